From an optimization exercise on the open Yosys and OpenROAD flow, aimed at small area, a short achievable clock period and few clock cycles per item; shortcuts taken in it are not production practice. The RTL was checked by simulation tests, not by an equivalence proof against the original design. Order is by start time. A run may have started before the one above it ended, and the first run may already hold edits. Not every run is shown, and edits may drop behaviour that the tests do not exercise. No activity file was given, so power comes from the tool's default toggle rates.

--- flow/run.sh ---
#!/bin/bash
# synth_recipe.tcl (not shown) runs the flow's synth.tcl, then flattens the netlist and writes it again
# the make line also repeats each setting of config.mk as NAME=value (left out here)
make -C /OpenROAD-flow-scripts/flow DESIGN_CONFIG=/design/flow/config.mk WORK_HOME=/design/flow/orfs CLKGATE_MAP_FILE= SYNTH_SCRIPT=/design/flow/synth_recipe.tcl finish
--- flow/config.mk ---
export PLATFORM = sky130hd
export DESIGN_NAME = gf_mult_top
export DESIGN_NICKNAME = gf_mult_top
export VERILOG_FILES = /design/flow/design.v
export SDC_FILE = /design/flow/constraint.sdc
export NUM_CORES = 4
export LEC_CHECK = 0
export CAP_MARGIN = 20
export CORE_MARGIN = 2
export CORE_UTILIZATION = 45
export SLEW_MARGIN = 20
--- flow/constraint.sdc ---
create_clock -name core_clock -period 8.0 [get_ports {clk}]
set_input_delay 1.6000 -clock core_clock [delete_from_list [all_inputs] [get_ports {clk}]]
set_output_delay 1.6000 -clock core_clock [all_outputs]
set_load 0.01 [all_outputs]
--- flow/design.v ---
package gf_field_pkg;
  localparam int FIELD_W = 163;
  localparam int DIGIT_W = 4;
  localparam int NUM_DIGITS = 41;
  localparam int PAD_W = NUM_DIGITS * DIGIT_W;
  localparam logic [FIELD_W-1:0] POLY_TAPS = {{(FIELD_W - 8){1'b0}}, 8'b1100_1001};
  typedef logic [FIELD_W-1:0] gf_elem_t;
  typedef logic [DIGIT_W-1:0] gf_digit_t;
  typedef union packed {
    logic [PAD_W-1:0]            flat;
    gf_digit_t [NUM_DIGITS-1:0]  digits;
  } gf_operand_u;
endpackage
package mult_seq_pkg;
  typedef logic [5:0] step_t;
  localparam step_t STEP_FIRST_DIGIT = 6'd1;
  localparam step_t STEP_LAST_DIGIT = 6'd41;
  localparam step_t STEP_DONE = 6'd42;
endpackage
`timescale 1ns/1ns
module digit_feeder
(
  input  logic      clk,
  input  logic      rst_n,
  input  logic      start,
  input  gf_field_pkg::gf_elem_t  a,
  input  gf_field_pkg::gf_elem_t  b,
  output gf_field_pkg::gf_elem_t  a_reg,
  output gf_field_pkg::gf_digit_t digit,
  output logic      acc_clear,
  output logic      acc_en,
  output mult_seq_pkg::step_t     step,
  output logic      running
);
  gf_field_pkg::gf_operand_u                     b_reg;
  logic [$clog2(gf_field_pkg::NUM_DIGITS)-1:0]   digit_idx;
  assign acc_clear = start && !running;
  assign acc_en = running && (step >= mult_seq_pkg::STEP_FIRST_DIGIT) && (step <= mult_seq_pkg::STEP_LAST_DIGIT);
  assign digit_idx = mult_seq_pkg::STEP_LAST_DIGIT - step;
  assign digit = acc_en ? b_reg.digits[digit_idx] : '0;   
  always_ff @(posedge clk or negedge rst_n) begin
    if (!rst_n) begin
      step    <= '0;
      running <= 1'b0;
    end else if (!start) begin
      step    <= '0;
      running <= 1'b0;
    end else if (!running) begin
      step    <= mult_seq_pkg::STEP_FIRST_DIGIT;
      running <= 1'b1;
    end else if (step != mult_seq_pkg::STEP_DONE) begin
      step <= step + 1'b1;   
    end
  end
  always_ff @(posedge clk) begin
    if (acc_clear) begin
      a_reg      <= a;
      b_reg.flat <= {{(gf_field_pkg::PAD_W - gf_field_pkg::FIELD_W){1'b0}}, b};   
    end
  end
endmodule
`timescale 1ns/1ns
module digit_mac
(
  input  logic      clk,
  input  logic      rst_n,
  input  gf_field_pkg::gf_elem_t  a_reg,
  input  gf_field_pkg::gf_digit_t digit,
  input  logic      acc_clear,
  input  logic      acc_en,
  output gf_field_pkg::gf_elem_t  acc
);
  localparam int PROD_W = gf_field_pkg::FIELD_W + gf_field_pkg::DIGIT_W - 1;   
  localparam int WIDE_W = gf_field_pkg::FIELD_W + gf_field_pkg::DIGIT_W;       
  logic [PROD_W-1:0] pp;
  logic [WIDE_W-1:0] wide;
  gf_field_pkg::gf_elem_t          acc_next;
  always_comb begin
    pp = '0;
    for (int i = 0; i < gf_field_pkg::DIGIT_W; i++) begin
      if (digit[i]) begin
        pp = pp ^ (PROD_W'(a_reg) << i);
      end
    end
  end
  always_comb begin
    wide     = {acc, {gf_field_pkg::DIGIT_W{1'b0}}} ^ WIDE_W'(pp);
    acc_next = wide[gf_field_pkg::FIELD_W-1:0];
    for (int j = 0; j < gf_field_pkg::DIGIT_W; j++) begin
      if (wide[gf_field_pkg::FIELD_W + j]) begin
        acc_next = acc_next ^ (gf_field_pkg::POLY_TAPS << j);
      end
    end
  end
  always_ff @(posedge clk or negedge rst_n) begin
    if (!rst_n) begin
      acc <= '0;
    end else if (acc_clear) begin
      acc <= '0;
    end else if (acc_en) begin
      acc <= acc_next;
    end
  end
endmodule
`timescale 1ns/1ns
module result_stage
(
  input  logic     clk,
  input  logic     rst_n,
  input  logic     start,
  input  mult_seq_pkg::step_t    step,
  input  logic     running,
  input  gf_field_pkg::gf_elem_t acc,
  output gf_field_pkg::gf_elem_t p,
  output logic     done
);
  logic load;
  assign load = running && (step == mult_seq_pkg::STEP_DONE) && !done;
  always_ff @(posedge clk or negedge rst_n) begin
    if (!rst_n) begin
      p    <= '0;
      done <= 1'b0;
    end else if (!start) begin
      done <= 1'b0;   
    end else if (load) begin
      p    <= acc;
      done <= 1'b1;
    end
  end
endmodule
`timescale 1ns/1ns
module gf_mult_top
(
  input  logic     clk,
  input  logic     rst_n,
  input  logic     start,
  input  gf_field_pkg::gf_elem_t a,
  input  gf_field_pkg::gf_elem_t b,
  output gf_field_pkg::gf_elem_t p,
  output logic     done
);
  gf_field_pkg::gf_elem_t  a_reg;
  gf_field_pkg::gf_digit_t digit;
  logic      acc_clear;
  logic      acc_en;
  mult_seq_pkg::step_t     step;
  logic      running;
  gf_field_pkg::gf_elem_t  acc;
  digit_feeder u_feeder (
    .clk       (clk),
    .rst_n     (rst_n),
    .start     (start),
    .a         (a),
    .b         (b),
    .a_reg     (a_reg),
    .digit     (digit),
    .acc_clear (acc_clear),
    .acc_en    (acc_en),
    .step      (step),
    .running   (running)
  );
  digit_mac u_mac (
    .clk       (clk),
    .rst_n     (rst_n),
    .a_reg     (a_reg),
    .digit     (digit),
    .acc_clear (acc_clear),
    .acc_en    (acc_en),
    .acc       (acc)
  );
  result_stage u_result (
    .clk     (clk),
    .rst_n   (rst_n),
    .start   (start),
    .step    (step),
    .running (running),
    .acc     (acc),
    .p       (p),
    .done    (done)
  );
endmodule
==> results of run 1 <==
## worst register-to-register path, delay by kind of cell, from the launching register on
kind	cells	cell delay, ns
xor+xnor	2	0.49
simple gates	2	0.46
compound gates	3	0.67
buf+inv	5	2.63
flops	1	0.34
fa+ha+maj	1	1.05
## final cells by class
class | count | area, um^2
clock buffers | 100 | 2020
fillers | 6059 | 31700
multi-input cells | 1809 | 14400
well taps | 959 | 1200
diodes | 8 | 20.0
clock inverters | 37 | 559
repair buffers | 514 | 5200
flip-flops and latches | 660 | 18100
inverters | 12 | 48.8
## cells in the final DEF (no fill, tap or decap), drive strengths merged, types with 3 or more instances in the layout
cell type and instances:
nand2 647, clkdlybuf4s50 491, dfrtp 334, xnor2 327, edfxtp 326, nand3 184, o21ai 170, mux2 168
xnor3 166, clkbuf 100, mux4 37, buf 23, clkinv 19, xor2 15, bufinv 13, nor2 13
inv 13, mux2i 10, a21oi 9, diode 8, nor3 8, nand4 7, ha 6, o211ai 4
clkinvlp 4, o21a 4, or3 3, o31ai 3
## stage by stage
step	utilization	area [um^2]	setup slack [ns]	power, mW	std cells
2_1_floorplan	-	33500	0.344	5.16	2645
3_3_place_gp	0.532	39000	2.20	5.63	3952
3_5_place_dp	0.532	39000	2.19	5.65	3954
4_1_cts	0.567	41600	2.15	9.31	4091
5_1_grt	0.568	41600	1.68	9.60	4099
6_report	0.568	41600	2.21	9.18	4099
## layer usage
metal	vias up	wire length (um)	global-route usage
met3	132	5240	0.0499
met4	18	2530	0.0768
met5	-	112	0
li1	9998	-	-
met2	674	42600	0.379
met1	10700	35600	0.291
## path summary, 6_finish.rpt
check                                             start                     endpoint  slack [ns]  cells after the start
setup reg to reg           u_feeder.step[1]$_DFFE_PN0P_    u_mac.acc[57]$_DFFE_PN0P_        2.21                     13
setup / recovery           u_feeder.step[1]$_DFFE_PN0P_    u_mac.acc[57]$_DFFE_PN0P_        2.21                     13
hold / removal               u_result.p[59]$_DFFE_PN0P_   u_result.p[59]$_DFFE_PN0P_        0.50                      1
max in group asynchronous                         rst_n   u_result.p[56]$_DFFE_PN0P_        5.70                      2
min in group asynchronous                         rst_n  u_result.p[112]$_DFFE_PN0P_        1.01                      1
hold reg to reg              u_result.p[59]$_DFFE_PN0P_   u_result.p[59]$_DFFE_PN0P_        0.50                      1
## power by group
group	internal [mW]	switching, mW	total, mW	leakage [nW]
logic	0.763	0.618	1.38	8.51
registers	3.88	0.314	4.19	7.61
clock network	2.20	1.41	3.61	1.24
total	6.84	2.34	9.18	17.4
## kinds of logic after synthesis
family	synth area share
AOI/OAI and AO/OA	0.0341
xor gates and xnor gates	0.202
adders and majority gates	0.00224
buffers and inverters	0.0276
DFF	0.542
muxes	0.0844
and+or+nand+nor	0.107
==> flow_metrics.py, run 1 <==
metrics = {
    "run_status": {
        "status": "complete, no violations",
    },
    "die": {
        "start_util": 0.456,
        "die_y_um": 277,
        "core_area_mm2": 0.0733,
        "die_area_mm2": 0.0766,
        "rows": 99,
        "ios": 493,
        "die_w_um": 277,
    },
    "setup_path": {
        "cp_common_cell": "buf_4",
        "path_max_fanout": 84,
        "cpPeakStageDelay_ns": 1.05,
        "required_ns": 8.45,
        "critical_path.slowest_cell": "ha_1",
        "path_delay_family": "buffers and inverters",
        "crit_type": "reg -> reg",
        "cp_data_arrival_time_ns": 6.24,
        "path_cells": "buf_4 -> inv_2 -> ha_1 -> inv_1 -> o2111ai_1 -> o31ai_1 -> nor2_4 -> buf_4 -> buf_4 -> nand2_1 -> xnor3_1 -> xnor2_1 -> o21ai_1",
        "crit_buf_inv": 5,
        "crit_path_end_kind": "flop",
        "start_kind": "flop",
    },
    "logic_synthesis": {
        "yosysMostFrequentCell": "nand2_1",
        "ys_async_sr_fraction": 0.506,
        "netlist_area_mm2": 0.0335,
        "synth_common_cells": "nand2_1 (647), dfrtp_1 (334), edfxtp_1 (326), xnor2_1 (326), nand3_1 (184)",
        "ys_seq_area_frac": 0.542,
        "synth_fp_nets": 2980,
        "synth_cell_types": 56,
        "syn_inst": 2645,
        "synth-seq-cells": 660,
        "synth_ff_type": "dfrtp_1",
        "ys.warnings.count": 3,
        "synth-edff-count": 326,
        "synth_top_area_share": 0.293,
        "synth_top_cell_by_area": "edfxtp_1",
        "syn_area_per_cell_um2": 12.7,
        "synth_area_leaders": "edfxtp_1 (29%), dfrtp_1 (25%), xnor3_1 (11%)",
    },
    "global_routing": {
        "grt_pass1_wl_mm": 134,
        "grt_pass1_vias": 22200,
        "track_usage": 0.226,
        "grt_max_degree": 164,
        "antenna_found_initial": 18,
        "overflow": 0,
    },
    "routing": {
        "drt-initial-drc-count": 1393,
        "drc": 0,
        "vias": 21500,
        "wl_per_cell_um": 21.0,
        "post_drt_via_cell_ratio": 5.25,
        "routed_wirelength_mm": 86.1,
        "dr.pass1.iters": 5,
        "ant_nets": 0,
    },
    "place": {
        "port_buffers": 492,
        "hpwl_mm": 58.4,
        "routabilityCongestion": 0.807,
    },
    "timing": {
        "rsz0062_at_grt": "no",
        "layout_min_cycle_time_ns": 5.79,
        "tightest_slew_ns": 1.14,
        "max_slew_margin": 0.243,
        "max_freq_mhz": 173,
        "skew_ns": 0.0280,
        "min_period_over_period": 0.723,
        "slew_violations": 0,
        "setup_viol": 0,
        "tns_ns": 0,
        "whs_ns": 0.501,
        "hold_viol_final": 0,
    },
    "clocking": {
        "numCtsBuffers": 74,
        "ctsLongestPathBuffers": 3,
        "clk_pin_slew_ns": 0.06,
        "cts_hold_buffers": 0,
        "cts_root_buf": "clkbuf_16",
        "clock-sinks": 660,
        "post_cts_buffers": 0,
        "cts_tree": "done",
        "insertion_delay_ns": 0.62,
        "htree_levels": 3,
        "cts_resized": 0,
    },
    "power": {
        "p_per_area_mw_per_mm2": 221,
        "vdd.ir_drop.worst_mv": 0.151,
        "leakage_nw": 17.4,
    },
    "final_layout": {
        "layout-drive-gt1-share": 0.113,
        "area_growth_syn_to_layout_pct": 24.4,
        "nNetsFinal": 3406,
    },
    "flow_run": {
        "cap_viol_max_count": 0,
    },
    "worst_hold_path": {
        "hold_path.class": "reg -> reg",
    },
}
Testbench counts, summed over its fixed seeds: cycles 16,896, items 384.
==> run 2, diff against run 1 <==
==> flow/design.v (replaced) <==
package gf_field_pkg;
  localparam int FIELD_W = 163;
  localparam int DIGIT_W = 28;
  localparam int NUM_DIGITS = 6;
  localparam int PAD_W = NUM_DIGITS * DIGIT_W;
  typedef logic [FIELD_W-1:0] gf_elem_t;
  typedef logic [DIGIT_W-1:0] gf_digit_t;
endpackage
package mult_seq_pkg;
  typedef logic [5:0] step_t;
endpackage
`timescale 1ns/1ns
module digit_feeder
(
  input  logic      clk,
  input  logic      rst_n,
  input  logic      start,
  input  gf_field_pkg::gf_elem_t  a,
  input  gf_field_pkg::gf_elem_t  b,
  output gf_field_pkg::gf_elem_t  a_reg,
  output gf_field_pkg::gf_digit_t digit,
  output mult_seq_pkg::step_t     step,
  output logic      running
);
  logic [gf_field_pkg::PAD_W-1:0] b_sh;
  always_ff @(posedge clk or negedge rst_n) begin
    if (!rst_n) begin
      running <= 1'b0;
      step    <= '0;
    end else begin
      running <= start;
      if (!start)
        step <= '0;
      else if (!running)
        step <= mult_seq_pkg::step_t'(1);
      else
        step <= step << 1;
    end
  end
  always_ff @(posedge clk) begin
    if (!running) begin
      a_reg <= a;
      b_sh  <= gf_field_pkg::PAD_W'(b);
    end else begin
      b_sh  <= b_sh << gf_field_pkg::DIGIT_W;
    end
  end
  assign digit = b_sh[gf_field_pkg::PAD_W-1 -: gf_field_pkg::DIGIT_W];
endmodule
`timescale 1ns/1ns
module digit_mac
(
  input  logic      clk,
  input  gf_field_pkg::gf_elem_t  a_reg,
  input  gf_field_pkg::gf_digit_t digit,
  input  logic      first,
  output gf_field_pkg::gf_elem_t  acc,
  output gf_field_pkg::gf_elem_t  acc_next
);
  localparam int W  = gf_field_pkg::FIELD_W;
  localparam int D  = gf_field_pkg::DIGIT_W;
  localparam int WW = W + D;                    
  logic [W-1:0]  acc_fb;
  logic [WW-1:0] wide;
  always_comb begin
    wide = {acc_fb, {D{1'b0}}};
    for (int i = 0; i < D; i++)
      if (digit[i]) wide = wide ^ (WW'(a_reg) << i);
  end
  assign acc_fb = first ? '0 : acc;
  always_comb begin
    acc_next = wide[W-1:0];
    for (int j = 0; j < D; j++) begin
      acc_next[j]     = acc_next[j]     ^ wide[W+j];
      acc_next[j + 3] = acc_next[j + 3] ^ wide[W+j];
      acc_next[j + 6] = acc_next[j + 6] ^ wide[W+j];
      acc_next[j + 7] = acc_next[j + 7] ^ wide[W+j];
    end
  end
  always_ff @(posedge clk) acc <= acc_next;
endmodule
`timescale 1ns/1ns
module result_stage
(
  input  logic     clk,
  input  logic     rst_n,
  input  logic     start,
  input  logic     last,
  input  gf_field_pkg::gf_elem_t acc_next,
  output gf_field_pkg::gf_elem_t p,
  output logic     done
);
  always_ff @(posedge clk or negedge rst_n) begin
    if (!rst_n) begin
      p    <= '0;
      done <= 1'b0;
    end else if (!start) begin
      done <= 1'b0;   
    end else if (last) begin
      p    <= acc_next;
      done <= 1'b1;
    end
  end
endmodule
`timescale 1ns/1ns
module gf_mult_top
(
  input  logic     clk,
  input  logic     rst_n,
  input  logic     start,
  input  gf_field_pkg::gf_elem_t a,
  input  gf_field_pkg::gf_elem_t b,
  output gf_field_pkg::gf_elem_t p,
  output logic     done
);
  gf_field_pkg::gf_elem_t  a_reg;
  gf_field_pkg::gf_digit_t digit;
  mult_seq_pkg::step_t     step;
  logic                    running;
  gf_field_pkg::gf_elem_t  acc;
  gf_field_pkg::gf_elem_t  acc_next;
  digit_feeder u_feeder (
    .clk     (clk),
    .rst_n   (rst_n),
    .start   (start),
    .a       (a),
    .b       (b),
    .a_reg   (a_reg),
    .digit   (digit),
    .step    (step),
    .running (running)
  );
  digit_mac u_mac (
    .clk      (clk),
    .a_reg    (a_reg),
    .digit    (digit),
    .first    (step[0]),
    .acc      (acc),
    .acc_next (acc_next)
  );
  result_stage u_result (
    .clk      (clk),
    .rst_n    (rst_n),
    .start    (start),
    .last     (step[5]),
    .acc_next (acc_next),
    .p        (p),
    .done     (done)
  );
endmodule
==> flow_metrics.py, run 2 <==
metrics = {
    "run_status": {
        "status": "complete, no violations",
    },
    "setup_path": {
        "path_cells": "buf_4 -> buf_4 -> nand2_1 -> xor2_1 -> xnor2_1 -> xnor2_1 -> xnor2_1 -> xnor2_1 -> mux2_2",
        "path_delay_family": "buffers and inverters",
        "crit_type": "reg -> reg",
        "ff2ff_path_depth": 9,
        "timing.rr.start": "u_feeder.b_sh[160]$_DFF_P_",
        "start_kind": "flop",
        "r2r_end": "u_result.p[127]$_DFFE_PN0P_",
        "rrSetupSlack_ns": 3.92,
        "crit_buf_inv": 2,
        "critical_path.slowest_cell": "buf_4",
        "path_max_fanout": 45,
        "required_ns": 8.66,
        "cpPeakStageDelay_ns": 0.87,
        "crit_path_end_kind": "flop",
        "cp_data_arrival_time_ns": 4.75,
        "cp_common_cell": "xnor2_1",
    },
    "clocking": {
        "cts_hold_buffers": 0,
        "ctsLongestPathBuffers": 3,
        "insertion_delay_ns": 0.79,
        "cts_resized": 0,
        "numCtsBuffers": 88,
        "clock-sinks": 665,
        "clk_pin_slew_ns": 0.06,
        "cts_root_buf": "clkbuf_16",
        "cts_tree": "done",
        "htree_levels": 3,
        "post_cts_buffers": 0,
    },
    "flow_run": {
        "cap_viol_max_count": 0,
    },
    "global_routing": {
        "track_usage": 0.376,
        "grt_pass1_vias": 78200,
        "overflow": 0,
        "grt_max_degree": 158,
        "antenna_found_initial": 16,
        "grt_pass1_wl_mm": 527,
    },
    "logic_synthesis": {
        "synth_comb_area_leader": "XOR/XNOR gates",
        "synth_top_area_share": 0.396,
        "synth_xor_area_frac": 0.494,
        "syn_area_per_cell_um2": 7.29,
        "synth_ff_type": "dfxtp_1",
        "ys.warnings.count": 3,
        "ys_async_sr_fraction": 0.257,
        "synth_cell_types": 26,
        "synth_top_cell_by_area": "xnor2_1",
        "netlist_area_mm2": 0.0829,
        "synthMuxAreaShare": 0.0402,
        "synth-compound-area-share": 0.000211,
        "synthAdderAreaFrac": 0,
        "ys_seq_area_frac": 0.191,
        "synth_common_cells": "nand2_1 (4566), xnor2_1 (3745), xor2_1 (790), buf_1 (445), dfxtp_1 (331)",
        "synth_area_leaders": "xnor2_1 (40%), nand2_1 (21%), xor2_1 (8.4%)",
        "synth-seq-cells": 665,
        "synth-edff-count": 163,
        "synth_fp_nets": 11700,
        "yosysMostFrequentCell": "nand2_1",
        "synth-simple-area-share": 0.222,
        "syn_inst": 11400,
    },
    "die": {
        "start_util": 0.453,
        "rows": 157,
        "die_area_mm2": 0.188,
        "die_y_um": 433,
        "core_area_mm2": 0.183,
        "ios": 493,
        "die_w_um": 433,
    },
    "final_layout": {
        "regMostFlops": "u_feeder.b_sh",
        "nFillCells": 17700,
        "nNetsFinal": 11500,
        "area.sequential_mm2": 0.0159,
        "multi_input_area_mm2": 0.0627,
        "area_growth_syn_to_layout_pct": 10.8,
        "final_common_cell": "nand2_1",
        "fin_cells": 13700,
        "largest_reg_flops": 168,
        "layout-drive-gt1-share": 0.0639,
        "layout_common_cells": "nand2_1 (4565), xnor2_1 (3745), xor2_1 (790)",
    },
    "worst_hold_path": {
        "hold_path.class": "reg -> reg",
        "worstHoldStart": "u_feeder.b_sh[137]$_DFF_P_",
        "hold_depth": 1,
        "whs_endpoint": "u_feeder.b_sh[165]$_SDFF_PN0_",
    },
    "place": {
        "placed_cells": 13500,
        "routabilityCongestion": 0.863,
        "port_buffers": 492,
        "hpwl_mm": 193,
    },
    "power": {
        "vdd.ir_drop.worst_mv": 0.228,
        "p_per_area_mw_per_mm2": 302,
        "leakage_nw": 34.0,
    },
    "timing": {
        "hold_viol_final": 0,
        "layout_min_cycle_time_ns": 4.08,
        "slew_violations": 0,
        "min_period_over_period": 0.510,
        "setup_viol": 0,
        "max_freq_mhz": 245,
        "max_slew_margin": 0.182,
        "tns_ns": 0,
        "skew_ns": 0.0646,
        "rsz0062_at_grt": "no",
        "tightest_slew_ns": 1.23,
    },
    "routing": {
        "vias": 78400,
        "drc": 0,
        "dr.pass1.iters": 8,
        "drt-initial-drc-count": 11300,
        "wl_per_cell_um": 26.5,
        "routed_wirelength_mm": 363,
        "ant_nets": 0,
        "post_drt_via_cell_ratio": 5.73,
    },
}
run 2: per-layer routing:
layer,global-route usage,share of wire,up-vias,wire [um]
met5,0,0.00027,-,98
met4,0.251,0.080,18,29000
met3,0.0996,0.14,1834,50400
met2,0.579,0.42,6379,153000
met1,0.461,0.36,36900,130000
li1,-,-,33300,-
run 2: worst max path at each step:
stage	cells after the start	slack [ns]	endpoint	from
after floorplan	3	3.56	u_feeder.a_reg[0]$_DFFE_PN_	u_feeder.running$_DFF_PN0_
after global placement	4	4.00	u_result.p[97]$_DFFE_PN0P_	start
after detailed placement	4	3.93	u_result.p[112]$_DFFE_PN0P_	start
after CTS	9	4.03	u_result.p[13]$_DFFE_PN0P_	u_feeder.b_sh[163]$_SDFF_PN0_
after global routing	9	3.82	u_result.p[127]$_DFFE_PN0P_	u_feeder.b_sh[160]$_DFF_P_
final	9	3.92	u_result.p[127]$_DFFE_PN0P_	u_feeder.b_sh[160]$_DFF_P_
run 2: layout make-up:
cell class                      instances  share of cell area
Multi-Input combinational cell       9656               0.683
Sequential cell                       665               0.173
Timing Repair Buffer                  726              0.0758
Tap cell                             2464              0.0336
Clock buffer                          111              0.0264
Clock inverter                         52             0.00778
Inverter                                3            0.000204
Antenna cell                            6            0.000164
run 2: logic make-up (layout without fill, tap and decap cells):
kind of cell / after synthesis / in the layout
xor gates and xnor gates: 4588 / 4588
and+or+nand+nor: 4769 / 4769
buffers and inverters: 1051 / 892
other: 0 / 6
muxes: 296 / 296
AOI/OAI and AO/OA: 3 / 3
DFF: 665 / 665
run 2: power by group:
| part | internal, mW | switching (mW) |
|---|---|---|
| sequential | 4.29 | 0.667 |
| combinational | 7.93 | 10.4 |
| clock | 2.51 | 1.87 |
| total | 14.7 | 13.0 |
run 2: stage by stage:
stage | power, mW | setup WS [ns] | util | hold WS [ns] | area, um^2
finish | 27.7 | 3.92 | 0.501 | 0.436 | 91800
global route | 28.7 | 3.82 | 0.501 | 0.445 | 91800
CTS | 27.3 | 4.03 | 0.501 | 0.434 | 91800
detailed placement | 22.8 | 3.93 | 0.484 | 0.419 | 88600
global placement | 22.5 | 4.00 | 0.484 | 0.432 | 88600
floorplan | 17.7 | 3.56 | - | 0.412 | 82900
Testbench counts for the RTL of run 2, summed over its fixed seeds: cycles 3,072, items 384.
==> run 3, diff against run 2 <==
--- a/flow/design.v
+++ b/flow/design.v
@@ -1,6 +1,6 @@
 package gf_field_pkg;
   localparam int FIELD_W = 163;
-  localparam int DIGIT_W = 28;
-  localparam int NUM_DIGITS = 6;
+  localparam int DIGIT_W = 33;
+  localparam int NUM_DIGITS = 5;
   localparam int PAD_W = NUM_DIGITS * DIGIT_W;
   typedef logic [FIELD_W-1:0] gf_elem_t;
@@ -8,5 +8,5 @@
 endpackage
 package mult_seq_pkg;
-  typedef logic [5:0] step_t;
+  typedef logic [4:0] step_t;
 endpackage
 `timescale 1ns/1ns
@@ -19,5 +19,8 @@
   input  gf_field_pkg::gf_elem_t  b,
   output gf_field_pkg::gf_elem_t  a_reg,
+  output logic [gf_field_pkg::FIELD_W:0] a_x1,
   output gf_field_pkg::gf_digit_t digit,
+  output gf_field_pkg::gf_digit_t sel_a,
+  output gf_field_pkg::gf_digit_t sel_b,
   output mult_seq_pkg::step_t     step,
   output logic      running
@@ -46,5 +49,17 @@
     end
   end
+  assign a_x1 = {a_reg, 1'b0} ^ {1'b0, a_reg};
   assign digit = b_sh[gf_field_pkg::PAD_W-1 -: gf_field_pkg::DIGIT_W];
+  always_comb begin
+    sel_a = '0;
+    sel_b = '0;
+    for (int g = 0; g < gf_field_pkg::DIGIT_W / 2; g++) begin
+      sel_a[2*g]   =  digit[2*g] & ~digit[2*g+1];
+      sel_a[2*g+1] = ~digit[2*g] &  digit[2*g+1];
+      sel_b[g]     =  digit[2*g] &  digit[2*g+1];
+    end
+    if (gf_field_pkg::DIGIT_W % 2 == 1)
+      sel_a[gf_field_pkg::DIGIT_W-1] = digit[gf_field_pkg::DIGIT_W-1];
+  end
 endmodule
 `timescale 1ns/1ns
@@ -53,5 +68,8 @@
   input  logic      clk,
   input  gf_field_pkg::gf_elem_t  a_reg,
+  input  logic [gf_field_pkg::FIELD_W:0] a_x1,
   input  gf_field_pkg::gf_digit_t digit,
+  input  gf_field_pkg::gf_digit_t sel_a,
+  input  gf_field_pkg::gf_digit_t sel_b,
   input  logic      first,
   output gf_field_pkg::gf_elem_t  acc,
@@ -63,8 +81,19 @@
   logic [W-1:0]  acc_fb;
   logic [WW-1:0] wide;
+  localparam int G = D / 2;                     
+  logic [WW-1:0] pp [G];
+  always_comb begin
+    for (int g = 0; g < G; g++) begin
+      pp[g] = ((WW'(a_reg) << (2*g))     & {WW{sel_a[2*g]}}) |
+              ((WW'(a_reg) << (2*g + 1)) & {WW{sel_a[2*g+1]}})  |
+              ((WW'(a_x1)  << (2*g))     & {WW{sel_b[g]}});
+    end
+  end
   always_comb begin
     wide = {acc_fb, {D{1'b0}}};
-    for (int i = 0; i < D; i++)
-      if (digit[i]) wide = wide ^ (WW'(a_reg) << i);
+    for (int g = 0; g < G; g++)
+      wide = wide ^ pp[g];
+    if (D % 2 == 1)
+      wide = wide ^ ((WW'(a_reg) << (D - 1)) & {WW{sel_a[D-1]}});
   end
   assign acc_fb = first ? '0 : acc;
@@ -115,5 +144,8 @@
 );
   gf_field_pkg::gf_elem_t  a_reg;
+  logic [gf_field_pkg::FIELD_W:0] a_x1;
   gf_field_pkg::gf_digit_t digit;
+  gf_field_pkg::gf_digit_t sel_a;
+  gf_field_pkg::gf_digit_t sel_b;
   mult_seq_pkg::step_t     step;
   logic                    running;
@@ -127,5 +159,8 @@
     .b       (b),
     .a_reg   (a_reg),
+    .a_x1    (a_x1),
     .digit   (digit),
+    .sel_a   (sel_a),
+    .sel_b   (sel_b),
     .step    (step),
     .running (running)
@@ -134,5 +169,8 @@
     .clk      (clk),
     .a_reg    (a_reg),
+    .a_x1     (a_x1),
     .digit    (digit),
+    .sel_a    (sel_a),
+    .sel_b    (sel_b),
     .first    (step[0]),
     .acc      (acc),
@@ -143,5 +181,5 @@
     .rst_n    (rst_n),
     .start    (start),
-    .last     (step[5]),
+    .last     (step[4]),
     .acc_next (acc_next),
     .p        (p),
--- a/flow/config.mk
+++ b/flow/config.mk
@@ -9,3 +9,5 @@
 export CORE_MARGIN = 2
 export CORE_UTILIZATION = 45
+export SETUP_SLACK_MARGIN = 5
 export SLEW_MARGIN = 20
+export SYNTH_HIERARCHICAL = 1
==> flow_metrics.py, run 3 <==
metrics = {
    "run_status": {
        "status": "stopped before the end",
        "lastStage": "5_1_grt",
        "tool.error": "[ERROR GRT-0116] Global routing finished with congestion. Check the congestion regions in the DRC Viewer.",
    },
    "clocking": {
        "cts_hold_buffers": 0,
        "htree_levels": 3,
        "ctsLongestPathBuffers": 3,
        "clock-sinks": 661,
        "numCtsBuffers": 82,
        "cts_root_buf": "clkbuf_16",
    },
    "die": {
        "die_y_um": 429,
        "ios": 493,
        "start_util": 0.451,
        "rows": 156,
        "die_w_um": 429,
    },
    "logic_synthesis": {
        "synth_fp_nets": 8996,
        "syn_inst": 8667,
        "ys.warnings.count": 10,
        "netlist_area_mm2": 0.0813,
        "syn_area_per_cell_um2": 9.38,
    },
    "global_routing": {
        "grt_max_degree": 131,
        "grt_pass1_vias": 114000,
        "overflow": 329,
        "grt_pass1_wl_mm": 1030,
        "track_usage": 0.785,
    },
    "place": {
        "hpwl_mm": 274,
        "port_buffers": 492,
        "routabilityCongestion": 1.00,
    },
}
[run 3: metrics by stage]
step | utilization | cell area (um^2) | hold WS (ns) | setup slack, ns | instances
detailed placement | 0.486 | 87600 | 0.437 | 3.52 | 10300
floorplan | - | 81300 | 0.412 | 4.52 | 8667
global placement | 0.486 | 87600 | 0.437 | 3.58 | 10300
CTS | 0.590 | 106000 | 0.449 | 4.53 | 11200
[run 3: worst max-delay path by stage]
| stage | startpoint | endpoint | slack (ns) | depth (start not counted) |
|---|---|---|---|---|
| 2_1_floorplan | u_feeder.running$_DFF_PN0_ | u_feeder.a_reg[0]$_DFFE_PN_ | 4.52 | 4 |
| 3_3_place_gp | u_feeder.b_sh[145]$_DFF_P_ | u_result.p[19]$_DFFE_PN0P_ | 3.58 | 11 |
| 3_5_place_dp | u_feeder.b_sh[145]$_DFF_P_ | u_result.p[19]$_DFFE_PN0P_ | 3.52 | 11 |
| 4_1_cts | u_feeder.a_reg[152]$_DFFE_PN_ | u_result.p[6]$_DFFE_PN0P_ | 4.53 | 11 |
[run 3: repair_timing]
action,4_1_cts
gates cloned,204
pin swaps,456
gates resized for setup,1883
endpoints found under the setup margin,516
setup buffers,500
[run 3: per-layer routing]
metal | global-route usage | overflow
met4 | 0.702 | 113
met2 | 0.862 | 113
met1 | 0.803 | 45
met3 | 0.730 | 49
met5 | 0.607 | 9
Testbench counts for the RTL of run 3, summed over its fixed seeds: cycles 2,688, items 384.
==> run 4, diff against run 3 <==
==> flow/design.v (replaced) <==
package gf_field_pkg;
  localparam int FIELD_W = 163;
  localparam int DIGIT_W = 28;
  localparam int NUM_DIGITS = 6;
  localparam int REST_W = (NUM_DIGITS - 1) * DIGIT_W;
  localparam int TOP_W  = FIELD_W - REST_W;
  typedef logic [FIELD_W-1:0] gf_elem_t;
  typedef logic [DIGIT_W-1:0] gf_digit_t;
endpackage
package mult_seq_pkg;
  localparam int NUM_STEPS = 6;
  typedef logic [NUM_STEPS-1:0] step_t;
endpackage
`timescale 1ns/1ns
module digit_feeder
(
  input  logic      clk,
  input  logic      rst_n,
  input  logic      start,
  input  gf_field_pkg::gf_elem_t  a,
  input  gf_field_pkg::gf_elem_t  b,
  output gf_field_pkg::gf_elem_t  a_reg,
  output gf_field_pkg::gf_digit_t digit,
  output mult_seq_pkg::step_t     step,
  output logic      running
);
  localparam int D = gf_field_pkg::DIGIT_W;
  localparam int R = gf_field_pkg::REST_W;
  logic [R-1:0]                        b_sh;       
  gf_field_pkg::gf_digit_t             nxt;        
  always_ff @(posedge clk or negedge rst_n) begin
    if (!rst_n) begin
      running <= 1'b0;
      step    <= '0;
    end else begin
      running <= start;
      if (!start)
        step <= '0;
      else if (!running)
        step <= mult_seq_pkg::step_t'(1);
      else
        step <= step << 1;
    end
  end
  assign nxt = running ? b_sh[R-1 -: D] : D'(b[gf_field_pkg::FIELD_W-1:R]);
  always_ff @(posedge clk) begin
    if (!running) begin
      a_reg <= a;
      b_sh  <= b[R-1:0];
    end else begin
      b_sh  <= b_sh << D;
    end
    digit <= nxt;
  end
endmodule
`timescale 1ns/1ns
module digit_mac
(
  input  logic      clk,
  input  gf_field_pkg::gf_elem_t  a_reg,
  input  gf_field_pkg::gf_digit_t digit,
  input  logic      first,
  output gf_field_pkg::gf_elem_t  acc,
  output gf_field_pkg::gf_elem_t  acc_next
);
  localparam int W  = gf_field_pkg::FIELD_W;
  localparam int D  = gf_field_pkg::DIGIT_W;
  localparam int WW = W + D;                    
  logic [W-1:0]  acc_fb;
  logic [WW-1:0] wide;
  assign acc_fb = first ? '0 : acc;
  always_comb begin
    wide = {acc_fb, {D{1'b0}}};
    for (int i = 0; i < D; i++)
      wide = wide ^ ((WW'(a_reg) << i) & {WW{digit[i]}});
  end
  always_comb begin
    acc_next = wide[W-1:0];
    for (int j = 0; j < D; j++) begin
      acc_next[j]     = acc_next[j]     ^ wide[W+j];
      acc_next[j + 3] = acc_next[j + 3] ^ wide[W+j];
      acc_next[j + 6] = acc_next[j + 6] ^ wide[W+j];
      acc_next[j + 7] = acc_next[j + 7] ^ wide[W+j];
    end
  end
  always_ff @(posedge clk) acc <= acc_next;
endmodule
`timescale 1ns/1ns
module result_stage
(
  input  logic     clk,
  input  logic     rst_n,
  input  logic     start,
  input  logic     last,
  input  gf_field_pkg::gf_elem_t acc_next,
  output gf_field_pkg::gf_elem_t p,
  output logic     done
);
  always_ff @(posedge clk or negedge rst_n) begin
    if (!rst_n) begin
      p    <= '0;
      done <= 1'b0;
    end else if (!start) begin
      done <= 1'b0;   
    end else if (last) begin
      p    <= acc_next;
      done <= 1'b1;
    end
  end
endmodule
`timescale 1ns/1ns
module gf_mult_top
(
  input  logic     clk,
  input  logic     rst_n,
  input  logic     start,
  input  gf_field_pkg::gf_elem_t a,
  input  gf_field_pkg::gf_elem_t b,
  output gf_field_pkg::gf_elem_t p,
  output logic     done
);
  gf_field_pkg::gf_elem_t              a_reg;
  gf_field_pkg::gf_digit_t             digit;
  mult_seq_pkg::step_t                 step;
  logic                                running;
  gf_field_pkg::gf_elem_t              acc;
  gf_field_pkg::gf_elem_t              acc_next;
  digit_feeder u_feeder (
    .clk     (clk),
    .rst_n   (rst_n),
    .start   (start),
    .a       (a),
    .b       (b),
    .a_reg   (a_reg),
    .digit   (digit),
    .step    (step),
    .running (running)
  );
  digit_mac u_mac (
    .clk      (clk),
    .a_reg    (a_reg),
    .digit    (digit),
    .first    (step[0]),
    .acc      (acc),
    .acc_next (acc_next)
  );
  result_stage u_result (
    .clk      (clk),
    .rst_n    (rst_n),
    .start    (start),
    .last     (step[gf_field_pkg::NUM_DIGITS-1]),
    .acc_next (acc_next),
    .p        (p),
    .done     (done)
  );
endmodule
--- a/flow/config.mk
+++ b/flow/config.mk
@@ -8,6 +8,5 @@
 export CAP_MARGIN = 20
 export CORE_MARGIN = 2
-export CORE_UTILIZATION = 45
-export SETUP_SLACK_MARGIN = 5
+export CORE_UTILIZATION = 50
+export SETUP_SLACK_MARGIN = 4.5
 export SLEW_MARGIN = 20
-export SYNTH_HIERARCHICAL = 1
==> flow_metrics.py, run 4 <==
metrics = {
    "run_status": {
        "status": "complete, no violations",
    },
    "clocking": {
        "cts_root_buf": "clkbuf_16",
        "insertion_delay_ns": 0.81,
        "numCtsBuffers": 87,
        "cts_hold_buffers": 0,
        "htree_levels": 3,
        "clk_pin_slew_ns": 0.06,
        "ctsLongestPathBuffers": 3,
        "cts_tree": "done",
        "clock-sinks": 665,
    },
    "setup_path": {
        "crit_type": "reg -> reg",
        "start_kind": "flop",
        "crit_path_end_kind": "flop",
        "required_ns": 8.66,
        "path_max_fanout": 28,
        "cp_data_arrival_time_ns": 4.28,
    },
    "logic_synthesis": {
        "syn_inst": 11400,
        "syn_area_per_cell_um2": 7.28,
        "ys_async_sr_fraction": 0.257,
        "synth_top_cell_by_area": "xnor2_1",
        "synth_top_area_share": 0.399,
        "yosysMostFrequentCell": "nand2_1",
        "synth_cell_types": 26,
        "synth_area_leaders": "xnor2_1 (40%), nand2_1 (21%), xor2_1 (8.1%)",
        "synth_ff_type": "dfxtp_1",
        "synth_common_cells": "nand2_1 (4567), xnor2_1 (3776), xor2_1 (762), buf_1 (462), dfxtp_1 (331)",
        "ys_seq_area_frac": 0.191,
        "synth_fp_nets": 11700,
        "synth-seq-cells": 665,
        "ys.warnings.count": 3,
        "netlist_area_mm2": 0.0828,
        "synth-edff-count": 163,
    },
    "power": {
        "vdd.ir_drop.worst_mv": 0.269,
        "p_per_area_mw_per_mm2": 305,
        "leakage_nw": 34.6,
    },
    "timing": {
        "tns_ns": 0,
        "skew_ns": 0.0857,
        "layout_min_cycle_time_ns": 3.62,
        "max_slew_margin": 0.357,
        "rsz0062_at_grt": "yes",
        "max_freq_mhz": 276,
        "min_period_over_period": 0.453,
        "tightest_slew_ns": 0.958,
        "setup_viol": 0,
        "slew_violations": 0,
        "hold_viol_final": 0,
        "whs_ns": 0.437,
    },
    "global_routing": {
        "grt_max_degree": 120,
        "grt_pass1_wl_mm": 536,
        "overflow": 0,
        "grt_pass1_vias": 78300,
        "antenna_found_initial": 25,
        "track_usage": 0.426,
    },
    "final_layout": {
        "nNetsFinal": 11500,
        "stdcell_area_mm2": 0.0928,
        "layout_common_cells": "nand2_1 (4566), xnor2_1 (3766), xor2_1 (762)",
        "layout-drive-gt1-share": 0.0709,
        "area_growth_syn_to_layout_pct": 12.1,
        "final_common_cell": "nand2_1",
        "nFillCells": 15400,
        "fin_cells": 13500,
    },
    "routing": {
        "drt-initial-drc-count": 11900,
        "post_drt_via_cell_ratio": 5.94,
        "drc": 0,
        "wl_per_cell_um": 28.1,
        "ant_nets": 0,
        "vias": 80100,
        "routed_wirelength_mm": 379,
        "dr.pass1.iters": 9,
    },
    "place": {
        "routabilityCongestion": 0.898,
        "placed_cells": 13300,
        "port_buffers": 492,
        "dpl_cell_area_mm2": 0.0883,
        "hpwl_mm": 195,
    },
    "die": {
        "die_y_um": 411,
        "rows": 149,
        "start_util": 0.502,
        "die_w_um": 411,
        "ios": 493,
        "core_area_mm2": 0.165,
        "die_area_mm2": 0.169,
    },
    "flow_run": {
        "cap_viol_max_count": 0,
    },
    "worst_hold_path": {
        "hold_path.class": "reg -> reg",
    },
}
-- run 4: timing repair --
item | 4_1_cts | 5_1_grt
setup buffers | 22 | 16
resized for setup | 63 | 38
endpoints found under the setup margin | 150 | 83
cloned | 5 | 4
-- run 4: metal layers --
layer | part of all wire | vias up | track usage
met5 | 0.00053 | - | 0
met4 | 0.087 | 32 | 0.291
met3 | 0.15 | 2096 | 0.121
met2 | 0.41 | 6993 | 0.644
met1 | 0.35 | 37500 | 0.525
li1 | - | 33400 | -
-- run 4: final timing paths --
| path | startpoint | to | slack (ns) | cells past startpoint |
|---|---|---|---|---|
| worst max-delay path | u_feeder.digit[4]$_DFF_P_ | u_result.p[117]$_DFFE_PN0P_ | 4.38 | 9 |
| worst min-delay path | u_feeder.b_sh[137]$_DFF_P_ | u_feeder.digit[25]$_SDFF_PN0_ | 0.44 | 1 |
| worst max register to register | u_feeder.digit[4]$_DFF_P_ | u_result.p[117]$_DFFE_PN0P_ | 4.38 | 9 |
| worst min register to register | u_feeder.b_sh[137]$_DFF_P_ | u_feeder.digit[25]$_SDFF_PN0_ | 0.44 | 1 |
| max in group asynchronous | rst_n | u_result.p[22]$_DFFE_PN0P_ | 6.02 | 2 |
| min in group asynchronous | rst_n | u_result.p[101]$_DFFE_PN0P_ | 0.81 | 1 |
-- run 4: cell families after synthesis --
logic type / Yosys count / share of synthesized area
muxes: 296 / 0.0403
AOI/OAI and AO/OA: 3 / 0.000211
and+or+nand+nor: 4769 / 0.222
buffers and inverters: 1051 / 0.0526
DFF: 665 / 0.191
xor gates and xnor gates: 4589 / 0.494
-- run 4: per-stage QoR --
stage | power (mW) | util | worst slack (ns)
floorplan | 17.7 | - | 4.51
global placement | 22.8 | 0.536 | 3.76
detailed placement | 22.9 | 0.536 | 3.69
CTS | 27.6 | 0.560 | 4.44
global route | 29.2 | 0.563 | 4.44
finish | 28.3 | 0.563 | 4.38
-- run 4: area by class of cell --
type	instances	area, um^2	share of cell area
timing repair buffer	785	8230	0.0887
antenna	17	42.5	0.000458
clock buffer	111	2350	0.0253
clock inverter	51	751	0.00809
tap	2189	2740	0.0295
sequential	665	15900	0.172
multi-input combinational	9657	62700	0.676
inverter	3	15.0	0.000162
-- run 4: critical path: stages (launching register included) --
cell and delay [ns]:
dfxtp_4 0.62, buf_4 0.57, buf_4 0.52, nand2_1 0.12
xor2_1 0.17, xnor2_1 0.21, xnor2_1 0.17, xnor2_1 0.13
xnor2_1 0.67, mux2_2 0.28
-- run 4: report_power, final --
group	switching, mW	total [mW]	internal, mW
registers	0.740	5.04	4.30
logic	10.8	19.0	8.14
clock network	1.86	4.34	2.48
Testbench counts for the RTL of run 4, summed over its fixed seeds: cycles 3,072, items 384.
==> run 5, diff against run 4 <==
--- a/flow/design.v
+++ b/flow/design.v
@@ -70,8 +70,60 @@
   logic [WW-1:0] wide;
   assign acc_fb = first ? '0 : acc;
+  localparam int H  = D / 2;                    
+  localparam int NP = (W + D - 1) / D;          
+  logic [NP*D-1:0] a_pad;
+  logic [2*H-2:0]  p_hh [NP];
+  logic [2*H-2:0]  p_ll [NP];
+  logic [2*H-2:0]  p_mm [NP];
+  logic [H-1:0]    d_sum;
+  localparam int Q = H / 2;                     
+  function automatic logic [2*H-2:0] kmul(input logic [H-1:0] x, input logic [H-1:0] y);
+    logic [2*Q-2:0] hh, ll, mm;
+    logic [Q-1:0]   xs, ys;
+    logic [2*H-2:0] r;
+    xs = x[2*Q-1:Q] ^ x[Q-1:0];
+    ys = y[2*Q-1:Q] ^ y[Q-1:0];
+    hh = '0;
+    ll = '0;
+    mm = '0;
+    for (int i = 0; i < Q; i++) begin
+      hh = hh ^ (((2*Q-1)'(x[2*Q-1:Q]) << i) & {(2*Q-1){y[Q+i]}});
+      ll = ll ^ (((2*Q-1)'(x[Q-1:0]) << i) & {(2*Q-1){y[i]}});
+      mm = mm ^ (((2*Q-1)'(xs) << i) & {(2*Q-1){ys[i]}});
+    end
+    r = (2*H-1)'(ll) ^ ((2*H-1)'(ll ^ hh ^ mm) << Q) ^ ((2*H-1)'(hh) << (2*Q));
+    if (H % 2 == 1) begin
+      for (int i = 0; i < H; i++) begin
+        if (i < H - 1) r = r ^ (((2*H-1)'(x[i] & y[H-1])) << (i + H - 1));
+        r = r ^ (((2*H-1)'(x[H-1] & y[i])) << (i + H - 1));
+      end
+    end
+    kmul = r;
+  endfunction
+  assign a_pad = (NP*D)'(a_reg);
+  assign d_sum = digit[2*H-1:H] ^ digit[H-1:0];
+  always_comb begin
+    for (int m = 0; m < NP; m++) begin
+      logic [H-1:0] a_l, a_h, a_s;
+      a_l = a_pad[m*D +: H];
+      a_h = a_pad[m*D + H +: H];
+      a_s = a_l ^ a_h;
+      p_hh[m] = '0;
+      p_ll[m] = '0;
+      p_mm[m] = '0;
+      p_hh[m] = kmul(a_h, digit[2*H-1:H]);
+      p_ll[m] = kmul(a_l, digit[H-1:0]);
+      p_mm[m] = kmul(a_s, d_sum);
+    end
+  end
   always_comb begin
     wide = {acc_fb, {D{1'b0}}};
-    for (int i = 0; i < D; i++)
-      wide = wide ^ ((WW'(a_reg) << i) & {WW{digit[i]}});
+    for (int m = 0; m < NP; m++) begin
+      wide = wide ^ (WW'(p_ll[m]) << (m*D))
+                  ^ (WW'(p_ll[m] ^ p_hh[m] ^ p_mm[m]) << (m*D + H))
+                  ^ (WW'(p_hh[m]) << (m*D + 2*H));
+    end
+    if (D % 2 == 1)
+      wide = wide ^ ((WW'(a_reg) << (D - 1)) & {WW{digit[D-1]}});
   end
   always_comb begin
==> flow_metrics.py, run 5 <==
metrics = {
    "final_layout": {
        "area_growth_syn_to_layout_pct": 30.0,
        "nNetsFinal": 8705,
        "layout-drive-gt1-share": 0.187,
        "layout_common_cells": "xnor2_1 (2129), nor2_1 (1342), nand2_1 (1290)",
        "final_common_cell": "xnor2_1",
        "fin_util": 0.652,
        "fin_cells": 10100,
    },
    "worst_hold_path": {
        "hold_path.class": "reg -> reg",
        "worstHoldStart": "u_feeder.b_sh[136]$_DFF_P_",
    },
    "setup_path": {
        "timing.rr.start": "u_feeder.digit[10]$_DFF_P_",
        "path_delay_family": "XOR/XNOR gates",
        "cp_common_cell": "xnor2_1",
        "worstSetupStartpoint": "u_feeder.digit[10]$_DFF_P_",
        "crit_type": "reg -> reg",
        "start_kind": "flop",
        "crit_path_end_kind": "flop",
        "cp-endpoint": "u_result.p[123]$_DFFE_PN0P_",
        "path_cells": "buf_12 -> bufbuf_16 -> nand2_1 -> xor2_1 -> xnor2_1 -> xnor2_1 -> xor2_1 -> xnor2_2 -> xnor2_1 -> xnor2_1 -> mux2_2",
        "path_max_fanout": 20,
        "ff2ff_path_depth": 11,
        "cp_data_arrival_time_ns": 4.30,
        "cp.depth": 11,
        "critical_path.slowest_cell": "xnor2_1",
        "cpPeakStageDelay_ns": 0.60,
        "r2r_end": "u_result.p[123]$_DFFE_PN0P_",
        "rrSetupSlack_ns": 4.34,
        "crit_buf_inv": 2,
        "required_ns": 8.64,
    },
    "logic_synthesis": {
        "syn_area_per_cell_um2": 8.23,
        "synth-simple-area-share": 0.177,
        "synth_xor_area_frac": 0.481,
        "synth_common_cells": "xnor2_1 (2556), nor2_1 (1348), nand2_1 (1293), xor2_1 (663), dfxtp_1 (331)",
        "synth_comb_area_leader": "XOR/XNOR gates",
        "yosysMostFrequentCell": "xnor2_1",
        "synthAdderAreaFrac": 0,
        "synthMuxAreaShare": 0.0559,
        "netlist_area_mm2": 0.0639,
        "ys_async_sr_fraction": 0.257,
        "syn_inst": 7762,
        "synth-edff-count": 163,
        "synth-compound-area-share": 0.00509,
        "synth_fp_nets": 8091,
        "ys_seq_area_frac": 0.247,
        "synth-seq-cells": 665,
        "synth_ff_type": "dfxtp_1",
        "ys.warnings.count": 6,
        "synth_top_area_share": 0.351,
        "synth_top_cell_by_area": "xnor2_1",
        "synth_area_leaders": "xnor2_1 (35%), dfxtp_1 (10%), xor2_1 (9.1%)",
        "synth_cell_types": 36,
    },
    "timing": {
        "min_period_over_period": 0.458,
        "skew_ns": 0.0570,
        "max_freq_mhz": 273,
        "layout_min_cycle_time_ns": 3.66,
        "slew_violations": 0,
        "tightest_slew_ns": 1.21,
        "hold_viol_final": 0,
        "setup_viol": 0,
        "max_slew_margin": 0.188,
        "rsz0062_at_grt": "yes",
        "tns_ns": 0,
    },
    "clocking": {
        "cts_hold_buffers": 0,
        "htree_levels": 3,
        "cts_tree": "done",
        "cts_root_buf": "clkbuf_16",
        "numCtsBuffers": 77,
        "clk_pin_slew_ns": 0.06,
        "ctsLongestPathBuffers": 3,
        "insertion_delay_ns": 0.73,
        "clock-sinks": 665,
    },
    "die": {
        "start_util": 0.502,
        "die_w_um": 361,
        "rows": 131,
        "core_area_mm2": 0.127,
        "die_area_mm2": 0.131,
        "die_y_um": 361,
        "ios": 493,
    },
    "place": {
        "hpwl_mm": 209,
        "placed_cells": 9559,
        "port_buffers": 492,
        "routabilityCongestion": 1.06,
    },
    "routing": {
        "post_drt_via_cell_ratio": 5.71,
        "dr.pass1.iters": 6,
        "wl_per_cell_um": 29.8,
        "drt-initial-drc-count": 8583,
        "routed_wirelength_mm": 301,
        "drc": 0,
        "ant_nets": 0,
        "vias": 57700,
    },
    "flow_run": {
        "cap_viol_max_count": 0,
    },
    "global_routing": {
        "grt_pass1_vias": 53400,
        "overflow": 0,
        "antenna_found_initial": 15,
        "track_usage": 0.436,
        "grt_pass1_wl_mm": 405,
        "grt_max_degree": 165,
    },
    "run_status": {
        "status": "complete, no violations",
    },
}
run 5: timing repair:
item                                    4_1_cts  5_1_grt
pin swaps                                    55      107
cloned                                       25       16
endpoints found under the setup margin      320      137
gates resized for setup                     551      241
setup buffers                               207      152
run 5: per-stage QoR:
stage	hold WS [ns]	area, um^2	setup slack, ns
global route	0.436	83000	4.31
global placement	0.420	70300	3.19
floorplan	0.412	63900	4.51
detailed placement	0.424	70400	3.36
finish	0.427	83000	4.34
CTS	0.424	79500	4.26
run 5: worst min-delay path by stage:
stage | endpoint | slack, ns | depth (start not counted)
after floorplan | u_feeder.digit[23]$_SDFF_PN0_ | 0.41 | 1
final | u_feeder.digit[24]$_SDFF_PN0_ | 0.43 | 1
after global routing | u_feeder.digit[24]$_SDFF_PN0_ | 0.44 | 1
after CTS | u_feeder.digit[24]$_SDFF_PN0_ | 0.42 | 1
after global placement | u_feeder.digit[26]$_SDFF_PN0_ | 0.42 | 1
after detailed placement | u_feeder.digit[23]$_SDFF_PN0_ | 0.42 | 1
run 5: logic make-up after synthesis:
group                     after synthesis
AOI/OAI and AO/OA                      53
buffers and inverters                 526
and+or+nand+nor                      2864
DFF                                   665
muxes                                 317
xor gates and xnor gates             3337
run 5: layout make-up:
class | instances | area (um^2)
well taps | 1662 | 2080
clock inverters | 37 | 395
clock buffers | 105 | 2160
multi-input cells | 6571 | 50700
repair buffers | 1046 | 11600
flip-flops and latches | 665 | 15900
fillers | 10500 | 44200
inverters | 15 | 60.1
diodes | 4 | 10.0
run 5: layer usage:
layer	vias up	GRT usage	wire [um]	part of all wire
met2	4273	0.633	123000	0.41
li1	24800	-	-	-
met4	16	0.206	19900	0.066
met3	938	0.144	44000	0.15
met1	27600	0.583	114000	0.38
met5	-	0	122	0.00041
Testbench counts for the RTL of run 5, summed over its fixed seeds: cycles 3,072, items 384.
Power of run 5 is not shown: the default activity estimate is doubtful for this run.
==> run 6, diff against run 5 <==
--- a/flow/design.v
+++ b/flow/design.v
@@ -77,28 +77,4 @@
   logic [2*H-2:0]  p_mm [NP];
   logic [H-1:0]    d_sum;
-  localparam int Q = H / 2;                     
-  function automatic logic [2*H-2:0] kmul(input logic [H-1:0] x, input logic [H-1:0] y);
-    logic [2*Q-2:0] hh, ll, mm;
-    logic [Q-1:0]   xs, ys;
-    logic [2*H-2:0] r;
-    xs = x[2*Q-1:Q] ^ x[Q-1:0];
-    ys = y[2*Q-1:Q] ^ y[Q-1:0];
-    hh = '0;
-    ll = '0;
-    mm = '0;
-    for (int i = 0; i < Q; i++) begin
-      hh = hh ^ (((2*Q-1)'(x[2*Q-1:Q]) << i) & {(2*Q-1){y[Q+i]}});
-      ll = ll ^ (((2*Q-1)'(x[Q-1:0]) << i) & {(2*Q-1){y[i]}});
-      mm = mm ^ (((2*Q-1)'(xs) << i) & {(2*Q-1){ys[i]}});
-    end
-    r = (2*H-1)'(ll) ^ ((2*H-1)'(ll ^ hh ^ mm) << Q) ^ ((2*H-1)'(hh) << (2*Q));
-    if (H % 2 == 1) begin
-      for (int i = 0; i < H; i++) begin
-        if (i < H - 1) r = r ^ (((2*H-1)'(x[i] & y[H-1])) << (i + H - 1));
-        r = r ^ (((2*H-1)'(x[H-1] & y[i])) << (i + H - 1));
-      end
-    end
-    kmul = r;
-  endfunction
   assign a_pad = (NP*D)'(a_reg);
   assign d_sum = digit[2*H-1:H] ^ digit[H-1:0];
@@ -112,7 +88,9 @@
       p_ll[m] = '0;
       p_mm[m] = '0;
-      p_hh[m] = kmul(a_h, digit[2*H-1:H]);
-      p_ll[m] = kmul(a_l, digit[H-1:0]);
-      p_mm[m] = kmul(a_s, d_sum);
+      for (int i = 0; i < H; i++) begin
+        p_hh[m] = p_hh[m] ^ ((2*H-1)'(a_h) << i & {(2*H-1){digit[H+i]}});
+        p_ll[m] = p_ll[m] ^ ((2*H-1)'(a_l) << i & {(2*H-1){digit[i]}});
+        p_mm[m] = p_mm[m] ^ ((2*H-1)'(a_s) << i & {(2*H-1){d_sum[i]}});
+      end
     end
   end
==> flow_metrics.py, run 6 <==
metrics = {
    "global_routing": {
        "track_usage": 0.405,
        "grt_pass1_vias": 60100,
        "antenna_found_initial": 9,
        "grt_pass1_wl_mm": 433,
        "overflow": 0,
        "grt_max_degree": 139,
    },
    "place": {
        "routabilityCongestion": 0.968,
        "port_buffers": 492,
        "dpl_cell_area_mm2": 0.0766,
        "hpwl_mm": 194,
        "placed_cells": 10900,
        "place_ws_ns": 3.69,
    },
    "timing": {
        "hold_viol_final": 0,
        "whs_ns": 0.447,
        "rsz0062_at_grt": "yes",
        "setup_ws_ns": 4.43,
        "skew_ns": 0.0489,
        "slew_violations": 0,
        "max_freq_mhz": 280,
        "tns_ns": 0,
        "min_period_over_period": 0.446,
        "setup_viol": 0,
        "tightest_slew_ns": 1.25,
        "max_slew_margin": 0.167,
        "layout_min_cycle_time_ns": 3.57,
    },
    "power": {
        "vdd.ir_drop.worst_mv": 0.622,
        "p_per_area_mw_per_mm2": 423,
        "leakage_nw": 32.5,
        "totalPowerFinal_mw": 35.4,
    },
    "setup_path": {
        "ff2ff_path_depth": 8,
        "r2r_end": "u_result.p[139]$_DFFE_PN0P_",
        "cpPeakStageDelay_ns": 1.06,
        "worstSetupStartpoint": "u_feeder.a_reg[114]$_DFFE_PN_",
        "cp_data_arrival_time_ns": 4.18,
        "path_cells": "xnor2_2 -> nor2_1 -> xnor2_1 -> xnor2_1 -> xnor2_1 -> xnor2_1 -> xnor2_2 -> mux2_2",
        "crit_buf_inv": 0,
        "rrSetupSlack_ns": 4.43,
        "start_kind": "flop",
        "path_max_fanout": 15,
        "required_ns": 8.61,
        "timing.rr.start": "u_feeder.a_reg[114]$_DFFE_PN_",
        "crit_type": "reg -> reg",
        "cp-endpoint": "u_result.p[139]$_DFFE_PN0P_",
        "cp_common_cell": "xnor2_1",
        "path_delay_family": "XOR/XNOR gates",
        "cp.depth": 8,
        "critical_path.slowest_cell": "xnor2_2",
        "crit_path_end_kind": "flop",
    },
    "logic_synthesis": {
        "ys.warnings.count": 6,
        "synth_area_leaders": "xnor2_1 (38%), nand2_1 (13%), dfxtp_1 (9.4%)",
        "synth_ff_type": "dfxtp_1",
        "synthAdderAreaFrac": 0,
        "synth_common_cells": "xnor2_1 (3084), nand2_1 (2391), nor2_1 (1083), xor2_1 (598), clkbuf_1 (388)",
        "synthMuxAreaShare": 0.0474,
        "syn_area_per_cell_um2": 7.69,
        "ys_async_sr_fraction": 0.257,
        "netlist_area_mm2": 0.0706,
        "synth-simple-area-share": 0.203,
        "synth-compound-area-share": 0.000815,
        "synth-edff-count": 163,
        "synth_top_area_share": 0.383,
        "synth_cell_types": 30,
        "ys_seq_area_frac": 0.224,
        "synth_xor_area_frac": 0.480,
        "syn_inst": 9180,
        "synth_top_cell_by_area": "xnor2_1",
        "yosysMostFrequentCell": "xnor2_1",
        "synth_fp_nets": 9509,
        "synth_comb_area_leader": "XOR/XNOR gates",
        "synth-seq-cells": 665,
    },
    "clocking": {
        "insertion_delay_ns": 0.75,
        "cts_root_buf": "clkbuf_16",
        "cts_tree": "done",
        "numCtsBuffers": 78,
        "ctsLongestPathBuffers": 3,
        "htree_levels": 3,
        "clock-sinks": 665,
        "clk_pin_slew_ns": 0.06,
    },
    "die": {
        "rows": 137,
        "die_y_um": 380,
        "die_w_um": 380,
        "ios": 493,
        "die_area_mm2": 0.144,
        "core_area_mm2": 0.140,
        "start_util": 0.505,
    },
    "routing": {
        "post_drt_via_cell_ratio": 5.64,
        "drc": 0,
        "wl_per_cell_um": 27.1,
        "dr.pass1.iters": 6,
        "ant_nets": 0,
        "routed_wirelength_mm": 304,
        "drt-initial-drc-count": 9141,
        "vias": 63400,
    },
    "worst_hold_path": {
        "hold_path.class": "reg -> reg",
    },
    "final_layout": {
        "fin_util": 0.599,
        "fin_cells": 11300,
        "layout-drive-gt1-share": 0.109,
        "nNetsFinal": 9631,
        "final_common_cell": "xnor2_1",
        "area_growth_syn_to_layout_pct": 18.6,
        "stdcell_area_mm2": 0.0837,
        "layout_common_cells": "xnor2_1 (2878), nand2_1 (2390), nor2_1 (1083)",
    },
    "run_status": {
        "status": "complete, no violations",
    },
    "flow_run": {
        "cap_viol_max_count": 0,
    },
}
[run 6: cell type report]
class                      count  area [um^2]
inverter                       6         26.3
multi-input combinational   7743        53700
timing repair buffer         808         8940
tap                         1876         2350
clock inverter                45          596
fill                       12500        56200
clock buffer                 101         2130
antenna                        7         17.5
sequential                   665        15900
[run 6: cell families after synthesis]
group / after synthesis
AND/OR/NAND/NOR: 3678
AO/OA/AOI/OAI: 9
buffers and inverters: 773
flip-flops: 665
multiplexers: 297
XOR/XNOR: 3758
[run 6: worst register-to-register path, delay by kind of cell, from the launching register on]
family                    cells  cell delay [ns]
xor gates and xnor gates      6             2.28
DFF                           1             0.73
muxes                         1             0.31
and+or+nand+nor               1             0.14
[run 6: layer usage]
layer | share of wire | up-vias | GRT usage
met5 | 0.00057 | - | 0
met4 | 0.060 | 8 | 0.214
met3 | 0.15 | 935 | 0.146
met2 | 0.41 | 4564 | 0.576
met1 | 0.38 | 30200 | 0.535
li1 | - | 27700 | -
[run 6: worst min path at each step]
stage,startpoint,end,slack (ns),depth (start not counted)
2_1_floorplan,u_feeder.b_sh[135]$_DFF_P_,u_feeder.digit[23]$_SDFF_PN0_,0.41,1
3_3_place_gp,u_feeder.b_sh[136]$_DFF_P_,u_feeder.digit[24]$_SDFF_PN0_,0.42,1
3_5_place_dp,u_feeder.b_sh[136]$_DFF_P_,u_feeder.digit[24]$_SDFF_PN0_,0.43,1
4_1_cts,u_feeder.b_sh[103]$_DFF_P_,u_feeder.b_sh[131]$_DFF_P_,0.45,1
5_1_grt,u_feeder.b_sh[74]$_DFF_P_,u_feeder.b_sh[102]$_DFF_P_,0.46,1
6_report,u_feeder.b_sh[136]$_DFF_P_,u_feeder.digit[24]$_SDFF_PN0_,0.45,1
[run 6: repair_timing]
item                                    CTS  global route
endpoints found under the setup margin  310           127
setup buffers                           125            44
pin swaps                                 8            10
gates resized for setup                 211            89
hold buffers                              0             0
endpoints found under the hold margin     0             0
gates cloned                              7             0
[run 6: where the power goes]
part / leakage [nW] / switching [mW] / internal (mW)
Sequential: 6.77 / 0.634 / 4.44
Clock: 1.32 / 1.69 / 2.18
Combinational: 24.4 / 15.6 / 10.9
Total: 32.5 / 17.9 / 17.5
Testbench counts for the RTL of run 6, summed over its fixed seeds: cycles 3,072, items 384.
==> run 7, diff against run 6 <==
--- a/flow/design.v
+++ b/flow/design.v
@@ -1,13 +1,14 @@
 package gf_field_pkg;
   localparam int FIELD_W = 163;
-  localparam int DIGIT_W = 28;
-  localparam int NUM_DIGITS = 6;
+  localparam int DIGIT_W = 41;
+  localparam int NUM_DIGITS = 4;
   localparam int REST_W = (NUM_DIGITS - 1) * DIGIT_W;
   localparam int TOP_W  = FIELD_W - REST_W;
+  localparam int KARATSUBA_LEVELS = 3;
   typedef logic [FIELD_W-1:0] gf_elem_t;
   typedef logic [DIGIT_W-1:0] gf_digit_t;
 endpackage
 package mult_seq_pkg;
-  localparam int NUM_STEPS = 6;
+  localparam int NUM_STEPS = 4;
   typedef logic [NUM_STEPS-1:0] step_t;
 endpackage
@@ -70,38 +71,19 @@
   logic [WW-1:0] wide;
   assign acc_fb = first ? '0 : acc;
-  localparam int H  = D / 2;                    
-  localparam int NP = (W + D - 1) / D;          
-  logic [NP*D-1:0] a_pad;
-  logic [2*H-2:0]  p_hh [NP];
-  logic [2*H-2:0]  p_ll [NP];
-  logic [2*H-2:0]  p_mm [NP];
-  logic [H-1:0]    d_sum;
-  assign a_pad = (NP*D)'(a_reg);
-  assign d_sum = digit[2*H-1:H] ^ digit[H-1:0];
-  always_comb begin
-    for (int m = 0; m < NP; m++) begin
-      logic [H-1:0] a_l, a_h, a_s;
-      a_l = a_pad[m*D +: H];
-      a_h = a_pad[m*D + H +: H];
-      a_s = a_l ^ a_h;
-      p_hh[m] = '0;
-      p_ll[m] = '0;
-      p_mm[m] = '0;
-      for (int i = 0; i < H; i++) begin
-        p_hh[m] = p_hh[m] ^ ((2*H-1)'(a_h) << i & {(2*H-1){digit[H+i]}});
-        p_ll[m] = p_ll[m] ^ ((2*H-1)'(a_l) << i & {(2*H-1){digit[i]}});
-        p_mm[m] = p_mm[m] ^ ((2*H-1)'(a_s) << i & {(2*H-1){d_sum[i]}});
-      end
-    end
+  localparam int NC = (W + D - 1) / D;          
+  logic [NC*D-1:0] a_pad;
+  logic [2*D-2:0]  prod [NC];
+  assign a_pad = (NC*D)'(a_reg);
+  for (genvar m = 0; m < NC; m++) begin : g_chunk
+    clmul_kara #(.N(D), .LEVELS(gf_field_pkg::KARATSUBA_LEVELS)) u_mul (
+      .x (a_pad[m*D +: D]),
+      .y (digit),
+      .z (prod[m])
+    );
   end
   always_comb begin
     wide = {acc_fb, {D{1'b0}}};
-    for (int m = 0; m < NP; m++) begin
-      wide = wide ^ (WW'(p_ll[m]) << (m*D))
-                  ^ (WW'(p_ll[m] ^ p_hh[m] ^ p_mm[m]) << (m*D + H))
-                  ^ (WW'(p_hh[m]) << (m*D + 2*H));
-    end
-    if (D % 2 == 1)
-      wide = wide ^ ((WW'(a_reg) << (D - 1)) & {WW{digit[D-1]}});
+    for (int m = 0; m < NC; m++)
+      wide = wide ^ (WW'(prod[m]) << (m*D));
   end
   always_comb begin
@@ -115,4 +97,43 @@
   end
   always_ff @(posedge clk) acc <= acc_next;
+endmodule
+module clmul_kara #(
+  parameter int N      = 28,
+  parameter int LEVELS = 2
+) (
+  input  logic [N-1:0]   x,
+  input  logic [N-1:0]   y,
+  output logic [2*N-2:0] z
+);
+  if (LEVELS == 0 || N < 4) begin : g_school
+    always_comb begin
+      z = '0;
+      for (int i = 0; i < N; i++)
+        z = z ^ (((2*N-1)'(x) << i) & {(2*N-1){y[i]}});
+    end
+  end else begin : g_split
+    localparam int L = N / 2;
+    localparam int U = N - L;
+    logic [2*L-2:0] zl;
+    logic [2*U-2:0] zh, zm;
+    clmul_kara #(.N(L), .LEVELS(LEVELS - 1)) u_lo (
+      .x (x[L-1:0]),
+      .y (y[L-1:0]),
+      .z (zl)
+    );
+    clmul_kara #(.N(U), .LEVELS(LEVELS - 1)) u_hi (
+      .x (x[N-1:L]),
+      .y (y[N-1:L]),
+      .z (zh)
+    );
+    clmul_kara #(.N(U), .LEVELS(LEVELS - 1)) u_mid (
+      .x (x[N-1:L] ^ U'(x[L-1:0])),
+      .y (y[N-1:L] ^ U'(y[L-1:0])),
+      .z (zm)
+    );
+    assign z = (2*N-1)'(zl)
+             ^ ((2*N-1)'(zm ^ zh ^ (2*U-1)'(zl)) << L)
+             ^ ((2*N-1)'(zh) << (2*L));
+  end
 endmodule
 `timescale 1ns/1ns
--- a/flow/config.mk
+++ b/flow/config.mk
@@ -9,4 +9,4 @@
 export CORE_MARGIN = 2
 export CORE_UTILIZATION = 50
-export SETUP_SLACK_MARGIN = 4.5
+export SETUP_SLACK_MARGIN = 5
 export SLEW_MARGIN = 20
==> flow_metrics.py, run 7 <==
metrics = {
    "clocking": {
        "numCtsBuffers": 75,
        "htree_levels": 3,
        "cts_root_buf": "clkbuf_16",
        "clock-sinks": 659,
        "cts_hold_buffers": 0,
        "ctsLongestPathBuffers": 3,
    },
    "logic_synthesis": {
        "ys_seq_area_frac": 0.204,
        "synth-seq-cells": 659,
        "synth_fp_nets": 9555,
        "netlist_area_mm2": 0.0770,
        "synth_top_cell_by_area": "xnor2_1",
        "synth-edff-count": 163,
        "synth_top_area_share": 0.389,
        "synth_cell_types": 47,
        "syn_inst": 9226,
        "yosysMostFrequentCell": "xnor2_1",
        "ys.warnings.count": 6,
        "synth_common_cells": "xnor2_1 (3420), nor2_1 (1844), nand2_1 (1078), xor2_1 (634), dfxtp_1 (327)",
        "synth_area_leaders": "xnor2_1 (39%), nor2_1 (9.0%), dfxtp_1 (8.5%)",
        "syn_area_per_cell_um2": 8.34,
        "synth_ff_type": "dfxtp_1",
        "ys_async_sr_fraction": 0.256,
    },
    "global_routing": {
        "grt_max_degree": 136,
        "track_usage": 0.699,
        "overflow": 211,
        "grt_pass1_wl_mm": 781,
        "grt_pass1_vias": 96200,
    },
    "die": {
        "start_util": 0.505,
        "rows": 143,
        "ios": 493,
        "die_y_um": 396,
        "die_w_um": 396,
    },
    "run_status": {
        "status": "stopped before the end",
        "tool.error": "[ERROR GRT-0116] Global routing finished with congestion. Check the congestion regions in the DRC Viewer.",
        "lastStage": "5_1_grt",
    },
    "place": {
        "port_buffers": 492,
        "hpwl_mm": 300,
        "routabilityCongestion": 1.13,
    },
}
run 7: cell types whose count changed after synthesis, moves of 52 or more:
cell | previous run | this run
buf_2 | 202 | 150
nand2_1 | 2391 | 1078
nor2_1 | 1083 | 1844
xnor3_1 | 64 | 189
clkbuf_1 | 388 | 261
nor2b_1 | 155 | 214
nand2b_1 | 37 | 118
xnor2_2 | 7 | 86
buf_1 | 166 | 85
xnor2_1 | 3084 | 3420
run 7: cells by family after synthesis:
family	count (synthesis)	share of synthesized area
AO/OA/AOI/OAI	74	0.00592
multiplexers	293	0.0428
XOR/XNOR	4358	0.543
buffers and inverters	549	0.0320
flip-flops	659	0.204
AND/OR/NAND/NOR	3293	0.173
run 7: metal layers:
layer	GRT usage	GRT overflow
met5	0.172	0
met4	0.670	107
met3	0.501	0
met2	0.892	103
met1	0.719	1
run 7: stage by stage:
step	hold WS [ns]	setup slack [ns]	instance area (um^2)	utilization	cells
after floorplan	0.412	4.47	80300	-	9226
after detailed placement	0.440	2.69	87000	0.571	11400
after CTS	0.454	4.12	129000	0.848	13500
after global placement	0.429	2.71	87000	0.571	11400
run 7: repair_timing:
item / CTS
setup buffers: 1795
gates resized for setup: 3453
gates cloned: 84
endpoints found under the setup margin: 490
pin swaps: 1248
run 7: worst max path at each step:
stage | from | endpoint | slack, ns | depth (start not counted)
2_1_floorplan | u_feeder.running$_DFF_PN0_ | u_feeder.a_reg[0]$_DFFE_PN_ | 4.47 | 4
3_3_place_gp | u_feeder.digit[36]$_DFF_P_ | u_result.p[40]$_DFFE_PN0P_ | 2.71 | 12
3_5_place_dp | u_feeder.digit[36]$_DFF_P_ | u_result.p[40]$_DFFE_PN0P_ | 2.69 | 12
4_1_cts | u_feeder.a_reg[147]$_DFFE_PN_ | u_result.p[9]$_DFFE_PN0P_ | 4.12 | 13
Testbench counts for the RTL of run 7, summed over its fixed seeds: cycles 2,304, items 384.
==> run 8, diff against run 7 <==
--- a/flow/design.v
+++ b/flow/design.v
@@ -1,6 +1,6 @@
 package gf_field_pkg;
   localparam int FIELD_W = 163;
-  localparam int DIGIT_W = 41;
-  localparam int NUM_DIGITS = 4;
+  localparam int DIGIT_W = 55;
+  localparam int NUM_DIGITS = 3;
   localparam int REST_W = (NUM_DIGITS - 1) * DIGIT_W;
   localparam int TOP_W  = FIELD_W - REST_W;
@@ -10,5 +10,5 @@
 endpackage
 package mult_seq_pkg;
-  localparam int NUM_STEPS = 4;
+  localparam int NUM_STEPS = 3;
   typedef logic [NUM_STEPS-1:0] step_t;
 endpackage
==> flow_metrics.py, run 8 <==
metrics = {
    "logic_synthesis": {
        "synth-simple-area-share": 0.182,
        "synth_area_leaders": "xnor2_1 (39%), nor2_1 (11%), xor2_1 (8.4%)",
        "synth_xor_area_frac": 0.574,
        "synthMuxAreaShare": 0.0362,
        "syn_area_per_cell_um2": 8.09,
        "ys_async_sr_fraction": 0.255,
        "synth_fp_nets": 11600,
        "synth_common_cells": "xnor2_1 (4042), nor2_1 (2618), nand2_1 (1276), xor2_1 (873), clkbuf_1 (375)",
        "netlist_area_mm2": 0.0910,
        "yosysMostFrequentCell": "xnor2_1",
        "synth_top_cell_by_area": "xnor2_1",
        "syn_inst": 11200,
        "synth-compound-area-share": 0.00414,
        "ys.warnings.count": 6,
        "synth_cell_types": 39,
        "synth_comb_area_leader": "XOR/XNOR gates",
        "synth_ff_type": "dfxtp_1",
        "synth-edff-count": 163,
        "ys_seq_area_frac": 0.172,
        "synthAdderAreaFrac": 0,
        "synth_top_area_share": 0.389,
        "synth-seq-cells": 659,
    },
    "clocking": {
        "ctsLongestPathBuffers": 3,
        "cts_hold_buffers": 0,
        "htree_levels": 3,
        "cts_root_buf": "clkbuf_16",
        "numCtsBuffers": 79,
        "clock-sinks": 659,
    },
    "global_routing": {
        "grt_max_degree": 166,
        "track_usage": 0.884,
        "grt_pass1_vias": 129000,
        "grt_pass1_wl_mm": 1190,
        "overflow": 3570,
    },
    "run_status": {
        "status": "stopped before the end",
        "tool.error": "[ERROR GRT-0116] Global routing finished with congestion. Check the congestion regions in the DRC Viewer.",
        "lastStage": "5_1_grt",
    },
    "die": {
        "ios": 493,
        "die_w_um": 431,
        "die_y_um": 431,
        "rows": 156,
        "start_util": 0.503,
    },
    "place": {
        "port_buffers": 492,
        "routabilityCongestion": 1.24,
        "hpwl_mm": 427,
    },
}
run 8: cell count changes after synthesis, moves of 22 or more:
cell / change
buf_1: +48
buf_4: -22
clkbuf_1: +114
nand2_1: +198
nand2b_1: -22
nor2_1: +774
xnor2_1: +622
xnor3_1: +142
xor2_1: +239
run 8: routing by layer:
| metal | GRT overflow | GRT usage |
|---|---|---|
| met5 | 13 | 0.589 |
| met4 | 1145 | 0.884 |
| met3 | 127 | 0.789 |
| met2 | 2181 | 1.01 |
| met1 | 104 | 0.864 |
run 8: repair_timing:
item                       4_1_cts
setup buffers                 1827
pin swaps                     1284
setup endpoints to repair      492
resized for setup             4204
cloned                          73
run 8: per-stage QoR:
stage	util	hold WS [ns]	instance area (um^2)	instances	setup slack [ns]
2_1_floorplan	-	0.412	96100	11200	4.29
3_3_place_gp	0.575	0.436	104000	13900	2.01
3_5_place_dp	0.576	0.442	104000	13900	2.17
4_1_cts	0.824	0.417	149000	15900	3.54
run 8: worst max path at each step:
stage / from / to / slack (ns) / depth (start not counted)
3_5_place_dp: u_feeder.digit[51]$_DFF_P_ / u_result.p[8]$_DFFE_PN0P_ / 2.17 / 13
4_1_cts: u_feeder.a_reg[153]$_DFFE_PN_ / u_result.p[6]$_DFFE_PN0P_ / 3.54 / 13
3_3_place_gp: u_feeder.digit[13]$_DFF_P_ / u_result.p[132]$_DFFE_PN0P_ / 2.01 / 14
2_1_floorplan: u_feeder.a_reg[143]$_DFFE_PN_ / u_result.p[8]$_DFFE_PN0P_ / 4.29 / 12
run 8: cell families after synthesis:
logic type	count (synthesis)
XOR/XNOR	5340
AND/OR/NAND/NOR	4208
buffers and inverters	679
flip-flops	659
multiplexers	293
AO/OA/AOI/OAI	61
Testbench counts for the RTL of run 8, summed over its fixed seeds: cycles 1,920, items 384.
==> run 9, diff against run 8 <==
--- a/flow/design.v
+++ b/flow/design.v
@@ -1,14 +1,17 @@
 package gf_field_pkg;
   localparam int FIELD_W = 163;
-  localparam int DIGIT_W = 55;
-  localparam int NUM_DIGITS = 3;
+  localparam int DIGIT_W = 33;
+  localparam int NUM_DIGITS = 5;
   localparam int REST_W = (NUM_DIGITS - 1) * DIGIT_W;
   localparam int TOP_W  = FIELD_W - REST_W;
-  localparam int KARATSUBA_LEVELS = 3;
+  localparam int CHUNKS  = (FIELD_W + DIGIT_W - 1) / DIGIT_W;
+  localparam int HALF_LO = DIGIT_W / 2;
+  localparam int HALF_HI = DIGIT_W - HALF_LO;
+  localparam int KARATSUBA_LEVELS = 1;
   typedef logic [FIELD_W-1:0] gf_elem_t;
   typedef logic [DIGIT_W-1:0] gf_digit_t;
 endpackage
 package mult_seq_pkg;
-  localparam int NUM_STEPS = 3;
+  localparam int NUM_STEPS = 5;
   typedef logic [NUM_STEPS-1:0] step_t;
 endpackage
@@ -22,5 +25,7 @@
   input  gf_field_pkg::gf_elem_t  b,
   output gf_field_pkg::gf_elem_t  a_reg,
+  output logic [gf_field_pkg::CHUNKS*gf_field_pkg::HALF_HI-1:0] a_sum,
   output gf_field_pkg::gf_digit_t digit,
+  output logic [gf_field_pkg::HALF_HI-1:0] d_sum,
   output mult_seq_pkg::step_t     step,
   output logic      running
@@ -28,4 +33,9 @@
   localparam int D = gf_field_pkg::DIGIT_W;
   localparam int R = gf_field_pkg::REST_W;
+  localparam int C = gf_field_pkg::CHUNKS;
+  localparam int L = gf_field_pkg::HALF_LO;
+  localparam int U = gf_field_pkg::HALF_HI;
+  logic [C*D-1:0] a_pad;
+  logic [C*U-1:0] a_sum_in;
   logic [R-1:0]                        b_sh;       
   gf_field_pkg::gf_digit_t             nxt;        
@@ -45,7 +55,13 @@
   end
   assign nxt = running ? b_sh[R-1 -: D] : D'(b[gf_field_pkg::FIELD_W-1:R]);
+  assign a_pad = (C*D)'(a);
+  always_comb begin
+    for (int m = 0; m < C; m++)
+      a_sum_in[m*U +: U] = a_pad[m*D + L +: U] ^ U'(a_pad[m*D +: L]);
+  end
   always_ff @(posedge clk) begin
     if (!running) begin
       a_reg <= a;
+      a_sum <= a_sum_in;
       b_sh  <= b[R-1:0];
     end else begin
@@ -53,4 +69,5 @@
     end
     digit <= nxt;
+    d_sum <= nxt[D-1:L] ^ U'(nxt[L-1:0]);
   end
 endmodule
@@ -60,5 +77,7 @@
   input  logic      clk,
   input  gf_field_pkg::gf_elem_t  a_reg,
+  input  logic [gf_field_pkg::CHUNKS*gf_field_pkg::HALF_HI-1:0] a_sum,
   input  gf_field_pkg::gf_digit_t digit,
+  input  logic [gf_field_pkg::HALF_HI-1:0] d_sum,
   input  logic      first,
   output gf_field_pkg::gf_elem_t  acc,
@@ -71,14 +90,31 @@
   logic [WW-1:0] wide;
   assign acc_fb = first ? '0 : acc;
-  localparam int NC = (W + D - 1) / D;          
+  localparam int NC = gf_field_pkg::CHUNKS;
+  localparam int L  = gf_field_pkg::HALF_LO;
+  localparam int U  = gf_field_pkg::HALF_HI;
   logic [NC*D-1:0] a_pad;
   logic [2*D-2:0]  prod [NC];
   assign a_pad = (NC*D)'(a_reg);
   for (genvar m = 0; m < NC; m++) begin : g_chunk
-    clmul_kara #(.N(D), .LEVELS(gf_field_pkg::KARATSUBA_LEVELS)) u_mul (
-      .x (a_pad[m*D +: D]),
-      .y (digit),
-      .z (prod[m])
-    );
+    logic [2*L-2:0] zl;
+    logic [2*U-2:0] zh, zm;
+    clmul_kara #(.N(L), .LEVELS(gf_field_pkg::KARATSUBA_LEVELS)) u_lo (
+      .x (a_pad[m*D +: L]),
+      .y (digit[L-1:0]),
+      .z (zl)
+    );
+    clmul_kara #(.N(U), .LEVELS(gf_field_pkg::KARATSUBA_LEVELS)) u_hi (
+      .x (a_pad[m*D + L +: U]),
+      .y (digit[D-1:L]),
+      .z (zh)
+    );
+    clmul_kara #(.N(U), .LEVELS(gf_field_pkg::KARATSUBA_LEVELS)) u_mid (
+      .x (a_sum[m*U +: U]),
+      .y (d_sum),
+      .z (zm)
+    );
+    assign prod[m] = (2*D-1)'(zl)
+                   ^ ((2*D-1)'(zm ^ zh ^ (2*U-1)'(zl)) << L)
+                   ^ ((2*D-1)'(zh) << (2*L));
   end
   always_comb begin
@@ -173,4 +209,6 @@
   gf_field_pkg::gf_elem_t              a_reg;
   gf_field_pkg::gf_digit_t             digit;
+  logic [gf_field_pkg::CHUNKS*gf_field_pkg::HALF_HI-1:0] a_sum;
+  logic [gf_field_pkg::HALF_HI-1:0]    d_sum;
   mult_seq_pkg::step_t                 step;
   logic                                running;
@@ -184,5 +222,7 @@
     .b       (b),
     .a_reg   (a_reg),
+    .a_sum   (a_sum),
     .digit   (digit),
+    .d_sum   (d_sum),
     .step    (step),
     .running (running)
@@ -191,5 +231,7 @@
     .clk      (clk),
     .a_reg    (a_reg),
+    .a_sum    (a_sum),
     .digit    (digit),
+    .d_sum    (d_sum),
     .first    (step[0]),
     .acc      (acc),
--- a/flow/config.mk
+++ b/flow/config.mk
@@ -8,5 +8,5 @@
 export CAP_MARGIN = 20
 export CORE_MARGIN = 2
-export CORE_UTILIZATION = 50
-export SETUP_SLACK_MARGIN = 5
+export CORE_UTILIZATION = 45
+export SETUP_SLACK_MARGIN = 4.5
 export SLEW_MARGIN = 20
==> flow_metrics.py, run 9 <==
metrics = {
    "die": {
        "die_area_mm2": 0.167,
        "core_area_mm2": 0.162,
        "die_w_um": 408,
        "rows": 148,
        "ios": 493,
        "die_y_um": 408,
        "start_util": 0.453,
    },
    "routing": {
        "dr.pass1.iters": 6,
        "wl_per_cell_um": 28.8,
        "routed_wirelength_mm": 338,
        "vias": 65200,
        "drc": 0,
        "drt-initial-drc-count": 9439,
        "post_drt_via_cell_ratio": 5.56,
        "ant_nets": 0,
    },
    "logic_synthesis": {
        "syn_area_per_cell_um2": 8.21,
        "synth_common_cells": "xnor2_1 (2853), nand2_1 (2222), nor2_1 (895), xor2_1 (850), clkbuf_1 (355)",
        "synth_top_area_share": 0.340,
        "yosysMostFrequentCell": "xnor2_1",
        "syn_inst": 8958,
        "synth-compound-area-share": 0.00151,
        "synth-seq-cells": 756,
        "ys.warnings.count": 6,
        "synth_cell_types": 31,
        "synth_top_cell_by_area": "xnor2_1",
        "synthMuxAreaShare": 0.0446,
        "ys_async_sr_fraction": 0.225,
        "synthAdderAreaFrac": 0,
        "synth_area_leaders": "xnor2_1 (34%), nand2_1 (11%), xor2_1 (10%)",
        "synth_xor_area_frac": 0.486,
        "synth_comb_area_leader": "XOR/XNOR gates",
        "netlist_area_mm2": 0.0735,
        "synth_ff_type": "dfxtp_1",
        "ys_seq_area_frac": 0.250,
        "synth_fp_nets": 9287,
        "synth-simple-area-share": 0.183,
        "synth-edff-count": 242,
    },
    "final_layout": {
        "area_growth_syn_to_layout_pct": 26.4,
        "layout_common_cells": "xnor2_1 (2496), nand2_1 (2220), nor2_1 (895)",
        "fin_cells": 11700,
        "final_common_cell": "xnor2_1",
        "layout-drive-gt1-share": 0.158,
        "nNetsFinal": 9809,
    },
    "global_routing": {
        "antenna_found_initial": 15,
        "grt_pass1_wl_mm": 451,
        "overflow": 0,
        "grt_max_degree": 153,
        "track_usage": 0.376,
        "grt_pass1_vias": 59300,
    },
    "place": {
        "placed_cells": 11200,
        "hpwl_mm": 236,
        "port_buffers": 492,
        "routabilityCongestion": 1.03,
    },
    "clocking": {
        "ctsLongestPathBuffers": 3,
        "insertion_delay_ns": 0.78,
        "cts_tree": "done",
        "numCtsBuffers": 88,
        "htree_levels": 3,
        "clk_pin_slew_ns": 0.07,
        "clock-sinks": 756,
        "cts_root_buf": "clkbuf_16",
    },
    "setup_path": {
        "cp_data_arrival_time_ns": 4.33,
        "worstSetupStartpoint": "u_feeder.digit[18]$_DFF_P_",
        "required_ns": 8.65,
        "timing.rr.start": "u_feeder.digit[18]$_DFF_P_",
        "start_kind": "flop",
        "crit_path_end_kind": "flop",
        "crit_type": "reg -> reg",
        "path_max_fanout": 17,
    },
    "timing": {
        "max_freq_mhz": 272,
        "slew_violations": 0,
        "hold_viol_final": 0,
        "tightest_slew_ns": 1.02,
        "tns_ns": 0,
        "skew_ns": 0.0465,
        "max_slew_margin": 0.322,
        "min_period_over_period": 0.460,
        "setup_viol": 0,
        "layout_min_cycle_time_ns": 3.68,
        "rsz0062_at_grt": "yes",
    },
    "worst_hold_path": {
        "worstHoldStart": "u_feeder.b_sh[131]$_DFF_P_",
        "hold_path.class": "reg -> reg",
    },
    "flow_run": {
        "cap_viol_max_count": 0,
    },
    "run_status": {
        "status": "complete, no violations",
    },
}
[run 9: worst paths after layout]
| kind | depth (start not counted) | endpoint | slack (ns) |
|---|---|---|---|
| setup / recovery | 11 | u_result.p[49]$_DFFE_PN0P_ | 4.32 |
| hold / removal | 1 | u_feeder.digit[32]$_SDFF_PN0_ | 0.44 |
| setup reg to reg | 11 | u_result.p[49]$_DFFE_PN0P_ | 4.32 |
| hold reg to reg | 1 | u_feeder.digit[32]$_SDFF_PN0_ | 0.44 |
| max in group asynchronous | 2 | u_result.p[89]$_DFFE_PN0P_ | 5.88 |
| min in group asynchronous | 1 | u_result.p[134]$_DFFE_PN0P_ | 0.89 |
[run 9: layer usage]
layer / wire length, um / part of all wire / up-vias / track usage
li1: - / - / 28200 / -
met1: 130000 / 0.39 / 31400 / 0.518
met2: 137000 / 0.41 / 4624 / 0.540
met3: 46600 / 0.14 / 984 / 0.115
met4: 23500 / 0.070 / 4 / 0.161
met5: 174 / 0.00052 / - / 0
[run 9: final cells by class]
cell class              instances  area (um^2)
diodes                          5         12.5
repair buffers               1068        11800
fillers                     14400        69500
clock buffers                 106         2320
multi-input cells            7554        56700
clock inverters                60          764
flip-flops and latches        756        18600
inverters                      12         48.8
well taps                    2175         2720
[run 9: critical path, cell delays in order (launching register included)]
cell	delay (ns)
dfxtp_4	0.43
buf_4	0.19
bufbuf_16	0.34
nand2_1	0.09
xor2_1	0.15
xnor2_1	0.14
xnor2_1	0.58
xnor2_1	0.18
xnor2_1	0.19
xnor2_2	0.57
xnor2_1	0.34
mux2_2	0.34
[run 9: through the flow]
stage | area (um^2) | utilization | setup WS (ns) | hold slack (ns)
3_3_place_gp | 80300 | 0.495 | 3.22 | 0.430
6_report | 92900 | 0.572 | 4.32 | 0.445
4_1_cts | 88600 | 0.545 | 4.29 | 0.447
2_1_floorplan | 73500 | - | 3.22 | 0.412
3_5_place_dp | 80400 | 0.495 | 3.21 | 0.435
5_1_grt | 92900 | 0.572 | 4.23 | 0.461
[run 9: logic make-up after synthesis]
logic type,Yosys count
mux,291
flops,756
buf+inv,648
xor+xnor,3850
compound gates,19
simple gates,3394
[run 9: repair_timing]
action                                 4_1_cts  5_1_grt
resized for setup                          541      224
pin swaps                                   55       90
cloned                                      12       34
setup endpoints to repair                  320      152
setup buffers                              168      187
endpoints found under the hold margin        0        0
hold buffers                                 0        0
Testbench counts for the RTL of run 9, summed over its fixed seeds: cycles 2,688, items 384.
Power of run 9 is not shown: the default activity estimate is doubtful for this run.
==> run 10, diff against run 9 <==
--- a/flow/design.v
+++ b/flow/design.v
@@ -1,6 +1,6 @@
 package gf_field_pkg;
   localparam int FIELD_W = 163;
-  localparam int DIGIT_W = 33;
-  localparam int NUM_DIGITS = 5;
+  localparam int DIGIT_W = 28;
+  localparam int NUM_DIGITS = 6;
   localparam int REST_W = (NUM_DIGITS - 1) * DIGIT_W;
   localparam int TOP_W  = FIELD_W - REST_W;
@@ -13,5 +13,5 @@
 endpackage
 package mult_seq_pkg;
-  localparam int NUM_STEPS = 5;
+  localparam int NUM_STEPS = 6;
   typedef logic [NUM_STEPS-1:0] step_t;
 endpackage
==> flow/flow/run.sh (new file) <==
#!/bin/bash
set -euo pipefail
export BUFFER_PORTS_ARGS="-buffer_cell sky130_fd_sc_hd__buf_1"
bash standard.sh > standard.log 2>&1
==> flow/standard.sh (new file) <==
#!/bin/bash
# synth_recipe.tcl (not shown) runs the flow's synth.tcl, then flattens the netlist and writes it again
# the make line also repeats each setting of config.mk as NAME=value (left out here)
make -C /OpenROAD-flow-scripts/flow DESIGN_CONFIG=/design/flow/config.mk WORK_HOME=/design/flow/orfs CLKGATE_MAP_FILE= SYNTH_SCRIPT=/design/flow/synth_recipe.tcl "${@:-finish}"
--- a/flow/config.mk
+++ b/flow/config.mk
@@ -8,5 +8,5 @@
 export CAP_MARGIN = 20
 export CORE_MARGIN = 2
-export CORE_UTILIZATION = 45
+export CORE_UTILIZATION = 50
 export SETUP_SLACK_MARGIN = 4.5
 export SLEW_MARGIN = 20
removed: flow/run.sh
==> flow_metrics.py, run 10 <==
metrics = {
    "clocking": {
        "numCtsBuffers": 84,
        "cts_tree": "done",
        "htree_levels": 3,
        "cts_hold_buffers": 0,
        "insertion_delay_ns": 0.75,
        "clock-sinks": 758,
        "ctsLongestPathBuffers": 3,
        "cts_root_buf": "clkbuf_16",
        "clk_pin_slew_ns": 0.06,
    },
    "logic_synthesis": {
        "netlist_area_mm2": 0.0666,
        "ys_async_sr_fraction": 0.226,
        "synth_fp_nets": 8172,
        "syn_inst": 7843,
        "yosysMostFrequentCell": "xnor2_1",
        "synth_ff_type": "dfxtp_1",
        "ys_seq_area_frac": 0.277,
        "syn_area_per_cell_um2": 8.49,
        "synth_cell_types": 31,
        "synth-seq-cells": 758,
        "ys.warnings.count": 5,
        "synth-edff-count": 242,
        "synth_area_leaders": "xnor2_1 (31%), edfxtp_1 (11%), dfxtp_1 (10%)",
        "synth_top_cell_by_area": "xnor2_1",
        "synth_common_cells": "xnor2_1 (2356), nand2_1 (1833), nor2_1 (802), xor2_1 (753), dfxtp_1 (345)",
        "synth_top_area_share": 0.310,
    },
    "final_layout": {
        "layout-drive-gt1-share": 0.147,
        "fin_util": 0.604,
        "layout_common_cells": "xnor2_1 (2112), nand2_1 (1830), nor2_1 (801)",
        "area_growth_syn_to_layout_pct": 19.4,
        "stdcell_area_mm2": 0.0796,
        "nNetsFinal": 8550,
        "final_common_cell": "xnor2_1",
    },
    "global_routing": {
        "grt_max_degree": 138,
        "grt_pass1_vias": 52900,
        "track_usage": 0.408,
        "grt_pass1_wl_mm": 397,
        "antenna_found_initial": 14,
        "overflow": 0,
    },
    "timing": {
        "slew_violations": 0,
        "layout_min_cycle_time_ns": 3.69,
        "min_period_over_period": 0.461,
        "hold_viol_final": 0,
        "skew_ns": 0.0487,
        "tightest_slew_ns": 1.12,
        "tns_ns": 0,
        "max_freq_mhz": 271,
        "rsz0062_at_grt": "yes",
        "setup_viol": 0,
        "max_slew_margin": 0.251,
    },
    "routing": {
        "post_drt_via_cell_ratio": 5.71,
        "routed_wirelength_mm": 294,
        "dr.pass1.iters": 6,
        "ant_nets": 0,
        "wl_met1_mm": 111,
        "top_layer": "met5",
        "drt-initial-drc-count": 8554,
        "wl_met3_mm": 42.6,
        "drc": 0,
        "route.met2.wl_mm": 119,
        "vias": 57400,
        "wl_per_cell_um": 29.2,
    },
    "setup_path": {
        "crit_path_end_kind": "flop",
        "critical_path.slowest_cell": "xnor2_1",
        "start_kind": "flop",
        "path_max_fanout": 8,
        "path_cells": "nand2_1 -> xor2_1 -> xnor2_1 -> xnor2_1 -> xnor2_1 -> xnor2_2 -> xnor2_1 -> xnor2_1 -> mux2_2",
        "rrSetupSlack_ns": 4.31,
        "ff2ff_path_depth": 9,
        "path_delay_family": "XOR/XNOR gates",
        "crit_type": "reg -> reg",
        "crit_buf_inv": 0,
        "timing.rr.start": "u_feeder.a_reg[137]$_DFFE_PN_",
        "required_ns": 8.68,
        "cp_data_arrival_time_ns": 4.37,
        "cpPeakStageDelay_ns": 0.72,
        "r2r_end": "u_result.p[142]$_DFFE_PN0P_",
        "cp_common_cell": "xnor2_1",
    },
    "place": {
        "dpl_cell_area_mm2": 0.0693,
        "routabilityCongestion": 0.990,
        "hpwl_mm": 198,
        "port_buffers": 492,
    },
    "die": {
        "rows": 133,
        "start_util": 0.505,
        "core_area_mm2": 0.132,
        "die_area_mm2": 0.136,
        "ios": 493,
        "die_y_um": 369,
        "die_w_um": 369,
    },
    "worst_hold_path": {
        "worstHoldStart": "u_feeder.b_sh[52]$_DFF_P_",
        "whs_endpoint": "u_feeder.b_sh[80]$_DFF_P_",
        "hold_path.class": "reg -> reg",
        "hold_depth": 1,
    },
    "run_status": {
        "status": "complete, no violations",
    },
    "flow_run": {
        "cap_viol_max_count": 0,
    },
}
## run 10: kinds of logic (layout without fill, tap and decap cells)
logic type,Yosys count,in the layout,share of synthesized area
multiplexers,314,314,0.0531
XOR/XNOR,3266,3267,0.461
buffers and inverters,602,1051,0.0344
other,0,7,0
flip-flops,758,758,0.277
AO/OA/AOI/OAI,42,42,0.00381
AND/OR/NAND/NOR,2861,2861,0.170
## run 10: what timing repair did
action                     4_1_cts  5_1_grt
gates cloned                    41       18
setup buffers                  140      114
pin swaps                       41       67
setup endpoints to repair      278      122
hold endpoints to repair         0        0
resized for setup              366      192
## run 10: cell type report
cell class,count,area (um^2)
fillers,11500,52200
multi-input cells,6484,48500
flip-flops and latches,758,18600
repair buffers,881,7210
clock buffers,120,2400
well taps,1755,2200
clock inverters,38,586
inverters,12,48.8
diodes,7,17.5
## run 10: through the flow
stage | hold slack [ns] | instances | setup WS, ns
after floorplan | 0.433 | 7843 | 3.27
after detailed placement | 0.439 | 9577 | 3.56
final | 0.439 | 10100 | 4.31
after global routing | 0.460 | 10100 | 4.35
after CTS | 0.435 | 9916 | 4.38
after global placement | 0.436 | 9577 | 3.60
## run 10: worst max path at each step
stage               slack [ns]                          end  depth (start not counted)                     startpoint
finish                    4.31  u_result.p[142]$_DFFE_PN0P_                          9  u_feeder.a_reg[137]$_DFFE_PN_
global route              4.35    u_result.p[8]$_DFFE_PN0P_                         12   u_feeder.a_sum[81]$_DFFE_PN_
CTS                       4.38    u_result.p[7]$_DFFE_PN0P_                         11      u_feeder.digit[0]$_DFF_P_
detailed placement        3.56    u_result.p[7]$_DFFE_PN0P_                         11     u_feeder.digit[16]$_DFF_P_
global placement          3.60    u_result.p[7]$_DFFE_PN0P_                         11     u_feeder.digit[16]$_DFF_P_
floorplan                 3.27  u_feeder.a_reg[0]$_DFFE_PN_                          4     u_feeder.running$_DFF_PN0_
## run 10: metal layers
layer | up-vias | GRT usage
li1 | 24700 | -
met1 | 27700 | 0.550
met2 | 4149 | 0.579
met3 | 897 | 0.135
met4 | 6 | 0.210
met5 | - | 0
## run 10: worst register-to-register path, cell delays in order, from the launching register on
cell,delay [ns]
edfxtp_1,0.59
nand2_1,0.17
xor2_1,0.38
xnor2_1,0.15
xnor2_1,0.72
xnor2_1,0.24
xnor2_2,0.51
xnor2_1,0.17
xnor2_1,0.47
mux2_2,0.26
Testbench counts for the RTL of run 10, summed over its fixed seeds: cycles 3,072, items 384.
Power of run 10 is not shown: the default activity estimate is doubtful for this run.
==> run 11, diff against run 10 <==
--- a/flow/design.v
+++ b/flow/design.v
@@ -180,19 +180,26 @@
   input  logic     start,
   input  logic     last,
-  input  gf_field_pkg::gf_elem_t acc_next,
+  input  gf_field_pkg::gf_elem_t acc,
   output gf_field_pkg::gf_elem_t p,
   output logic     done
 );
+  gf_field_pkg::gf_elem_t p_hold;    
+  logic                   show;      
   always_ff @(posedge clk or negedge rst_n) begin
     if (!rst_n) begin
-      p    <= '0;
-      done <= 1'b0;
-    end else if (!start) begin
-      done <= 1'b0;   
-    end else if (last) begin
-      p    <= acc_next;
-      done <= 1'b1;
-    end
-  end
+      p_hold <= '0;
+      show   <= 1'b0;
+      done   <= 1'b0;
+    end else begin
+      show <= start && last;
+      if (show)
+        p_hold <= acc;
+      if (!start)
+        done <= 1'b0;
+      else if (last)
+        done <= 1'b1;
+    end
+  end
+  assign p = show ? acc : p_hold;
 endmodule
 `timescale 1ns/1ns
@@ -243,5 +250,5 @@
     .start    (start),
     .last     (step[gf_field_pkg::NUM_DIGITS-1]),
-    .acc_next (acc_next),
+    .acc      (acc),
     .p        (p),
     .done     (done)
==> flow_metrics.py, run 11 <==
metrics = {
    "logic_synthesis": {
        "netlist_area_mm2": 0.0667,
        "synth_fp_nets": 8138,
        "synth_top_cell_by_area": "xnor2_1",
        "ys_seq_area_frac": 0.277,
        "syn_inst": 7809,
        "ys_async_sr_fraction": 0.227,
        "synth-seq-cells": 759,
        "synth_top_area_share": 0.310,
        "syn_area_per_cell_um2": 8.54,
        "synth_ff_type": "dfxtp_1",
        "synth-edff-count": 242,
        "yosysMostFrequentCell": "xnor2_1",
        "synth_cell_types": 35,
        "synth_area_leaders": "xnor2_1 (31%), edfxtp_1 (11%), dfxtp_1 (10%)",
        "ys.warnings.count": 5,
        "synth_common_cells": "xnor2_1 (2359), nand2_1 (1839), nor2_1 (802), xor2_1 (721), dfxtp_1 (345)",
    },
    "global_routing": {
        "track_usage": 0.381,
        "grt_max_degree": 154,
        "antenna_found_initial": 18,
        "grt_pass1_wl_mm": 374,
        "overflow": 0,
        "grt_pass1_vias": 50500,
    },
    "final_layout": {
        "layout_common_cells": "xnor2_1 (2278), nand2_1 (1839), nor2_1 (802)",
        "layout-drive-gt1-share": 0.120,
        "fin_cells": 9863,
        "final_common_cell": "xnor2_1",
        "nNetsFinal": 8345,
        "area_growth_syn_to_layout_pct": 13.9,
    },
    "timing": {
        "min_period_over_period": 0.471,
        "setup_ws_ns": 4.24,
        "setup_viol": 0,
        "whs_ns": 0.446,
        "hold_viol_final": 0,
        "rsz0062_at_grt": "yes",
        "max_slew_margin": 0.131,
        "layout_min_cycle_time_ns": 3.76,
        "tightest_slew_ns": 1.29,
        "max_freq_mhz": 266,
        "slew_violations": 0,
        "tns_ns": 0,
        "skew_ns": 0.0817,
    },
    "place": {
        "routabilityCongestion": 1.01,
        "port_buffers": 492,
        "place_ws_ns": 3.82,
        "placed_cells": 9565,
        "hpwl_mm": 199,
    },
    "routing": {
        "ant_nets": 0,
        "wl_per_cell_um": 27.6,
        "drc": 0,
        "dr.pass1.iters": 6,
        "post_drt_via_cell_ratio": 5.56,
        "drt-initial-drc-count": 7817,
        "routed_wirelength_mm": 272,
        "vias": 54800,
    },
    "flow_run": {
        "cap_viol_max_count": 0,
    },
    "setup_path": {
        "rrSetupSlack_ns": 4.40,
        "cp.depth": 5,
        "path_cells": "buf_12 -> buf_12 -> buf_16 -> mux2_2 -> buf_1",
        "cp-endpoint": "p[131]",
        "crit_path_end_kind": "output port",
        "worstSetupStartpoint": "u_result.show$_DFF_PN0_",
        "ff2ff_path_depth": 8,
        "start_kind": "flop",
        "cp_data_arrival_time_ns": 2.16,
        "cp_common_cell": "buf_12",
        "cpPeakStageDelay_ns": 0.41,
        "crit_buf_inv": 4,
        "r2r_end": "u_mac.acc[45]$_DFF_P_",
        "critical_path.slowest_cell": "dfrtp_4",
        "crit_type": "reg -> out",
        "path_delay_family": "buffers and inverters",
        "path_max_fanout": 9,
        "timing.rr.start": "u_feeder.digit[21]$_DFF_P_",
        "required_ns": 6.40,
    },
    "die": {
        "core_area_mm2": 0.133,
        "die_area_mm2": 0.136,
        "die_y_um": 369,
        "ios": 493,
        "die_w_um": 369,
        "start_util": 0.502,
        "rows": 134,
    },
    "clocking": {
        "htree_levels": 3,
        "numCtsBuffers": 84,
        "cts_tree": "done",
        "clk_pin_slew_ns": 0.06,
        "cts_hold_buffers": 0,
        "ctsLongestPathBuffers": 3,
        "clock-sinks": 759,
        "insertion_delay_ns": 0.77,
        "cts_root_buf": "clkbuf_16",
    },
    "run_status": {
        "status": "complete, no violations",
    },
    "worst_hold_path": {
        "hold_depth": 1,
        "hold_path.class": "reg -> reg",
    },
}
==> run 11: changes by cell type after synthesis, sizes merged, moves of 7 or more <==
cell    delta
a21oi      -7
buf       +18
clkbuf    -22
nand2      +7
nand2b    -10
xnor2     +19
xor2      -29
==> run 11: layout make-up <==
| cell class | instances | area, um^2 |
|---|---|---|
| Antenna cell | 9 | 22.5 |
| Timing Repair Buffer | 706 | 5340 |
| Inverter | 11 | 45.0 |
| Clock inverter | 49 | 696 |
| Sequential cell | 759 | 18600 |
| Fill cell | 12100 | 57000 |
| Tap cell | 1768 | 2210 |
| Multi-Input combinational cell | 6454 | 46900 |
| Clock buffer | 107 | 2260 |
==> run 11: cell families (layout without fill, tap and decap cells) <==
group	count (synthesis)	in the layout	synth area share
AO/OA/AOI/OAI	29	29	0.00274
flip-flops	759	759	0.277
multiplexers	310	310	0.0523
XOR/XNOR	3258	3259	0.462
other	0	9	0
buffers and inverters	597	873	0.0365
AND/OR/NAND/NOR	2856	2856	0.169
==> run 11: worst min path at each step <==
| stage | end | from |
|---|---|---|
| 6_report | u_feeder.b_sh[137]$_DFF_P_ | u_feeder.b_sh[109]$_DFF_P_ |
| 5_1_grt | u_feeder.b_sh[37]$_DFF_P_ | u_feeder.b_sh[9]$_SDFF_PP0_ |
| 4_1_cts | u_feeder.b_sh[137]$_DFF_P_ | u_feeder.b_sh[109]$_DFF_P_ |
| 3_5_place_dp | u_feeder.b_sh[37]$_DFF_P_ | u_feeder.b_sh[9]$_SDFF_PP0_ |
| 3_3_place_gp | u_feeder.b_sh[131]$_DFF_P_ | u_feeder.b_sh[103]$_DFF_P_ |
| 2_1_floorplan | u_feeder.b_sh[139]$_DFF_P_ | u_feeder.b_sh[111]$_DFF_P_ |
==> run 11: per-stage QoR <==
step           utilization  instance area (um^2)
6_report             0.572                 76000
5_1_grt              0.572                 76000
4_1_cts              0.556                 74000
3_5_place_dp         0.521                 69300
3_3_place_gp         0.521                 69300
2_1_floorplan            -                 66800
==> run 11: timing repair <==
| item | CTS | global route |
|---|---|---|
| hold endpoints to repair | 0 | 0 |
| pin swaps | 6 | 6 |
| cloned | 14 | 22 |
| gates resized for setup | 189 | 327 |
| setup endpoints to repair | 236 | 210 |
| setup buffers | 50 | 47 |
==> run 11: per-layer routing <==
layer  GRT usage  routed length (um)
met1       0.546              112000
met2       0.537              111000
met3       0.116               36400
met4       0.131               12200
met5           0                 106
Testbench counts for the RTL of run 11, summed over its fixed seeds: cycles 3,072, items 384.
Power of run 11 is not shown: the default activity estimate is doubtful for this run.
==> run 12, diff against run 11 <==
--- a/flow/config.mk
+++ b/flow/config.mk
@@ -9,4 +9,5 @@
 export CORE_MARGIN = 2
 export CORE_UTILIZATION = 50
+export CTS_BUF_LIST = sky130_fd_sc_hd__clkbuf_8
 export SETUP_SLACK_MARGIN = 4.5
 export SLEW_MARGIN = 20
==> flow_metrics.py, run 12 <==
metrics = {
    "run_status": {
        "status": "complete, no violations",
    },
    "clocking": {
        "ctsLongestPathBuffers": 3,
        "clock-sinks": 759,
        "numCtsBuffers": 136,
        "clk_pin_slew_ns": 0.06,
        "cts_tree": "done",
        "cts_hold_buffers": 0,
        "insertion_delay_ns": 0.94,
        "htree_levels": 4,
        "cts_root_buf": "clkbuf_8",
    },
    "logic_synthesis": {
        "synth_common_cells": "xnor2_1 (2359), nand2_1 (1839), nor2_1 (802), xor2_1 (721), dfxtp_1 (345)",
        "synth-simple-area-share": 0.169,
        "yosysMostFrequentCell": "xnor2_1",
        "synth_xor_area_frac": 0.462,
        "synth_comb_area_leader": "XOR/XNOR gates",
        "ys.warnings.count": 5,
        "syn_area_per_cell_um2": 8.54,
        "synth-compound-area-share": 0.00274,
        "synth_area_leaders": "xnor2_1 (31%), edfxtp_1 (11%), dfxtp_1 (10%)",
        "synth_fp_nets": 8138,
        "synthAdderAreaFrac": 0,
        "netlist_area_mm2": 0.0667,
        "synthMuxAreaShare": 0.0523,
        "ys_async_sr_fraction": 0.227,
        "synth-edff-count": 242,
        "ys_seq_area_frac": 0.277,
        "synth-seq-cells": 759,
        "synth_ff_type": "dfxtp_1",
        "syn_inst": 7809,
        "synth_top_area_share": 0.310,
        "synth_cell_types": 35,
        "synth_top_cell_by_area": "xnor2_1",
    },
    "die": {
        "die_y_um": 369,
        "start_util": 0.502,
        "rows": 134,
        "die_area_mm2": 0.136,
        "core_area_mm2": 0.133,
        "ios": 493,
        "die_w_um": 369,
    },
    "final_layout": {
        "area_growth_syn_to_layout_pct": 11.7,
        "layout-drive-gt1-share": 0.108,
        "final_common_cell": "xnor2_1",
        "layout_common_cells": "xnor2_1 (2288), nand2_1 (1839), nor2_1 (802)",
        "nNetsFinal": 8345,
    },
    "setup_path": {
        "cpPeakStageDelay_ns": 0.48,
        "cp_data_arrival_time_ns": 2.29,
        "start_kind": "flop",
        "crit_type": "reg -> out",
        "path_max_fanout": 7,
        "critical_path.slowest_cell": "dfrtp_4",
        "required_ns": 6.40,
        "crit_path_end_kind": "output port",
        "path_cells": "buf_12 -> clkbuf_16 -> mux2_2 -> buf_2",
    },
    "routing": {
        "wl_per_cell_um": 27.1,
        "drt-initial-drc-count": 7610,
        "ant_nets": 0,
        "routed_wirelength_mm": 269,
        "vias": 54500,
        "dr.pass1.iters": 6,
        "drc": 0,
        "post_drt_via_cell_ratio": 5.51,
    },
    "place": {
        "port_buffers": 492,
        "routabilityCongestion": 1.01,
        "hpwl_mm": 199,
    },
    "timing": {
        "rsz0062_at_grt": "yes",
        "tightest_slew_ns": 1.22,
        "layout_min_cycle_time_ns": 3.89,
        "tns_ns": 0,
        "skew_ns": 0.0934,
        "setup_viol": 0,
        "max_freq_mhz": 257,
        "hold_viol_final": 0,
        "min_period_over_period": 0.487,
        "slew_violations": 0,
        "max_slew_margin": 0.183,
    },
    "global_routing": {
        "grt_pass1_vias": 50700,
        "grt_max_degree": 154,
        "overflow": 0,
        "track_usage": 0.381,
        "grt_pass1_wl_mm": 374,
        "antenna_found_initial": 22,
    },
    "worst_hold_path": {
        "hold_path.class": "reg -> reg",
    },
    "flow_run": {
        "cap_viol_max_count": 0,
    },
}
==> run 12: cell counts after synthesis <==
Identical to the previous run, type by type.
==> run 12: cells by family after synthesis <==
| logic type | after synthesis |
|---|---|
| AND/OR/NAND/NOR | 2856 |
| multiplexers | 310 |
| AO/OA/AOI/OAI | 29 |
| buffers and inverters | 597 |
| XOR/XNOR | 3258 |
| flip-flops | 759 |
==> run 12: worst max-delay path: cells and delay by family, from the launching register on <==
kind                   cells  cell delay (ns)
multiplexers               1             0.35
flip-flops                 1             0.48
buffers and inverters      3             0.55
==> run 12: worst paths after layout <==
| path | from | end | slack (ns) | cells past startpoint |
|---|---|---|---|---|
| worst max-delay path | u_result.show$_DFF_PN0_ | p[121] | 4.11 | 4 |
| worst max register to register | u_feeder.digit[1]$_DFF_P_ | u_mac.acc[34]$_DFF_P_ | 4.40 | 9 |
| worst min register to register | u_feeder.b_sh[37]$_DFF_P_ | u_feeder.b_sh[65]$_DFF_P_ | 0.43 | 1 |
| worst min-delay path | u_feeder.b_sh[37]$_DFF_P_ | u_feeder.b_sh[65]$_DFF_P_ | 0.43 | 1 |
| max in group asynchronous | rst_n | u_result.p_hold[105]$_DFF_PN0_ | 6.06 | 2 |
| min in group asynchronous | rst_n | u_result.p_hold[162]$_DFF_PN0_ | 0.70 | 1 |
==> run 12: per-stage QoR <==
step	cells	cell area (um^2)	worst slack [ns]	hold WS [ns]	utilization
after detailed placement	9565	69300	3.82	0.439	0.521
after global routing	9900	74500	4.04	0.447	0.560
final	9906	74500	4.11	0.425	0.560
after floorplan	7809	66800	3.27	0.433	-
after CTS	9867	73400	4.05	0.435	0.552
after global placement	9564	69300	3.81	0.436	0.521
==> run 12: repair_timing <==
| action | CTS | global route |
|---|---|---|
| resized for setup | 125 | 191 |
| cloned | 8 | 8 |
| setup buffers | 44 | 21 |
| endpoints found under the setup margin | 233 | 214 |
| pin swaps | 5 | 4 |
==> run 12: final cells by class <==
| type | instances | area, um^2 |
|---|---|---|
| multi-input combinational | 6454 | 46700 |
| clock inverter | 93 | 674 |
| fill | 12300 | 58400 |
| timing repair buffer | 654 | 4130 |
| sequential | 759 | 18600 |
| tap | 1768 | 2210 |
| clock buffer | 157 | 2160 |
| antenna | 10 | 25.0 |
| inverter | 11 | 45.0 |
==> run 12: metal layers <==
layer,vias to the layer above,wire length (um),track usage
met5,-,159,0
met4,24,10600,0.134
met3,517,37400,0.128
met2,3448,110000,0.533
met1,26300,111000,0.540
li1,24200,-,-
Power of run 12 is not shown: the default activity estimate is doubtful for this run.
==> run 13, diff against run 12 <==
--- a/flow/config.mk
+++ b/flow/config.mk
@@ -8,6 +8,7 @@
 export CAP_MARGIN = 20
 export CORE_MARGIN = 2
-export CORE_UTILIZATION = 50
+export CORE_UTILIZATION = 62
 export CTS_BUF_LIST = sky130_fd_sc_hd__clkbuf_8
+export PLACE_DENSITY = 0.72
 export SETUP_SLACK_MARGIN = 4.5
 export SLEW_MARGIN = 20
==> flow_metrics.py, run 13 <==
metrics = {
    "timing": {
        "hold_viol_final": 0,
        "slew_violations": 0,
        "tns_ns": 0,
        "layout_min_cycle_time_ns": 3.87,
        "max_slew_margin": 0.163,
        "setup_viol": 0,
        "min_period_over_period": 0.484,
        "skew_ns": 0.0571,
        "tightest_slew_ns": 1.25,
        "max_freq_mhz": 259,
        "rsz0062_at_grt": "yes",
    },
    "final_layout": {
        "multi_input_area_mm2": 0.0468,
        "nFillCells": 8590,
        "stdcell_area_mm2": 0.0744,
        "area_growth_syn_to_layout_pct": 11.6,
        "layout-drive-gt1-share": 0.117,
        "layout_common_cells": "xnor2_1 (2272), nand2_1 (1839), nor2_1 (802)",
        "area.sequential_mm2": 0.0186,
        "nNetsFinal": 8361,
        "final_common_cell": "xnor2_1",
        "fin_util": 0.696,
    },
    "logic_synthesis": {
        "syn_inst": 7809,
        "synth-edff-count": 242,
        "ys_seq_area_frac": 0.277,
        "synth_cell_types": 35,
        "synth_area_leaders": "xnor2_1 (31%), edfxtp_1 (11%), dfxtp_1 (10%)",
        "synth_common_cells": "xnor2_1 (2359), nand2_1 (1839), nor2_1 (802), xor2_1 (721), dfxtp_1 (345)",
        "synth_ff_type": "dfxtp_1",
        "yosysMostFrequentCell": "xnor2_1",
        "synth_top_cell_by_area": "xnor2_1",
        "synth-seq-cells": 759,
        "synth_top_area_share": 0.310,
        "netlist_area_mm2": 0.0667,
        "ys_async_sr_fraction": 0.227,
        "ys.warnings.count": 5,
        "syn_area_per_cell_um2": 8.54,
        "synth_fp_nets": 8138,
    },
    "global_routing": {
        "grt_pass1_vias": 51300,
        "overflow": 0,
        "grt_pass1_wl_mm": 361,
        "grt_max_degree": 144,
        "track_usage": 0.450,
        "antenna_found_initial": 19,
    },
    "die": {
        "die_w_um": 332,
        "die_area_mm2": 0.110,
        "die_y_um": 332,
        "ios": 493,
        "start_util": 0.624,
        "rows": 120,
        "core_area_mm2": 0.107,
    },
    "clocking": {
        "clock-sinks": 759,
        "numCtsBuffers": 131,
        "cts_tree": "done",
        "cts_root_buf": "clkbuf_8",
        "ctsLongestPathBuffers": 3,
        "clk_pin_slew_ns": 0.06,
        "insertion_delay_ns": 0.89,
        "htree_levels": 4,
    },
    "setup_path": {
        "crit_path_end_kind": "output port",
        "required_ns": 6.40,
        "cp_data_arrival_time_ns": 2.27,
        "path_max_fanout": 9,
        "start_kind": "flop",
        "crit_type": "reg -> out",
    },
    "worst_hold_path": {
        "hold_path.class": "reg -> reg",
    },
    "routing": {
        "vias": 55800,
        "routed_wirelength_mm": 257,
        "drt-initial-drc-count": 8113,
        "drc": 0,
        "wl_per_cell_um": 26.9,
        "dr.pass1.iters": 12,
        "post_drt_via_cell_ratio": 5.84,
        "ant_nets": 0,
    },
    "place": {
        "dpl_cell_area_mm2": 0.0688,
        "routabilityCongestion": 1.06,
        "hpwl_mm": 188,
        "port_buffers": 492,
    },
    "run_status": {
        "status": "complete, no violations",
    },
    "flow_run": {
        "cap_viol_max_count": 0,
    },
}
[run 13: cell counts after synthesis]
No cell type changed its count.
[run 13: final timing paths]
path,cells past startpoint,startpoint,endpoint,slack [ns]
hold reg to reg,1,u_feeder.b_sh[96]$_DFF_P_,u_feeder.b_sh[124]$_DFF_P_,0.43
min in group asynchronous,1,rst_n,u_result.p_hold[0]$_DFF_PN0_,0.72
setup / recovery,5,u_result.show$_DFF_PN0_,p[83],4.13
setup reg to reg,8,u_feeder.digit[3]$_DFF_P_,u_mac.acc[145]$_DFF_P_,4.39
max in group asynchronous,2,rst_n,u_result.p_hold[48]$_DFF_PN0_,6.12
hold / removal,1,u_feeder.b_sh[96]$_DFF_P_,u_feeder.b_sh[124]$_DFF_P_,0.43
[run 13: layout make-up]
class,instances,share of cell area
inverter,11,0.000605
antenna,12,0.000403
multi-input combinational,6453,0.629
sequential,759,0.249
tap,1403,0.0236
clock buffer,147,0.0272
clock inverter,92,0.0102
timing repair buffer,676,0.0596
[run 13: cell families (layout without fill, tap and decap cells)]
family,count (synthesis),in the layout,share of synthesized area
compound gates,29,29,0.00274
xor+xnor,3258,3258,0.462
buf+inv,597,926,0.0365
flops,759,759,0.277
mux,310,310,0.0523
other cells,0,12,0
simple gates,2856,2856,0.169
[run 13: routing by layer]
| layer | up-vias | routed length [um] | GRT usage |
|---|---|---|---|
| met4 | 8 | 14500 | 0.209 |
| met5 | - | 67 | 0 |
| li1 | 24200 | - | - |
| met3 | 765 | 39000 | 0.160 |
| met2 | 4093 | 106000 | 0.643 |
| met1 | 26700 | 97900 | 0.606 |
[run 13: repair_timing]
action	4_1_cts	5_1_grt
hold buffers	0	0
setup buffers	53	30
gates cloned	7	9
setup endpoints to repair	291	219
gates resized for setup	161	194
hold endpoints to repair	0	0
pin swaps	6	4
[run 13: stage by stage]
| stage | setup WS [ns] | hold slack (ns) | std cells |
|---|---|---|---|
| after floorplan | 3.27 | 0.433 | 7809 |
| after global placement | 3.74 | 0.435 | 9201 |
| after detailed placement | 3.64 | 0.439 | 9201 |
| after CTS | 4.08 | 0.440 | 9500 |
| after global routing | 4.08 | 0.441 | 9548 |
| final | 4.13 | 0.430 | 9553 |
[run 13: critical path, stage by stage, from the launching register on]
cell and delay [ns]:
dfrtp_4 0.49, buf_12 0.15, buf_12 0.15, clkbuf_16 0.17, mux2_2 0.30, clkbuf_2 0.14
Power of run 13 is not shown: the default activity estimate is doubtful for this run.
==> run 14, diff against run 13 <==
--- a/flow/design.v
+++ b/flow/design.v
@@ -1,6 +1,6 @@
 package gf_field_pkg;
   localparam int FIELD_W = 163;
-  localparam int DIGIT_W = 28;
-  localparam int NUM_DIGITS = 6;
+  localparam int DIGIT_W = 33;
+  localparam int NUM_DIGITS = 5;
   localparam int REST_W = (NUM_DIGITS - 1) * DIGIT_W;
   localparam int TOP_W  = FIELD_W - REST_W;
@@ -13,5 +13,5 @@
 endpackage
 package mult_seq_pkg;
-  localparam int NUM_STEPS = 6;
+  localparam int NUM_STEPS = 5;
   typedef logic [NUM_STEPS-1:0] step_t;
 endpackage
--- a/flow/config.mk
+++ b/flow/config.mk
@@ -8,7 +8,6 @@
 export CAP_MARGIN = 20
 export CORE_MARGIN = 2
-export CORE_UTILIZATION = 62
+export CORE_UTILIZATION = 50
 export CTS_BUF_LIST = sky130_fd_sc_hd__clkbuf_8
-export PLACE_DENSITY = 0.72
 export SETUP_SLACK_MARGIN = 4.5
 export SLEW_MARGIN = 20
==> flow_metrics.py, run 14 <==
metrics = {
    "run_status": {
        "status": "complete, no violations",
    },
    "setup_path": {
        "start_kind": "flop",
        "crit_type": "reg -> out",
        "ff2ff_path_depth": 8,
        "timing.rr.start": "u_feeder.a_reg[7]$_DFFE_PN_",
        "crit_path_end_kind": "output port",
        "cp_data_arrival_time_ns": 2.31,
        "rrSetupSlack_ns": 4.33,
        "required_ns": 6.40,
        "r2r_end": "u_mac.acc[25]$_DFF_P_",
        "path_max_fanout": 18,
    },
    "routing": {
        "drt-initial-drc-count": 10200,
        "routed_wirelength_mm": 315,
        "post_drt_via_cell_ratio": 5.62,
        "drc": 0,
        "vias": 63300,
        "wl_per_cell_um": 28.0,
        "ant_nets": 0,
        "dr.pass1.iters": 8,
    },
    "timing": {
        "skew_ns": 0.0657,
        "rsz0062_at_grt": "yes",
        "layout_min_cycle_time_ns": 3.91,
        "tns_ns": 0,
        "slew_violations": 0,
        "max_slew_margin": 0.225,
        "hold_viol_final": 0,
        "min_period_over_period": 0.489,
        "tightest_slew_ns": 1.15,
        "max_freq_mhz": 256,
        "setup_viol": 0,
    },
    "final_layout": {
        "nNetsFinal": 9527,
        "layout-drive-gt1-share": 0.112,
        "nFillCells": 13500,
        "fin_cells": 11300,
        "final_common_cell": "xnor2_1",
        "layout_common_cells": "xnor2_1 (2718), nand2_1 (2204), nor2_1 (894)",
        "area_growth_syn_to_layout_pct": 12.4,
    },
    "logic_synthesis": {
        "synth_ff_type": "dfxtp_1",
        "netlist_area_mm2": 0.0743,
        "ys_async_sr_fraction": 0.226,
        "synth_cell_types": 33,
        "ys_seq_area_frac": 0.248,
        "synth_top_cell_by_area": "xnor2_1",
        "syn_inst": 8953,
        "synth-edff-count": 242,
        "synth-seq-cells": 757,
        "synth_top_area_share": 0.331,
        "synth_common_cells": "xnor2_1 (2809), nand2_1 (2204), nor2_1 (894), xor2_1 (834), dfxtp_1 (344)",
        "yosysMostFrequentCell": "xnor2_1",
        "syn_area_per_cell_um2": 8.30,
        "synth_area_leaders": "xnor2_1 (33%), nand2_1 (11%), xor2_1 (9.8%)",
        "ys.warnings.count": 6,
        "synth_fp_nets": 9282,
    },
    "global_routing": {
        "grt_pass1_vias": 58100,
        "grt_max_degree": 159,
        "overflow": 0,
        "antenna_found_initial": 24,
        "grt_pass1_wl_mm": 438,
        "track_usage": 0.401,
    },
    "clocking": {
        "ctsLongestPathBuffers": 3,
        "cts_tree": "done",
        "clock-sinks": 757,
        "cts_root_buf": "clkbuf_8",
        "numCtsBuffers": 139,
        "insertion_delay_ns": 0.95,
        "cts_hold_buffers": 0,
        "clk_pin_slew_ns": 0.06,
        "htree_levels": 4,
    },
    "die": {
        "die_area_mm2": 0.152,
        "die_w_um": 389,
        "die_y_um": 389,
        "start_util": 0.503,
        "rows": 141,
        "core_area_mm2": 0.148,
        "ios": 493,
    },
    "place": {
        "port_buffers": 492,
        "hpwl_mm": 229,
        "routabilityCongestion": 1.05,
        "placed_cells": 10900,
    },
    "worst_hold_path": {
        "hold_depth": 1,
        "hold_path.class": "reg -> reg",
        "whs_endpoint": "u_feeder.digit[31]$_DFF_P_",
        "worstHoldStart": "u_feeder.b_sh[130]$_DFF_P_",
    },
    "flow_run": {
        "cap_viol_max_count": 0,
    },
}
## run 14: changes by cell type after synthesis, sizes merged, moves of 9 or more
cell / delta
nand2: +366
nor2b: +47
xor2: +117
xnor3: -9
buf: +109
xnor2: +474
nor2: +92
nand2b: +34
clkbuf: -53
## run 14: layout make-up
type                    instances  area, um^2  area share
repair buffers                746        5320      0.0637
multi-input cells            7550       54200       0.649
diodes                         10        25.0    0.000300
flip-flops and latches        757       18500       0.222
inverters                       4        18.8    0.000225
clock inverters                97         749     0.00898
well taps                    1930        2410      0.0289
clock buffers                 160        2200      0.0264
## run 14: worst max path at each step
stage / start / slack (ns) / to / depth (start not counted)
4_1_cts: u_result.show$_DFF_PN0_ / 3.98 / p[88] / 4
6_report: u_result.show$_DFF_PN0_ / 4.09 / p[100] / 4
3_3_place_gp: u_feeder.digit[32]$_SDFF_PN0_ / 3.65 / u_mac.acc[123]$_DFF_P_ / 9
2_1_floorplan: u_feeder.running$_DFF_PN0_ / 3.22 / u_feeder.a_reg[0]$_DFFE_PN_ / 4
3_5_place_dp: u_feeder.digit[23]$_DFF_P_ / 3.89 / u_mac.acc[6]$_DFF_P_ / 10
5_1_grt: u_result.show$_DFF_PN0_ / 4.03 / p[100] / 4
## run 14: metal layers
metal  vias up  wire (um)  track usage
li1      27600          -            -
met1     30300     125000        0.554
met2      4575     127000        0.563
met3       771      46900        0.136
met4        22      16400        0.173
met5         -        167            0
## run 14: repair_timing
| item | in CTS | in global routing |
|---|---|---|
| gates resized for setup | 175 | 263 |
| gates cloned | 14 | 9 |
| setup endpoints to repair | 288 | 217 |
| pin swaps | 4 | 2 |
| setup buffers | 28 | 50 |
## run 14: cell families after synthesis
family	count (synthesis)	share of synthesized area
mux	308	0.0466
xor+xnor	3839	0.485
buf+inv	646	0.0377
compound gates	19	0.00165
simple gates	3384	0.181
flops	757	0.248
## run 14: worst max-delay path: stages (launching register included)
cell     delay [ns]
dfrtp_4        0.48
buf_12         0.19
buf_16         0.19
mux2_2         0.36
buf_1          0.17
## run 14: per-stage QoR
step                cell area [um^2]   util  worst slack (ns)  hold slack [ns]
floorplan                      74300      -              3.22            0.412
global placement               77200  0.523              3.65            0.436
detailed placement             77200  0.523              3.89            0.438
CTS                            81700  0.553              3.98            0.440
global route                   83500  0.565              4.03            0.465
finish                         83500  0.565              4.09            0.441
Testbench counts for the RTL of run 14, summed over its fixed seeds: cycles 2,688, items 384.
Power of run 14 is not shown: the default activity estimate is doubtful for this run.
==> run 15, diff against run 14 <==
--- a/flow/design.v
+++ b/flow/design.v
@@ -1,6 +1,6 @@
 package gf_field_pkg;
   localparam int FIELD_W = 163;
-  localparam int DIGIT_W = 33;
-  localparam int NUM_DIGITS = 5;
+  localparam int DIGIT_W = 41;
+  localparam int NUM_DIGITS = 4;
   localparam int REST_W = (NUM_DIGITS - 1) * DIGIT_W;
   localparam int TOP_W  = FIELD_W - REST_W;
@@ -13,5 +13,5 @@
 endpackage
 package mult_seq_pkg;
-  localparam int NUM_STEPS = 5;
+  localparam int NUM_STEPS = 4;
   typedef logic [NUM_STEPS-1:0] step_t;
 endpackage
--- a/flow/config.mk
+++ b/flow/config.mk
@@ -9,5 +9,4 @@
 export CORE_MARGIN = 2
 export CORE_UTILIZATION = 50
-export CTS_BUF_LIST = sky130_fd_sc_hd__clkbuf_8
 export SETUP_SLACK_MARGIN = 4.5
 export SLEW_MARGIN = 20
==> flow_metrics.py, run 15 <==
metrics = {
    "timing": {
        "rsz0062_at_grt": "yes",
        "slew_violations": 0,
        "setup_viol": 0,
        "hold_viol_final": 0,
        "tns_ns": 0,
        "max_slew_margin": 0.246,
        "max_freq_mhz": 259,
        "tightest_slew_ns": 1.12,
        "min_period_over_period": 0.483,
        "skew_ns": 0.0672,
        "whs_ns": 0.440,
        "layout_min_cycle_time_ns": 3.87,
    },
    "logic_synthesis": {
        "synth_cell_types": 32,
        "netlist_area_mm2": 0.0835,
        "syn_area_per_cell_um2": 7.90,
        "synth_top_cell_by_area": "xnor2_1",
        "synth-edff-count": 243,
        "synth-seq-cells": 760,
        "ys_async_sr_fraction": 0.224,
        "synth_common_cells": "xnor2_1 (3446), nand2_1 (2717), nor2_1 (1114), xor2_1 (1021), clkbuf_1 (415)",
        "syn_inst": 10600,
        "yosysMostFrequentCell": "xnor2_1",
        "synth_ff_type": "dfxtp_1",
        "synth_fp_nets": 10900,
        "synth_top_area_share": 0.362,
        "synth_area_leaders": "xnor2_1 (36%), nand2_1 (12%), xor2_1 (11%)",
        "ys_seq_area_frac": 0.222,
        "ys.warnings.count": 6,
    },
    "clocking": {
        "htree_levels": 3,
        "ctsLongestPathBuffers": 3,
        "clk_pin_slew_ns": 0.07,
        "cts_hold_buffers": 0,
        "cts_root_buf": "clkbuf_16",
        "cts_tree": "done",
        "numCtsBuffers": 90,
        "insertion_delay_ns": 0.80,
        "clock-sinks": 760,
    },
    "routing": {
        "wl_per_cell_um": 29.4,
        "dr.pass1.iters": 8,
        "drt-initial-drc-count": 10800,
        "routed_wirelength_mm": 389,
        "drc": 0,
        "ant_nets": 0,
        "vias": 75300,
        "post_drt_via_cell_ratio": 5.70,
    },
    "final_layout": {
        "layout_common_cells": "xnor2_1 (3236), nand2_1 (2717), nor2_1 (1114)",
        "area.sequential_mm2": 0.0187,
        "nFillCells": 14800,
        "fin_util": 0.588,
        "area_growth_syn_to_layout_pct": 16.5,
        "layout-drive-gt1-share": 0.129,
        "nNetsFinal": 11300,
        "multi_input_area_mm2": 0.0644,
        "final_common_cell": "xnor2_1",
    },
    "setup_path": {
        "path_max_fanout": 8,
        "timing.rr.start": "u_feeder.a_reg[102]$_DFFE_PN_",
        "required_ns": 6.40,
        "start_kind": "flop",
        "cp_data_arrival_time_ns": 2.27,
        "crit_type": "reg -> out",
        "worstSetupStartpoint": "u_result.show$_DFF_PN0_",
        "crit_path_end_kind": "output port",
    },
    "global_routing": {
        "antenna_found_initial": 33,
        "grt_pass1_wl_mm": 532,
        "grt_pass1_vias": 69500,
        "grt_max_degree": 127,
        "overflow": 0,
        "track_usage": 0.439,
    },
    "run_status": {
        "status": "complete, no violations",
    },
    "die": {
        "rows": 149,
        "core_area_mm2": 0.165,
        "start_util": 0.505,
        "die_w_um": 413,
        "die_y_um": 413,
        "die_area_mm2": 0.170,
        "ios": 493,
    },
    "place": {
        "routabilityCongestion": 1.03,
        "port_buffers": 492,
        "hpwl_mm": 280,
    },
    "flow_run": {
        "cap_viol_max_count": 0,
    },
    "worst_hold_path": {
        "hold_path.class": "reg -> reg",
        "worstHoldStart": "u_feeder.b_sh[58]$_DFF_P_",
    },
}
## run 15: layout make-up
cell class | instances | area share
flip-flops and latches | 760 | 0.192
clock inverters | 44 | 0.00631
clock buffers | 124 | 0.0263
multi-input cells | 9033 | 0.663
repair buffers | 1058 | 0.0840
inverters | 3 | 0.000154
well taps | 2189 | 0.0282
diodes | 8 | 0.000206
## run 15: critical path, cell delays in order (launching register included)
cell	delay [ns]
dfrtp_4	0.50
buf_16	0.18
buf_12	0.19
buf_16	0.14
mux2_4	0.32
buf_6	0.13
## run 15: cell families (layout without fill, tap and decap cells)
group	Yosys count	after routing	share of synthesized area
other cells	0	8	0
flops	760	760	0.222
buf+inv	765	1229	0.0367
mux	291	291	0.0392
simple gates	4112	4112	0.194
xor+xnor	4620	4620	0.508
compound gates	10	10	0.000809
## run 15: path summary, 6_finish.rpt
| check | to | slack, ns | cells after the start |
|---|---|---|---|
| setup / recovery | p[83] | 4.13 | 5 |
| hold reg to reg | u_feeder.b_sh[99]$_DFF_P_ | 0.44 | 1 |
| hold / removal | u_feeder.b_sh[99]$_DFF_P_ | 0.44 | 1 |
| min in group asynchronous | u_result.p_hold[153]$_DFF_PN0_ | 0.90 | 1 |
| setup reg to reg | u_mac.acc[117]$_DFF_P_ | 4.40 | 9 |
| max in group asynchronous | u_result.p_hold[89]$_DFF_PN0_ | 5.74 | 2 |
## run 15: through the flow
stage | instances | worst slack (ns) | cell area [um^2]
floorplan | 10600 | 3.25 | 83500
global route | 13200 | 4.13 | 97200
finish | 13200 | 4.13 | 97200
detailed placement | 12700 | 3.64 | 87500
CTS | 13100 | 4.15 | 95000
global placement | 12700 | 3.53 | 87400
## run 15: what timing repair did
| item | 4_1_cts | 5_1_grt |
|---|---|---|
| pin swaps | 19 | 28 |
| setup buffers | 173 | 101 |
| gates resized for setup | 394 | 227 |
| endpoints found under the setup margin | 308 | 258 |
| gates cloned | 17 | 8 |
## run 15: layer usage
metal,routed length [um],global-route usage,vias to the layer above
met3,50300,0.122,1118
met4,28900,0.251,12
met5,85,0,-
met1,145000,0.569,36400
met2,164000,0.653,5245
li1,-,-,32600
Testbench counts for the RTL of run 15, summed over its fixed seeds: cycles 2,304, items 384.
Power of run 15 is not shown: the default activity estimate is doubtful for this run.
==> run 16, diff against run 15 <==
--- a/flow/design.v
+++ b/flow/design.v
@@ -4,5 +4,4 @@
   localparam int NUM_DIGITS = 4;
   localparam int REST_W = (NUM_DIGITS - 1) * DIGIT_W;
-  localparam int TOP_W  = FIELD_W - REST_W;
   localparam int CHUNKS  = (FIELD_W + DIGIT_W - 1) / DIGIT_W;
   localparam int HALF_LO = DIGIT_W / 2;
@@ -36,8 +35,8 @@
   localparam int L = gf_field_pkg::HALF_LO;
   localparam int U = gf_field_pkg::HALF_HI;
-  logic [C*D-1:0] a_pad;
-  logic [C*U-1:0] a_sum_in;
-  logic [R-1:0]                        b_sh;       
-  gf_field_pkg::gf_digit_t             nxt;        
+  logic [C*D-1:0]          a_pad;
+  logic [C*U-1:0]          a_sum_in;
+  logic [R-1:0]            b_sh;       
+  gf_field_pkg::gf_digit_t nxt;        
   always_ff @(posedge clk or negedge rst_n) begin
     if (!rst_n) begin
--- a/flow/config.mk
+++ b/flow/config.mk
@@ -9,4 +9,6 @@
 export CORE_MARGIN = 2
 export CORE_UTILIZATION = 50
+export CTS_CLUSTER_DIAMETER = 200
+export CTS_CLUSTER_SIZE = 20
 export SETUP_SLACK_MARGIN = 4.5
 export SLEW_MARGIN = 20
==> flow_metrics.py, run 16 <==
metrics = {
    "die": {
        "rows": 149,
        "die_w_um": 413,
        "die_y_um": 413,
        "ios": 493,
        "die_area_mm2": 0.170,
        "core_area_mm2": 0.165,
        "start_util": 0.505,
    },
    "final_layout": {
        "nNetsFinal": 11200,
        "fin_cells": 13100,
        "nFillCells": 15100,
        "final_common_cell": "xnor2_1",
        "multi_input_area_mm2": 0.0643,
        "layout-drive-gt1-share": 0.121,
        "layout_common_cells": "xnor2_1 (3246), nand2_1 (2717), nor2_1 (1114)",
        "area.sequential_mm2": 0.0187,
        "area_growth_syn_to_layout_pct": 14.4,
        "stdcell_area_mm2": 0.0955,
    },
    "global_routing": {
        "grt_max_degree": 127,
        "overflow": 0,
        "grt_pass1_vias": 68500,
        "track_usage": 0.435,
        "grt_pass1_wl_mm": 528,
        "antenna_found_initial": 25,
    },
    "timing": {
        "hold_viol_final": 0,
        "setup_viol": 0,
        "tightest_slew_ns": 1.23,
        "tns_ns": 0,
        "min_period_over_period": 0.475,
        "max_slew_margin": 0.175,
        "skew_ns": 0.0830,
        "rsz0062_at_grt": "yes",
        "max_freq_mhz": 263,
        "setup_ws_ns": 4.20,
        "slew_violations": 0,
        "layout_min_cycle_time_ns": 3.80,
    },
    "logic_synthesis": {
        "synth_top_area_share": 0.362,
        "synth_ff_type": "dfxtp_1",
        "netlist_area_mm2": 0.0835,
        "synth_cell_types": 32,
        "ys.warnings.count": 6,
        "synth-seq-cells": 760,
        "synth_top_cell_by_area": "xnor2_1",
        "syn_area_per_cell_um2": 7.90,
        "ys_seq_area_frac": 0.222,
        "ys_async_sr_fraction": 0.224,
        "yosysMostFrequentCell": "xnor2_1",
        "synth-edff-count": 243,
        "syn_inst": 10600,
        "synth_common_cells": "xnor2_1 (3446), nand2_1 (2717), nor2_1 (1114), xor2_1 (1021), clkbuf_1 (415)",
        "synth_area_leaders": "xnor2_1 (36%), nand2_1 (12%), xor2_1 (11%)",
        "synth_fp_nets": 10900,
    },
    "clocking": {
        "htree_levels": 2,
        "cts_root_buf": "clkbuf_16",
        "cts_tree": "done",
        "numCtsBuffers": 45,
        "insertion_delay_ns": 0.77,
        "clock-sinks": 760,
        "ctsLongestPathBuffers": 3,
        "clk_pin_slew_ns": 0.08,
    },
    "run_status": {
        "status": "complete, no violations",
    },
    "setup_path": {
        "cp_data_arrival_time_ns": 2.20,
        "path_max_fanout": 17,
        "required_ns": 6.40,
        "start_kind": "flop",
        "crit_type": "reg -> out",
        "crit_path_end_kind": "output port",
    },
    "routing": {
        "drc": 0,
        "drt-initial-drc-count": 10800,
        "dr.pass1.iters": 6,
        "vias": 75000,
        "routed_wirelength_mm": 390,
        "post_drt_via_cell_ratio": 5.71,
        "wl_per_cell_um": 29.7,
        "ant_nets": 0,
    },
    "place": {
        "place_ws_ns": 3.64,
        "placed_cells": 12700,
        "dpl_cell_area_mm2": 0.0875,
        "hpwl_mm": 280,
        "routabilityCongestion": 1.03,
        "port_buffers": 492,
    },
    "worst_hold_path": {
        "hold_path.class": "reg -> reg",
    },
    "flow_run": {
        "cap_viol_max_count": 0,
    },
}
run 16: cell count changes in the layout (fill, tap and decap cells not counted), sizes merged, moves of 3 or more:
| cell | previous run | this run |
|---|---|---|
| buf | 1010 | 1005 |
| bufbuf | 10 | 7 |
| bufinv | 7 | 0 |
| clkbuf | 162 | 126 |
| clkinv | 15 | 4 |
| clkinvlp | 12 | 1 |
| inv | 13 | 5 |
run 16: worst max-delay path, cell delays in order, from the launching register on:
cell and delay (ns):
dfrtp_4 0.45, buf_16 0.22, buf_16 0.22, mux2_2 0.37, buf_1 0.19
run 16: final timing paths:
check	from	end	slack [ns]	cells after the start
min in group asynchronous	rst_n	u_result.p_hold[144]$_DFF_PN0_	0.95	1
worst min-delay path	u_feeder.b_sh[44]$_DFF_P_	u_feeder.b_sh[85]$_DFF_P_	0.42	1
worst max register to register	u_feeder.digit[33]$_DFF_P_	u_mac.acc[123]$_DFF_P_	4.42	10
max in group asynchronous	rst_n	u_result.p_hold[51]$_DFF_PN0_	5.69	2
worst max-delay path	u_result.show$_DFF_PN0_	p[148]	4.20	4
worst min register to register	u_feeder.b_sh[44]$_DFF_P_	u_feeder.b_sh[85]$_DFF_P_	0.42	1
run 16: logic make-up (layout without fill, tap and decap cells):
group,Yosys count,after routing,synth area share
AO/OA/AOI/OAI,10,10,0.000809
AND/OR/NAND/NOR,4112,4112,0.194
multiplexers,291,291,0.0392
flip-flops,760,760,0.222
other,0,9,0
XOR/XNOR,4620,4620,0.508
buffers and inverters,765,1148,0.0367
run 16: stage by stage:
step / utilization / hold slack [ns]
final: 0.578 / 0.420
after global routing: 0.577 / 0.444
after CTS: 0.560 / 0.431
after detailed placement: 0.529 / 0.438
after global placement: 0.528 / 0.435
after floorplan: - / 0.412
run 16: cell type report:
class                           count  area share
Clock inverter                      7     0.00115
Sequential cell                   760       0.196
Inverter                            3    0.000157
Clock buffer                       75      0.0132
Timing Repair Buffer             1063      0.0875
Multi-Input combinational cell   9033       0.674
Tap cell                         2189      0.0287
Antenna cell                        9    0.000236
run 16: layer usage:
metal	global-route usage	share of wire	wire (um)	vias up
met3	0.121	0.13	50300	1102
met4	0.233	0.079	30700	10
met1	0.564	0.37	145000	36300
li1	-	-	-	32400
met5	0.000283	0.00029	113	-
met2	0.652	0.42	164000	5145
run 16: repair_timing:
item / in CTS / in global routing
resized for setup: 352 / 271
endpoints found under the setup margin: 306 / 258
pin swaps: 19 / 36
cloned: 14 / 18
hold endpoints to repair: 0 / 0
hold buffers: 0 / 0
setup buffers: 149 / 123
Testbench counts for the RTL of run 16, summed over its fixed seeds: cycles 2,304, items 384.
Power of run 16 is not shown: the default activity estimate is doubtful for this run.
==> run 17, diff against run 16 <==
--- a/flow/config.mk
+++ b/flow/config.mk
@@ -8,7 +8,8 @@
 export CAP_MARGIN = 20
 export CORE_MARGIN = 2
-export CORE_UTILIZATION = 50
-export CTS_CLUSTER_DIAMETER = 200
-export CTS_CLUSTER_SIZE = 20
+export CORE_UTILIZATION = 58
+export CTS_CLUSTER_DIAMETER = 180
+export CTS_CLUSTER_SIZE = 16
+export PLACE_DENSITY = 0.66
 export SETUP_SLACK_MARGIN = 4.5
 export SLEW_MARGIN = 20
==> flow_metrics.py, run 17 <==
metrics = {
    "run_status": {
        "status": "complete, no violations",
    },
    "setup_path": {
        "path_delay_family": "buffers and inverters",
        "r2r_end": "u_mac.acc[109]$_DFF_P_",
        "cp_common_cell": "buf_12",
        "timing.rr.start": "u_feeder.a_reg[109]$_DFFE_PN_",
        "path_cells": "buf_12 -> buf_12 -> buf_16 -> mux2_2 -> clkbuf_2",
        "crit_buf_inv": 4,
        "crit_path_end_kind": "output port",
        "critical_path.slowest_cell": "dfrtp_4",
        "cp_data_arrival_time_ns": 2.19,
        "required_ns": 6.40,
        "path_max_fanout": 17,
        "cpPeakStageDelay_ns": 0.43,
        "start_kind": "flop",
        "rrSetupSlack_ns": 4.38,
        "crit_type": "reg -> out",
        "ff2ff_path_depth": 8,
    },
    "timing": {
        "rsz0062_at_grt": "yes",
        "tightest_slew_ns": 1.30,
        "whs_ns": 0.422,
        "max_freq_mhz": 264,
        "min_period_over_period": 0.474,
        "skew_ns": 0.0952,
        "setup_viol": 0,
        "max_slew_margin": 0.129,
        "hold_viol_final": 0,
        "layout_min_cycle_time_ns": 3.79,
        "tns_ns": 0,
        "slew_violations": 0,
    },
    "clocking": {
        "cts_tree": "done",
        "cts_root_buf": "clkbuf_16",
        "numCtsBuffers": 55,
        "clock-sinks": 760,
        "ctsLongestPathBuffers": 3,
        "htree_levels": 2,
        "insertion_delay_ns": 0.80,
        "clk_pin_slew_ns": 0.08,
    },
    "global_routing": {
        "grt_pass1_wl_mm": 508,
        "track_usage": 0.477,
        "overflow": 0,
        "antenna_found_initial": 24,
        "grt_max_degree": 149,
        "grt_pass1_vias": 68800,
    },
    "logic_synthesis": {
        "synth_fp_nets": 10900,
        "yosysMostFrequentCell": "xnor2_1",
        "synth_common_cells": "xnor2_1 (3446), nand2_1 (2717), nor2_1 (1114), xor2_1 (1021), clkbuf_1 (415)",
        "synth_ff_type": "dfxtp_1",
        "syn_area_per_cell_um2": 7.90,
        "synth_cell_types": 32,
        "syn_inst": 10600,
        "ys_seq_area_frac": 0.222,
        "ys.warnings.count": 6,
        "ys_async_sr_fraction": 0.224,
        "synth_top_cell_by_area": "xnor2_1",
        "synth_top_area_share": 0.362,
        "synth_area_leaders": "xnor2_1 (36%), nand2_1 (12%), xor2_1 (11%)",
        "synth-edff-count": 243,
        "netlist_area_mm2": 0.0835,
        "synth-seq-cells": 760,
    },
    "worst_hold_path": {
        "hold_path.class": "reg -> reg",
        "hold_depth": 1,
        "whs_endpoint": "u_feeder.b_sh[63]$_DFF_P_",
        "worstHoldStart": "u_feeder.b_sh[22]$_SDFF_PP0_",
    },
    "routing": {
        "wl_per_cell_um": 28.7,
        "routed_wirelength_mm": 366,
        "post_drt_via_cell_ratio": 5.90,
        "ant_nets": 0,
        "vias": 75300,
        "drt-initial-drc-count": 11900,
        "drc": 0,
        "dr.pass1.iters": 6,
    },
    "die": {
        "rows": 139,
        "ios": 493,
        "core_area_mm2": 0.143,
        "die_area_mm2": 0.147,
        "die_y_um": 383,
        "die_w_um": 383,
        "start_util": 0.583,
    },
    "place": {
        "port_buffers": 492,
        "placed_cells": 12400,
        "routabilityCongestion": 1.06,
        "hpwl_mm": 263,
        "dpl_cell_area_mm2": 0.0868,
    },
    "final_layout": {
        "final_common_cell": "xnor2_1",
        "stdcell_area_mm2": 0.0942,
        "layout-drive-gt1-share": 0.114,
        "nNetsFinal": 11100,
        "fin_cells": 12800,
        "area_growth_syn_to_layout_pct": 12.9,
        "layout_common_cells": "xnor2_1 (3245), nand2_1 (2717), nor2_1 (1113)",
    },
    "flow_run": {
        "cap_viol_max_count": 0,
    },
}
-- run 17: changes by cell type in the layout (fill, tap and decap cells not counted), moves of 11 or more --
cell	previous run	this run
dfxtp_4	38	22
buf_4	396	319
buf_2	7	20
dfxtp_2	21	34
buf_1	438	421
buf_6	51	40
buf_12	84	73
-- run 17: worst max path at each step --
stage	startpoint	to	slack, ns	cells after the start
final	u_result.show$_DFF_PN0_	p[148]	4.21	5
after global placement	u_feeder.d_sum[5]$_DFF_P_	u_mac.acc[8]$_DFF_P_	3.40	11
after floorplan	u_feeder.running$_DFF_PN0_	u_feeder.a_reg[0]$_DFFE_PN_	3.25	4
after global routing	u_result.show$_DFF_PN0_	p[148]	4.18	5
after CTS	u_result.show$_DFF_PN0_	p[49]	4.20	4
after detailed placement	u_feeder.digit[34]$_DFF_P_	u_mac.acc[21]$_DFF_P_	3.59	11
-- run 17: per-layer routing --
metal | vias up | GRT usage | routed length, um
li1 | 32200 | - | -
met1 | 35700 | 0.616 | 131000
met2 | 5964 | 0.688 | 149000
met3 | 1367 | 0.157 | 55300
met4 | 8 | 0.289 | 30800
met5 | - | 0 | 60
-- run 17: area by class of cell --
type / count / area [um^2]
multi-input cells: 9035 / 64400
fillers: 12000 / 48900
flip-flops and latches: 760 / 18600
repair buffers: 952 / 7120
well taps: 1903 / 2380
clock buffers: 91 / 1510
clock inverters: 7 / 133
diodes: 7 / 17.5
inverters: 3 / 15.0
-- run 17: logic make-up (layout without fill, tap and decap cells) --
kind of cell | Yosys count | after routing | share of synthesized area
XOR/XNOR | 4620 | 4622 | 0.508
AND/OR/NAND/NOR | 4112 | 4112 | 0.194
buffers and inverters | 765 | 1053 | 0.0367
flip-flops | 760 | 760 | 0.222
multiplexers | 291 | 291 | 0.0392
AO/OA/AOI/OAI | 10 | 10 | 0.000809
other | 0 | 7 | 0
-- run 17: what timing repair did --
item / in CTS / in global routing
setup buffers: 110 / 101
hold endpoints to repair: 0 / 0
endpoints found under the setup margin: 308 / 271
hold buffers: 0 / 0
cloned: 10 / 10
resized for setup: 369 / 236
pin swaps: 15 / 28
-- run 17: through the flow --
| stage | utilization | setup slack [ns] |
|---|---|---|
| after global routing | 0.658 | 4.18 |
| after floorplan | - | 3.25 |
| after detailed placement | 0.606 | 3.59 |
| after global placement | 0.606 | 3.40 |
| final | 0.658 | 4.21 |
| after CTS | 0.642 | 4.20 |
Power of run 17 is not shown: the default activity estimate is doubtful for this run.
==> run 18, diff against run 17 <==
--- a/flow/config.mk
+++ b/flow/config.mk
@@ -8,8 +8,7 @@
 export CAP_MARGIN = 20
 export CORE_MARGIN = 2
-export CORE_UTILIZATION = 58
+export CORE_UTILIZATION = 50
 export CTS_CLUSTER_DIAMETER = 180
 export CTS_CLUSTER_SIZE = 16
-export PLACE_DENSITY = 0.66
-export SETUP_SLACK_MARGIN = 4.5
+export SETUP_SLACK_MARGIN = 4.6
 export SLEW_MARGIN = 20
==> flow_metrics.py, run 18 <==
metrics = {
    "die": {
        "die_area_mm2": 0.170,
        "die_y_um": 413,
        "rows": 149,
        "start_util": 0.505,
        "core_area_mm2": 0.165,
        "ios": 493,
        "die_w_um": 413,
    },
    "place": {
        "hpwl_mm": 280,
        "routabilityCongestion": 1.03,
        "placed_cells": 12700,
        "port_buffers": 492,
    },
    "logic_synthesis": {
        "syn_area_per_cell_um2": 7.90,
        "synth_top_cell_by_area": "xnor2_1",
        "synth_area_leaders": "xnor2_1 (36%), nand2_1 (12%), xor2_1 (11%)",
        "synth-seq-cells": 760,
        "synth-compound-area-share": 0.000810,
        "ys_async_sr_fraction": 0.224,
        "synth_cell_types": 32,
        "netlist_area_mm2": 0.0835,
        "synth_xor_area_frac": 0.508,
        "yosysMostFrequentCell": "xnor2_1",
        "synth-edff-count": 243,
        "synthAdderAreaFrac": 0,
        "ys.warnings.count": 6,
        "synth_fp_nets": 10900,
        "synth-simple-area-share": 0.194,
        "synth_ff_type": "dfxtp_1",
        "ys_seq_area_frac": 0.222,
        "synth_top_area_share": 0.362,
        "syn_inst": 10600,
        "synth_comb_area_leader": "XOR/XNOR gates",
        "synthMuxAreaShare": 0.0392,
        "synth_common_cells": "xnor2_1 (3446), nand2_1 (2717), nor2_1 (1114), xor2_1 (1021), clkbuf_1 (415)",
    },
    "final_layout": {
        "layout_common_cells": "xnor2_1 (3211), nand2_1 (2717), nor2_1 (1114)",
        "layout-drive-gt1-share": 0.131,
        "final_common_cell": "xnor2_1",
        "nFillCells": 14800,
        "area.sequential_mm2": 0.0187,
        "area_growth_syn_to_layout_pct": 16.5,
        "fin_cells": 13300,
        "nNetsFinal": 11300,
        "multi_input_area_mm2": 0.0647,
    },
    "timing": {
        "setup_viol": 0,
        "skew_ns": 0.107,
        "rsz0062_at_grt": "yes",
        "max_slew_margin": 0.246,
        "layout_min_cycle_time_ns": 3.86,
        "hold_viol_final": 0,
        "max_freq_mhz": 259,
        "slew_violations": 0,
        "tns_ns": 0,
        "min_period_over_period": 0.483,
        "tightest_slew_ns": 1.12,
    },
    "routing": {
        "ant_nets": 0,
        "routed_wirelength_mm": 398,
        "post_drt_via_cell_ratio": 5.71,
        "vias": 75600,
        "drc": 0,
        "drt-initial-drc-count": 11100,
        "dr.pass1.iters": 8,
        "wl_per_cell_um": 30.0,
    },
    "setup_path": {
        "crit_type": "reg -> out",
        "path_max_fanout": 8,
        "start_kind": "flop",
        "required_ns": 6.40,
        "crit_path_end_kind": "output port",
        "cp_data_arrival_time_ns": 2.26,
    },
    "flow_run": {
        "cap_viol_max_count": 0,
    },
    "clocking": {
        "clk_pin_slew_ns": 0.07,
        "numCtsBuffers": 56,
        "insertion_delay_ns": 0.80,
        "ctsLongestPathBuffers": 3,
        "cts_tree": "done",
        "cts_root_buf": "clkbuf_16",
        "htree_levels": 2,
        "clock-sinks": 760,
        "cts_hold_buffers": 0,
    },
    "global_routing": {
        "grt_pass1_vias": 69200,
        "overflow": 0,
        "grt_max_degree": 127,
        "antenna_found_initial": 28,
        "grt_pass1_wl_mm": 532,
        "track_usage": 0.439,
    },
    "worst_hold_path": {
        "hold_path.class": "reg -> reg",
    },
    "run_status": {
        "status": "complete, no violations",
    },
}
run 18: cell counts after synthesis:
Identical to the previous run, type by type.
run 18: layout make-up:
type	count	share of cell area
antenna	4	0.000103
clock buffer	90	0.0157
clock inverter	9	0.00149
inverter	3	0.000154
multi-input combinational	9033	0.665
sequential	760	0.192
tap	2189	0.0282
timing repair buffer	1165	0.0971
run 18: worst paths after layout:
check / start / to / slack [ns] / cells past startpoint
max: u_result.show$_DFF_PN0_ / p[95] / 4.14 / 5
min: u_feeder.b_sh[43]$_DFF_P_ / u_feeder.b_sh[84]$_DFF_P_ / 0.42 / 1
max reg2reg: u_feeder.a_reg[61]$_DFFE_PN_ / u_mac.acc[75]$_DFF_P_ / 4.46 / 9
min reg2reg: u_feeder.b_sh[43]$_DFF_P_ / u_feeder.b_sh[84]$_DFF_P_ / 0.42 / 1
max in group asynchronous: rst_n / u_result.p_hold[70]$_DFF_PN0_ / 5.70 / 2
min in group asynchronous: rst_n / u_result.p_hold[122]$_DFF_PN0_ / 0.88 / 1
run 18: critical path, stage by stage (launching register included):
cell and delay [ns]:
dfrtp_4 0.49, buf_16 0.18, buf_12 0.19, buf_16 0.14
mux2_2 0.29, clkbuf_2 0.14
run 18: what timing repair did:
| action | in CTS | in global routing |
|---|---|---|
| setup buffers | 203 | 160 |
| pin swaps | 34 | 57 |
| gates cloned | 18 | 25 |
| endpoints found under the setup margin | 313 | 270 |
| gates resized for setup | 434 | 191 |
run 18: stage by stage:
stage / utilization / cell area (um^2) / worst slack (ns) / hold slack (ns)
floorplan: - / 83500 / 3.25 / 0.412
CTS: 0.569 / 94100 / 4.13 / 0.421
finish: 0.588 / 97300 / 4.14 / 0.424
global placement: 0.528 / 87400 / 3.53 / 0.435
detailed placement: 0.529 / 87500 / 3.64 / 0.438
global route: 0.588 / 97200 / 4.13 / 0.455
run 18: logic make-up after synthesis:
group	Yosys count
xor+xnor	4620
simple gates	4112
compound gates	10
mux	291
buf+inv	765
flops	760
run 18: routing by layer:
layer  share of wire  GRT usage  up-vias
met1            0.37      0.572    36400
met2            0.42      0.658     5274
li1                -          -    32700
met5         0.00061          0        -
met4           0.089      0.245        8
met3            0.13      0.114     1278
Power of run 18 is not shown: the default activity estimate is doubtful for this run.
==> run 19, diff against run 18 <==
--- a/flow/design.v
+++ b/flow/design.v
@@ -1,6 +1,6 @@
 package gf_field_pkg;
   localparam int FIELD_W = 163;
-  localparam int DIGIT_W = 41;
-  localparam int NUM_DIGITS = 4;
+  localparam int DIGIT_W = 33;
+  localparam int NUM_DIGITS = 5;
   localparam int REST_W = (NUM_DIGITS - 1) * DIGIT_W;
   localparam int CHUNKS  = (FIELD_W + DIGIT_W - 1) / DIGIT_W;
@@ -12,5 +12,5 @@
 endpackage
 package mult_seq_pkg;
-  localparam int NUM_STEPS = 4;
+  localparam int NUM_STEPS = 5;
   typedef logic [NUM_STEPS-1:0] step_t;
 endpackage
--- a/flow/config.mk
+++ b/flow/config.mk
@@ -8,7 +8,8 @@
 export CAP_MARGIN = 20
 export CORE_MARGIN = 2
-export CORE_UTILIZATION = 50
+export CORE_UTILIZATION = 58
 export CTS_CLUSTER_DIAMETER = 180
 export CTS_CLUSTER_SIZE = 16
-export SETUP_SLACK_MARGIN = 4.6
+export PLACE_DENSITY = 0.66
+export SETUP_SLACK_MARGIN = 4.5
 export SLEW_MARGIN = 20
==> flow_metrics.py, run 19 <==
metrics = {
    "timing": {
        "skew_ns": 0.0677,
        "hold_viol_final": 0,
        "max_slew_margin": 0.230,
        "slew_violations": 0,
        "tightest_slew_ns": 1.15,
        "setup_ws_ns": 4.25,
        "rsz0062_at_grt": "yes",
        "tns_ns": 0,
        "max_freq_mhz": 267,
        "setup_viol": 0,
        "min_period_over_period": 0.469,
        "layout_min_cycle_time_ns": 3.75,
    },
    "die": {
        "ios": 493,
        "die_area_mm2": 0.131,
        "die_w_um": 362,
        "die_y_um": 362,
        "core_area_mm2": 0.127,
        "rows": 131,
        "start_util": 0.583,
    },
    "clocking": {
        "numCtsBuffers": 53,
        "ctsLongestPathBuffers": 3,
        "clk_pin_slew_ns": 0.08,
        "insertion_delay_ns": 0.75,
        "clock-sinks": 757,
        "cts_tree": "done",
        "cts_hold_buffers": 0,
        "htree_levels": 2,
        "cts_root_buf": "clkbuf_16",
    },
    "global_routing": {
        "grt_max_degree": 148,
        "antenna_found_initial": 28,
        "grt_pass1_vias": 58100,
        "track_usage": 0.449,
        "grt_pass1_wl_mm": 426,
        "overflow": 0,
    },
    "setup_path": {
        "cp_data_arrival_time_ns": 2.15,
        "required_ns": 6.40,
        "crit_type": "reg -> out",
        "critical_path.slowest_cell": "dfrtp_4",
        "start_kind": "flop",
        "path_cells": "buf_12 -> buf_4 -> buf_16 -> mux2_2 -> buf_1",
        "path_max_fanout": 10,
        "path_delay_family": "buffers and inverters",
        "crit_buf_inv": 4,
        "crit_path_end_kind": "output port",
        "cpPeakStageDelay_ns": 0.50,
    },
    "place": {
        "routabilityCongestion": 1.03,
        "hpwl_mm": 223,
        "place_ws_ns": 3.81,
        "port_buffers": 492,
    },
    "logic_synthesis": {
        "ys_async_sr_fraction": 0.226,
        "synth_top_area_share": 0.331,
        "yosysMostFrequentCell": "xnor2_1",
        "syn_inst": 8953,
        "ys.warnings.count": 6,
        "synth_area_leaders": "xnor2_1 (33%), nand2_1 (11%), xor2_1 (9.8%)",
        "synth_fp_nets": 9282,
        "synth-edff-count": 242,
        "synth-seq-cells": 757,
        "netlist_area_mm2": 0.0743,
        "synth_common_cells": "xnor2_1 (2809), nand2_1 (2204), nor2_1 (894), xor2_1 (834), dfxtp_1 (344)",
        "ys_seq_area_frac": 0.248,
        "synth_cell_types": 33,
        "synth_top_cell_by_area": "xnor2_1",
        "syn_area_per_cell_um2": 8.30,
        "synth_ff_type": "dfxtp_1",
    },
    "routing": {
        "vias": 63300,
        "drt-initial-drc-count": 10600,
        "routed_wirelength_mm": 307,
        "dr.pass1.iters": 8,
        "wl_per_cell_um": 28.3,
        "ant_nets": 0,
        "drc": 0,
        "post_drt_via_cell_ratio": 5.83,
    },
    "final_layout": {
        "area_growth_syn_to_layout_pct": 10.3,
        "layout_common_cells": "xnor2_1 (2707), nand2_1 (2204), nor2_1 (894)",
        "layout-drive-gt1-share": 0.106,
        "nNetsFinal": 9459,
        "final_common_cell": "xnor2_1",
    },
    "run_status": {
        "status": "complete, no violations",
    },
    "worst_hold_path": {
        "hold_path.class": "reg -> reg",
    },
    "flow_run": {
        "cap_viol_max_count": 0,
    },
}
run 19: changes by cell type in the layout (fill, tap and decap cells not counted), sizes merged, moves of 13 or more:
cell	change
nor2	-220
clkbuf	+46
nand2	-512
diode	+14
xnor3	+14
mux2	+13
xor2	-183
xnor2	-616
nor2b	+24
nand2b	-23
buf	-436
run 19: cell type report:
cell class	instances	area [um^2]
Antenna cell	18	45.0
Sequential cell	757	18500
Tap cell	1662	2080
Inverter	4	18.8
Fill cell	10900	45400
Clock inverter	4	91.3
Multi-Input combinational cell	7550	54300
Clock buffer	89	1470
Timing Repair Buffer	764	5470
run 19: final timing paths:
kind / from / end / slack, ns / cells after the start
max: u_result.show$_DFF_PN0_ / p[6] / 4.25 / 5
min: u_feeder.b_sh[131]$_DFF_P_ / u_feeder.digit[32]$_SDFF_PN0_ / 0.44 / 1
max reg2reg: u_feeder.a_reg[130]$_DFFE_PN_ / u_mac.acc[137]$_DFF_P_ / 4.46 / 7
min reg2reg: u_feeder.b_sh[131]$_DFF_P_ / u_feeder.digit[32]$_SDFF_PN0_ / 0.44 / 1
max in group asynchronous: rst_n / u_result.p_hold[56]$_DFF_PN0_ / 5.95 / 2
min in group asynchronous: rst_n / u_feeder.step[1]$_DFF_PN0_ / 0.80 / 1
run 19: metal layers:
layer  global-route usage  share of wire
met5                    0        0.00024
met4                0.189          0.058
met3                0.157           0.15
met2                0.636           0.40
met1                0.617           0.39
run 19: kinds of logic (layout without fill, tap and decap cells):
kind of cell	after synthesis	after routing	share of synthesized area
mux	308	308	0.0466
simple gates	3384	3384	0.181
flops	757	757	0.248
buf+inv	646	861	0.0377
xor+xnor	3839	3839	0.485
compound gates	19	19	0.00165
other cells	0	18	0
run 19: metrics by stage:
stage / cells / hold WS [ns] / util / area (um^2)
after floorplan: 8953 / 0.412 / - / 74300
after global placement: 10600 / 0.423 / 0.603 / 76800
after detailed placement: 10600 / 0.422 / 0.603 / 76800
after CTS: 10800 / 0.441 / 0.629 / 80100
after global routing: 10800 / 0.461 / 0.644 / 82000
final: 10800 / 0.439 / 0.644 / 82000
run 19: repair_timing:
action                     CTS  global route
setup endpoints to repair  264           234
gates cloned                10            16
setup buffers               53            46
resized for setup          195           258
pin swaps                    1            11
Testbench counts for the RTL of run 19, summed over its fixed seeds: cycles 2,688, items 384.
Power of run 19 is not shown: the default activity estimate is doubtful for this run.
==> run 20, diff against run 19 <==
--- a/flow/design.v
+++ b/flow/design.v
@@ -1,6 +1,6 @@
 package gf_field_pkg;
   localparam int FIELD_W = 163;
-  localparam int DIGIT_W = 33;
-  localparam int NUM_DIGITS = 5;
+  localparam int DIGIT_W = 41;
+  localparam int NUM_DIGITS = 4;
   localparam int REST_W = (NUM_DIGITS - 1) * DIGIT_W;
   localparam int CHUNKS  = (FIELD_W + DIGIT_W - 1) / DIGIT_W;
@@ -12,5 +12,5 @@
 endpackage
 package mult_seq_pkg;
-  localparam int NUM_STEPS = 5;
+  localparam int NUM_STEPS = 4;
   typedef logic [NUM_STEPS-1:0] step_t;
 endpackage
--- a/flow/config.mk
+++ b/flow/config.mk
@@ -8,8 +8,8 @@
 export CAP_MARGIN = 20
 export CORE_MARGIN = 2
-export CORE_UTILIZATION = 58
+export CORE_UTILIZATION = 66
 export CTS_CLUSTER_DIAMETER = 180
 export CTS_CLUSTER_SIZE = 16
-export PLACE_DENSITY = 0.66
+export PLACE_DENSITY = 0.74
 export SETUP_SLACK_MARGIN = 4.5
 export SLEW_MARGIN = 20
==> flow_metrics.py, run 20 <==
metrics = {
    "run_status": {
        "status": "complete, no violations",
    },
    "timing": {
        "whs_ns": 0.414,
        "setup_ws_ns": 4.21,
        "slew_violations": 0,
        "rsz0062_at_grt": "yes",
        "tns_ns": 0,
        "skew_ns": 0.0897,
        "setup_viol": 0,
        "max_freq_mhz": 264,
        "hold_viol_final": 0,
        "max_slew_margin": 0.136,
        "min_period_over_period": 0.474,
        "layout_min_cycle_time_ns": 3.79,
        "tightest_slew_ns": 1.29,
    },
    "logic_synthesis": {
        "synth-seq-cells": 760,
        "syn_area_per_cell_um2": 7.90,
        "synth_ff_type": "dfxtp_1",
        "ys_async_sr_fraction": 0.224,
        "synth_fp_nets": 10900,
        "synth_area_leaders": "xnor2_1 (36%), nand2_1 (12%), xor2_1 (11%)",
        "yosysMostFrequentCell": "xnor2_1",
        "synth-edff-count": 243,
        "ys_seq_area_frac": 0.222,
        "synth_cell_types": 32,
        "synth_common_cells": "xnor2_1 (3446), nand2_1 (2717), nor2_1 (1114), xor2_1 (1021), clkbuf_1 (415)",
        "ys.warnings.count": 6,
        "synth_top_cell_by_area": "xnor2_1",
        "synth_top_area_share": 0.362,
        "syn_inst": 10600,
        "netlist_area_mm2": 0.0835,
    },
    "routing": {
        "wl_per_cell_um": 29.6,
        "dr.pass1.iters": 9,
        "drt-initial-drc-count": 14100,
        "post_drt_via_cell_ratio": 6.23,
        "vias": 77700,
        "drc": 0,
        "routed_wirelength_mm": 369,
        "ant_nets": 0,
    },
    "global_routing": {
        "grt_pass1_wl_mm": 509,
        "track_usage": 0.538,
        "grt_max_degree": 143,
        "overflow": 0,
        "grt_pass1_vias": 71100,
        "antenna_found_initial": 23,
    },
    "place": {
        "hpwl_mm": 258,
        "routabilityCongestion": 1.10,
        "place_ws_ns": 3.59,
        "port_buffers": 492,
    },
    "clocking": {
        "ctsLongestPathBuffers": 3,
        "insertion_delay_ns": 0.77,
        "numCtsBuffers": 53,
        "htree_levels": 2,
        "clock-sinks": 760,
        "cts_tree": "done",
        "cts_hold_buffers": 0,
        "clk_pin_slew_ns": 0.11,
        "cts_root_buf": "clkbuf_16",
    },
    "setup_path": {
        "cp_data_arrival_time_ns": 4.41,
        "path_max_fanout": 11,
        "required_ns": 8.62,
        "r2r_end": "u_mac.acc[37]$_DFF_P_",
        "start_kind": "flop",
        "rrSetupSlack_ns": 4.21,
        "crit_path_end_kind": "flop",
        "crit_type": "reg -> reg",
        "ff2ff_path_depth": 9,
        "timing.rr.start": "u_feeder.a_reg[18]$_DFFE_PN_",
    },
    "die": {
        "start_util": 0.665,
        "core_area_mm2": 0.126,
        "rows": 130,
        "die_w_um": 360,
        "ios": 493,
        "die_area_mm2": 0.129,
        "die_y_um": 360,
    },
    "final_layout": {
        "nFillCells": 9163,
        "fin_util": 0.749,
        "nNetsFinal": 11100,
        "final_common_cell": "xnor2_1",
        "layout-drive-gt1-share": 0.109,
        "layout_common_cells": "xnor2_1 (3210), nand2_1 (2717), nor2_1 (1114)",
        "area_growth_syn_to_layout_pct": 12.7,
    },
    "flow_run": {
        "cap_viol_max_count": 0,
    },
    "worst_hold_path": {
        "hold_path.class": "reg -> reg",
        "worstHoldStart": "u_feeder.b_sh[65]$_DFF_P_",
        "hold_depth": 1,
        "whs_endpoint": "u_feeder.b_sh[106]$_DFF_P_",
    },
}
## run 20: how the worst max path moves through the flow
stage / slack, ns / to / cells past startpoint / startpoint
after global placement: 3.46 / u_mac.acc[133]$_DFF_P_ / 10 / u_feeder.digit[34]$_DFF_P_
after floorplan: 3.25 / u_feeder.a_reg[0]$_DFFE_PN_ / 4 / u_feeder.running$_DFF_PN0_
after detailed placement: 3.59 / u_mac.acc[8]$_DFF_P_ / 11 / u_feeder.digit[9]$_DFF_P_
after CTS: 4.24 / p[55] / 4 / u_result.show$_DFF_PN0_
final: 4.21 / u_mac.acc[37]$_DFF_P_ / 9 / u_feeder.a_reg[18]$_DFFE_PN_
after global routing: 4.23 / p[1] / 4 / u_result.show$_DFF_PN0_
## run 20: layer usage
metal,track usage,wire [um]
met2,0.763,146000
met3,0.224,63900
met5,0,234
met1,0.670,124000
met4,0.345,35100
## run 20: kinds of logic after synthesis
| kind of cell | share of synthesized area |
|---|---|
| XOR/XNOR | 0.508 |
| multiplexers | 0.0392 |
| buffers and inverters | 0.0367 |
| AND/OR/NAND/NOR | 0.194 |
| flip-flops | 0.222 |
| AO/OA/AOI/OAI | 0.000809 |
## run 20: repair_timing
| item | 4_1_cts | 5_1_grt |
|---|---|---|
| cloned | 13 | 8 |
| endpoints found under the setup margin | 316 | 291 |
| gates resized for setup | 362 | 242 |
| pin swaps | 17 | 21 |
| setup buffers | 131 | 86 |
## run 20: final cells by class
class,count,area [um^2],area share
Timing Repair Buffer,913,6900,0.0734
Inverter,3,15.0,0.000160
Multi-Input combinational cell,9034,64900,0.690
Tap cell,1650,2060,0.0220
Sequential cell,760,18600,0.198
Clock inverter,4,48.8,0.000519
Clock buffer,91,1490,0.0158
Antenna cell,14,35.0,0.000373
## run 20: metrics by stage
stage / area, um^2 / std cells
final: 94000 / 12500
after global routing: 94000 / 12500
after CTS: 91500 / 12400
after detailed placement: 86000 / 12100
after global placement: 86000 / 12100
after floorplan: 83500 / 10600
## run 20: worst max-delay path: stages (launching register included)
cell      delay, ns
edfxtp_1       0.90
nand2_1        0.21
xnor2_1        0.25
xnor2_1        0.17
xnor2_1        0.11
xnor2_1        0.52
xnor2_1        0.18
xnor2_1        0.59
xnor3_1        0.55
xnor2_1        0.14
Testbench counts for the RTL of run 20, summed over its fixed seeds: cycles 2,304, items 384.
Power of run 20 is not shown: the default activity estimate is doubtful for this run.

==> port drivers added, routing unchanged <==
The results above use ideal ports. As a check the final layouts listed here were re-extracted and re-timed, cells and wires unchanged. Step 1 assumes that a clkbuf_16 drives the clock port and a buf_2 every other input. Step 2 moves the port delays by t, midway between the first and last clock arrival at a register: inputs arrive t later, outputs are due t later. That takes back most of the time a late clock gives input paths. Slacks: ideal / step 1 / step 2; pairs: ideal / step 1.
run	t, ns	slack for setup (ns)	latest minus earliest clock arrival (ns)
run 1	0.670	2.213 / 2.213 / 2.213	0.030 / 0.030
run 2	0.849	3.916 / 3.916 / 3.829	0.071 / 0.071
run 4	0.856	4.377 / 4.377 / 3.866	0.089 / 0.089
run 5	0.790	4.339 / 4.339 / 4.222	0.058 / 0.058
run 6	0.815	4.431 / 4.427 / 3.813	0.051 / 0.051
run 9	0.843	4.322 / 4.322 / 3.839	0.046 / 0.046
run 10	0.814	4.313 / 4.313 / 4.313	0.051 / 0.051
run 11	0.810	4.235 / 4.150 / 4.398	0.082 / 0.082
run 12	0.964	4.106 / 4.031 / 4.397	0.094 / 0.093
run 13	0.934	4.132 / 4.060 / 4.386	0.063 / 0.062
run 14	1.004	4.087 / 3.997 / 4.335	0.066 / 0.065
run 15	0.863	4.132 / 4.036 / 4.396	0.074 / 0.074
run 16	0.811	4.202 / 4.115 / 4.419	0.083 / 0.083
run 17	0.837	4.208 / 4.121 / 4.384	0.095 / 0.095
run 18	0.843	4.135 / 4.046 / 4.464	0.112 / 0.112
run 19	0.806	4.252 / 4.159 / 4.460	0.072 / 0.071
run 20	0.822	4.211 / 4.130 / 4.211	0.090 / 0.090
After both steps every run listed still meets setup and hold. The setup slack of run 6, which loses most, moves by -0.004 ns with the drivers and by -0.618 ns with both steps.
